What follows belongs to an exercise in optimizing a design on an open flow for small area; a production flow would make more cautious choices.
At most, simulation tests tie the RTL to the original design; equivalence was not proved.
The runs stand in the order in which they began. Some may have run side by side, so a run need not build on the results above it, and the first need not be the original design.
Some runs may be left out. An edit can pass the tests and still lose a function that they never use.
Function not checked in runs 6 and 17: the RTL went through the layout flow alone.

==> design/flow/design.v <==
module mvm_seq_sat #(
    parameter int N      = 8,
    parameter int S      = 8,
    parameter int R      = 4,
    parameter int SIGNED = 0
) (
    input  logic             CLOCK_50,
    input  logic             reset_n,
    input  logic             in_valid,
    output logic             in_ready,
    input  logic [R*S*N-1:0] w,
    input  logic [S*N-1:0]   u,
    output logic             out_valid,
    input  logic             out_ready,
    output logic [R*N-1:0]   v
    ,
    output logic [R-1:0]     sat_flag
);
    localparam int RW = (R > 1) ? $clog2(R) : 1;
    localparam int PW = 2 * N + 2;
    localparam logic signed [PW-1:0] ONE  = PW'(1);
    localparam logic signed [PW-1:0] MAXV = (SIGNED != 0) ? (ONE <<< (N - 1)) - ONE : (ONE <<< N) - ONE;
    localparam logic signed [PW-1:0] MINV = (SIGNED != 0) ? -(ONE <<< (N - 1)) : PW'(0);
    typedef enum logic [1:0] {
        IDLE,
        COMPUTE,
        DONE
    } state_e;
    state_e             state_q, state_d;
    logic [RW-1:0]      row_q, row_d;
    logic [R*S*N-1:0]   w_q, w_d;
    logic [S*N-1:0]     u_q, u_d;
    logic [R*N-1:0]     v_q, v_d;
    logic [N-1:0]       row_v;
    logic signed [PW-1:0] prod, m, sum, acc, acc_n;
    logic [R-1:0]       flag_q, flag_d;
    logic               row_sat;
    function automatic logic signed [PW-1:0] ext(input logic [N-1:0] e);
        if (SIGNED != 0) begin
            ext = {{(PW - N){e[N-1]}}, e};
        end else begin
            ext = {{(PW - N){1'b0}}, e};
        end
    endfunction
    function automatic logic signed [PW-1:0] clamp(input logic signed [PW-1:0] x);
        if (x > MAXV) begin
            clamp = MAXV;
        end else if (x < MINV) begin
            clamp = MINV;
        end else begin
            clamp = x;
        end
    endfunction
    always_comb begin
        prod  = '0;
        m     = '0;
        sum   = '0;
        acc   = '0;
        acc_n = '0;
        row_sat = 1'b0;
        for (int unsigned i = 0; i < S; i++) begin
            prod  = ext(w_q[(int'(row_q) * S + i) * N +: N]) * ext(u_q[i * N +: N]);
            m     = clamp(prod);
            sum   = (i == 0) ? m : acc + m;
            acc_n = clamp(sum);
            row_sat = row_sat | (m != prod) | (acc_n != sum);
            acc = acc_n;
        end
        row_v = acc[N-1:0];
    end
    always_ff @(posedge CLOCK_50 or negedge reset_n) begin
        if (!reset_n) begin
            state_q <= IDLE;
            row_q   <= '0;
            w_q     <= '0;
            u_q     <= '0;
            v_q     <= '0;
            flag_q  <= '0;
        end else begin
            state_q <= state_d;
            row_q   <= row_d;
            w_q     <= w_d;
            u_q     <= u_d;
            v_q     <= v_d;
            flag_q  <= flag_d;
        end
    end
    always_comb begin
        state_d = state_q;
        row_d   = row_q;
        w_d     = w_q;
        u_d     = u_q;
        v_d     = v_q;
        flag_d  = flag_q;
        case (state_q)
            IDLE: begin
                if (in_valid) begin
                    w_d     = w;
                    u_d     = u;
                    row_d   = '0;
                    state_d = COMPUTE;
                end
            end
            COMPUTE: begin
                v_d[int'(row_q) * N +: N] = row_v;
                flag_d[row_q] = row_sat;
                if (row_q == RW'(R - 1)) begin
                    row_d   = '0;
                    state_d = DONE;
                end else begin
                    row_d = row_q + RW'(1);
                end
            end
            DONE: begin
                if (out_ready) begin
                    state_d = IDLE;
                end
            end
            default: state_d = IDLE;
        endcase
    end
    always_comb begin
        in_ready  = reset_n && (state_q == IDLE);
        out_valid = (state_q == DONE);
        v         = v_q;
        sat_flag  = flag_q;
    end
endmodule
module mvm_top (
    input  logic         CLOCK_50,
    input  logic         reset_n,
    input  logic         in_valid,
    output logic         in_ready,
    input  logic [511:0] w,
    input  logic [63:0]  u,
    output logic         out_valid,
    input  logic         out_ready,
    output logic [63:0]  v,
    output logic [7:0]   sat_flag
);
    mvm_seq_sat #(
        .N(8),
        .S(8),
        .R(8),
        .SIGNED(1)
    ) u_mvm (
        .CLOCK_50 (CLOCK_50),
        .reset_n  (reset_n),
        .in_valid (in_valid),
        .in_ready (in_ready),
        .w        (w),
        .u        (u),
        .out_valid(out_valid),
        .out_ready(out_ready),
        .v        (v),
        .sat_flag (sat_flag)
    );
endmodule
==> design/flow/run.sh <==
#!/bin/bash
# synth_recipe.tcl (not shown) runs the flow's synth.tcl, then flattens the netlist and writes it again
# the make line also repeats each setting of config.mk as NAME=value (left out here)
make -C /OpenROAD-flow-scripts/flow DESIGN_CONFIG=/design/flow/config.mk WORK_HOME=/design/flow/orfs CLKGATE_MAP_FILE= SYNTH_SCRIPT=/design/flow/synth_recipe.tcl finish
==> design/flow/config.mk <==
export PLATFORM = sky130hd
export DESIGN_NAME = mvm_top
export DESIGN_NICKNAME = mvm_top
export VERILOG_FILES = /design/flow/design.v
export SDC_FILE = /design/flow/constraint.sdc
export NUM_CORES = 4
export LEC_CHECK = 0
export CAP_MARGIN = 20
export CORE_MARGIN = 2
export CORE_UTILIZATION = 40
export SLEW_MARGIN = 20
==> design/flow/constraint.sdc <==
create_clock -name core_clock -period 32.0 [get_ports {CLOCK_50}]
set_input_delay 6.4000 -clock core_clock [delete_from_list [all_inputs] [get_ports {CLOCK_50}]]
set_output_delay 6.4000 -clock core_clock [all_outputs]
set_load 0.01 [all_outputs]
==> results of run 1 <==
==> worst min-delay path: stages, from the launching register on <==
cell	delay [ns]
dfrtp_1	0.34
nand2_1	0.05
o21ai_1	0.06
==> synthesized netlist by cell type (all sizes together) (34+ instances only) <==
| cell | instances |
|---|---|
| a21o | 58 |
| a21oi | 144 |
| and2 | 78 |
| clkbuf | 147 |
| dfrtp | 653 |
| fa | 447 |
| ha | 375 |
| inv | 604 |
| mux2 | 571 |
| mux2i | 47 |
| mux4 | 128 |
| nand2 | 390 |
| nand2b | 101 |
| nand3 | 63 |
| nand4 | 34 |
| nor2 | 128 |
| nor2b | 238 |
| nor3 | 57 |
| o21a | 107 |
| o21ai | 275 |
| xnor2 | 154 |
| xor2 | 61 |
==> sequential cells by signal (all words and copies together) (netlist names) <==
register / count
u_mvm.w_q: 512
u_mvm.flag_q: 8
u_mvm.row_q: 3
u_mvm.u_q: 64
u_mvm.state_q: 2
u_mvm.v_q: 64
==> stage by stage <==
step / TNS [ns] / setup slack [ns] / cell area, sq um / cells / utilization
global placement: 0 / 0.371 / 66200 / 7819 / 0.468
finish: 0 / 1.80 / 69500 / 8006 / 0.491
floorplan: 0 / 0.00778 / 57000 / 5330 / -
global route: -1.14 / -0.209 / 69500 / 7990 / 0.491
CTS: 0 / 0.101 / 69000 / 7967 / 0.488
detailed placement: -1.64 / -0.233 / 66200 / 7819 / 0.468
==> final cells by class <==
type                    instances  area (sq um)
diodes                         25          62.6
flip-flops and latches        653         16300
multi-input cells            3899         38100
well taps                    1890          2360
clock buffers                 113          2240
fillers                     12931         71900
inverters                     605          2280
clock inverters                29           350
repair buffers                792          7730
==> kinds of logic after synthesis <==
group,Yosys count,share of synthesized area
fa+ha+maj,822,0.239
mux,746,0.172
xor+xnor,217,0.0340
buf+inv,778,0.0516
compound gates,860,0.100
simple gates,1254,0.116
flops,653,0.287
==> final timing paths <==
check | from | endpoint | slack [ns]
setup reg to reg | u_mvm.row_q[0]$_DFFE_PN0P_ | u_mvm.flag_q[4]$_DFFE_PN0P_ | 1.80
min in group asynchronous | reset_n | u_mvm.w_q[390]$_DFFE_PN0P_ | 5.75
hold reg to reg | u_mvm.v_q[11]$_DFFE_PN0P_ | u_mvm.v_q[11]$_DFFE_PN0P_ | 0.48
hold / removal | u_mvm.v_q[11]$_DFFE_PN0P_ | u_mvm.v_q[11]$_DFFE_PN0P_ | 0.48
setup / recovery | u_mvm.row_q[0]$_DFFE_PN0P_ | u_mvm.flag_q[4]$_DFFE_PN0P_ | 1.80
max in group asynchronous | reset_n | u_mvm.u_q[25]$_DFFE_PN0P_ | 23.26
==> layer usage <==
metal	share of wire	vias to the layer above	global-route usage
met5	0.0027	-	0
li1	-	19849	-
met4	0.025	70	0.0622
met1	0.43	21972	0.319
met3	0.064	283	0.0539
met2	0.48	1048	0.401
==> timing repair <==
item | 4_1_cts | 5_1_grt
gates resized for setup | 4 | 99
setup buffers | 6 | 14
endpoints found under the setup margin | 8 | 72
pin swaps | 1 | 20
==> flow_summary.json, run 1 <==
{
  "status": "timing/DRC/antenna clean",
  "final_common_cell": "clkdlybuf4s50_1",
  "yosysTopAreaCellShare": 0.287,
  "skew_ns": 0.0401,
  "viasPerCell": 5.40,
  "crit_path_top_delay_cell": "or4b_2",
  "clk_latency_ns": 0.70,
  "worstPathArrival_ns": 30.74,
  "path_max_fanout": 17,
  "cpMostUsedCell": "ha_1",
  "maxSlewViolCount": 0,
  "synth_area_leaders": "dfrtp_1 29%, fa_1 16%, mux2_2 11%, ha_1 8.2%, mux4_2 5.1%",
  "dieArea_sq_um": 145000,
  "worst_slew_pin_slew_ns": 1.15,
  "crit_required_ns": 32.54,
  "place_congestion": 0.922,
  "maxCapViolCount": 0,
  "async_reset_ff_frac": 1.00,
  "ios": 654,
  "worstSetupStartpointType": "flip-flop",
  "io_buffer_count": 653,
  "relSlewSlack": 0.210,
  "start_util": 0.403,
  "area_growth_pct": 22.0,
  "setup.worst_path.end_class": "flip-flop",
  "drcViolationCount": 0,
  "drtIter0Drc": 2756,
  "path_buf_inv": 20,
  "layout.nets": 7430,
  "hold_buffers": 0,
  "netlist_instances": 5330,
  "synth_cell_types": 96,
  "die_x_um": 381,
  "synthFlopType": "dfrtp_1",
  "synth_area_per_cell_sq_um": 10.7,
  "cts_buffers": 77,
  "yosysSeqAreaShare": 0.287,
  "reg2reg_depth": 129,
  "yosysWarningCount": 1,
  "drtAntennaViolNets": 0,
  "core_sq_um": 141000,
  "path_clk_slew_ns": 0.06,
  "syn_area_sq_um": 57000,
  "hold_viol_final": 0,
  "grt_usage": 0.242,
  "period_minus_slack_ns": 30.20,
  "num_rows": 138,
  "slowest_delay_ns": 0.64,
  "synth_largest_area_cell": "dfrtp_1",
  "min_path_cells": 2,
  "final-setup-viol-count": 0,
  "grt_max_degree": 170,
  "via_count": 43222,
  "synth_nets": 6732,
  "timing.hold.ws_ns": 0.483,
  "fmax_ghz": 0.0331,
  "yosys_register_bits": 653,
  "wl_per_cell_um": 22.0,
  "cts_buffer_depth": 3,
  "hold_class": "reg2reg",
  "grt_pass1_vias": 44393,
  "layout_worst_path_cycle_share": 0.944,
  "dr.pass1.iters": 7,
  "layout_common_cells": "652 x clkdlybuf4s50_1, 650 x dfrtp_1, 603 x inv_1",
  "critical_path_depth": 129,
  "final_layout_size_suffix_gt1_frac": 0.180,
  "cts_root_buf": "clkbuf_16",
  "htree_levels": 3,
  "die_h_um": 381,
  "critical_path.top_delay_family": "simple AND/OR/NAND/NOR gates",
  "antenna_found_initial": 68,
  "grt_overflow": 0,
  "grt_pass1_wl_um": 270000,
  "dp_hpwl_um": 144000,
  "cts_sinks": 653,
  "synth_edf_count": 0,
  "critPathKind": "reg2reg",
  "routed_wl_um": 176000,
  "cts_tree": "done"
}
Power of run 1 is left out: the tool's default activity adds up to more than one toggle a clock period on the data nets, which glitch-free logic cannot reach.
==> run 2, diff against run 1 <==
==> design/flow/design.v (replaced) <==
module mvm_seq_sat (
    input  logic         CLOCK_50,
    input  logic         reset_n,
    input  logic         in_valid,
    output logic         in_ready,
    input  logic [511:0] w,
    input  logic [63:0]  u,
    output logic         out_valid,
    input  logic         out_ready,
    output logic [63:0]  v,
    output logic [7:0]   sat_flag
);
    logic        busy_q, done_q, fl_q, ph_q;
    logic [5:0]  cnt_q;
    logic [7:0]  wq [64];
    logic [7:0]  uq [8];
    logic [7:0]  vq [8];
    logic [7:0]  fq;
    logic        load;
    logic        first, last, lastrow;
    assign in_ready  = reset_n && !busy_q && !done_q && !fl_q && !ph_q;
    assign out_valid = done_q;
    assign load      = in_valid && in_ready;
    assign first     = (cnt_q[2:0] == 3'd0);
    assign last      = (cnt_q == 6'd63);
    assign lastrow   = (cnt_q[5:3] == 3'd7);
    logic signed [7:0]  wh, uh;
    logic signed [15:0] prod;
    logic signed [7:0]  m;
    logic               pov;
    logic signed [8:0]  sum;
    logic signed [7:0]  acc_n;
    logic               sov;
    always_comb begin
        wh    = wq[0] ^ {8{ph_q}};
        uh    = uq[0] ^ {8{ph_q}};
        prod  = wh * uh;
        pov   = (prod > 16'sd127) || (prod < -16'sd128);
        m     = (prod > 16'sd127) ? 8'sd127 : (prod < -16'sd128) ? -8'sd128 : prod[7:0];
        sum   = first ? {m[7], m} : {vq[7][7], vq[7]} + {m[7], m};
        sov   = (sum > 9'sd127) || (sum < -9'sd128);
        acc_n = (sum > 9'sd127) ? 8'sd127 : (sum < -9'sd128) ? -8'sd128 : sum[7:0];
    end
    always_ff @(posedge CLOCK_50 or negedge reset_n) begin
        if (!reset_n) begin
            busy_q <= 1'b0;
            done_q <= 1'b0;
            fl_q   <= 1'b1;
            ph_q   <= 1'b0;
            cnt_q  <= 6'd0;
        end else begin
            ph_q  <= !ph_q;
            cnt_q <= cnt_q + {5'd0, busy_q | fl_q};
            if (last) begin
                fl_q <= 1'b0;
            end
            if (load) begin
                busy_q <= 1'b1;
            end else if (busy_q && last) begin
                busy_q <= 1'b0;
                done_q <= 1'b1;
            end else if (done_q && out_ready) begin
                done_q <= 1'b0;
            end
        end
    end
    always_ff @(posedge CLOCK_50) begin
        for (int k = 0; k < 64; k++) begin
            wq[k] <= ~(({8{load}} & w[k*8 +: 8]) | ((k == 63) ? {8{ph_q}} : wq[k+1]));
        end
        for (int i = 0; i < 8; i++) begin
            uq[i] <= ~(({8{load}} & u[i*8 +: 8]) |
                       ((i == 7) ? (lastrow ? {8{ph_q}} : uq[0]) : uq[i+1]));
        end
        if (busy_q) begin
            if (first) begin
                for (int r = 0; r < 7; r++) begin
                    vq[r] <= vq[r+1];
                    fq[r] <= fq[r+1];
                end
                vq[7] <= acc_n;
                fq[7] <= pov;
            end else begin
                vq[7] <= acc_n;
                fq[7] <= fq[7] | pov | sov;
            end
        end
    end
    always_comb begin
        for (int r = 0; r < 8; r++) begin
            v[r*8 +: 8] = vq[r];
        end
        sat_flag = fq;
    end
endmodule
module mvm_top (
    input  logic         CLOCK_50,
    input  logic         reset_n,
    input  logic         in_valid,
    output logic         in_ready,
    input  logic [511:0] w,
    input  logic [63:0]  u,
    output logic         out_valid,
    input  logic         out_ready,
    output logic [63:0]  v,
    output logic [7:0]   sat_flag
);
    mvm_seq_sat u_mvm (
        .CLOCK_50 (CLOCK_50),
        .reset_n  (reset_n),
        .in_valid (in_valid),
        .in_ready (in_ready),
        .w        (w),
        .u        (u),
        .out_valid(out_valid),
        .out_ready(out_ready),
        .v        (v),
        .sat_flag (sat_flag)
    );
endmodule
==> run 2 against run 1 <==
Compared with the run above:
- utilization up 8.8 points
- global-route usage is 1.7 points lower
- synthesized cell count is 66% lower
- worst setup slack gained 15 ns
- sequential share of layout area grew 22 points
- non-clock buffer count fell by 134
- register-to-register slack gained 22 ns
- synthesized area down 63%
- count of clock-buffer cells in the layout shrank 11
==> flow_summary.json, run 2 <==
{
  "yosys_register_bits": 658,
  "final_common_cell": "clkdlybuf4s50_1",
  "crit_chain": "clkdlybuf4s50_1 > nor4b_1 > clkdlybuf4s50_1",
  "routed_wl_um": 63700,
  "synth_largest_area_cell": "dfxtp_1",
  "grt_max_degree": 235,
  "yosysSeqAreaShare": 0.658,
  "worst_slew_pin_slew_ns": 1.05,
  "reg2reg_depth": 29,
  "rsz0062_at_grt": "false",
  "hold_class": "reg2reg",
  "fmax_ghz": 0.0679,
  "grt_usage": 0.224,
  "hold_viol_final": 0,
  "maxSlewViolCount": 0,
  "drtAntennaViolNets": 0,
  "synthTopCellsByCount": "596 x a21oi_1, 576 x dfxtp_1, 82 x inv_1",
  "cts_root_buf": "clkbuf_16",
  "async_reset_ff_frac": 0.0152,
  "start_util": 0.404,
  "relSlewSlack": 0.298,
  "netlist_instances": 1836,
  "htree_levels": 3,
  "num_rows": 84,
  "nFillCells": 4419,
  "die_h_um": 234,
  "yosysWarningCount": 4,
  "skew_ns": 0.0285,
  "die_x_um": 234,
  "drcViolationCount": 0,
  "synth_most_common_cell": "a21oi_1",
  "place_congestion": 0.847,
  "grt_overflow": 0,
  "cts_sinks": 658,
  "ios": 654,
  "clk_latency_ns": 0.60,
  "antenna_found_initial": 19,
  "worstSetupStartpointType": "input pin",
  "grt_pass1_vias": 15747,
  "min_path_cells": 1,
  "status": "timing/DRC/antenna clean",
  "slowest_delay_ns": 0.84,
  "grt_pass1_wl_um": 91200,
  "hold_buffers": 0,
  "worstPathArrival_ns": 8.32,
  "path_clk_slew_ns": 0.08,
  "area_growth_pct": 43.4,
  "post_cts_buffers": 0,
  "syn_area_sq_um": 21200,
  "synth_edf_count": 72,
  "io_buffer_count": 653,
  "setup.worst_path.end_class": "primary output",
  "drtIter0Drc": 789,
  "synth_nets": 2511,
  "dr.pass1.iters": 7,
  "critPathKind": "in2out",
  "final_layout_size_suffix_gt1_frac": 0.0517,
  "synth_area_per_cell_sq_um": 11.5,
  "dp_hpwl_um": 48600,
  "cts_buffer_depth": 3,
  "reg_top3": "u_mvm.wq: 512 flops, u_mvm.uq: 64 flops, u_mvm.vq: 64 flops",
  "dieArea_sq_um": 54900,
  "path_max_fanout": 11,
  "cpMostUsedCell": "clkdlybuf4s50_1",
  "core_sq_um": 52400,
  "synth_cell_types": 69,
  "cts_tree": "done",
  "layout.nets": 3143,
  "wl_per_cell_um": 19.8,
  "synth_area_leaders": "dfxtp_1 54%, a21oi_1 14%, edfxtp_1 10%, fa_1 5.3%, ha_1 2.3%",
  "period_minus_slack_ns": 14.72,
  "cts_resized": 0,
  "layout_common_cells": "653 x clkdlybuf4s50_1, 596 x a21oi_1, 576 x dfxtp_1",
  "final-setup-viol-count": 0,
  "layout_worst_path_cycle_share": 0.460,
  "synthFlopType": "dfxtp_1",
  "viasPerCell": 4.90,
  "via_count": 15750,
  "largest_register": "u_mvm.wq",
  "crit_required_ns": 25.60,
  "largest_reg_flops": 512,
  "maxCapViolCount": 0,
  "crit_path_top_delay_cell": "clkdlybuf4s50_1",
  "tns_ns": 0,
  "cts_buffers": 68,
  "yosysTopAreaCellShare": 0.544
}
==> run 2: layout make-up <==
cell class / count / area [sq um] / area share
flip-flops and latches: 658 / 13900 / 0.459
repair buffers: 658 / 6590 / 0.217
multi-input cells: 1000 / 6510 / 0.214
clock buffers: 102 / 2030 / 0.0669
well taps: 688 / 861 / 0.0283
inverters: 82 / 308 / 0.0101
clock inverters: 16 / 140 / 0.00461
diodes: 8 / 20.0 / 0.000658
==> run 2: through the flow <==
| stage | setup slack (ns) | hold WS (ns) | cell area (sq um) | std cells | utilization |
|---|---|---|---|---|---|
| after global placement | 17.32 | 0.366 | 28200 | 3086 | 0.538 |
| after detailed placement | 17.25 | 0.368 | 28200 | 3086 | 0.538 |
| after floorplan | 18.74 | 0.365 | 21200 | 1836 | - |
| after global routing | 17.17 | 0.373 | 30400 | 3210 | 0.580 |
| final | 17.28 | 0.361 | 30400 | 3212 | 0.580 |
| after CTS | 17.23 | 0.366 | 30400 | 3204 | 0.579 |
==> run 2: worst max-delay path: cells and delay by family <==
family	cells	cell delay (ns)
and+or+nand+nor	1	0.45
buffers and inverters	2	1.47
==> run 2: path summary, 6_finish.rpt <==
check	start	end	slack (ns)
worst max-delay path	reset_n	in_ready	17.28
max in group asynchronous	reset_n	u_mvm.ph_q$_DFF_PN0_	25.39
worst max register to register	u_mvm.ph_q$_DFF_PN0_	u_mvm.vq[7][0]$_SDFFCE_PN1P_	23.61
worst min register to register	u_mvm.wq[3][0]$_DFF_P_	u_mvm.wq[2][0]$_DFF_P_	0.36
min in group asynchronous	reset_n	u_mvm.done_q$_DFFE_PN0P_	6.19
worst min-delay path	u_mvm.wq[3][0]$_DFF_P_	u_mvm.wq[2][0]$_DFF_P_	0.36
==> run 2: layer usage <==
| metal | share of wire | global-route usage | wire (um) | up-vias |
|---|---|---|---|---|
| li1 | - | - | - | 7647 |
| met1 | 0.36 | 0.232 | 22900 | 7394 |
| met2 | 0.50 | 0.400 | 31800 | 569 |
| met3 | 0.11 | 0.101 | 7040 | 118 |
| met4 | 0.027 | 0.0807 | 1730 | 22 |
| met5 | 0.0024 | 0 | 151 | - |
==> run 2: logic make-up (layout without fill, tap and decap cells) <==
logic type,count (synthesis),in the layout,synth area share
AOI/OAI and AO/OA,716,716,0.185
DFF,658,658,0.658
buffers and inverters,178,858,0.0356
and+or+nand+nor,168,168,0.0370
adders and majority gates,95,95,0.0759
xor gates and xnor gates,19,19,0.00820
muxes,2,2,0.00100
other,0,8,0
Power of run 2 is not shown: the default activity estimate is doubtful for this run.
==> run 3, diff against run 2 <==
==> design/flow/design.v (replaced) <==
module mvm_seq_sat (
    input  logic         CLOCK_50,
    input  logic         reset_n,
    input  logic         in_valid,
    output logic         in_ready,
    input  logic [511:0] w,
    input  logic [63:0]  u,
    output logic         out_valid,
    input  logic         out_ready,
    output logic [63:0]  v,
    output logic [7:0]   sat_flag
);
    logic        busy_q, done_q, fl_q, ph_q;
    logic [5:0]  cnt_q;
    logic [7:0]  wq [64];
    logic [7:0]  uq [8];
    logic [7:0]  acc_q;
    logic        facc_q;
    logic [7:0]  fq;
    logic        load;
    logic        first, lastcol, last, lastrow, inj;
    assign in_ready  = reset_n && !busy_q && !done_q && !fl_q && !ph_q;
    assign out_valid = done_q;
    assign load      = in_valid && in_ready;
    assign first     = (cnt_q[2:0] == 3'd0);
    assign lastcol   = (cnt_q[2:0] == 3'd7);
    assign last      = (cnt_q == 6'd63);
    assign lastrow   = (cnt_q[5:3] == 3'd7);
    assign inj       = busy_q && lastcol;
    logic signed [7:0]  wh, uh;
    logic signed [15:0] prod;
    logic signed [7:0]  m;
    logic               pov;
    logic signed [8:0]  sum;
    logic signed [7:0]  acc_n;
    logic               sov;
    logic               flag_n;
    always_comb begin
        wh     = wq[0] ^ {8{ph_q}};
        uh     = uq[0] ^ {8{ph_q}};
        prod   = wh * uh;
        pov    = (prod > 16'sd127) || (prod < -16'sd128);
        m      = (prod > 16'sd127) ? 8'sd127 : (prod < -16'sd128) ? -8'sd128 : prod[7:0];
        sum    = first ? {m[7], m} : {acc_q[7], acc_q} + {m[7], m};
        sov    = (sum > 9'sd127) || (sum < -9'sd128);
        acc_n  = (sum > 9'sd127) ? 8'sd127 : (sum < -9'sd128) ? -8'sd128 : sum[7:0];
        flag_n = (!first && facc_q) || pov || sov;
    end
    always_ff @(posedge CLOCK_50 or negedge reset_n) begin
        if (!reset_n) begin
            busy_q <= 1'b0;
            done_q <= 1'b0;
            fl_q   <= 1'b1;
            ph_q   <= 1'b0;
            cnt_q  <= 6'd0;
        end else begin
            ph_q  <= !ph_q;
            cnt_q <= cnt_q + {5'd0, busy_q | fl_q};
            if (load) begin
                busy_q <= 1'b1;
            end else if (busy_q && last) begin
                busy_q <= 1'b0;
                done_q <= 1'b1;
            end else if (done_q && out_ready) begin
                done_q <= 1'b0;
                fl_q   <= 1'b1;
            end else if (fl_q && last) begin
                fl_q <= 1'b0;
            end
        end
    end
    always_ff @(posedge CLOCK_50) begin
        for (int k = 0; k < 64; k++) begin
            if (!(done_q && (k % 8 == 7))) begin
                wq[k] <= ~(({8{load}} & w[k*8 +: 8]) |
                           ((k == 63) ? (inj ? ~acc_n : {8{ph_q}}) : wq[k+1]));
            end
        end
        for (int i = 0; i < 8; i++) begin
            uq[i] <= ~(({8{load}} & u[i*8 +: 8]) |
                       ((i == 7) ? (lastrow ? {8{ph_q}} : uq[0]) : uq[i+1]));
        end
        acc_q  <= acc_n;
        facc_q <= flag_n;
        if (inj) begin
            for (int r = 0; r < 7; r++) begin
                fq[r] <= fq[r+1];
            end
            fq[7] <= flag_n;
        end
    end
    always_comb begin
        for (int r = 0; r < 8; r++) begin
            v[r*8 +: 8] = wq[r*8 + 7];
        end
        sat_flag = fq;
    end
endmodule
module mvm_top (
    input  logic         CLOCK_50,
    input  logic         reset_n,
    input  logic         in_valid,
    output logic         in_ready,
    input  logic [511:0] w,
    input  logic [63:0]  u,
    output logic         out_valid,
    input  logic         out_ready,
    output logic [63:0]  v,
    output logic [7:0]   sat_flag
);
    mvm_seq_sat u_mvm (
        .CLOCK_50 (CLOCK_50),
        .reset_n  (reset_n),
        .in_valid (in_valid),
        .in_ready (in_ready),
        .w        (w),
        .u        (u),
        .out_valid(out_valid),
        .out_ready(out_ready),
        .v        (v),
        .sat_flag (sat_flag)
    );
endmodule
==> run 3 against run 2 <==
Compared with the run above:
- first-iteration DRC count increased by 17%
- via count decreased by 0.80%
- global-route usage increased by 3.0 points
- synthesized cell count shrank 3.2%
- synthesized area shrank 5.2%
- die area is 5.1% lower
- cell area fell by 3.7%
- highest routed layer unchanged
- register-to-register slack worse by 0.45 ns
- critical path depth stayed put
- fmax increased by 0.32%
==> flow_summary.json, run 3 <==
{
  "status": "timing/DRC/antenna clean",
  "antenna_found_initial": 20,
  "yosysWarningCount": 3,
  "dp_hpwl_um": 52600,
  "setup.worst_path.end_class": "primary output",
  "yosysTopAreaCellShare": 0.519,
  "period_minus_slack_ns": 14.68,
  "final_layout_size_suffix_gt1_frac": 0.0499,
  "synth_nets": 2453,
  "final_common_cell": "clkdlybuf4s50_1",
  "layout_setup_ws_ns": 17.32,
  "maxCapViolCount": 0,
  "drcViolationCount": 0,
  "fmax_ghz": 0.0681,
  "io_buffer_count": 653,
  "crit_required_ns": 25.60,
  "wl_per_cell_um": 21.4,
  "crit_path_top_delay_cell": "clkdlybuf4s50_1",
  "layout.nets": 3087,
  "timing.hold.ws_ns": 0.352,
  "place_congestion": 0.912,
  "tns_ns": 0,
  "worstPathArrival_ns": 8.28,
  "post_cts_buffers": 0,
  "final-setup-viol-count": 0,
  "die_h_um": 228,
  "layout_worst_path_cycle_share": 0.459,
  "skew_ns": 0.0370,
  "drtIter0Drc": 920,
  "synth_area_leaders": "dfxtp_1 52%, a21oi_1 15%, edfxtp_1 11%, fa_1 5.6%, ha_1 2.4%",
  "synthTopCellsByCount": "583 x a21oi_1, 521 x dfxtp_1, 86 x inv_1",
  "dieArea_sq_um": 52100,
  "relSlewSlack": 0.259,
  "largest_reg_flops": 512,
  "cts_resized": 0,
  "slowest_delay_ns": 0.86,
  "hold_buffers": 0,
  "critical_path.top_delay_family": "buffers and inverters",
  "viasPerCell": 4.96,
  "reg_top3": "u_mvm.wq: 512 flops, u_mvm.uq: 64 flops",
  "grt_pass1_vias": 15793,
  "grt_overflow": 0,
  "cts_buffers": 60,
  "layout_common_cells": "653 x clkdlybuf4s50_1, 583 x a21oi_1, 521 x dfxtp_1",
  "grt_pass1_wl_um": 99200,
  "grt_usage": 0.254,
  "ios": 654,
  "nFillCells": 4309,
  "die_x_um": 228,
  "core_sq_um": 49900,
  "netlist_instances": 1778,
  "cts_sinks": 603,
  "grt_max_degree": 228,
  "cts_buffer_depth": 3,
  "dr.pass1.iters": 6,
  "cts_tree": "done",
  "synth_cell_types": 63,
  "path_max_fanout": 11,
  "start_util": 0.403,
  "synth_most_common_cell": "a21oi_1",
  "hold_viol_final": 0,
  "routed_wl_um": 67400,
  "synthFlopType": "dfxtp_1",
  "syn_area_sq_um": 20100,
  "yosysSeqAreaShare": 0.639,
  "num_rows": 82,
  "rsz0062_at_grt": "false",
  "clk_latency_ns": 0.63,
  "layout.area.seq_sq_um": 12800,
  "multi_input_area_sq_um": 6520,
  "synth_edf_count": 72,
  "hold_class": "reg2reg",
  "cpMostUsedCell": "clkdlybuf4s50_1",
  "synth_area_per_cell_sq_um": 11.3,
  "async_reset_ff_frac": 0.0166,
  "area_growth_pct": 45.6,
  "path_clk_slew_ns": 0.06,
  "synth_largest_area_cell": "dfxtp_1",
  "critPathKind": "in2out",
  "via_count": 15624,
  "crit_chain": "clkdlybuf4s50_1 > nor4b_1 > clkdlybuf4s50_1",
  "largest_register": "u_mvm.wq",
  "worstSetupStartpointType": "input pin",
  "yosys_register_bits": 603,
  "worst_slew_pin_slew_ns": 1.11,
  "post-place-ws_ns": 17.26,
  "htree_levels": 2,
  "maxSlewViolCount": 0,
  "cts_root_buf": "clkbuf_16",
  "path_buf_inv": 2,
  "drtAntennaViolNets": 0
}
run 3: cell count changes after synthesis, moves of 4 or more:
| cell | previous run | this run |
|---|---|---|
| inv_1 | 82 | 86 |
| o21ai_0 | 28 | 42 |
| nand2b_1 | 17 | 22 |
| nor2_1 | 45 | 35 |
| clkbuf_1 | 31 | 26 |
| dfxtp_1 | 576 | 521 |
| a21oi_1 | 596 | 583 |
| a31oi_1 | 5 | 1 |
| a21o_1 | 4 | 9 |
| nand2_1 | 66 | 70 |
run 3: final timing paths:
kind	from	depth (start not counted)	slack [ns]	to
max reg2reg	u_mvm.ph_q$_DFF_PN0_	29	23.16	u_mvm.wq[63][7]$_DFFE_PN_
max	reset_n	3	17.32	in_ready
min reg2reg	u_mvm.wq[51][0]$_DFF_P_	1	0.35	u_mvm.wq[50][0]$_DFF_P_
min	u_mvm.wq[51][0]$_DFF_P_	1	0.35	u_mvm.wq[50][0]$_DFF_P_
max in group asynchronous	reset_n	1	25.41	u_mvm.ph_q$_DFF_PN0_
min in group asynchronous	reset_n	1	6.19	u_mvm.cnt_q[3]$_DFF_PN0_
run 3: cell type report:
| cell class | instances | share of cell area |
|---|---|---|
| Multi-Input combinational cell | 999 | 0.223 |
| Sequential cell | 603 | 0.439 |
| Inverter | 87 | 0.0112 |
| Timing Repair Buffer | 661 | 0.226 |
| Clock buffer | 82 | 0.0593 |
| Tap cell | 672 | 0.0287 |
| Clock inverter | 32 | 0.0120 |
| Antenna cell | 15 | 0.00128 |
run 3: per-layer routing:
| metal | vias up | wire length (um) | track usage |
|---|---|---|---|
| met1 | 7469 | 26600 | 0.299 |
| met4 | 8 | 1560 | 0.0758 |
| li1 | 7483 | - | - |
| met5 | - | 55 | 0 |
| met2 | 572 | 33600 | 0.441 |
| met3 | 92 | 5650 | 0.0823 |
run 3: cells by family after synthesis:
logic type      share of synthesized area
compound gates                      0.194
flops                               0.639
buf+inv                            0.0368
simple gates                       0.0378
fa+ha+maj                          0.0800
xor+xnor                           0.0108
mux                               0.00199
run 3: stage by stage:
stage,instances,utilization,cell area [sq um]
after floorplan,1778,-,20100
after global placement,3022,0.544,27100
after detailed placement,3022,0.544,27100
after CTS,3136,0.586,29200
after global routing,3148,0.587,29300
final,3151,0.587,29300
Power of run 3 is not shown: default switching activity piles up to over one toggle a cycle in this logic, so the estimate is an artifact.
==> run 4, diff against run 3 <==
==> design/flow/flow/run.sh (new file) <==
#!/bin/bash
set -euo pipefail
export BUFFER_PORTS_ARGS="-buffer_cell sky130_fd_sc_hd__buf_1"
export CTS_ARGS="-sink_clustering_enable -repair_clock_nets -dont_use_dummy_load"
bash standard.sh finish > run_standard.log 2>&1
==> design/flow/standard.sh (new file) <==
#!/bin/bash
# synth_recipe.tcl (not shown) runs the flow's synth.tcl, then flattens the netlist and writes it again
# the make line also repeats each setting of config.mk as NAME=value (left out here)
make -C /OpenROAD-flow-scripts/flow DESIGN_CONFIG=/design/flow/config.mk WORK_HOME=/design/flow/orfs CLKGATE_MAP_FILE= SYNTH_SCRIPT=/design/flow/synth_recipe.tcl "${@:-finish}"
removed: design/flow/run.sh
==> run 4 against run 3 <==
Compared with the run above:
- fmax grew 5.5%
- non-clock buffer count is 2 lower
- largest cell class unchanged
- utilization is 9.5 points lower
- cell count shrank 2.0%
- critical path type unchanged
- highest routed layer unchanged
- still clean
- worst setup slack better by 0.77 ns
- global-route usage shrank 2.4 points
- synthesized cell count unchanged
- count of clock-buffer cells in the layout is 23 lower
- first-iteration DRC count is 3.8% lower
- wire length is 8.8% lower
==> flow_summary.json, run 4 <==
{
  "status": "timing/DRC/antenna clean",
  "worstSetupStartpointType": "input pin",
  "cts_buffers": 59,
  "htree_levels": 2,
  "grt_pass1_vias": 15398,
  "largest_reg_flops": 512,
  "skew_ns": 0.0685,
  "grt_max_degree": 220,
  "critPathKind": "in2out",
  "ios": 654,
  "synthFlopType": "dfxtp_1",
  "critical_path.top_delay_family": "buffers and inverters",
  "hold_viol_final": 0,
  "cts_sinks": 603,
  "period_minus_slack_ns": 13.91,
  "layout_worst_path_cycle_share": 0.435,
  "viasPerCell": 5.01,
  "drtAntennaViolNets": 0,
  "path_max_fanout": 11,
  "yosys_register_bits": 603,
  "final-setup-viol-count": 0,
  "path_clk_slew_ns": 0.06,
  "yosysWarningCount": 3,
  "synth_comb_area_leader": "compound AO/OA/AOI/OAI gates",
  "async_reset_ff_frac": 0.0166,
  "antenna_found_initial": 15,
  "drcViolationCount": 0,
  "dr.pass1.iters": 5,
  "netlist_instances": 1778,
  "io_buffer_count": 653,
  "synth_cell_types": 63,
  "maxCapViolCount": 0,
  "use_met3": 0.0813,
  "layout_common_cells": "653 x buf_1, 583 x a21oi_1, 521 x dfxtp_1",
  "largest_register": "u_mvm.wq",
  "met1_usage": 0.267,
  "area_growth_pct": 22.1,
  "synthMuxAreaShare": 0.00199,
  "clk_latency_ns": 0.62,
  "synth_edf_count": 72,
  "cts_resized": 0,
  "routed_wl_um": 61500,
  "die_x_um": 228,
  "hold_class": "reg2reg",
  "grt_usage": 0.230,
  "post_cts_buffers": 0,
  "num_rows": 82,
  "setup.worst_path.end_class": "primary output",
  "syn_area_sq_um": 20100,
  "cts_root_buf": "clkbuf_16",
  "busiest_layer": "met2",
  "synth_xor_area_frac": 0.0108,
  "drtIter0Drc": 885,
  "grt_pass1_wl_um": 89500,
  "dp_hpwl_um": 48100,
  "yosysSeqAreaShare": 0.639,
  "worstPathArrival_ns": 7.51,
  "rsz0062_at_grt": "false",
  "crit_path_top_delay_cell": "buf_1",
  "synth_fa_ha_area_frac": 0.0800,
  "grt_overflow": 0,
  "layout.nets": 3084,
  "die_h_um": 228,
  "maxSlewViolCount": 0,
  "relSlewSlack": 0.214,
  "fmax_ghz": 0.0719,
  "wl_per_cell_um": 19.9,
  "cts_buffer_depth": 3,
  "cpMostUsedCell": "buf_1",
  "synth_largest_area_cell": "dfxtp_1",
  "yosysTopAreaCellShare": 0.519,
  "synth_most_common_cell": "a21oi_1",
  "crit_chain": "buf_1 > nor4b_1 > buf_1",
  "use_met2": 0.381,
  "dieArea_sq_um": 52100,
  "core_sq_um": 49900,
  "tns_ns": 0,
  "synth_area_per_cell_sq_um": 11.3,
  "synth_area_leaders": "dfxtp_1 52%, a21oi_1 15%, edfxtp_1 11%, fa_1 5.6%, ha_1 2.4%",
  "place_congestion": 0.947,
  "synth_compound_area_frac": 0.194,
  "reg_top3": "u_mvm.wq: 512 flops, u_mvm.uq: 64 flops",
  "worst_slew_pin_slew_ns": 1.18,
  "crit_required_ns": 25.60,
  "synth-simple-area-share": 0.0378,
  "start_util": 0.403,
  "final_layout_size_suffix_gt1_frac": 0.0341,
  "synth_nets": 2453,
  "final_common_cell": "buf_1",
  "cts_tree": "done",
  "synthTopCellsByCount": "583 x a21oi_1, 521 x dfxtp_1, 86 x inv_1",
  "hold_buffers": 0,
  "slowest_delay_ns": 0.48,
  "via_count": 15464,
  "path_buf_inv": 2
}
## run 4: per-stage QoR
step / util / hold WS [ns] / std cells / worst slack [ns] / area (sq um)
2_1_floorplan: - / 0.365 / 1778 / 18.74 / 20100
3_3_place_gp: 0.462 / 0.366 / 3020 / 18.06 / 23000
3_5_place_dp: 0.462 / 0.368 / 3020 / 18.02 / 23000
4_1_cts: 0.492 / 0.327 / 3079 / 18.01 / 24500
5_1_grt: 0.492 / 0.344 / 3088 / 17.89 / 24500
6_report: 0.492 / 0.325 / 3089 / 18.09 / 24500
## run 4: final cells by class
| cell class | count | area [sq um] |
|---|---|---|
| flip-flops and latches | 603 | 12800 |
| diodes | 10 | 25.0 |
| inverters | 87 | 328 |
| multi-input cells | 999 | 6530 |
| well taps | 672 | 841 |
| fillers | 4715 | 25300 |
| repair buffers | 659 | 2510 |
| clock buffers | 59 | 1480 |
## run 4: kinds of logic after synthesis
group	count (synthesis)
AOI/OAI and AO/OA	716
buffers and inverters	176
muxes	4
and+or+nand+nor	161
DFF	603
xor gates and xnor gates	23
adders and majority gates	95
## run 4: final timing paths
kind                                             end  slack [ns]               startpoint  depth (start not counted)
max                                         in_ready       18.09                  reset_n                          3
min                          u_mvm.wq[51][0]$_DFF_P_        0.33  u_mvm.wq[52][0]$_DFF_P_                          1
max reg2reg                u_mvm.wq[63][2]$_DFFE_PN_       23.24     u_mvm.ph_q$_DFF_PN0_                         28
min reg2reg                  u_mvm.wq[51][0]$_DFF_P_        0.33  u_mvm.wq[52][0]$_DFF_P_                          1
max in group asynchronous   u_mvm.cnt_q[2]$_DFF_PN0_       25.75                  reset_n                          1
min in group asynchronous   u_mvm.done_q$_DFFE_PN0P_        5.84                  reset_n                          1
## run 4: layer usage
metal / up-vias / part of all wire / wire length, um
met3: 124 / 0.094 / 5790
met5: - / 0.00021 / 13
met2: 615 / 0.47 / 29200
met4: 2 / 0.039 / 2380
li1: 7422 / - / -
met1: 7301 / 0.39 / 24100
Power of run 4 is left out for the same reason.
==> run 5, diff against run 4 <==
--- a/design/flow/design.v
+++ b/design/flow/design.v
@@ -27,23 +27,24 @@
     assign last      = (cnt_q == 6'd63);
     assign lastrow   = (cnt_q[5:3] == 3'd7);
     assign inj       = busy_q && lastcol;
-    logic signed [7:0]  wh, uh;
-    logic signed [15:0] prod;
-    logic signed [7:0]  m;
-    logic               pov;
-    logic signed [8:0]  sum;
-    logic signed [7:0]  acc_n;
-    logic               sov;
-    logic               flag_n;
+    logic [7:0]  wh, uh, m, a, s, acc_n;
+    logic [14:0] pn;
+    logic        pov, sgn, sov, flag_n;
+    mul8s u_mul (
+        .a (wh),
+        .b (uh),
+        .pn(pn)
+    );
     always_comb begin
         wh     = wq[0] ^ {8{ph_q}};
         uh     = uq[0] ^ {8{ph_q}};
-        prod   = wh * uh;
-        pov    = (prod > 16'sd127) || (prod < -16'sd128);
-        m      = (prod > 16'sd127) ? 8'sd127 : (prod < -16'sd128) ? -8'sd128 : prod[7:0];
-        sum    = first ? {m[7], m} : {acc_q[7], acc_q} + {m[7], m};
-        sov    = (sum > 9'sd127) || (sum < -9'sd128);
-        acc_n  = (sum > 9'sd127) ? 8'sd127 : (sum < -9'sd128) ? -8'sd128 : sum[7:0];
+        pov    = !((&pn[14:7]) || !(|pn[14:7]));
+        sgn    = wq[0][7] ^ uq[0][7];
+        m      = pov ? {sgn, {7{!sgn}}} : ~pn[7:0];
+        a      = first ? 8'd0 : acc_q;
+        s      = a + m;
+        sov    = (a[7] == m[7]) && (s[7] != a[7]);
+        acc_n  = sov ? {a[7], {7{!a[7]}}} : s;
         flag_n = (!first && facc_q) || pov || sov;
     end
     always_ff @(posedge CLOCK_50 or negedge reset_n) begin
@@ -95,6 +96,204 @@
         end
         sat_flag = fq;
     end
+endmodule
+module mul8s (
+    input  logic [7:0]  a,
+    input  logic [7:0]  b,
+    output logic [14:0] pn
+);
+    logic c66, c68, c70, c72, c74, c76, c78, c80, c82, c84, c86, c88;
+    logic c90, c92, c94, c96, c98, c100, c102, c104, c106, c108, c110, c112;
+    logic c114, c116, c118, c120, c122, c124, c126, c128, c130, c132, c134, c136;
+    logic c138, c140, c142, c144, c146, c148, c150, c152, c154, c156, c158, c160;
+    logic c162, c164, c166, c168, c170, c172, c174, c176, p1, p2, p3, p4;
+    logic p5, p6, p7, p8, p9, p10, p11, p12, p13, p14, p15, p16;
+    logic p17, p18, p19, p20, p21, p22, p23, p24, p25, p26, p27, p28;
+    logic p29, p30, p31, p32, p33, p34, p35, p36, p37, p38, p39, p40;
+    logic p41, p42, p43, p44, p45, p46, p47, p48, p49, p50, p51, p52;
+    logic p53, p54, p55, p56, p57, p58, p59, p60, p61, p62, p63, p64;
+    logic s65, s67, s69, s71, s73, s75, s77, s79, s81, s83, s85, s87;
+    logic s89, s91, s93, s95, s97, s99, s101, s103, s105, s107, s109, s111;
+    logic s113, s115, s117, s119, s121, s123, s125, s127, s129, s131, s133, s135;
+    logic s137, s139, s141, s143, s145, s147, s149, s151, s153, s155, s157, s159;
+    logic s161, s163, s165, s167, s169, s171, s173, s175;
+    assign p1 = ~(a[0] & b[0]);
+    assign p2 = ~(a[0] & b[1]);
+    assign p3 = ~(a[1] & b[0]);
+    assign p4 = ~(a[0] & b[2]);
+    assign p5 = ~(a[1] & b[1]);
+    assign p6 = ~(a[2] & b[0]);
+    assign p7 = ~(a[0] & b[3]);
+    assign p8 = ~(a[1] & b[2]);
+    assign p9 = ~(a[2] & b[1]);
+    assign p10 = ~(a[3] & b[0]);
+    assign p11 = ~(a[0] & b[4]);
+    assign p12 = ~(a[1] & b[3]);
+    assign p13 = ~(a[2] & b[2]);
+    assign p14 = ~(a[3] & b[1]);
+    assign p15 = ~(a[4] & b[0]);
+    assign p16 = ~(a[0] & b[5]);
+    assign p17 = ~(a[1] & b[4]);
+    assign p18 = ~(a[2] & b[3]);
+    assign p19 = ~(a[3] & b[2]);
+    assign p20 = ~(a[4] & b[1]);
+    assign p21 = ~(a[5] & b[0]);
+    assign p22 = ~(a[0] & b[6]);
+    assign p23 = ~(a[1] & b[5]);
+    assign p24 = ~(a[2] & b[4]);
+    assign p25 = ~(a[3] & b[3]);
+    assign p26 = ~(a[4] & b[2]);
+    assign p27 = ~(a[5] & b[1]);
+    assign p28 = ~(a[6] & b[0]);
+    assign p29 = (a[0] & b[7]);
+    assign p30 = ~(a[1] & b[6]);
+    assign p31 = ~(a[2] & b[5]);
+    assign p32 = ~(a[3] & b[4]);
+    assign p33 = ~(a[4] & b[3]);
+    assign p34 = ~(a[5] & b[2]);
+    assign p35 = ~(a[6] & b[1]);
+    assign p36 = (a[7] & b[0]);
+    assign p37 = (a[1] & b[7]);
+    assign p38 = ~(a[2] & b[6]);
+    assign p39 = ~(a[3] & b[5]);
+    assign p40 = ~(a[4] & b[4]);
+    assign p41 = ~(a[5] & b[3]);
+    assign p42 = ~(a[6] & b[2]);
+    assign p43 = (a[7] & b[1]);
+    assign p44 = (a[2] & b[7]);
+    assign p45 = ~(a[3] & b[6]);
+    assign p46 = ~(a[4] & b[5]);
+    assign p47 = ~(a[5] & b[4]);
+    assign p48 = ~(a[6] & b[3]);
+    assign p49 = (a[7] & b[2]);
+    assign p50 = (a[3] & b[7]);
+    assign p51 = ~(a[4] & b[6]);
+    assign p52 = ~(a[5] & b[5]);
+    assign p53 = ~(a[6] & b[4]);
+    assign p54 = (a[7] & b[3]);
+    assign p55 = (a[4] & b[7]);
+    assign p56 = ~(a[5] & b[6]);
+    assign p57 = ~(a[6] & b[5]);
+    assign p58 = (a[7] & b[4]);
+    assign p59 = (a[5] & b[7]);
+    assign p60 = ~(a[6] & b[6]);
+    assign p61 = (a[7] & b[5]);
+    assign p62 = (a[6] & b[7]);
+    assign p63 = (a[7] & b[6]);
+    assign p64 = ~(a[7] & b[7]);
+    assign s65 = ~(p22 ^ p23);
+    assign c66 = p22 | p23;
+    assign s67 = p29 ^ p30 ^ p31;
+    assign c68 = (p29 & p30) | (p29 & p31) | (p30 & p31);
+    assign s69 = ~(p32 ^ p33);
+    assign c70 = p32 | p33;
+    assign s71 = p37 ^ p38 ^ p39;
+    assign c72 = (p37 & p38) | (p37 & p39) | (p38 & p39);
+    assign s73 = p40 ^ p41 ^ p42;
+    assign c74 = (p40 & p41) | (p40 & p42) | (p41 & p42);
+    assign s75 = p44 ^ p45 ^ p46;
+    assign c76 = (p44 & p45) | (p44 & p46) | (p45 & p46);
+    assign s77 = ~(p11 ^ p12);
+    assign c78 = p11 | p12;
+    assign s79 = p16 ^ p17 ^ p18;
+    assign c80 = (p16 & p17) | (p16 & p18) | (p17 & p18);
+    assign s81 = ~(p19 ^ p20);
+    assign c82 = p19 | p20;
+    assign s83 = s65 ^ p24 ^ p25;
+    assign c84 = (s65 & p24) | (s65 & p25) | (p24 & p25);
+    assign s85 = p26 ^ p27 ^ p28;
+    assign c86 = (p26 & p27) | (p26 & p28) | (p27 & p28);
+    assign s87 = s67 ^ s69 ^ p34;
+    assign c88 = (s67 & s69) | (s67 & p34) | (s69 & p34);
+    assign s89 = p35 ^ p36 ^ c66;
+    assign c90 = (p35 & p36) | (p35 & c66) | (p36 & c66);
+    assign s91 = s71 ^ s73 ^ p43;
+    assign c92 = (s71 & s73) | (s71 & p43) | (s73 & p43);
+    assign s93 = c68 ^ c70;
+    assign c94 = c68 & c70;
+    assign s95 = s75 ^ p47 ^ p48;
+    assign c96 = (s75 & p47) | (s75 & p48) | (p47 & p48);
+    assign s97 = p49 ^ c72 ^ c74;
+    assign c98 = (p49 & c72) | (p49 & c74) | (c72 & c74);
+    assign s99 = p50 ^ p51 ^ p52;
+    assign c100 = (p50 & p51) | (p50 & p52) | (p51 & p52);
+    assign s101 = p53 ^ p54 ^ c76;
+    assign c102 = (p53 & p54) | (p53 & c76) | (p54 & c76);
+    assign s103 = p55 ^ p56 ^ p57;
+    assign c104 = (p55 & p56) | (p55 & p57) | (p56 & p57);
+    assign s105 = ~(p7 ^ p8);
+    assign c106 = p7 | p8;
+    assign s107 = s77 ^ p13 ^ p14;
+    assign c108 = (s77 & p13) | (s77 & p14) | (p13 & p14);
+    assign s109 = s79 ^ s81 ^ p21;
+    assign c110 = (s79 & s81) | (s79 & p21) | (s81 & p21);
+    assign s111 = s83 ^ s85 ^ c80;
+    assign c112 = (s83 & s85) | (s83 & c80) | (s85 & c80);
+    assign s113 = s87 ^ s89 ^ c84;
+    assign c114 = (s87 & s89) | (s87 & c84) | (s89 & c84);
+    assign s115 = s91 ^ s93 ^ c88;
+    assign c116 = (s91 & s93) | (s91 & c88) | (s93 & c88);
+    assign s117 = s95 ^ s97 ^ c92;
+    assign c118 = (s95 & s97) | (s95 & c92) | (s97 & c92);
+    assign s119 = s99 ^ s101 ^ c96;
+    assign c120 = (s99 & s101) | (s99 & c96) | (s101 & c96);
+    assign s121 = s103 ^ p58 ^ c100;
+    assign c122 = (s103 & p58) | (s103 & c100) | (p58 & c100);
+    assign s123 = p59 ^ p60 ^ p61;
+    assign c124 = (p59 & p60) | (p59 & p61) | (p60 & p61);
+    assign s125 = ~(p4 ^ p5);
+    assign c126 = p4 | p5;
+    assign s127 = s105 ^ p9 ^ p10;
+    assign c128 = (s105 & p9) | (s105 & p10) | (p9 & p10);
+    assign s129 = s107 ^ p15 ^ c106;
+    assign c130 = (s107 & p15) | (s107 & c106) | (p15 & c106);
+    assign s131 = s109 ^ c78 ^ c108;
+    assign c132 = (s109 & c78) | (s109 & c108) | (c78 & c108);
+    assign s133 = s111 ^ c82 ^ c110;
+    assign c134 = (s111 & c82) | (s111 & c110) | (c82 & c110);
+    assign s135 = s113 ^ c86 ^ c112;
+    assign c136 = (s113 & c86) | (s113 & c112) | (c86 & c112);
+    assign s137 = s115 ^ c90 ^ c114;
+    assign c138 = (s115 & c90) | (s115 & c114) | (c90 & c114);
+    assign s139 = s117 ^ c94 ^ c116;
+    assign c140 = (s117 & c94) | (s117 & c116) | (c94 & c116);
+    assign s141 = s119 ^ c98 ^ c118;
+    assign c142 = (s119 & c98) | (s119 & c118) | (c98 & c118);
+    assign s143 = s121 ^ c102 ^ c120;
+    assign c144 = (s121 & c102) | (s121 & c120) | (c102 & c120);
+    assign s145 = s123 ^ c104 ^ c122;
+    assign c146 = (s123 & c104) | (s123 & c122) | (c104 & c122);
+    assign s147 = p62 ^ p63 ^ c124;
+    assign c148 = (p62 & p63) | (p62 & c124) | (p63 & c124);
+    assign s149 = ~(p2 ^ p3);
+    assign c150 = p2 | p3;
+    assign s151 = s125 ^ p6 ^ c150;
+    assign c152 = (s125 & p6) | (s125 & c150) | (p6 & c150);
+    assign s153 = s127 ^ c126 ^ c152;
+    assign c154 = (s127 & c126) | (s127 & c152) | (c126 & c152);
+    assign s155 = s129 ^ c128 ^ c154;
+    assign c156 = (s129 & c128) | (s129 & c154) | (c128 & c154);
+    assign s157 = s131 ^ c130 ^ c156;
+    assign c158 = (s131 & c130) | (s131 & c156) | (c130 & c156);
+    assign s159 = s133 ^ c132 ^ c158;
+    assign c160 = (s133 & c132) | (s133 & c158) | (c132 & c158);
+    assign s161 = s135 ^ c134 ^ c160;
+    assign c162 = (s135 & c134) | (s135 & c160) | (c134 & c160);
+    assign s163 = s137 ^ c136 ^ c162;
+    assign c164 = (s137 & c136) | (s137 & c162) | (c136 & c162);
+    assign s165 = s139 ^ c138 ^ c164;
+    assign c166 = (s139 & c138) | (s139 & c164) | (c138 & c164);
+    assign s167 = s141 ^ c140 ^ c166;
+    assign c168 = (s141 & c140) | (s141 & c166) | (c140 & c166);
+    assign s169 = s143 ^ c142 ^ c168;
+    assign c170 = (s143 & c142) | (s143 & c168) | (c142 & c168);
+    assign s171 = s145 ^ c144 ^ c170;
+    assign c172 = (s145 & c144) | (s145 & c170) | (c144 & c170);
+    assign s173 = s147 ^ c146 ^ c172;
+    assign c174 = (s147 & c146) | (s147 & c172) | (c146 & c172);
+    assign s175 = p64 ^ c148 ^ c174;
+    assign c176 = (p64 & c148) | (p64 & c174) | (c148 & c174);
+    assign pn = {s175, s173, s171, s169, s167, s165, s163, s161, s159, s157, s155, s153, s151, s149, p1};
 endmodule
 module mvm_top (
     input  logic         CLOCK_50,
==> design/flow/flow/run.sh (replaced) <==
#!/bin/bash
set -euo pipefail
export BUFFER_PORTS_ARGS="-buffer_cell sky130_fd_sc_hd__buf_1"
export CTS_ARGS="-sink_clustering_enable -repair_clock_nets -dont_use_dummy_load -sink_clustering_size 25 -sink_clustering_max_diameter 100"
bash standard.sh finish > run_standard.log 2>&1
--- a/design/flow/config.mk
+++ b/design/flow/config.mk
@@ -5,6 +5,7 @@
 export SDC_FILE = /design/flow/constraint.sdc
 export NUM_CORES = 4
 export LEC_CHECK = 0
+export ABC_AREA = 1
 export CAP_MARGIN = 20
 export CORE_MARGIN = 2
 export CORE_UTILIZATION = 40
==> run 5 against run 4 <==
Compared with the run above:
- global-route usage is 2.9 points lower
- die area fell by 6.4%
- wire length shrank 15%
- cell count shrank 7.5%
- synthesized cell count fell by 8.6%
- sequential share of layout area rose by 5.1 points
- fmax grew 0.91%
- still clean on timing, DRC and antenna
- non-clock buffer count shrank 2
- synthesized area fell by 6.5%
- cell area is 8.8% lower
- critical endpoint unchanged
- utilization is 1.1 points lower
==> flow_summary.json, run 5 <==
{
  "r2r_slack_ns": 22.23,
  "start_util": 0.405,
  "fmax_ghz": 0.0726,
  "netlist_instances": 1625,
  "synth_nets": 2270,
  "reg2reg_from": "u_mvm.ph_q$_DFF_PN0_",
  "cts_buffer_depth": 3,
  "min_path_cells": 1,
  "grt_usage": 0.201,
  "layout.nets": 2891,
  "synth_most_common_cell": "a21oi_1",
  "crit_chain": "buf_1 > nand3_1 > nor2_1 > buf_1",
  "yosysTopAreaCellShare": 0.555,
  "clk_latency_ns": 0.60,
  "wl_per_cell_um": 18.4,
  "area_growth_pct": 19.1,
  "utilization": 0.482,
  "tns_ns": 0,
  "worstHoldStart": "u_mvm.wq[49][4]$_DFF_P_",
  "synth_largest_area_cell": "dfxtp_1",
  "dr.pass1.iters": 5,
  "reg_top3": "u_mvm.wq: 512 flops, u_mvm.uq: 64 flops",
  "num_rows": 79,
  "cpMostUsedCell": "buf_1",
  "synth_edf_count": 72,
  "crit_required_ns": 25.60,
  "whs_endpoint": "u_mvm.wq[48][4]$_DFF_P_",
  "cts_buffers": 28,
  "nFillCells": 4492,
  "via_count": 13682,
  "layout_worst_path_cycle_share": 0.431,
  "synth_area_leaders": "dfxtp_1 55%, a21oi_1 15%, edfxtp_1 12%, fa_1 5.1%, inv_1 2.1%",
  "cts_resized": 0,
  "async_reset_ff_frac": 0.0166,
  "drtAntennaViolNets": 0,
  "synthTopCellsByCount": "571 x a21oi_1, 521 x dfxtp_1, 106 x inv_1",
  "ios": 654,
  "skew_ns": 0.0554,
  "synth_cell_types": 38,
  "reg2reg_depth": 35,
  "io_buffer_count": 653,
  "core_sq_um": 46500,
  "dp_hpwl_um": 40100,
  "final_layout_size_suffix_gt1_frac": 0.0236,
  "synth_area_per_cell_sq_um": 11.6,
  "final-setup-viol-count": 0,
  "layoutNonFillerInstCount": 2857,
  "worstSetupStartpointType": "input pin",
  "largest_reg_flops": 512,
  "cts_root_buf": "clkbuf_16",
  "status": "timing/DRC/antenna clean",
  "rsz0062_at_grt": "false",
  "maxSlewViolCount": 0,
  "grt_overflow": 0,
  "drtIter0Drc": 765,
  "grt_max_degree": 215,
  "hold_viol_final": 0,
  "die_x_um": 221,
  "htree_levels": 1,
  "post_cts_buffers": 0,
  "place_congestion": 0.885,
  "worstPathArrival_ns": 7.38,
  "grt_pass1_vias": 13321,
  "path_max_fanout": 11,
  "syn_area_sq_um": 18800,
  "period_minus_slack_ns": 13.78,
  "relSlewSlack": 0.323,
  "antenna_found_initial": 2,
  "yosys_register_bits": 603,
  "die_h_um": 221,
  "grt_pass1_wl_um": 74200,
  "layout_common_cells": "653 x buf_1, 571 x a21oi_1, 521 x dfxtp_1",
  "maxCapViolCount": 0,
  "worst_slew_pin_slew_ns": 1.02,
  "r2r_end": "u_mvm.wq[63][4]$_DFFE_PN_",
  "dieArea_sq_um": 48700,
  "dp_cells": 2823,
  "crit_path_top_delay_cell": "buf_1",
  "viasPerCell": 4.79,
  "yosysSeqAreaShare": 0.683,
  "cts_sinks": 603,
  "hold_buffers": 0,
  "drcViolationCount": 0,
  "largest_register": "u_mvm.wq",
  "final_common_cell": "buf_1",
  "setup.worst_path.end_class": "primary output",
  "path_buf_inv": 2,
  "routed_wl_um": 52500,
  "path_clk_slew_ns": 0.10,
  "critPathKind": "in2out",
  "yosysWarningCount": 3,
  "slowest_delay_ns": 0.43,
  "critical_path.top_delay_family": "buffers and inverters",
  "cts_tree": "done",
  "synthFlopType": "dfxtp_1",
  "hold_class": "reg2reg"
}
## run 5: cell count changes in the layout (fill, tap and decap cells not counted), moves of 7 or more
cell / previous run / this run
nor2_1: 35 / 59
o21ai_1: 7 / 0
ha_1: 39 / 17
o22ai_1: 22 / 0
nand3_1: 6 / 13
a21oi_1: 583 / 571
inv_1: 85 / 105
fa_1: 56 / 48
nor2b_1: 8 / 0
clkbuf_16: 59 / 28
nand2_2: 0 / 7
a21o_1: 9 / 0
nand2b_1: 22 / 0
o21ai_0: 42 / 6
## run 5: cell families (layout without fill, tap and decap cells)
kind of cell	Yosys count	in the layout	synth area share
AOI/OAI and AO/OA	591	591	0.160
xor gates and xnor gates	24	24	0.0112
adders and majority gates	65	65	0.0624
buffers and inverters	174	793	0.0426
DFF	603	603	0.683
other	0	6	0
and+or+nand+nor	168	168	0.0405
## run 5: cell type report
class | count | area [sq um] | share of cell area
Inverter | 108 | 419 | 0.0187
Antenna cell | 6 | 15.0 | 0.000671
Tap cell | 607 | 759 | 0.0339
Timing Repair Buffer | 657 | 2490 | 0.111
Multi-Input combinational cell | 848 | 5150 | 0.230
Clock buffer | 28 | 701 | 0.0313
Sequential cell | 603 | 12800 | 0.574
## run 5: per-layer routing
layer	share of wire	global-route usage	routed length (um)	vias to the layer above
li1	-	-	-	6730
met4	0.024	0.0567	1240	2
met3	0.073	0.0482	3820	68
met1	0.41	0.248	21500	6421
met2	0.49	0.348	25900	461
met5	0.00025	0	13	-
## run 5: worst max path at each step
stage | from | to | slack, ns | cells past startpoint
after global placement | reset_n | in_ready | 18.22 | 4
final | reset_n | in_ready | 18.22 | 4
after global routing | reset_n | in_ready | 18.05 | 4
after floorplan | reset_n | in_ready | 18.85 | 2
after CTS | reset_n | in_ready | 18.17 | 4
after detailed placement | reset_n | in_ready | 18.16 | 4
## run 5: stage by stage
step                setup WS, ns  hold slack, ns  area, sq um
floorplan                  18.85           0.365        18800
global placement           18.22           0.366        21700
detailed placement         18.16           0.368        21700
CTS                        18.17           0.346        22400
global route               18.05           0.330        22400
finish                     18.22           0.338        22400
## run 5: worst reg2reg max path, delay by kind of cell (launching register included)
kind	cells	cell delay, ns
flip-flops	1	0.99
AND/OR/NAND/NOR	9	1.42
AO/OA/AOI/OAI	4	0.94
XOR/XNOR	1	0.44
adder cells (fa/ha/maj)	13	5.05
buffers and inverters	8	0.68
Power of run 5 is not shown: the default activity estimate is doubtful for this run.
==> run 6, diff against run 5 <==
--- a/design/flow/design.v
+++ b/design/flow/design.v
@@ -181,120 +181,92 @@
     assign p62 = (a[6] & b[7]);
     assign p63 = (a[7] & b[6]);
     assign p64 = ~(a[7] & b[7]);
-    assign s65 = ~(p22 ^ p23);
-    assign c66 = p22 | p23;
-    assign s67 = p29 ^ p30 ^ p31;
-    assign c68 = (p29 & p30) | (p29 & p31) | (p30 & p31);
-    assign s69 = ~(p32 ^ p33);
-    assign c70 = p32 | p33;
-    assign s71 = p37 ^ p38 ^ p39;
-    assign c72 = (p37 & p38) | (p37 & p39) | (p38 & p39);
-    assign s73 = p40 ^ p41 ^ p42;
-    assign c74 = (p40 & p41) | (p40 & p42) | (p41 & p42);
-    assign s75 = p44 ^ p45 ^ p46;
-    assign c76 = (p44 & p45) | (p44 & p46) | (p45 & p46);
-    assign s77 = ~(p11 ^ p12);
-    assign c78 = p11 | p12;
-    assign s79 = p16 ^ p17 ^ p18;
-    assign c80 = (p16 & p17) | (p16 & p18) | (p17 & p18);
-    assign s81 = ~(p19 ^ p20);
-    assign c82 = p19 | p20;
-    assign s83 = s65 ^ p24 ^ p25;
-    assign c84 = (s65 & p24) | (s65 & p25) | (p24 & p25);
-    assign s85 = p26 ^ p27 ^ p28;
-    assign c86 = (p26 & p27) | (p26 & p28) | (p27 & p28);
-    assign s87 = s67 ^ s69 ^ p34;
-    assign c88 = (s67 & s69) | (s67 & p34) | (s69 & p34);
-    assign s89 = p35 ^ p36 ^ c66;
-    assign c90 = (p35 & p36) | (p35 & c66) | (p36 & c66);
-    assign s91 = s71 ^ s73 ^ p43;
-    assign c92 = (s71 & s73) | (s71 & p43) | (s73 & p43);
-    assign s93 = c68 ^ c70;
-    assign c94 = c68 & c70;
-    assign s95 = s75 ^ p47 ^ p48;
-    assign c96 = (s75 & p47) | (s75 & p48) | (p47 & p48);
-    assign s97 = p49 ^ c72 ^ c74;
-    assign c98 = (p49 & c72) | (p49 & c74) | (c72 & c74);
-    assign s99 = p50 ^ p51 ^ p52;
-    assign c100 = (p50 & p51) | (p50 & p52) | (p51 & p52);
-    assign s101 = p53 ^ p54 ^ c76;
-    assign c102 = (p53 & p54) | (p53 & c76) | (p54 & c76);
-    assign s103 = p55 ^ p56 ^ p57;
-    assign c104 = (p55 & p56) | (p55 & p57) | (p56 & p57);
-    assign s105 = ~(p7 ^ p8);
-    assign c106 = p7 | p8;
-    assign s107 = s77 ^ p13 ^ p14;
-    assign c108 = (s77 & p13) | (s77 & p14) | (p13 & p14);
-    assign s109 = s79 ^ s81 ^ p21;
-    assign c110 = (s79 & s81) | (s79 & p21) | (s81 & p21);
-    assign s111 = s83 ^ s85 ^ c80;
-    assign c112 = (s83 & s85) | (s83 & c80) | (s85 & c80);
-    assign s113 = s87 ^ s89 ^ c84;
-    assign c114 = (s87 & s89) | (s87 & c84) | (s89 & c84);
-    assign s115 = s91 ^ s93 ^ c88;
-    assign c116 = (s91 & s93) | (s91 & c88) | (s93 & c88);
-    assign s117 = s95 ^ s97 ^ c92;
-    assign c118 = (s95 & s97) | (s95 & c92) | (s97 & c92);
-    assign s119 = s99 ^ s101 ^ c96;
-    assign c120 = (s99 & s101) | (s99 & c96) | (s101 & c96);
-    assign s121 = s103 ^ p58 ^ c100;
-    assign c122 = (s103 & p58) | (s103 & c100) | (p58 & c100);
-    assign s123 = p59 ^ p60 ^ p61;
-    assign c124 = (p59 & p60) | (p59 & p61) | (p60 & p61);
-    assign s125 = ~(p4 ^ p5);
-    assign c126 = p4 | p5;
-    assign s127 = s105 ^ p9 ^ p10;
-    assign c128 = (s105 & p9) | (s105 & p10) | (p9 & p10);
-    assign s129 = s107 ^ p15 ^ c106;
-    assign c130 = (s107 & p15) | (s107 & c106) | (p15 & c106);
-    assign s131 = s109 ^ c78 ^ c108;
-    assign c132 = (s109 & c78) | (s109 & c108) | (c78 & c108);
-    assign s133 = s111 ^ c82 ^ c110;
-    assign c134 = (s111 & c82) | (s111 & c110) | (c82 & c110);
-    assign s135 = s113 ^ c86 ^ c112;
-    assign c136 = (s113 & c86) | (s113 & c112) | (c86 & c112);
-    assign s137 = s115 ^ c90 ^ c114;
-    assign c138 = (s115 & c90) | (s115 & c114) | (c90 & c114);
-    assign s139 = s117 ^ c94 ^ c116;
-    assign c140 = (s117 & c94) | (s117 & c116) | (c94 & c116);
-    assign s141 = s119 ^ c98 ^ c118;
-    assign c142 = (s119 & c98) | (s119 & c118) | (c98 & c118);
-    assign s143 = s121 ^ c102 ^ c120;
-    assign c144 = (s121 & c102) | (s121 & c120) | (c102 & c120);
-    assign s145 = s123 ^ c104 ^ c122;
-    assign c146 = (s123 & c104) | (s123 & c122) | (c104 & c122);
-    assign s147 = p62 ^ p63 ^ c124;
-    assign c148 = (p62 & p63) | (p62 & c124) | (p63 & c124);
-    assign s149 = ~(p2 ^ p3);
-    assign c150 = p2 | p3;
-    assign s151 = s125 ^ p6 ^ c150;
-    assign c152 = (s125 & p6) | (s125 & c150) | (p6 & c150);
-    assign s153 = s127 ^ c126 ^ c152;
-    assign c154 = (s127 & c126) | (s127 & c152) | (c126 & c152);
-    assign s155 = s129 ^ c128 ^ c154;
-    assign c156 = (s129 & c128) | (s129 & c154) | (c128 & c154);
-    assign s157 = s131 ^ c130 ^ c156;
-    assign c158 = (s131 & c130) | (s131 & c156) | (c130 & c156);
-    assign s159 = s133 ^ c132 ^ c158;
-    assign c160 = (s133 & c132) | (s133 & c158) | (c132 & c158);
-    assign s161 = s135 ^ c134 ^ c160;
-    assign c162 = (s135 & c134) | (s135 & c160) | (c134 & c160);
-    assign s163 = s137 ^ c136 ^ c162;
-    assign c164 = (s137 & c136) | (s137 & c162) | (c136 & c162);
-    assign s165 = s139 ^ c138 ^ c164;
-    assign c166 = (s139 & c138) | (s139 & c164) | (c138 & c164);
-    assign s167 = s141 ^ c140 ^ c166;
-    assign c168 = (s141 & c140) | (s141 & c166) | (c140 & c166);
-    assign s169 = s143 ^ c142 ^ c168;
-    assign c170 = (s143 & c142) | (s143 & c168) | (c142 & c168);
-    assign s171 = s145 ^ c144 ^ c170;
-    assign c172 = (s145 & c144) | (s145 & c170) | (c144 & c170);
-    assign s173 = s147 ^ c146 ^ c172;
-    assign c174 = (s147 & c146) | (s147 & c172) | (c146 & c172);
-    assign s175 = p64 ^ c148 ^ c174;
-    assign c176 = (p64 & c148) | (p64 & c174) | (c148 & c174);
+    hn1 u_s65 (.a(p22), .b(p23), .s(s65), .co(c66));
+    fa1 u_s67 (.a(p29), .b(p30), .c(p31), .s(s67), .co(c68));
+    hn1 u_s69 (.a(p32), .b(p33), .s(s69), .co(c70));
+    fa1 u_s71 (.a(p37), .b(p38), .c(p39), .s(s71), .co(c72));
+    fa1 u_s73 (.a(p40), .b(p41), .c(p42), .s(s73), .co(c74));
+    fa1 u_s75 (.a(p44), .b(p45), .c(p46), .s(s75), .co(c76));
+    hn1 u_s77 (.a(p11), .b(p12), .s(s77), .co(c78));
+    fa1 u_s79 (.a(p16), .b(p17), .c(p18), .s(s79), .co(c80));
+    hn1 u_s81 (.a(p19), .b(p20), .s(s81), .co(c82));
+    fa1 u_s83 (.a(s65), .b(p24), .c(p25), .s(s83), .co(c84));
+    fa1 u_s85 (.a(p26), .b(p27), .c(p28), .s(s85), .co(c86));
+    fa1 u_s87 (.a(s67), .b(s69), .c(p34), .s(s87), .co(c88));
+    fa1 u_s89 (.a(p35), .b(p36), .c(c66), .s(s89), .co(c90));
+    fa1 u_s91 (.a(s71), .b(s73), .c(p43), .s(s91), .co(c92));
+    ha1 u_s93 (.a(c68), .b(c70), .s(s93), .co(c94));
+    fa1 u_s95 (.a(s75), .b(p47), .c(p48), .s(s95), .co(c96));
+    fa1 u_s97 (.a(p49), .b(c72), .c(c74), .s(s97), .co(c98));
+    fa1 u_s99 (.a(p50), .b(p51), .c(p52), .s(s99), .co(c100));
+    fa1 u_s101 (.a(p53), .b(p54), .c(c76), .s(s101), .co(c102));
+    fa1 u_s103 (.a(p55), .b(p56), .c(p57), .s(s103), .co(c104));
+    hn1 u_s105 (.a(p7), .b(p8), .s(s105), .co(c106));
+    fa1 u_s107 (.a(s77), .b(p13), .c(p14), .s(s107), .co(c108));
+    fa1 u_s109 (.a(s79), .b(s81), .c(p21), .s(s109), .co(c110));
+    fa1 u_s111 (.a(s83), .b(s85), .c(c80), .s(s111), .co(c112));
+    fa1 u_s113 (.a(s87), .b(s89), .c(c84), .s(s113), .co(c114));
+    fa1 u_s115 (.a(s91), .b(s93), .c(c88), .s(s115), .co(c116));
+    fa1 u_s117 (.a(s95), .b(s97), .c(c92), .s(s117), .co(c118));
+    fa1 u_s119 (.a(s99), .b(s101), .c(c96), .s(s119), .co(c120));
+    fa1 u_s121 (.a(s103), .b(p58), .c(c100), .s(s121), .co(c122));
+    fa1 u_s123 (.a(p59), .b(p60), .c(p61), .s(s123), .co(c124));
+    hn1 u_s125 (.a(p4), .b(p5), .s(s125), .co(c126));
+    fa1 u_s127 (.a(s105), .b(p9), .c(p10), .s(s127), .co(c128));
+    fa1 u_s129 (.a(s107), .b(p15), .c(c106), .s(s129), .co(c130));
+    fa1 u_s131 (.a(s109), .b(c78), .c(c108), .s(s131), .co(c132));
+    fa1 u_s133 (.a(s111), .b(c82), .c(c110), .s(s133), .co(c134));
+    fa1 u_s135 (.a(s113), .b(c86), .c(c112), .s(s135), .co(c136));
+    fa1 u_s137 (.a(s115), .b(c90), .c(c114), .s(s137), .co(c138));
+    fa1 u_s139 (.a(s117), .b(c94), .c(c116), .s(s139), .co(c140));
+    fa1 u_s141 (.a(s119), .b(c98), .c(c118), .s(s141), .co(c142));
+    fa1 u_s143 (.a(s121), .b(c102), .c(c120), .s(s143), .co(c144));
+    fa1 u_s145 (.a(s123), .b(c104), .c(c122), .s(s145), .co(c146));
+    fa1 u_s147 (.a(p62), .b(p63), .c(c124), .s(s147), .co(c148));
+    hn1 u_s149 (.a(p2), .b(p3), .s(s149), .co(c150));
+    fa1 u_s151 (.a(s125), .b(p6), .c(c150), .s(s151), .co(c152));
+    fa1 u_s153 (.a(s127), .b(c126), .c(c152), .s(s153), .co(c154));
+    fa1 u_s155 (.a(s129), .b(c128), .c(c154), .s(s155), .co(c156));
+    fa1 u_s157 (.a(s131), .b(c130), .c(c156), .s(s157), .co(c158));
+    fa1 u_s159 (.a(s133), .b(c132), .c(c158), .s(s159), .co(c160));
+    fa1 u_s161 (.a(s135), .b(c134), .c(c160), .s(s161), .co(c162));
+    fa1 u_s163 (.a(s137), .b(c136), .c(c162), .s(s163), .co(c164));
+    fa1 u_s165 (.a(s139), .b(c138), .c(c164), .s(s165), .co(c166));
+    fa1 u_s167 (.a(s141), .b(c140), .c(c166), .s(s167), .co(c168));
+    fa1 u_s169 (.a(s143), .b(c142), .c(c168), .s(s169), .co(c170));
+    fa1 u_s171 (.a(s145), .b(c144), .c(c170), .s(s171), .co(c172));
+    fa1 u_s173 (.a(s147), .b(c146), .c(c172), .s(s173), .co(c174));
+    fa1 u_s175 (.a(p64), .b(c148), .c(c174), .s(s175), .co(c176));
     assign pn = {s175, s173, s171, s169, s167, s165, s163, s161, s159, s157, s155, s153, s151, s149, p1};
 endmodule
+module fa1 (
+    input  logic a,
+    input  logic b,
+    input  logic c,
+    output logic s,
+    output logic co
+);
+    assign s  = a ^ b ^ c;
+    assign co = (a & b) | (a & c) | (b & c);
+endmodule
+module ha1 (
+    input  logic a,
+    input  logic b,
+    output logic s,
+    output logic co
+);
+    assign s  = a ^ b;
+    assign co = a & b;
+endmodule
+module hn1 (
+    input  logic a,
+    input  logic b,
+    output logic s,
+    output logic co
+);
+    assign s  = ~(a ^ b);
+    assign co = a | b;
+endmodule
 module mvm_top (
     input  logic         CLOCK_50,
     input  logic         reset_n,
==> design/flow/flow/run.sh (replaced) <==
#!/bin/bash
set -euo pipefail
export PRE_GLOBAL_PLACE_TCL="$PWD/flow/downsize.tcl"
export BUFFER_PORTS_ARGS="-buffer_cell sky130_fd_sc_hd__buf_1"
export CTS_ARGS="-sink_clustering_enable -repair_clock_nets -dont_use_dummy_load -sink_clustering_size 25 -sink_clustering_max_diameter 100"
bash standard.sh finish > run_standard.log 2>&1
==> design/flow/flow/downsize.tcl (new file) <==
# Before global placement: give every combinational cell the smallest drive
# strength of its own cell family (same function and pins). Synthesis maps
# some gates at larger drives; at this clock period none needs it, and the
# later repair steps still buffer or resize wherever slew or capacitance
# requires it.
set block [ord::get_db_block]
set n 0
set saved 0.0
foreach inst [$block getInsts] {
  set master [$inst getMaster]
  set name [$master getName]
  if {![regexp {^(sky130_fd_sc_hd__[a-z0-9]+)_([0-9]+)$} $name -> base drive]} { continue }
  if {[regexp {df|dl|sdf|edf|tap|fill|decap|diode|conb|clkbuf|clkinv|clkdly} $base]} { continue }
  set area [expr {[$master getWidth] * [$master getHeight]}]
  set best $name
  set best_area $area
  foreach d {0 1 2 3 4 6 8 12 16} {
    set cand "${base}_$d"
    if {$cand eq $name} { continue }
    set m [[ord::get_db] findMaster $cand]
    if {$m eq "NULL" || $m eq ""} { continue }
    set lc [get_lib_cells -quiet */$cand]
    if {[llength $lc] == 0} { continue }
    if {[get_property $lc dont_use]} { continue }
    set a [expr {[$m getWidth] * [$m getHeight]}]
    if {$a < $best_area} { set best $cand; set best_area $a }
  }
  if {$best ne $name} {
    replace_cell [$inst getName] $best
    incr n
    set saved [expr {$saved + ($area - $best_area) / 1e6}]
  }
}
puts "downsize: resized $n cells, saved $saved um^2"
--- a/design/flow/config.mk
+++ b/design/flow/config.mk
@@ -10,3 +10,4 @@
 export CORE_MARGIN = 2
 export CORE_UTILIZATION = 40
 export SLEW_MARGIN = 20
+export SYNTH_HIERARCHICAL = 1
==> run 6 against run 5 <==
Compared with the run above:
- still clean on timing, DRC and antenna
- cell area decreased by 0.34%
- count of clock-buffer cells in the layout unchanged
- global-route usage increased by 0.29 points
- register-to-register slack got worse by 0.60 ns
- critical path depth unchanged
- clock skew decreased by 0.0086 ns
- worst setup slack improved by 0.025 ns
- synthesized cell count increased by 1.0%
- first-iteration DRC count decreased by 21%
- utilization decreased by 1.6 points
- critical endpoint unchanged
- highest routed layer unchanged
==> flow_summary.json, run 6 <==
{
  "tns_ns": 0,
  "worstPathArrival_ns": 7.36,
  "maxCapViolCount": 0,
  "final-setup-viol-count": 0,
  "synth_area_leaders": "dfxtp_1 54%, a21oi_1 12%, edfxtp_1 11%, fa_1 5.0%, a21oi_2 4.5%",
  "drcViolationCount": 0,
  "grt_overflow": 0,
  "wl_per_cell_um": 18.8,
  "path_max_fanout": 11,
  "hold_class": "reg2reg",
  "largest_reg_flops": 512,
  "die_x_um": 224,
  "cpMostUsedCell": "buf_1",
  "slowest_delay_ns": 0.45,
  "clk_latency_ns": 0.60,
  "critical_path_depth": 4,
  "worstSetupStartpointType": "input pin",
  "core_sq_um": 47800,
  "path_clk_slew_ns": 0.10,
  "period_minus_slack_ns": 13.76,
  "grt_usage": 0.203,
  "reg_top3": "u_mvm.wq: 512 flops, u_mvm.uq: 64 flops",
  "final_layout_size_suffix_gt1_frac": 0.0188,
  "layout_common_cells": "653 x buf_1, 575 x a21oi_1, 521 x dfxtp_1",
  "synthFlopType": "dfxtp_1",
  "viasPerCell": 4.78,
  "status": "timing/DRC/antenna clean",
  "yosysWarningCount": 9,
  "reg2reg_depth": 34,
  "yosysSeqAreaShare": 0.661,
  "netlist_instances": 1642,
  "num_rows": 80,
  "yosys_register_bits": 603,
  "cp-startpoint": "reset_n",
  "r2r_slack_ns": 21.63,
  "cts_resized": 0,
  "fmax_ghz": 0.0727,
  "place_congestion": 0.924,
  "final_common_cell": "buf_1",
  "syn_area_sq_um": 19400,
  "synth_most_common_cell": "dfxtp_1",
  "area_growth_pct": 14.8,
  "dr.pass1.iters": 4,
  "path_buf_inv": 2,
  "grt_max_degree": 224,
  "nFillCells": 4576,
  "drtAntennaViolNets": 0,
  "cts_buffer_depth": 3,
  "layout_worst_path_cycle_share": 0.430,
  "worst_slew_pin_slew_ns": 1.13,
  "start_util": 0.406,
  "antenna_found_initial": 13,
  "r2r_end": "u_mvm.wq[63][1]$_DFFE_PN_",
  "crit_chain": "buf_1 > nand3_1 > nor2_1 > buf_1",
  "routed_wl_um": 53900,
  "cts_buffers": 28,
  "dieArea_sq_um": 50400,
  "rsz0062_at_grt": "false",
  "maxSlewViolCount": 0,
  "cts_sinks": 603,
  "cts_tree": "done",
  "setup.worst_path.end_class": "primary output",
  "synth_nets": 2288,
  "hold_buffers": 0,
  "hold_viol_final": 0,
  "die_h_um": 224,
  "layout.nets": 2881,
  "grt_pass1_wl_um": 77900,
  "crit_end": "in_ready",
  "io_buffer_count": 653,
  "drtIter0Drc": 607,
  "critical_path.top_delay_family": "buffers and inverters",
  "ios": 654,
  "largest_register": "u_mvm.wq",
  "dp_hpwl_um": 41700,
  "synth_edf_count": 72,
  "htree_levels": 1,
  "async_reset_ff_frac": 0.0166,
  "synth_area_per_cell_sq_um": 11.8,
  "relSlewSlack": 0.249,
  "skew_ns": 0.0467,
  "via_count": 13670,
  "crit_required_ns": 25.60,
  "reg2reg_from": "u_mvm.ph_q$_DFF_PN0_",
  "crit_path_top_delay_cell": "buf_1",
  "synth_cell_types": 31,
  "post_cts_buffers": 0,
  "synthTopCellsByCount": "521 x dfxtp_1, 475 x a21oi_1, 116 x nand2_1",
  "critPathKind": "in2out",
  "synth_largest_area_cell": "dfxtp_1",
  "grt_pass1_vias": 13786,
  "cts_root_buf": "clkbuf_16",
  "yosysTopAreaCellShare": 0.537
}
## run 6: cell count changes after synthesis, sizes merged, moves of 3 or more
cell / before / now
nand2: 81 / 116
buf: 65 / 96
nor2: 60 / 31
inv: 108 / 90
xnor2: 17 / 4
xor2: 7 / 20
a21oi: 571 / 575
nand3: 16 / 13
## run 6: layout make-up
class                      count  area (sq um)  area share
sequential                   603         12800       0.576
clock buffer                  28           701      0.0314
multi-input combinational    850          5080       0.228
tap                          615           769      0.0345
antenna                       12          30.0     0.00135
timing repair buffer         661          2540       0.114
inverter                      91           344      0.0154
## run 6: logic make-up after synthesis
group           Yosys count  share of synthesized area
simple gates            164                     0.0337
xor+xnor                 24                     0.0108
buf+inv                 189                     0.0584
compound gates          596                      0.175
flops                   603                      0.661
fa+ha+maj                66                     0.0614
## run 6: worst reg2reg max path: cells and delay by family, from the launching register on
| family | cells | cell delay (ns) |
|---|---|---|
| AOI/OAI and AO/OA | 5 | 1.12 |
| DFF | 1 | 0.87 |
| buffers and inverters | 3 | 0.23 |
| adders and majority gates | 15 | 5.96 |
| and+or+nand+nor | 10 | 1.31 |
| xor gates and xnor gates | 1 | 0.60 |
## run 6: how the worst min path moves through the flow
| stage | slack [ns] | end | from | cells after the start |
|---|---|---|---|---|
| floorplan | 0.37 | u_mvm.uq[0][7]$_DFF_P_ | u_mvm.uq[1][7]$_DFF_P_ | 1 |
| global placement | 0.37 | u_mvm.wq[44][7]$_DFF_P_ | u_mvm.wq[45][7]$_DFF_P_ | 1 |
| detailed placement | 0.37 | u_mvm.uq[1][5]$_DFF_P_ | u_mvm.uq[2][5]$_DFF_P_ | 1 |
| CTS | 0.37 | u_mvm.uq[0][7]$_DFF_P_ | u_mvm.uq[1][7]$_DFF_P_ | 1 |
| global route | 0.37 | u_mvm.wq[4][1]$_DFF_P_ | u_mvm.wq[5][1]$_DFF_P_ | 1 |
| finish | 0.37 | u_mvm.wq[4][1]$_DFF_P_ | u_mvm.wq[5][1]$_DFF_P_ | 1 |
## run 6: routing by layer
layer	GRT usage	share of wire	vias to the layer above
met5	0	0.00041	-
met4	0.0688	0.029	4
met3	0.0532	0.076	77
met2	0.364	0.50	475
met1	0.236	0.39	6406
li1	-	-	6708
## run 6: Yosys stat by module (local to each module, per instance), a selection
module       flops+latches  cells inside
fa1                      0             1
ha1                      0             1
hn1                      0             5
mul8s                    0           109
mvm_seq_sat            603          1449
## run 6: per-stage QoR
| stage | cell area (sq um) | hold slack [ns] | utilization | instances | setup slack, ns |
|---|---|---|---|---|---|
| 2_1_floorplan | 19400 | 0.365 | - | 1642 | 18.88 |
| 3_3_place_gp | 21600 | 0.366 | 0.450 | 2819 | 18.20 |
| 3_5_place_dp | 21600 | 0.368 | 0.450 | 2819 | 18.21 |
| 4_1_cts | 22300 | 0.372 | 0.465 | 2847 | 18.21 |
| 5_1_grt | 22300 | 0.375 | 0.466 | 2857 | 18.07 |
| 6_report | 22300 | 0.369 | 0.466 | 2860 | 18.24 |
Power of run 6 is not shown: the default activity estimate is doubtful for this run.
==> run 7, diff against run 6 <==
==> design/flow/design.v: back to that of run 5 <==
--- a/design/flow/config.mk
+++ b/design/flow/config.mk
@@ -10,4 +10,3 @@
 export CORE_MARGIN = 2
 export CORE_UTILIZATION = 40
 export SLEW_MARGIN = 20
-export SYNTH_HIERARCHICAL = 1
==> run 7 against run 6 <==
Compared with the run above:
- flip-flop and latch count did not move
- still clean on timing, DRC and antenna
- cell area barely moved
- die area fell by 3.2%
==> flow_summary.json, run 7 <==
{
  "status": "timing/DRC/antenna clean",
  "routed_wl_um": 52400,
  "cts_buffer_depth": 3,
  "relSlewSlack": 0.251,
  "worst_slew_pin_slew_ns": 1.12,
  "skew_ns": 0.0360,
  "post-place-ws_ns": 18.25,
  "synthTopCellsByCount": "571 x a21oi_1, 521 x dfxtp_1, 106 x inv_1",
  "async_reset_ff_frac": 0.0166,
  "layout.nets": 2892,
  "worstHoldStart": "u_mvm.wq[9][7]$_DFF_P_",
  "die_x_um": 221,
  "grt_max_degree": 210,
  "layout_setup_ws_ns": 18.27,
  "cts_buffers": 28,
  "largest_register": "u_mvm.wq",
  "cts_root_buf": "clkbuf_16",
  "crit_required_ns": 25.60,
  "cpMostUsedCell": "buf_1",
  "period_minus_slack_ns": 13.73,
  "yosysTopAreaCellShare": 0.555,
  "synth_largest_area_cell": "dfxtp_1",
  "critPathKind": "in2out",
  "grt_pass1_vias": 13361,
  "fmax_ghz": 0.0728,
  "dp_hpwl_um": 40200,
  "start_util": 0.405,
  "slowest_delay_ns": 0.44,
  "drtAntennaViolNets": 0,
  "drcViolationCount": 0,
  "largest_reg_flops": 512,
  "cts_sinks": 603,
  "synth_cell_types": 38,
  "synthFlopType": "dfxtp_1",
  "dieArea_sq_um": 48700,
  "layout_common_cells": "653 x buf_1, 571 x a21oi_1, 521 x dfxtp_1",
  "final_area_sq_um": 22300,
  "netlist_instances": 1625,
  "final_common_cell": "buf_1",
  "io_buffer_count": 653,
  "die_h_um": 221,
  "critical_path.top_delay_family": "buffers and inverters",
  "crit_path_top_delay_cell": "buf_1",
  "synth_area_leaders": "dfxtp_1 55%, a21oi_1 15%, edfxtp_1 12%, fa_1 5.1%, inv_1 2.1%",
  "reg_top3": "u_mvm.wq: 512 flops, u_mvm.uq: 64 flops",
  "worstSetupStartpointType": "input pin",
  "grt_pass1_wl_um": 74500,
  "yosysSeqAreaShare": 0.683,
  "clk_latency_ns": 0.59,
  "cts_resized": 0,
  "synth_edf_count": 72,
  "maxSlewViolCount": 0,
  "cts_tree": "done",
  "yosysWarningCount": 3,
  "drtIter0Drc": 781,
  "wl_per_cell_um": 18.4,
  "hold_class": "reg2reg",
  "yosys_register_bits": 603,
  "ios": 654,
  "reg2reg_from": "u_mvm.ph_q$_DFF_PN0_",
  "synth_area_per_cell_sq_um": 11.6,
  "post_cts_buffers": 0,
  "crit_chain": "buf_1 > nand3_1 > nor2_1 > buf_1",
  "core_sq_um": 46500,
  "synth_most_common_cell": "a21oi_1",
  "utilization": 0.480,
  "hold_buffers": 0,
  "num_rows": 79,
  "dpl_cell_area_sq_um": 21600,
  "antenna_found_initial": 1,
  "hold_viol_final": 0,
  "place_congestion": 0.897,
  "grt_overflow": 0,
  "path_clk_slew_ns": 0.09,
  "path_max_fanout": 11,
  "final-setup-viol-count": 0,
  "via_count": 13770,
  "syn_area_sq_um": 18800,
  "final_layout_size_suffix_gt1_frac": 0.0169,
  "worstPathArrival_ns": 7.33,
  "viasPerCell": 4.82,
  "htree_levels": 1,
  "grt_usage": 0.201,
  "tns_ns": 0,
  "path_buf_inv": 2,
  "cp-startpoint": "reset_n",
  "maxCapViolCount": 0,
  "layout_worst_path_cycle_share": 0.429,
  "rsz0062_at_grt": "false",
  "area_growth_pct": 18.6,
  "dr.pass1.iters": 5,
  "setup.worst_path.end_class": "primary output",
  "r2r_slack_ns": 22.25,
  "synth_nets": 2270
}
run 7: routing by layer:
layer | share of wire | global-route usage | vias to the layer above
met1 | 0.41 | 0.255 | 6502
li1 | - | - | 6724
met5 | 0.00025 | 0 | -
met4 | 0.024 | 0.0564 | 2
met2 | 0.49 | 0.346 | 467
met3 | 0.073 | 0.0423 | 75
run 7: cell type report:
type | count | area [sq um]
flip-flops and latches | 603 | 12800
diodes | 2 | 5.00
fillers | 4441 | 24200
inverters | 108 | 414
repair buffers | 658 | 2500
clock buffers | 28 | 701
well taps | 607 | 759
multi-input cells | 848 | 5060
run 7: worst paths after layout:
| check | to | cells past startpoint |
|---|---|---|
| min in group asynchronous | u_mvm.cnt_q[4]$_DFF_PN0_ | 1 |
| setup reg to reg | u_mvm.wq[63][4]$_DFFE_PN_ | 35 |
| setup / recovery | in_ready | 4 |
| max in group asynchronous | u_mvm.cnt_q[2]$_DFF_PN0_ | 1 |
| hold / removal | u_mvm.wq[8][7]$_DFF_P_ | 1 |
| hold reg to reg | u_mvm.wq[8][7]$_DFF_P_ | 1 |
run 7: logic make-up (layout without fill, tap and decap cells):
logic type               after synthesis  after routing  share of synthesized area
adder cells (fa/ha/maj)               65             65                     0.0624
buffers and inverters                174            794                     0.0426
AND/OR/NAND/NOR                      168            168                     0.0405
other                                  0              2                          0
AO/OA/AOI/OAI                        591            591                      0.160
XOR/XNOR                              24             24                     0.0112
flip-flops                           603            603                      0.683
run 7: worst reg2reg max path, delay by kind of cell, from the launching register on:
kind / cells / cell delay (ns)
AO/OA/AOI/OAI: 3 / 0.69
XOR/XNOR: 1 / 0.42
adder cells (fa/ha/maj): 13 / 5.21
buffers and inverters: 7 / 0.53
flip-flops: 1 / 0.92
AND/OR/NAND/NOR: 11 / 1.75
run 7: through the flow:
step | instances | hold slack [ns]
global placement | 2824 | 0.366
CTS | 2852 | 0.356
finish | 2854 | 0.349
global route | 2852 | 0.351
detailed placement | 2824 | 0.368
floorplan | 1625 | 0.365
Power of run 7 is not shown: the default activity estimate is doubtful for this run.
==> run 8, diff against run 7 <==
--- a/design/flow/config.mk
+++ b/design/flow/config.mk
@@ -8,5 +8,5 @@
 export ABC_AREA = 1
 export CAP_MARGIN = 20
 export CORE_MARGIN = 2
-export CORE_UTILIZATION = 40
+export CORE_UTILIZATION = 65
 export SLEW_MARGIN = 20
==> run 8 against run 7 <==
Compared with the run above:
- the flow now stops in 3_2_place_iop
- synthesized area is the same
- synthesized cell count is the same
==> flow_summary.json, run 8 <==
{
  "stop_stage": "3_2_place_iop",
  "die_x_um": 174,
  "error": "[ERROR PPL-0024] Number of IO pins (654) exceeds maximum number of available positions (622). Increase the die perimeter from 696.22um to 889.44um.",
  "synth_fa_ha_area_frac": 0.0624,
  "synth_compound_area_frac": 0.160,
  "yosysWarningCount": 3,
  "synthFlopType": "dfxtp_1",
  "synth_cell_types": 38,
  "start_util": 0.657,
  "async_reset_ff_frac": 0.0166,
  "synth_edf_count": 72,
  "synth-simple-area-share": 0.0405,
  "die_h_um": 174,
  "netlist_instances": 1625,
  "yosys_register_bits": 603,
  "synth_most_common_cell": "a21oi_1",
  "num_rows": 62,
  "syn_area_sq_um": 18800,
  "synth_nets": 2270,
  "synthMuxAreaShare": 0,
  "synth_area_leaders": "dfxtp_1 55%, a21oi_1 15%, edfxtp_1 12%, fa_1 5.1%, inv_1 2.1%",
  "synth_comb_area_leader": "compound AO/OA/AOI/OAI gates",
  "status": "stopped before the end",
  "yosysTopAreaCellShare": 0.555,
  "synth_area_per_cell_sq_um": 11.6,
  "synthTopCellsByCount": "571 x a21oi_1, 521 x dfxtp_1, 106 x inv_1",
  "yosysSeqAreaShare": 0.683,
  "synth_largest_area_cell": "dfxtp_1",
  "synth_xor_area_frac": 0.0112
}
## run 8: cell counts after synthesis
Identical to the previous run, type by type.
## run 8: cell families after synthesis
family | count (synthesis)
xor+xnor | 24
simple gates | 168
buf+inv | 174
fa+ha+maj | 65
compound gates | 591
flops | 603
==> run 9, diff against run 8 <==
==> design/flow/flow/run.sh (replaced) <==
#!/bin/bash
set -euo pipefail
export PRE_GLOBAL_PLACE_TCL="$PWD/flow/downsize.tcl"
export BUFFER_PORTS_ARGS="-buffer_cell sky130_fd_sc_hd__buf_1"
export CTS_ARGS="-sink_clustering_enable -repair_clock_nets -dont_use_dummy_load -sink_clustering_size 35 -sink_clustering_max_diameter 100"
bash standard.sh finish > run_standard.log 2>&1
==> run 9 against run 8 <==
Compared with the run above:
- the flow again stops in 3_2_place_iop
- synthesized area did not move
- synthesized cell count did not move
==> flow_summary.json, run 9 <==
{
  "status": "stopped before the end",
  "stop_stage": "3_2_place_iop",
  "error": "[ERROR PPL-0024] Number of IO pins (654) exceeds maximum number of available positions (622). Increase the die perimeter from 696.22um to 889.44um.",
  "start_util": 0.657,
  "yosysWarningCount": 3,
  "die_x_um": 174,
  "synth_xor_area_frac": 0.0112,
  "yosysTopAreaCellShare": 0.555,
  "synth_area_per_cell_sq_um": 11.6,
  "yosysSeqAreaShare": 0.683,
  "synth_most_common_cell": "a21oi_1",
  "async_reset_ff_frac": 0.0166,
  "synthTopCellsByCount": "571 x a21oi_1, 521 x dfxtp_1, 106 x inv_1",
  "synth_cell_types": 38,
  "synth_comb_area_leader": "compound AO/OA/AOI/OAI gates",
  "synth_edf_count": 72,
  "syn_area_sq_um": 18800,
  "synth_compound_area_frac": 0.160,
  "netlist_instances": 1625,
  "synth_largest_area_cell": "dfxtp_1",
  "num_rows": 62,
  "synth_nets": 2270,
  "yosys_register_bits": 603,
  "synthMuxAreaShare": 0,
  "synth_area_leaders": "dfxtp_1 55%, a21oi_1 15%, edfxtp_1 12%, fa_1 5.1%, inv_1 2.1%",
  "die_h_um": 174,
  "synth-simple-area-share": 0.0405,
  "synthFlopType": "dfxtp_1",
  "synth_fa_ha_area_frac": 0.0624
}
run 9: cell families after synthesis:
group                    count (synthesis)
AO/OA/AOI/OAI                          591
XOR/XNOR                                24
AND/OR/NAND/NOR                        168
flip-flops                             603
adder cells (fa/ha/maj)                 65
buffers and inverters                  174
==> run 10, diff against run 9 <==
==> design/flow/flow/run.sh (replaced) <==
#!/bin/bash
set -euo pipefail
export PRE_GLOBAL_PLACE_TCL="$PWD/flow/downsize.tcl"
export BUFFER_PORTS_ARGS="-buffer_cell sky130_fd_sc_hd__buf_1"
export CTS_ARGS="-sink_clustering_enable -repair_clock_nets -dont_use_dummy_load -buf_list sky130_fd_sc_hd__clkbuf_8 -sink_clustering_size 16 -sink_clustering_max_diameter 100"
bash standard.sh finish > run_standard.log 2>&1
--- a/design/flow/config.mk
+++ b/design/flow/config.mk
@@ -8,5 +8,5 @@
 export ABC_AREA = 1
 export CAP_MARGIN = 20
 export CORE_MARGIN = 2
-export CORE_UTILIZATION = 65
+export CORE_UTILIZATION = 40
 export SLEW_MARGIN = 20
==> run 10 against run 9 <==
Compared with the run above:
- the run now finishes clean
- synthesized cell count did not move
- synthesized area stayed put
==> flow_summary.json, run 10 <==
{
  "viasPerCell": 4.84,
  "layout.nets": 2907,
  "synth_cell_types": 38,
  "yosysTopAreaCellShare": 0.555,
  "yosys_register_bits": 603,
  "final_common_cell": "buf_1",
  "cts_buffers": 43,
  "layout_worst_path_cycle_share": 0.429,
  "synthTopCellsByCount": "571 x a21oi_1, 521 x dfxtp_1, 106 x inv_1",
  "cts_tree": "done",
  "reg2reg_depth": 35,
  "whs_endpoint": "u_mvm.wq[56][7]$_DFF_P_",
  "drtAntennaViolNets": 0,
  "die_h_um": 221,
  "grt_pass1_wl_um": 75000,
  "synth_nets": 2270,
  "post_cts_buffers": 0,
  "grt_pass1_vias": 13594,
  "setup.worst_path.end_class": "primary output",
  "crit_path_top_delay_cell": "buf_1",
  "grt_max_degree": 210,
  "path_max_fanout": 11,
  "place_congestion": 0.897,
  "final-setup-viol-count": 0,
  "synth_area_leaders": "dfxtp_1 55%, a21oi_1 15%, edfxtp_1 12%, fa_1 5.1%, inv_1 2.1%",
  "cp-startpoint": "reset_n",
  "cts_resized": 0,
  "synth_area_per_cell_sq_um": 11.6,
  "worst_slew_pin_slew_ns": 1.13,
  "layoutNonFillerInstCount": 2874,
  "r2r_end": "u_mvm.wq[63][4]$_DFFE_PN_",
  "area_growth_pct": 18.1,
  "async_reset_ff_frac": 0.0166,
  "cts_buffer_depth": 3,
  "reg2reg_from": "u_mvm.ph_q$_DFF_PN0_",
  "min_path_cells": 1,
  "syn_area_sq_um": 18800,
  "drtIter0Drc": 695,
  "hold_buffers": 0,
  "cts_root_buf": "clkbuf_8",
  "layout_common_cells": "653 x buf_1, 571 x a21oi_1, 521 x dfxtp_1",
  "die_x_um": 221,
  "tns_ns": 0,
  "grt_overflow": 0,
  "synth_largest_area_cell": "dfxtp_1",
  "r2r_slack_ns": 22.20,
  "synth_edf_count": 72,
  "worstSetupStartpointType": "input pin",
  "cpMostUsedCell": "buf_1",
  "largest_reg_flops": 512,
  "largest_register": "u_mvm.wq",
  "synth_most_common_cell": "a21oi_1",
  "netlist_instances": 1625,
  "htree_levels": 2,
  "dp_cells": 2824,
  "synthFlopType": "dfxtp_1",
  "skew_ns": 0.0361,
  "wl_per_cell_um": 18.4,
  "maxSlewViolCount": 0,
  "start_util": 0.405,
  "yosysWarningCount": 3,
  "io_buffer_count": 653,
  "dr.pass1.iters": 5,
  "num_rows": 79,
  "ios": 654,
  "crit_required_ns": 25.60,
  "status": "timing/DRC/antenna clean",
  "relSlewSlack": 0.249,
  "core_sq_um": 46500,
  "drcViolationCount": 0,
  "critPathKind": "in2out",
  "maxCapViolCount": 0,
  "reg_top3": "u_mvm.wq: 512 flops, u_mvm.uq: 64 flops",
  "period_minus_slack_ns": 13.72,
  "rsz0062_at_grt": "false",
  "dp_hpwl_um": 40200,
  "routed_wl_um": 53000,
  "antenna_found_initial": 3,
  "hold_class": "reg2reg",
  "dieArea_sq_um": 48700,
  "yosysSeqAreaShare": 0.683,
  "cts_sinks": 603,
  "worstHoldStart": "u_mvm.wq[57][7]$_DFF_P_",
  "clk_latency_ns": 0.61,
  "grt_usage": 0.205,
  "crit_chain": "buf_1 > nand3_1 > nor2_1 > buf_1",
  "worstPathArrival_ns": 7.32,
  "via_count": 13899,
  "fmax_ghz": 0.0729,
  "slowest_delay_ns": 0.44,
  "hold_viol_final": 0,
  "path_clk_slew_ns": 0.09,
  "final_layout_size_suffix_gt1_frac": 0.0235
}
[run 10: how the worst max path moves through the flow]
stage,slack [ns],to
after floorplan,18.85,in_ready
after global placement,18.27,in_ready
after detailed placement,18.25,in_ready
after CTS,18.24,in_ready
after global routing,18.15,in_ready
final,18.28,in_ready
[run 10: routing by layer]
metal | track usage | share of wire | vias up
li1 | - | - | 6758
met1 | 0.250 | 0.40 | 6546
met2 | 0.341 | 0.48 | 494
met3 | 0.0573 | 0.081 | 99
met4 | 0.0822 | 0.032 | 2
met5 | 0 | 0.00030 | -
[run 10: metrics by stage]
| step | hold slack (ns) | util | instance area [sq um] | setup slack [ns] |
|---|---|---|---|---|
| detailed placement | 0.368 | 0.465 | 21600 | 18.25 |
| CTS | 0.363 | 0.477 | 22200 | 18.24 |
| floorplan | 0.365 | - | 18800 | 18.85 |
| global placement | 0.366 | 0.465 | 21600 | 18.27 |
| finish | 0.371 | 0.478 | 22200 | 18.28 |
| global route | 0.382 | 0.477 | 22200 | 18.15 |
[run 10: worst max-delay path, delay by kind of cell]
family | cells | cell delay, ns
buffers and inverters | 2 | 0.62
and+or+nand+nor | 2 | 0.30
[run 10: final cells by class]
cell class | count | area [sq um]
antenna | 7 | 17.5
clock buffer | 43 | 592
fill | 4471 | 24300
inverter | 108 | 414
multi-input combinational | 848 | 5060
sequential | 603 | 12800
tap | 607 | 759
timing repair buffer | 658 | 2500
[run 10: cell families after synthesis]
| kind of cell | count (synthesis) | synth area share |
|---|---|---|
| AO/OA/AOI/OAI | 591 | 0.160 |
| AND/OR/NAND/NOR | 168 | 0.0405 |
| buffers and inverters | 174 | 0.0426 |
| flip-flops | 603 | 0.683 |
| XOR/XNOR | 24 | 0.0112 |
| adder cells (fa/ha/maj) | 65 | 0.0624 |
Power of run 10 is not shown: the default activity estimate is doubtful for this run.
==> run 11, diff against run 10 <==
--- a/design/flow/design.v
+++ b/design/flow/design.v
@@ -14,11 +14,11 @@
     logic [5:0]  cnt_q;
     logic [7:0]  wq [64];
     logic [7:0]  uq [8];
-    logic [7:0]  acc_q;
     logic        facc_q;
     logic [7:0]  fq;
     logic        load;
     logic        first, lastcol, last, lastrow, inj;
+    logic [7:0]  acc_q;
     assign in_ready  = reset_n && !busy_q && !done_q && !fl_q && !ph_q;
     assign out_valid = done_q;
     assign load      = in_valid && in_ready;
@@ -27,6 +27,7 @@
     assign last      = (cnt_q == 6'd63);
     assign lastrow   = (cnt_q[5:3] == 3'd7);
     assign inj       = busy_q && lastcol;
+    assign acc_q     = wq[63];
     logic [7:0]  wh, uh, m, a, s, acc_n;
     logic [14:0] pn;
     logic        pov, sgn, sov, flag_n;
@@ -74,14 +75,13 @@
         for (int k = 0; k < 64; k++) begin
             if (!(done_q && (k % 8 == 7))) begin
                 wq[k] <= ~(({8{load}} & w[k*8 +: 8]) |
-                           ((k == 63) ? (inj ? ~acc_n : {8{ph_q}}) : wq[k+1]));
+                           ((k == 63) ? (busy_q ? ~acc_n : {8{ph_q}}) : wq[k+1]));
             end
         end
         for (int i = 0; i < 8; i++) begin
             uq[i] <= ~(({8{load}} & u[i*8 +: 8]) |
                        ((i == 7) ? (lastrow ? {8{ph_q}} : uq[0]) : uq[i+1]));
         end
-        acc_q  <= acc_n;
         facc_q <= flag_n;
         if (inj) begin
             for (int r = 0; r < 7; r++) begin
==> run 11 against run 10 <==
Compared with the run above:
- first-iteration DRC count rose by 4.3%
- non-clock buffer count down 2
- critical endpoint unchanged
- largest cell class unchanged
- still clean
- critical path type unchanged
- flip-flop and latch count is 8 lower
==> flow_summary.json, run 11 <==
{
  "final_common_cell": "buf_1",
  "cts_resized": 0,
  "layout_worst_path_cycle_share": 0.428,
  "area_growth_pct": 16.5,
  "dieArea_sq_um": 48900,
  "grt_usage": 0.216,
  "die_h_um": 221,
  "busiest_layer": "met2",
  "synthTopCellsByCount": "571 x a21oi_1, 513 x dfxtp_1, 94 x inv_1",
  "rsz0062_at_grt": "false",
  "cts_tree": "done",
  "synth_edf_count": 72,
  "grt_pass1_wl_um": 81200,
  "relSlewSlack": 0.257,
  "cts_buffer_depth": 3,
  "yosys_register_bits": 595,
  "status": "timing/DRC/antenna clean",
  "yosysWarningCount": 3,
  "use_met3": 0.0686,
  "grt_overflow": 0,
  "setup.worst_path.end_class": "primary output",
  "htree_levels": 2,
  "synth-simple-area-share": 0.0403,
  "cpMostUsedCell": "buf_1",
  "synth_largest_area_cell": "dfxtp_1",
  "synthFlopType": "dfxtp_1",
  "io_buffer_count": 653,
  "drcViolationCount": 0,
  "nFillCells": 4443,
  "use_met2": 0.369,
  "largest_reg_flops": 512,
  "cts_sinks": 595,
  "synth_area_leaders": "dfxtp_1 54%, a21oi_1 15%, edfxtp_1 11%, fa_1 5.1%, buf_6 3.3%",
  "async_reset_ff_frac": 0.0168,
  "grt_max_degree": 259,
  "synth_cell_types": 38,
  "synthMuxAreaShare": 0,
  "synth_compound_area_frac": 0.158,
  "period_minus_slack_ns": 13.70,
  "layout_common_cells": "653 x buf_1, 571 x a21oi_1, 513 x dfxtp_1",
  "tns_ns": 0,
  "viasPerCell": 4.84,
  "place_congestion": 0.965,
  "hold_viol_final": 0,
  "worst_slew_pin_slew_ns": 1.11,
  "skew_ns": 0.0511,
  "dp_hpwl_um": 41300,
  "antenna_found_initial": 12,
  "synth_xor_area_frac": 0.0111,
  "routed_wl_um": 54500,
  "wl_per_cell_um": 19.1,
  "layout.nets": 2886,
  "num_rows": 79,
  "synth_comb_area_leader": "compound AO/OA/AOI/OAI gates",
  "post_cts_buffers": 0,
  "die_x_um": 221,
  "critical_path.top_delay_family": "buffers and inverters",
  "final_layout_size_suffix_gt1_frac": 0.0232,
  "drtAntennaViolNets": 0,
  "slowest_delay_ns": 0.45,
  "largest_register": "u_mvm.wq",
  "path_clk_slew_ns": 0.09,
  "synth_nets": 2252,
  "grt_pass1_vias": 14319,
  "path_max_fanout": 11,
  "syn_area_sq_um": 18900,
  "synth_area_per_cell_sq_um": 11.7,
  "worstSetupStartpointType": "input pin",
  "synth_most_common_cell": "a21oi_1",
  "dr.pass1.iters": 4,
  "cts_buffers": 43,
  "netlist_instances": 1607,
  "yosysTopAreaCellShare": 0.544,
  "critPathKind": "in2out",
  "yosysSeqAreaShare": 0.672,
  "clk_latency_ns": 0.64,
  "crit_path_top_delay_cell": "buf_1",
  "drtIter0Drc": 725,
  "hold_buffers": 0,
  "ios": 654,
  "start_util": 0.405,
  "worstPathArrival_ns": 7.30,
  "core_sq_um": 46600,
  "final-setup-viol-count": 0,
  "crit_chain": "buf_1 > nand3_1 > nor2_1 > buf_1",
  "maxCapViolCount": 0,
  "reg_top3": "u_mvm.wq: 512 flops, u_mvm.uq: 64 flops, u_mvm.fq: 8 flops",
  "crit_required_ns": 25.60,
  "synth_fa_ha_area_frac": 0.0622,
  "via_count": 13812,
  "fmax_ghz": 0.0730,
  "cts_root_buf": "clkbuf_8",
  "met1_usage": 0.252,
  "maxSlewViolCount": 0,
  "hold_class": "reg2reg",
  "path_buf_inv": 2
}
==> run 11: area by class of cell <==
class	instances	area (sq um)	share of cell area
inverters	96	378	0.0172
repair buffers	656	2490	0.113
multi-input cells	849	5060	0.230
diodes	9	22.5	0.00102
flip-flops and latches	595	12700	0.577
clock buffers	43	592	0.0269
well taps	607	759	0.0345
==> run 11: logic make-up after synthesis <==
group	after synthesis
adder cells (fa/ha/maj)	65
AO/OA/AOI/OAI	588
flip-flops	595
XOR/XNOR	24
buffers and inverters	163
AND/OR/NAND/NOR	172
==> run 11: metal layers <==
| metal | vias to the layer above | part of all wire |
|---|---|---|
| met5 | - | 0.00083 |
| met4 | 6 | 0.030 |
| met3 | 92 | 0.083 |
| met2 | 483 | 0.49 |
| met1 | 6539 | 0.39 |
| li1 | 6692 | - |
==> run 11: stage by stage <==
step	utilization	cells	setup slack, ns	hold slack (ns)	cell area (sq um)
3_5_place_dp	0.459	2803	18.26	0.368	21400
3_3_place_gp	0.459	2803	18.26	0.365	21400
2_1_floorplan	-	1607	18.90	0.365	18900
4_1_cts	0.472	2846	18.27	0.355	22000
5_1_grt	0.472	2854	18.17	0.366	22000
6_report	0.472	2855	18.30	0.356	22000
==> run 11: worst paths after layout <==
check / startpoint / end / slack (ns) / cells past startpoint
max in group asynchronous: reset_n / u_mvm.cnt_q[3]$_DFF_PN0_ / 25.84 / 1
min in group asynchronous: reset_n / u_mvm.busy_q$_DFFE_PN0P_ / 5.78 / 1
hold / removal: u_mvm.wq[54][1]$_DFF_P_ / u_mvm.wq[53][1]$_DFF_P_ / 0.36 / 1
setup / recovery: reset_n / in_ready / 18.30 / 4
hold reg to reg: u_mvm.wq[54][1]$_DFF_P_ / u_mvm.wq[53][1]$_DFF_P_ / 0.36 / 1
setup reg to reg: u_mvm.ph_q$_DFF_PN0_ / u_mvm.wq[63][6]$_DFFE_PN_ / 22.31 / 36
Power of run 11 is not shown: the default activity estimate is doubtful for this run.
==> run 12, diff against run 11 <==
--- a/design/flow/config.mk
+++ b/design/flow/config.mk
@@ -9,4 +9,5 @@
 export CAP_MARGIN = 20
 export CORE_MARGIN = 2
 export CORE_UTILIZATION = 40
+export PLACE_DENSITY = 0.85
 export SLEW_MARGIN = 20
==> run 12 against run 11 <==
Compared with the run above:
- clock skew increased by 0.0044 ns
- count of clock-buffer cells in the layout is the same
- still clean on timing, DRC and antenna
- critical path type unchanged
- cell count is 0.14% lower
- synthesized cell count is the same
==> flow_summary.json, run 12 <==
{
  "status": "timing/DRC/antenna clean",
  "rsz0062_at_grt": "false",
  "largest_register": "u_mvm.wq",
  "cts_resized": 0,
  "post_cts_buffers": 0,
  "drtAntennaViolNets": 0,
  "grt_pass1_vias": 14319,
  "synth_area_leaders": "dfxtp_1 54%, a21oi_1 15%, edfxtp_1 11%, fa_1 5.1%, buf_6 3.3%",
  "io_buffer_count": 653,
  "critPathKind": "in2out",
  "num_rows": 79,
  "cts_sinks": 595,
  "layout_common_cells": "653 x buf_1, 571 x a21oi_1, 513 x dfxtp_1",
  "async_reset_ff_frac": 0.0168,
  "clk_latency_ns": 0.62,
  "period_minus_slack_ns": 13.66,
  "htree_levels": 2,
  "fmax_ghz": 0.0732,
  "reg_top3": "u_mvm.wq: 512 flops, u_mvm.uq: 64 flops, u_mvm.fq: 8 flops",
  "dieArea_sq_um": 48900,
  "synthFlopType": "dfxtp_1",
  "layout_worst_path_cycle_share": 0.427,
  "grt_max_degree": 290,
  "final_layout_size_suffix_gt1_frac": 0.0237,
  "syn_area_sq_um": 18900,
  "hold_viol_final": 0,
  "drtIter0Drc": 865,
  "skew_ns": 0.0555,
  "grt_overflow": 0,
  "synth_most_common_cell": "a21oi_1",
  "via_count": 14071,
  "r2r_slack_ns": 22.42,
  "drcViolationCount": 0,
  "viasPerCell": 4.94,
  "area_growth_pct": 16.4,
  "critical_path_depth": 4,
  "synthTopCellsByCount": "571 x a21oi_1, 513 x dfxtp_1, 94 x inv_1",
  "synth_largest_area_cell": "dfxtp_1",
  "synth_cell_types": 38,
  "cts_tree": "done",
  "yosysTopAreaCellShare": 0.544,
  "wl_per_cell_um": 18.1,
  "synth_area_per_cell_sq_um": 11.7,
  "maxSlewViolCount": 0,
  "cts_root_buf": "clkbuf_8",
  "cts_buffers": 43,
  "cts_buffer_depth": 3,
  "crit_path_top_delay_cell": "buf_1",
  "path_clk_slew_ns": 0.09,
  "netlist_instances": 1607,
  "crit_end": "in_ready",
  "largest_reg_flops": 512,
  "core_sq_um": 46600,
  "dr.pass1.iters": 5,
  "die_h_um": 221,
  "worstSetupStartpointType": "input pin",
  "maxCapViolCount": 0,
  "layout.nets": 2887,
  "path_buf_inv": 2,
  "die_x_um": 221,
  "start_util": 0.405,
  "place_congestion": 0.902,
  "routed_wl_um": 51700,
  "tns_ns": 0,
  "reg2reg_from": "u_mvm.ph_q$_DFF_PN0_",
  "crit_required_ns": 25.60,
  "ios": 654,
  "worstPathArrival_ns": 7.26,
  "reg2reg_depth": 36,
  "antenna_found_initial": 5,
  "path_max_fanout": 11,
  "hold_class": "reg2reg",
  "slowest_delay_ns": 0.42,
  "cp-startpoint": "reset_n",
  "r2r_end": "u_mvm.wq[63][6]$_DFFE_PN_",
  "setup.worst_path.end_class": "primary output",
  "hold_buffers": 0,
  "worst_slew_pin_slew_ns": 1.11,
  "final-setup-viol-count": 0,
  "relSlewSlack": 0.257,
  "critical_path.top_delay_family": "buffers and inverters",
  "grt_pass1_wl_um": 76500,
  "synth_edf_count": 72,
  "dp_hpwl_um": 38500,
  "yosys_register_bits": 595,
  "yosysWarningCount": 3,
  "grt_usage": 0.202,
  "synth_nets": 2252,
  "final_common_cell": "buf_1",
  "crit_chain": "buf_1 > nand3_1 > nor2_1 > buf_1",
  "cpMostUsedCell": "buf_1",
  "yosysSeqAreaShare": 0.672
}
## run 12: cell types whose count changed in the layout (fill, tap and decap cells not counted)
| cell | before | now |
|---|---|---|
| diode_2 | 9 | 4 |
| buf_4 | 2 | 4 |
| buf_12 | 1 | 0 |
## run 12: cells by family (layout without fill, tap and decap cells)
| group | count (synthesis) | count (layout) | share of synthesized area |
|---|---|---|---|
| DFF | 595 | 595 | 0.672 |
| and+or+nand+nor | 172 | 172 | 0.0403 |
| adders and majority gates | 65 | 65 | 0.0622 |
| AOI/OAI and AO/OA | 588 | 588 | 0.158 |
| xor gates and xnor gates | 24 | 24 | 0.0111 |
| buffers and inverters | 163 | 796 | 0.0562 |
| other | 0 | 4 | 0 |
## run 12: area by class of cell
class	count	area (sq um)
Antenna cell	4	10.0
Clock buffer	43	592
Fill cell	4159	24600
Inverter	96	378
Multi-Input combinational cell	849	5060
Sequential cell	595	12700
Tap cell	607	759
Timing Repair Buffer	657	2480
## run 12: how the worst min path moves through the flow
stage | from | to | slack [ns] | depth (start not counted)
4_1_cts | u_mvm.wq[21][6]$_DFF_P_ | u_mvm.wq[20][6]$_DFF_P_ | 0.33 | 1
3_5_place_dp | u_mvm.wq[13][4]$_DFF_P_ | u_mvm.wq[12][4]$_DFF_P_ | 0.37 | 1
3_3_place_gp | u_mvm.wq[12][5]$_DFF_P_ | u_mvm.wq[11][5]$_DFF_P_ | 0.37 | 1
2_1_floorplan | u_mvm.uq[1][0]$_DFF_P_ | u_mvm.uq[0][0]$_DFF_P_ | 0.37 | 1
5_1_grt | u_mvm.wq[21][6]$_DFF_P_ | u_mvm.wq[20][6]$_DFF_P_ | 0.34 | 1
6_report | u_mvm.wq[21][6]$_DFF_P_ | u_mvm.wq[20][6]$_DFF_P_ | 0.33 | 1
## run 12: stage by stage
stage	instances	hold WS [ns]	area, sq um	worst slack (ns)	util
after global placement	2804	0.365	21400	18.30	0.459
final	2851	0.334	22000	18.34	0.472
after CTS	2847	0.332	22000	18.32	0.472
after global routing	2848	0.341	22000	18.24	0.472
after detailed placement	2804	0.368	21400	18.32	0.459
after floorplan	1607	0.365	18900	18.90	-
## run 12: routing by layer
metal  track usage  up-vias  wire, um
met5             0        -        27
met4         0.103        4      2590
met3        0.0534      151      4730
met2         0.345      678     24700
met1         0.234     6535     19600
li1              -     6703         -
Power of run 12 is not shown: the default activity estimate is doubtful for this run.
==> run 13, diff against run 12 <==
--- a/design/flow/design.v
+++ b/design/flow/design.v
@@ -14,23 +14,20 @@
     logic [5:0]  cnt_q;
     logic [7:0]  wq [64];
     logic [7:0]  uq [8];
-    logic        facc_q;
     logic [7:0]  fq;
     logic        load;
-    logic        first, lastcol, last, lastrow, inj;
+    logic        first, last, lastrow;
     logic [7:0]  acc_q;
     assign in_ready  = reset_n && !busy_q && !done_q && !fl_q && !ph_q;
     assign out_valid = done_q;
     assign load      = in_valid && in_ready;
     assign first     = (cnt_q[2:0] == 3'd0);
-    assign lastcol   = (cnt_q[2:0] == 3'd7);
     assign last      = (cnt_q == 6'd63);
     assign lastrow   = (cnt_q[5:3] == 3'd7);
-    assign inj       = busy_q && lastcol;
     assign acc_q     = wq[63];
     logic [7:0]  wh, uh, m, a, s, acc_n;
     logic [14:0] pn;
-    logic        pov, sgn, sov, flag_n;
+    logic        pov, sgn, sov;
     mul8s u_mul (
         .a (wh),
         .b (uh),
@@ -46,7 +43,6 @@
         s      = a + m;
         sov    = (a[7] == m[7]) && (s[7] != a[7]);
         acc_n  = sov ? {a[7], {7{!a[7]}}} : s;
-        flag_n = (!first && facc_q) || pov || sov;
     end
     always_ff @(posedge CLOCK_50 or negedge reset_n) begin
         if (!reset_n) begin
@@ -82,12 +78,15 @@
             uq[i] <= ~(({8{load}} & u[i*8 +: 8]) |
                        ((i == 7) ? (lastrow ? {8{ph_q}} : uq[0]) : uq[i+1]));
         end
-        facc_q <= flag_n;
-        if (inj) begin
-            for (int r = 0; r < 7; r++) begin
-                fq[r] <= fq[r+1];
+        if (busy_q) begin
+            if (first) begin
+                for (int r = 0; r < 7; r++) begin
+                    fq[r] <= fq[r+1];
+                end
+                fq[7] <= pov || sov;
+            end else begin
+                fq[7] <= fq[7] || pov || sov;
             end
-            fq[7] <= flag_n;
         end
     end
     always_comb begin
--- a/design/flow/config.mk
+++ b/design/flow/config.mk
@@ -7,7 +7,6 @@
 export LEC_CHECK = 0
 export ABC_AREA = 1
 export CAP_MARGIN = 20
-export CORE_MARGIN = 2
-export CORE_UTILIZATION = 40
-export PLACE_DENSITY = 0.85
+export CORE_AREA = 4 4 226 226
+export DIE_AREA = 0 0 230 230
 export SLEW_MARGIN = 20
==> run 13 against run 12 <==
Compared with the run above:
- non-clock buffer count increased by 2
- wire length increased by 9.5%
- register-to-register slack improved by 0.02 ns
- fmax decreased by 0.17%
- synthesized area increased by 0.25%
- sequential share of layout area decreased by 0.32 points
- utilization decreased by 2.0 points
- first-iteration DRC count decreased by 4.0%
- cell area increased by 0.40%
==> flow_summary.json, run 13 <==
{
  "status": "timing/DRC/antenna clean",
  "reg2reg_depth": 36,
  "drtIter0Drc": 830,
  "synth_area_leaders": "dfxtp_1 54%, a21oi_1 15%, edfxtp_1 11%, fa_1 5.1%, buf_6 3.1%",
  "path_clk_slew_ns": 0.10,
  "reg_top3": "u_mvm.wq: 512 flops, u_mvm.uq: 64 flops, u_mvm.fq: 8 flops",
  "cts_root_buf": "clkbuf_8",
  "yosysWarningCount": 3,
  "largest_reg_flops": 512,
  "viasPerCell": 4.75,
  "met1_usage": 0.242,
  "critPathKind": "in2out",
  "synth_nets": 2253,
  "synth_most_common_cell": "a21oi_1",
  "worst_slew_pin_slew_ns": 0.988,
  "crit_required_ns": 25.60,
  "grt_usage": 0.205,
  "synthTopCellsByCount": "557 x a21oi_1, 512 x dfxtp_1, 93 x nand2_1",
  "path_max_fanout": 11,
  "syn_area_sq_um": 18900,
  "grt_max_degree": 210,
  "worstHoldStart": "u_mvm.wq[4][7]$_DFF_P_",
  "worstSetupStartpointType": "input pin",
  "cpMostUsedCell": "buf_1",
  "antenna_found_initial": 13,
  "wl_per_cell_um": 19.4,
  "period_minus_slack_ns": 13.68,
  "final-setup-viol-count": 0,
  "yosysSeqAreaShare": 0.669,
  "dp_hpwl_um": 43600,
  "core_sq_um": 48800,
  "layout_common_cells": "653 x buf_1, 574 x a21oi_1, 512 x dfxtp_1",
  "layout_worst_path_cycle_share": 0.427,
  "hold_class": "reg2reg",
  "ios": 654,
  "grt_pass1_wl_um": 83600,
  "cts_resized": 0,
  "die_x_um": 230,
  "synth_area_per_cell_sq_um": 11.8,
  "layout.nets": 2891,
  "utilization": 0.452,
  "crit_chain": "buf_1 > nand3_1 > nor2_1 > buf_1",
  "post_cts_buffers": 0,
  "critical_path.top_delay_family": "buffers and inverters",
  "async_reset_ff_frac": 0.0168,
  "cts_buffer_depth": 3,
  "min_path_cells": 1,
  "maxCapViolCount": 0,
  "clk_latency_ns": 0.60,
  "dp_cells": 2864,
  "tns_ns": 0,
  "fmax_ghz": 0.0731,
  "synth_cell_types": 38,
  "grt_pass1_vias": 14478,
  "final_layout_size_suffix_gt1_frac": 0.0245,
  "num_rows": 81,
  "cts_tree": "done",
  "use_met2": 0.359,
  "slowest_delay_ns": 0.42,
  "synth_largest_area_cell": "dfxtp_1",
  "drcViolationCount": 0,
  "hold_viol_final": 0,
  "skew_ns": 0.0525,
  "htree_levels": 2,
  "final_common_cell": "buf_1",
  "dr.pass1.iters": 5,
  "routed_wl_um": 56600,
  "reg2reg_from": "u_mvm.ph_q$_DFF_PN0_",
  "path_buf_inv": 2,
  "cts_sinks": 594,
  "synthFlopType": "dfxtp_1",
  "maxSlewViolCount": 0,
  "cts_buffers": 43,
  "drtAntennaViolNets": 0,
  "yosysTopAreaCellShare": 0.542,
  "crit_path_top_delay_cell": "buf_1",
  "start_util": 0.387,
  "rsz0062_at_grt": "false",
  "layoutNonFillerInstCount": 2915,
  "netlist_instances": 1608,
  "synth_edf_count": 72,
  "grt_overflow": 0,
  "critical_path_depth": 4,
  "yosys_register_bits": 594,
  "worstPathArrival_ns": 7.28,
  "hold_buffers": 0,
  "place_congestion": 0.901,
  "use_met3": 0.0650,
  "setup.worst_path.end_class": "primary output",
  "relSlewSlack": 0.342,
  "io_buffer_count": 653,
  "dieArea_sq_um": 52900,
  "via_count": 13849,
  "cp-startpoint": "reset_n",
  "die_h_um": 230,
  "timing.hold.ws_ns": 0.370,
  "largest_register": "u_mvm.wq",
  "busiest_layer": "met2",
  "area_growth_pct": 16.6
}
==> run 13: per-layer routing <==
| layer | up-vias | routed length, um |
|---|---|---|
| met3 | 97 | 4750 |
| li1 | 6709 | - |
| met1 | 6541 | 22200 |
| met5 | - | 61 |
| met4 | 10 | 1650 |
| met2 | 492 | 27900 |
==> run 13: path summary, 6_finish.rpt <==
| path | end | slack (ns) |
|---|---|---|
| worst max-delay path | in_ready | 18.32 |
| min in group asynchronous | u_mvm.done_q$_DFFE_PN0P_ | 5.76 |
| max in group asynchronous | u_mvm.fl_q$_DFFE_PN1P_ | 25.87 |
| worst max register to register | u_mvm.wq[63][6]$_DFFE_PN_ | 22.44 |
| worst min register to register | u_mvm.wq[3][7]$_DFF_P_ | 0.37 |
| worst min-delay path | u_mvm.wq[3][7]$_DFF_P_ | 0.37 |
==> run 13: kinds of logic (layout without fill, tap and decap cells) <==
group | after synthesis | count (layout) | synth area share
buffers and inverters | 161 | 797 | 0.0559
AND/OR/NAND/NOR | 172 | 172 | 0.0397
flip-flops | 594 | 594 | 0.669
XOR/XNOR | 24 | 24 | 0.0111
AO/OA/AOI/OAI | 592 | 592 | 0.162
other | 0 | 7 | 0
adder cells (fa/ha/maj) | 65 | 65 | 0.0620
==> run 13: area by class of cell <==
cell class / count / area, sq um
multi-input combinational: 853 / 5070
clock buffer: 43 / 592
antenna: 7 / 17.5
inverter: 95 / 374
sequential: 594 / 12700
fill: 4821 / 26800
timing repair buffer: 659 / 2510
tap: 664 / 831
==> run 13: stage by stage <==
step	cell area (sq um)	setup WS, ns
CTS	22000	18.27
global route	22100	18.15
global placement	21400	18.25
floorplan	18900	18.90
finish	22100	18.32
detailed placement	21400	18.27
Power of run 13 is not shown: the default activity estimate is doubtful for this run.
==> run 14, diff against run 13 <==
--- a/design/flow/config.mk
+++ b/design/flow/config.mk
@@ -7,6 +7,6 @@
 export LEC_CHECK = 0
 export ABC_AREA = 1
 export CAP_MARGIN = 20
-export CORE_AREA = 4 4 226 226
-export DIE_AREA = 0 0 230 230
+export CORE_AREA = 4 4 236 236
+export DIE_AREA = 0 0 240 240
 export SLEW_MARGIN = 20
==> run 14 against run 13 <==
Compared with the run above:
- still clean on timing, DRC and antenna
- utilization down 3.5 points
- non-clock buffer count unchanged
- flip-flop and latch count unchanged
- cell count up 0.75%
- worst setup slack worse by 0.038 ns
- die area up 8.9%
- fmax down 0.28%
- register-to-register slack better by 0.47 ns
- synthesized area unchanged
- critical endpoint unchanged
- largest cell class unchanged
==> flow_summary.json, run 14 <==
{
  "status": "timing/DRC/antenna clean",
  "area_growth_pct": 16.6,
  "synth_most_common_cell": "a21oi_1",
  "setup.worst_path.end_class": "primary output",
  "rsz0062_at_grt": "false",
  "final-setup-viol-count": 0,
  "netlist_instances": 1608,
  "fmax_ghz": 0.0729,
  "layout_worst_path_cycle_share": 0.429,
  "routed_wl_um": 54100,
  "post_cts_buffers": 0,
  "reg2reg_depth": 38,
  "synth-simple-area-share": 0.0397,
  "num_rows": 84,
  "synth_area_leaders": "dfxtp_1 54%, a21oi_1 15%, edfxtp_1 11%, fa_1 5.1%, buf_6 3.1%",
  "critical_path.top_delay_family": "buffers and inverters",
  "r2r_end": "u_mvm.wq[63][6]$_DFFE_PN_",
  "synthFlopType": "dfxtp_1",
  "cts_buffer_depth": 3,
  "synth_fa_ha_area_frac": 0.0620,
  "drcViolationCount": 0,
  "largest_reg_flops": 512,
  "crit_path_top_delay_cell": "buf_1",
  "worst_slew_pin_slew_ns": 1.06,
  "utilization": 0.417,
  "yosysSeqAreaShare": 0.669,
  "syn_area_sq_um": 18900,
  "synth_compound_area_frac": 0.162,
  "yosys_register_bits": 594,
  "multi_input_area_sq_um": 5070,
  "hold_buffers": 0,
  "synth_edf_count": 72,
  "worstPathArrival_ns": 7.32,
  "reg2reg_from": "u_mvm.ph_q$_DFF_PN0_",
  "period_minus_slack_ns": 13.72,
  "core_sq_um": 53000,
  "yosysWarningCount": 3,
  "skew_ns": 0.0576,
  "synth_nets": 2253,
  "antenna_found_initial": 9,
  "synth_largest_area_cell": "dfxtp_1",
  "cts_root_buf": "clkbuf_8",
  "ios": 654,
  "layout.area.seq_sq_um": 12700,
  "yosysTopAreaCellShare": 0.542,
  "relSlewSlack": 0.291,
  "reg_top3": "u_mvm.wq: 512 flops, u_mvm.uq: 64 flops, u_mvm.fq: 8 flops",
  "final_layout_size_suffix_gt1_frac": 0.0245,
  "grt_pass1_vias": 14088,
  "synthTopCellsByCount": "557 x a21oi_1, 512 x dfxtp_1, 93 x nand2_1",
  "wl_per_cell_um": 18.4,
  "grt_max_degree": 229,
  "grt_overflow": 0,
  "layout.nets": 2891,
  "critPathKind": "in2out",
  "cp-startpoint": "reset_n",
  "cts_buffers": 43,
  "synth_area_per_cell_sq_um": 11.8,
  "maxSlewViolCount": 0,
  "die_h_um": 240,
  "worstHoldStart": "u_mvm.wq[60][3]$_DFF_P_",
  "cts_tree": "done",
  "via_count": 13696,
  "r2r_slack_ns": 22.91,
  "clk_latency_ns": 0.61,
  "die_x_um": 240,
  "path_buf_inv": 2,
  "grt_pass1_wl_um": 78700,
  "drtIter0Drc": 594,
  "worstSetupStartpointType": "input pin",
  "synth_comb_area_leader": "compound AO/OA/AOI/OAI gates",
  "synth_xor_area_frac": 0.0111,
  "io_buffer_count": 653,
  "cpMostUsedCell": "buf_1",
  "whs_endpoint": "u_mvm.wq[59][3]$_DFF_P_",
  "async_reset_ff_frac": 0.0168,
  "dieArea_sq_um": 57600,
  "dp_cells": 2889,
  "synth_cell_types": 38,
  "drtAntennaViolNets": 0,
  "hold_class": "reg2reg",
  "min_path_cells": 1,
  "hold_viol_final": 0,
  "dp_hpwl_um": 41300,
  "largest_register": "u_mvm.wq",
  "slowest_delay_ns": 0.43,
  "layoutNonFillerInstCount": 2937,
  "cts_resized": 0,
  "tns_ns": 0,
  "dr.pass1.iters": 5,
  "start_util": 0.357,
  "synthMuxAreaShare": 0,
  "layout_common_cells": "653 x buf_1, 574 x a21oi_1, 512 x dfxtp_1",
  "nFillCells": 5232,
  "crit_required_ns": 25.60,
  "crit_chain": "buf_1 > nand3_1 > nor2_1 > buf_1",
  "grt_usage": 0.177,
  "cts_sinks": 594,
  "viasPerCell": 4.66,
  "place_congestion": 0.890,
  "path_max_fanout": 11,
  "final_common_cell": "buf_1",
  "path_clk_slew_ns": 0.10,
  "maxCapViolCount": 0,
  "htree_levels": 2
}
## run 14: cell counts after synthesis
Identical to the previous run, type by type.
## run 14: worst max path at each step
stage	end	slack [ns]	depth (start not counted)
floorplan	in_ready	18.90	2
global placement	in_ready	18.22	4
detailed placement	in_ready	18.24	4
CTS	in_ready	18.23	4
global route	in_ready	18.06	4
finish	in_ready	18.28	4
## run 14: cell type report
class	instances	area share
clock buffers	43	0.0268
inverters	95	0.0170
multi-input cells	853	0.230
repair buffers	659	0.113
flip-flops and latches	594	0.574
diodes	5	0.000567
well taps	688	0.0390
## run 14: stage by stage
step | worst slack, ns | area (sq um) | hold slack [ns]
2_1_floorplan | 18.90 | 18900 | 0.365
3_3_place_gp | 18.22 | 21500 | 0.366
3_5_place_dp | 18.24 | 21500 | 0.368
4_1_cts | 18.23 | 22100 | 0.353
5_1_grt | 18.06 | 22100 | 0.354
6_report | 18.28 | 22100 | 0.359
## run 14: cell families (layout without fill, tap and decap cells)
logic type	count (synthesis)	after routing
other cells	0	5
simple gates	172	172
fa+ha+maj	65	65
xor+xnor	24	24
buf+inv	161	797
flops	594	594
compound gates	592	592
## run 14: layer usage
| layer | share of wire | wire length [um] | GRT usage |
|---|---|---|---|
| met5 | 0.00085 | 46 | 0 |
| met4 | 0.034 | 1840 | 0.0631 |
| met3 | 0.085 | 4610 | 0.0520 |
| met2 | 0.49 | 26400 | 0.305 |
| met1 | 0.39 | 21200 | 0.210 |
## run 14: worst reg2reg max path, delay by kind of cell, from the launching register on
kind / cells / cell delay, ns
adder cells (fa/ha/maj): 14 / 5.27
AND/OR/NAND/NOR: 12 / 1.41
buffers and inverters: 8 / 0.81
XOR/XNOR: 2 / 0.75
flip-flops: 1 / 0.38
AO/OA/AOI/OAI: 2 / 0.23
Power of run 14 is not shown: the default activity estimate is doubtful for this run.
==> run 15, diff against run 14 <==
==> design/flow/flow/run.sh (replaced) <==
#!/bin/bash
set -euo pipefail
export PRE_GLOBAL_PLACE_TCL="$PWD/flow/downsize.tcl"
export BUFFER_PORTS_ARGS="-buffer_cell sky130_fd_sc_hd__buf_1"
export CTS_ARGS="-sink_clustering_enable -repair_clock_nets -dont_use_dummy_load -buf_list sky130_fd_sc_hd__clkbuf_8 -sink_clustering_size 20 -sink_clustering_max_diameter 100"
bash standard.sh finish > run_standard.log 2>&1
==> run 15 against run 14 <==
Compared with the run above:
- synthesized cell count did not move
- first-iteration DRC count up 10%
- global-route usage about the same
- via count is 0.12% lower
- worst hold slack better by 0.0040 ns
- utilization decreased by 0.20 points
- flip-flop and latch count is the same
- critical endpoint unchanged
- highest routed layer unchanged
==> flow_summary.json, run 15 <==
{
  "largest_register": "u_mvm.wq",
  "drcViolationCount": 0,
  "cts_sinks": 594,
  "viasPerCell": 4.67,
  "r2r_end": "u_mvm.wq[63][6]$_DFFE_PN_",
  "grt_usage": 0.176,
  "syn_area_sq_um": 18900,
  "drtIter0Drc": 655,
  "drtAntennaViolNets": 0,
  "dp_hpwl_um": 41300,
  "synthTopCellsByCount": "557 x a21oi_1, 512 x dfxtp_1, 93 x nand2_1",
  "worstPathArrival_ns": 7.33,
  "io_buffer_count": 653,
  "grt_max_degree": 229,
  "grt_pass1_vias": 13970,
  "layout_common_cells": "653 x buf_1, 574 x a21oi_1, 512 x dfxtp_1",
  "nFillCells": 5237,
  "critPathKind": "in2out",
  "htree_levels": 2,
  "fmax_ghz": 0.0729,
  "reg2reg_depth": 38,
  "hold_buffers": 0,
  "reg_top3": "u_mvm.wq: 512 flops, u_mvm.uq: 64 flops, u_mvm.fq: 8 flops",
  "whs_endpoint": "u_mvm.wq[36][7]$_DFF_P_",
  "grt_pass1_wl_um": 78400,
  "final_layout_size_suffix_gt1_frac": 0.0210,
  "rsz0062_at_grt": "false",
  "place_congestion": 0.890,
  "crit_required_ns": 25.60,
  "path_clk_slew_ns": 0.12,
  "start_util": 0.357,
  "synth_area_per_cell_sq_um": 11.8,
  "maxSlewViolCount": 0,
  "wl_per_cell_um": 18.4,
  "hold_viol_final": 0,
  "cts_root_buf": "clkbuf_8",
  "min_path_cells": 1,
  "cts_buffer_depth": 3,
  "tns_ns": 0,
  "hold_class": "reg2reg",
  "synthFlopType": "dfxtp_1",
  "cts_tree": "done",
  "synth_nets": 2253,
  "final-setup-viol-count": 0,
  "netlist_instances": 1608,
  "num_rows": 84,
  "cts_buffers": 35,
  "yosysSeqAreaShare": 0.669,
  "largest_reg_flops": 512,
  "post_cts_buffers": 0,
  "r2r_slack_ns": 22.91,
  "dpl_cell_area_sq_um": 21500,
  "dr.pass1.iters": 5,
  "maxCapViolCount": 0,
  "layout.nets": 2883,
  "worst_slew_pin_slew_ns": 1.07,
  "antenna_found_initial": 9,
  "ios": 654,
  "yosysTopAreaCellShare": 0.542,
  "die_h_um": 240,
  "final_common_cell": "buf_1",
  "skew_ns": 0.0543,
  "layout_worst_path_cycle_share": 0.429,
  "synth_cell_types": 38,
  "setup.worst_path.end_class": "primary output",
  "clk_latency_ns": 0.63,
  "async_reset_ff_frac": 0.0168,
  "cts_resized": 0,
  "routed_wl_um": 54100,
  "yosys_register_bits": 594,
  "dieArea_sq_um": 57600,
  "synth_edf_count": 72,
  "synth_most_common_cell": "a21oi_1",
  "path_max_fanout": 11,
  "yosysWarningCount": 3,
  "relSlewSlack": 0.284,
  "status": "timing/DRC/antenna clean",
  "synth_largest_area_cell": "dfxtp_1",
  "core_sq_um": 53000,
  "period_minus_slack_ns": 13.73,
  "synth_area_leaders": "dfxtp_1 54%, a21oi_1 15%, edfxtp_1 11%, fa_1 5.1%, buf_6 3.1%",
  "grt_overflow": 0,
  "reg2reg_from": "u_mvm.ph_q$_DFF_PN0_",
  "final_area_sq_um": 22000,
  "worstHoldStart": "u_mvm.wq[37][7]$_DFF_P_",
  "worstSetupStartpointType": "input pin",
  "area_growth_pct": 16.1,
  "die_x_um": 240,
  "via_count": 13679
}
-- run 15: cell counts after synthesis --
No cell type changed its count.
-- run 15: metrics by stage --
step / hold WS [ns] / utilization / cells / setup WS (ns)
2_1_floorplan: 0.365 / - / 1608 / 18.90
3_3_place_gp: 0.366 / 0.405 / 2889 / 18.22
3_5_place_dp: 0.368 / 0.405 / 2889 / 18.24
4_1_cts: 0.358 / 0.414 / 2924 / 18.23
5_1_grt: 0.362 / 0.414 / 2928 / 18.06
6_report: 0.363 / 0.415 / 2930 / 18.27
-- run 15: per-layer routing --
layer | global-route usage | share of wire | vias to the layer above
li1 | - | - | 6689
met1 | 0.210 | 0.39 | 6386
met2 | 0.305 | 0.49 | 492
met3 | 0.0505 | 0.081 | 106
met4 | 0.0647 | 0.035 | 6
met5 | 0 | 0.00085 | -
-- run 15: worst max-delay path by stage --
| stage | endpoint | start | slack (ns) |
|---|---|---|---|
| final | in_ready | reset_n | 18.27 |
| after CTS | in_ready | reset_n | 18.23 |
| after global placement | in_ready | reset_n | 18.22 |
| after detailed placement | in_ready | reset_n | 18.24 |
| after global routing | in_ready | reset_n | 18.06 |
| after floorplan | in_ready | reset_n | 18.90 |
-- run 15: cell families after synthesis --
| group | synth area share |
|---|---|
| flip-flops | 0.669 |
| AO/OA/AOI/OAI | 0.162 |
| AND/OR/NAND/NOR | 0.0397 |
| buffers and inverters | 0.0559 |
| adder cells (fa/ha/maj) | 0.0620 |
| XOR/XNOR | 0.0111 |
-- run 15: final cells by class --
class / instances / area [sq um] / share of cell area
Sequential cell: 594 / 12700 / 0.577
Multi-Input combinational cell: 853 / 5070 / 0.231
Timing Repair Buffer: 659 / 2500 / 0.114
Tap cell: 688 / 861 / 0.0392
Clock buffer: 35 / 482 / 0.0219
Inverter: 95 / 374 / 0.0170
Antenna cell: 6 / 15.0 / 0.000684
-- run 15: worst max-delay path, stage by stage --
cell,delay [ns]
buf_1,0.43
nand3_1,0.13
nor2_1,0.18
buf_1,0.18
Power of run 15 is not shown: the default activity estimate is doubtful for this run.
==> run 16, diff against run 15 <==
==> design/flow/flow/run.sh (replaced) <==
#!/bin/bash
set -euo pipefail
export PRE_GLOBAL_PLACE_TCL="$PWD/flow/downsize.tcl"
export BUFFER_PORTS_ARGS="-buffer_cell sky130_fd_sc_hd__buf_1"
export CTS_ARGS="-sink_clustering_enable -repair_clock_nets -dont_use_dummy_load -buf_list sky130_fd_sc_hd__clkbuf_8 -sink_clustering_size 18 -sink_clustering_max_diameter 100"
bash standard.sh finish > run_standard.log 2>&1
==> run 16 against run 15 <==
Compared with the run above:
- worst setup slack better by 0.0023 ns
- flip-flop and latch count stayed put
- die area stayed put
- first-iteration DRC count is 6.7% lower
- non-clock buffer count stayed put
- critical endpoint unchanged
==> flow_summary.json, run 16 <==
{
  "synthFlopType": "dfxtp_1",
  "ios": 654,
  "layout_common_cells": "653 x buf_1, 574 x a21oi_1, 512 x dfxtp_1",
  "r2r_slack_ns": 22.88,
  "via_count": 13682,
  "synth_comb_area_leader": "compound AO/OA/AOI/OAI gates",
  "num_rows": 84,
  "tns_ns": 0,
  "place_congestion": 0.890,
  "drtAntennaViolNets": 0,
  "netlist_instances": 1608,
  "yosysTopAreaCellShare": 0.542,
  "drtIter0Drc": 611,
  "path_clk_slew_ns": 0.11,
  "worstHoldStart": "u_mvm.wq[62][2]$_DFF_P_",
  "io_buffer_count": 653,
  "cts_buffers": 39,
  "die_x_um": 240,
  "core_sq_um": 53000,
  "worstPathArrival_ns": 7.32,
  "worstSetupStartpointType": "input pin",
  "synth-simple-area-share": 0.0397,
  "reg2reg_depth": 38,
  "synth_compound_area_frac": 0.162,
  "slowest_delay_ns": 0.43,
  "synth_edf_count": 72,
  "synth_cell_types": 38,
  "grt_usage": 0.177,
  "yosysSeqAreaShare": 0.669,
  "skew_ns": 0.0506,
  "cts_root_buf": "clkbuf_8",
  "synthTopCellsByCount": "557 x a21oi_1, 512 x dfxtp_1, 93 x nand2_1",
  "crit_chain": "buf_1 > nand3_1 > nor2_1 > buf_1",
  "largest_register": "u_mvm.wq",
  "crit_path_top_delay_cell": "buf_1",
  "relSlewSlack": 0.278,
  "dr.pass1.iters": 5,
  "rsz0062_at_grt": "false",
  "syn_area_sq_um": 18900,
  "synth_fa_ha_area_frac": 0.0620,
  "synth_nets": 2253,
  "synth_area_per_cell_sq_um": 11.8,
  "start_util": 0.357,
  "htree_levels": 2,
  "async_reset_ff_frac": 0.0168,
  "final_common_cell": "buf_1",
  "fmax_ghz": 0.0729,
  "critPathKind": "in2out",
  "dp_cells": 2889,
  "maxCapViolCount": 0,
  "cts_buffer_depth": 3,
  "crit_required_ns": 25.60,
  "cp-startpoint": "reset_n",
  "yosysWarningCount": 3,
  "reg_top3": "u_mvm.wq: 512 flops, u_mvm.uq: 64 flops, u_mvm.fq: 8 flops",
  "hold_class": "reg2reg",
  "post-place-ws_ns": 18.24,
  "grt_overflow": 0,
  "nFillCells": 5228,
  "grt_max_degree": 229,
  "final_layout_size_suffix_gt1_frac": 0.0228,
  "die_h_um": 240,
  "post_cts_buffers": 0,
  "grt_pass1_vias": 14011,
  "dp_hpwl_um": 41300,
  "drcViolationCount": 0,
  "synth_xor_area_frac": 0.0111,
  "viasPerCell": 4.66,
  "r2r_end": "u_mvm.wq[63][6]$_DFFE_PN_",
  "dieArea_sq_um": 57600,
  "crit_end": "in_ready",
  "maxSlewViolCount": 0,
  "area_growth_pct": 16.4,
  "synth_most_common_cell": "a21oi_1",
  "cts_tree": "done",
  "reg2reg_from": "u_mvm.ph_q$_DFF_PN0_",
  "cts_sinks": 594,
  "routed_wl_um": 54200,
  "status": "timing/DRC/antenna clean",
  "timing.hold.ws_ns": 0.347,
  "critical_path_depth": 4,
  "final-setup-viol-count": 0,
  "path_max_fanout": 11,
  "hold_buffers": 0,
  "layout.nets": 2887,
  "largest_reg_flops": 512,
  "cts_resized": 0,
  "path_buf_inv": 2,
  "clk_latency_ns": 0.62,
  "wl_per_cell_um": 18.5,
  "layout_setup_ws_ns": 18.28,
  "critical_path.top_delay_family": "buffers and inverters",
  "setup.worst_path.end_class": "primary output",
  "grt_pass1_wl_um": 78700,
  "synth_area_leaders": "dfxtp_1 54%, a21oi_1 15%, edfxtp_1 11%, fa_1 5.1%, buf_6 3.1%",
  "cpMostUsedCell": "buf_1",
  "layout_worst_path_cycle_share": 0.429,
  "yosys_register_bits": 594,
  "synthMuxAreaShare": 0,
  "period_minus_slack_ns": 13.72,
  "layoutNonFillerInstCount": 2933,
  "hold_viol_final": 0,
  "synth_largest_area_cell": "dfxtp_1",
  "antenna_found_initial": 8,
  "worst_slew_pin_slew_ns": 1.08
}
-- run 16: cell type report --
type,count,area [sq um],area share
Sequential cell,594,12700,0.575
Antenna cell,5,12.5,0.000568
Timing Repair Buffer,659,2500,0.113
Tap cell,688,861,0.0391
Clock buffer,39,537,0.0244
Inverter,95,374,0.0170
Multi-Input combinational cell,853,5070,0.230
-- run 16: cells by family (layout without fill, tap and decap cells) --
kind of cell / count (synthesis) / in the layout
xor gates and xnor gates: 24 / 24
AOI/OAI and AO/OA: 592 / 592
DFF: 594 / 594
buffers and inverters: 161 / 793
adders and majority gates: 65 / 65
and+or+nand+nor: 172 / 172
other: 0 / 5
-- run 16: stage by stage --
step,util,cell area (sq um)
2_1_floorplan,-,18900
3_3_place_gp,0.405,21500
3_5_place_dp,0.405,21500
4_1_cts,0.415,22000
5_1_grt,0.415,22000
6_report,0.416,22000
-- run 16: worst register-to-register path: cells and delay by family, from the launching register on --
family                     cells  cell delay, ns
DFF                            1            0.37
xor gates and xnor gates       2            0.67
and+or+nand+nor               12            1.42
adders and majority gates     14            5.27
AOI/OAI and AO/OA              2            0.23
buffers and inverters          8            0.90
-- run 16: per-layer routing --
| metal | GRT usage | share of wire | vias up |
|---|---|---|---|
| met5 | 0 | 0.00076 | - |
| met4 | 0.0638 | 0.034 | 6 |
| met3 | 0.0515 | 0.082 | 107 |
| met2 | 0.306 | 0.49 | 497 |
| met1 | 0.210 | 0.39 | 6375 |
| li1 | - | - | 6697 |
-- run 16: how the worst min path moves through the flow --
stage,endpoint,slack (ns),depth (start not counted)
floorplan,u_mvm.uq[0][0]$_DFF_P_,0.37,1
global placement,u_mvm.wq[19][7]$_DFF_P_,0.37,1
detailed placement,u_mvm.uq[3][0]$_DFF_P_,0.37,1
CTS,u_mvm.wq[2][5]$_DFF_P_,0.35,1
global route,u_mvm.wq[60][3]$_DFF_P_,0.35,1
finish,u_mvm.wq[61][2]$_DFF_P_,0.35,1
Power of run 16 is not shown: the default activity estimate is doubtful for this run.
==> run 17, diff against run 16 <==
--- a/design/flow/design.v
+++ b/design/flow/design.v
@@ -180,120 +180,92 @@
     assign p62 = (a[6] & b[7]);
     assign p63 = (a[7] & b[6]);
     assign p64 = ~(a[7] & b[7]);
-    assign s65 = ~(p22 ^ p23);
-    assign c66 = p22 | p23;
-    assign s67 = p29 ^ p30 ^ p31;
-    assign c68 = (p29 & p30) | (p29 & p31) | (p30 & p31);
-    assign s69 = ~(p32 ^ p33);
-    assign c70 = p32 | p33;
-    assign s71 = p37 ^ p38 ^ p39;
-    assign c72 = (p37 & p38) | (p37 & p39) | (p38 & p39);
-    assign s73 = p40 ^ p41 ^ p42;
-    assign c74 = (p40 & p41) | (p40 & p42) | (p41 & p42);
-    assign s75 = p44 ^ p45 ^ p46;
-    assign c76 = (p44 & p45) | (p44 & p46) | (p45 & p46);
-    assign s77 = ~(p11 ^ p12);
-    assign c78 = p11 | p12;
-    assign s79 = p16 ^ p17 ^ p18;
-    assign c80 = (p16 & p17) | (p16 & p18) | (p17 & p18);
-    assign s81 = ~(p19 ^ p20);
-    assign c82 = p19 | p20;
-    assign s83 = s65 ^ p24 ^ p25;
-    assign c84 = (s65 & p24) | (s65 & p25) | (p24 & p25);
-    assign s85 = p26 ^ p27 ^ p28;
-    assign c86 = (p26 & p27) | (p26 & p28) | (p27 & p28);
-    assign s87 = s67 ^ s69 ^ p34;
-    assign c88 = (s67 & s69) | (s67 & p34) | (s69 & p34);
-    assign s89 = p35 ^ p36 ^ c66;
-    assign c90 = (p35 & p36) | (p35 & c66) | (p36 & c66);
-    assign s91 = s71 ^ s73 ^ p43;
-    assign c92 = (s71 & s73) | (s71 & p43) | (s73 & p43);
-    assign s93 = c68 ^ c70;
-    assign c94 = c68 & c70;
-    assign s95 = s75 ^ p47 ^ p48;
-    assign c96 = (s75 & p47) | (s75 & p48) | (p47 & p48);
-    assign s97 = p49 ^ c72 ^ c74;
-    assign c98 = (p49 & c72) | (p49 & c74) | (c72 & c74);
-    assign s99 = p50 ^ p51 ^ p52;
-    assign c100 = (p50 & p51) | (p50 & p52) | (p51 & p52);
-    assign s101 = p53 ^ p54 ^ c76;
-    assign c102 = (p53 & p54) | (p53 & c76) | (p54 & c76);
-    assign s103 = p55 ^ p56 ^ p57;
-    assign c104 = (p55 & p56) | (p55 & p57) | (p56 & p57);
-    assign s105 = ~(p7 ^ p8);
-    assign c106 = p7 | p8;
-    assign s107 = s77 ^ p13 ^ p14;
-    assign c108 = (s77 & p13) | (s77 & p14) | (p13 & p14);
-    assign s109 = s79 ^ s81 ^ p21;
-    assign c110 = (s79 & s81) | (s79 & p21) | (s81 & p21);
-    assign s111 = s83 ^ s85 ^ c80;
-    assign c112 = (s83 & s85) | (s83 & c80) | (s85 & c80);
-    assign s113 = s87 ^ s89 ^ c84;
-    assign c114 = (s87 & s89) | (s87 & c84) | (s89 & c84);
-    assign s115 = s91 ^ s93 ^ c88;
-    assign c116 = (s91 & s93) | (s91 & c88) | (s93 & c88);
-    assign s117 = s95 ^ s97 ^ c92;
-    assign c118 = (s95 & s97) | (s95 & c92) | (s97 & c92);
-    assign s119 = s99 ^ s101 ^ c96;
-    assign c120 = (s99 & s101) | (s99 & c96) | (s101 & c96);
-    assign s121 = s103 ^ p58 ^ c100;
-    assign c122 = (s103 & p58) | (s103 & c100) | (p58 & c100);
-    assign s123 = p59 ^ p60 ^ p61;
-    assign c124 = (p59 & p60) | (p59 & p61) | (p60 & p61);
-    assign s125 = ~(p4 ^ p5);
-    assign c126 = p4 | p5;
-    assign s127 = s105 ^ p9 ^ p10;
-    assign c128 = (s105 & p9) | (s105 & p10) | (p9 & p10);
-    assign s129 = s107 ^ p15 ^ c106;
-    assign c130 = (s107 & p15) | (s107 & c106) | (p15 & c106);
-    assign s131 = s109 ^ c78 ^ c108;
-    assign c132 = (s109 & c78) | (s109 & c108) | (c78 & c108);
-    assign s133 = s111 ^ c82 ^ c110;
-    assign c134 = (s111 & c82) | (s111 & c110) | (c82 & c110);
-    assign s135 = s113 ^ c86 ^ c112;
-    assign c136 = (s113 & c86) | (s113 & c112) | (c86 & c112);
-    assign s137 = s115 ^ c90 ^ c114;
-    assign c138 = (s115 & c90) | (s115 & c114) | (c90 & c114);
-    assign s139 = s117 ^ c94 ^ c116;
-    assign c140 = (s117 & c94) | (s117 & c116) | (c94 & c116);
-    assign s141 = s119 ^ c98 ^ c118;
-    assign c142 = (s119 & c98) | (s119 & c118) | (c98 & c118);
-    assign s143 = s121 ^ c102 ^ c120;
-    assign c144 = (s121 & c102) | (s121 & c120) | (c102 & c120);
-    assign s145 = s123 ^ c104 ^ c122;
-    assign c146 = (s123 & c104) | (s123 & c122) | (c104 & c122);
-    assign s147 = p62 ^ p63 ^ c124;
-    assign c148 = (p62 & p63) | (p62 & c124) | (p63 & c124);
-    assign s149 = ~(p2 ^ p3);
-    assign c150 = p2 | p3;
-    assign s151 = s125 ^ p6 ^ c150;
-    assign c152 = (s125 & p6) | (s125 & c150) | (p6 & c150);
-    assign s153 = s127 ^ c126 ^ c152;
-    assign c154 = (s127 & c126) | (s127 & c152) | (c126 & c152);
-    assign s155 = s129 ^ c128 ^ c154;
-    assign c156 = (s129 & c128) | (s129 & c154) | (c128 & c154);
-    assign s157 = s131 ^ c130 ^ c156;
-    assign c158 = (s131 & c130) | (s131 & c156) | (c130 & c156);
-    assign s159 = s133 ^ c132 ^ c158;
-    assign c160 = (s133 & c132) | (s133 & c158) | (c132 & c158);
-    assign s161 = s135 ^ c134 ^ c160;
-    assign c162 = (s135 & c134) | (s135 & c160) | (c134 & c160);
-    assign s163 = s137 ^ c136 ^ c162;
-    assign c164 = (s137 & c136) | (s137 & c162) | (c136 & c162);
-    assign s165 = s139 ^ c138 ^ c164;
-    assign c166 = (s139 & c138) | (s139 & c164) | (c138 & c164);
-    assign s167 = s141 ^ c140 ^ c166;
-    assign c168 = (s141 & c140) | (s141 & c166) | (c140 & c166);
-    assign s169 = s143 ^ c142 ^ c168;
-    assign c170 = (s143 & c142) | (s143 & c168) | (c142 & c168);
-    assign s171 = s145 ^ c144 ^ c170;
-    assign c172 = (s145 & c144) | (s145 & c170) | (c144 & c170);
-    assign s173 = s147 ^ c146 ^ c172;
-    assign c174 = (s147 & c146) | (s147 & c172) | (c146 & c172);
-    assign s175 = p64 ^ c148 ^ c174;
-    assign c176 = (p64 & c148) | (p64 & c174) | (c148 & c174);
+    hn1 u_s65 (.a(p22), .b(p23), .s(s65), .co(c66));
+    fa1 u_s67 (.a(p29), .b(p30), .c(p31), .s(s67), .co(c68));
+    hn1 u_s69 (.a(p32), .b(p33), .s(s69), .co(c70));
+    fa1 u_s71 (.a(p37), .b(p38), .c(p39), .s(s71), .co(c72));
+    fa1 u_s73 (.a(p40), .b(p41), .c(p42), .s(s73), .co(c74));
+    fa1 u_s75 (.a(p44), .b(p45), .c(p46), .s(s75), .co(c76));
+    hn1 u_s77 (.a(p11), .b(p12), .s(s77), .co(c78));
+    fa1 u_s79 (.a(p16), .b(p17), .c(p18), .s(s79), .co(c80));
+    hn1 u_s81 (.a(p19), .b(p20), .s(s81), .co(c82));
+    fa1 u_s83 (.a(s65), .b(p24), .c(p25), .s(s83), .co(c84));
+    fa1 u_s85 (.a(p26), .b(p27), .c(p28), .s(s85), .co(c86));
+    fa1 u_s87 (.a(s67), .b(s69), .c(p34), .s(s87), .co(c88));
+    fa1 u_s89 (.a(p35), .b(p36), .c(c66), .s(s89), .co(c90));
+    fa1 u_s91 (.a(s71), .b(s73), .c(p43), .s(s91), .co(c92));
+    ha1 u_s93 (.a(c68), .b(c70), .s(s93), .co(c94));
+    fa1 u_s95 (.a(s75), .b(p47), .c(p48), .s(s95), .co(c96));
+    fa1 u_s97 (.a(p49), .b(c72), .c(c74), .s(s97), .co(c98));
+    fa1 u_s99 (.a(p50), .b(p51), .c(p52), .s(s99), .co(c100));
+    fa1 u_s101 (.a(p53), .b(p54), .c(c76), .s(s101), .co(c102));
+    fa1 u_s103 (.a(p55), .b(p56), .c(p57), .s(s103), .co(c104));
+    hn1 u_s105 (.a(p7), .b(p8), .s(s105), .co(c106));
+    fa1 u_s107 (.a(s77), .b(p13), .c(p14), .s(s107), .co(c108));
+    fa1 u_s109 (.a(s79), .b(s81), .c(p21), .s(s109), .co(c110));
+    fa1 u_s111 (.a(s83), .b(s85), .c(c80), .s(s111), .co(c112));
+    fa1 u_s113 (.a(s87), .b(s89), .c(c84), .s(s113), .co(c114));
+    fa1 u_s115 (.a(s91), .b(s93), .c(c88), .s(s115), .co(c116));
+    fa1 u_s117 (.a(s95), .b(s97), .c(c92), .s(s117), .co(c118));
+    fa1 u_s119 (.a(s99), .b(s101), .c(c96), .s(s119), .co(c120));
+    fa1 u_s121 (.a(s103), .b(p58), .c(c100), .s(s121), .co(c122));
+    fa1 u_s123 (.a(p59), .b(p60), .c(p61), .s(s123), .co(c124));
+    hn1 u_s125 (.a(p4), .b(p5), .s(s125), .co(c126));
+    fa1 u_s127 (.a(s105), .b(p9), .c(p10), .s(s127), .co(c128));
+    fa1 u_s129 (.a(s107), .b(p15), .c(c106), .s(s129), .co(c130));
+    fa1 u_s131 (.a(s109), .b(c78), .c(c108), .s(s131), .co(c132));
+    fa1 u_s133 (.a(s111), .b(c82), .c(c110), .s(s133), .co(c134));
+    fa1 u_s135 (.a(s113), .b(c86), .c(c112), .s(s135), .co(c136));
+    fa1 u_s137 (.a(s115), .b(c90), .c(c114), .s(s137), .co(c138));
+    fa1 u_s139 (.a(s117), .b(c94), .c(c116), .s(s139), .co(c140));
+    fa1 u_s141 (.a(s119), .b(c98), .c(c118), .s(s141), .co(c142));
+    fa1 u_s143 (.a(s121), .b(c102), .c(c120), .s(s143), .co(c144));
+    fa1 u_s145 (.a(s123), .b(c104), .c(c122), .s(s145), .co(c146));
+    fa1 u_s147 (.a(p62), .b(p63), .c(c124), .s(s147), .co(c148));
+    hn1 u_s149 (.a(p2), .b(p3), .s(s149), .co(c150));
+    fa1 u_s151 (.a(s125), .b(p6), .c(c150), .s(s151), .co(c152));
+    fa1 u_s153 (.a(s127), .b(c126), .c(c152), .s(s153), .co(c154));
+    fa1 u_s155 (.a(s129), .b(c128), .c(c154), .s(s155), .co(c156));
+    fa1 u_s157 (.a(s131), .b(c130), .c(c156), .s(s157), .co(c158));
+    fa1 u_s159 (.a(s133), .b(c132), .c(c158), .s(s159), .co(c160));
+    fa1 u_s161 (.a(s135), .b(c134), .c(c160), .s(s161), .co(c162));
+    fa1 u_s163 (.a(s137), .b(c136), .c(c162), .s(s163), .co(c164));
+    fa1 u_s165 (.a(s139), .b(c138), .c(c164), .s(s165), .co(c166));
+    fa1 u_s167 (.a(s141), .b(c140), .c(c166), .s(s167), .co(c168));
+    fa1 u_s169 (.a(s143), .b(c142), .c(c168), .s(s169), .co(c170));
+    fa1 u_s171 (.a(s145), .b(c144), .c(c170), .s(s171), .co(c172));
+    fa1 u_s173 (.a(s147), .b(c146), .c(c172), .s(s173), .co(c174));
+    fa1 u_s175 (.a(p64), .b(c148), .c(c174), .s(s175), .co(c176));
     assign pn = {s175, s173, s171, s169, s167, s165, s163, s161, s159, s157, s155, s153, s151, s149, p1};
 endmodule
+module fa1 (
+    input  logic a,
+    input  logic b,
+    input  logic c,
+    output logic s,
+    output logic co
+);
+    assign s  = a ^ b ^ c;
+    assign co = (a & b) | (a & c) | (b & c);
+endmodule
+module ha1 (
+    input  logic a,
+    input  logic b,
+    output logic s,
+    output logic co
+);
+    assign s  = a ^ b;
+    assign co = a & b;
+endmodule
+module hn1 (
+    input  logic a,
+    input  logic b,
+    output logic s,
+    output logic co
+);
+    assign s  = ~(a ^ b);
+    assign co = a | b;
+endmodule
 module mvm_top (
     input  logic         CLOCK_50,
     input  logic         reset_n,
--- a/design/flow/config.mk
+++ b/design/flow/config.mk
@@ -10,3 +10,4 @@
 export CORE_AREA = 4 4 236 236
 export DIE_AREA = 0 0 240 240
 export SLEW_MARGIN = 20
+export SYNTH_HIERARCHICAL = 1
==> run 17 against run 16 <==
Compared with the run above:
- critical path depth stayed put
- count of clock-buffer cells in the layout is 1 lower
- via count hardly changed
- fmax is 0.73% lower
- utilization is 0.099 points lower
- largest cell class unchanged
- die area stayed put
- first-iteration DRC count is 3.6% lower
- clock skew is 0.0052 ns lower
- cell count is 0.31% lower
- wire length is 1.2% lower
==> flow_summary.json, run 17 <==
{
  "drtAntennaViolNets": 0,
  "grt_usage": 0.174,
  "routed_wl_um": 53600,
  "relSlewSlack": 0.258,
  "path_max_fanout": 11,
  "drt-met1-wl_um": 21100,
  "die_x_um": 240,
  "cts_sinks": 594,
  "critPathKind": "in2out",
  "largest_reg_flops": 512,
  "worstSetupStartpointType": "input pin",
  "reg2reg_from": "u_mvm.ph_q$_DFF_PN0_",
  "yosysTopAreaCellShare": 0.540,
  "worst_slew_pin_slew_ns": 1.11,
  "drcViolationCount": 0,
  "cts_resized": 0,
  "setup.worst_path.end_class": "primary output",
  "io_buffer_count": 653,
  "htree_levels": 2,
  "dp_hpwl_um": 41500,
  "post_cts_buffers": 0,
  "whs_endpoint": "u_mvm.wq[51][0]$_DFF_P_",
  "layout_common_cells": "653 x buf_1, 574 x a21oi_1, 512 x dfxtp_1",
  "grt_max_degree": 234,
  "synth_nets": 2278,
  "num_rows": 84,
  "path_clk_slew_ns": 0.11,
  "synth_largest_area_cell": "dfxtp_1",
  "reg_top3": "u_mvm.wq: 512 flops, u_mvm.uq: 64 flops, u_mvm.fq: 8 flops",
  "dr.pass1.iters": 4,
  "hold_buffers": 0,
  "synth_area_per_cell_sq_um": 11.6,
  "grt_pass1_vias": 13879,
  "synthTopCellsByCount": "574 x a21oi_1, 512 x dfxtp_1, 134 x nand2_1",
  "dieArea_sq_um": 57600,
  "hold_class": "reg2reg",
  "r2r_end": "u_mvm.wq[63][3]$_DFFE_PN_",
  "syn_area_sq_um": 19000,
  "area_growth_pct": 15.7,
  "top_layer": "met5",
  "clk_latency_ns": 0.60,
  "yosysSeqAreaShare": 0.667,
  "synth_cell_types": 26,
  "maxSlewViolCount": 0,
  "worstHoldStart": "u_mvm.wq[52][0]$_DFF_P_",
  "min_path_cells": 1,
  "via_count": 13689,
  "status": "timing/DRC/antenna clean",
  "final-setup-viol-count": 0,
  "met2_length_um": 26300,
  "layout.nets": 2879,
  "hold_viol_final": 0,
  "skew_ns": 0.0455,
  "maxCapViolCount": 0,
  "synth_most_common_cell": "a21oi_1",
  "drtIter0Drc": 589,
  "layout_worst_path_cycle_share": 0.432,
  "synthFlopType": "dfxtp_1",
  "final_common_cell": "buf_1",
  "rsz0062_at_grt": "false",
  "synth_area_leaders": "dfxtp_1 54%, a21oi_1 15%, edfxtp_1 11%, fa_1 5.2%, buf_6 2.9%",
  "yosysWarningCount": 9,
  "die_h_um": 240,
  "reg2reg_depth": 35,
  "cts_buffer_depth": 3,
  "cts_tree": "done",
  "r2r_slack_ns": 21.98,
  "wl_per_cell_um": 18.3,
  "cts_buffers": 38,
  "worstPathArrival_ns": 7.42,
  "core_sq_um": 53000,
  "antenna_found_initial": 4,
  "tns_ns": 0,
  "largest_register": "u_mvm.wq",
  "grt_overflow": 0,
  "ios": 654,
  "netlist_instances": 1632,
  "place_congestion": 0.895,
  "final_layout_size_suffix_gt1_frac": 0.0215,
  "grt_pass1_wl_um": 77300,
  "yosys_register_bits": 594,
  "synth_edf_count": 72,
  "fmax_ghz": 0.0723,
  "route.met3.wl_um": 4580,
  "start_util": 0.358,
  "cts_root_buf": "clkbuf_8",
  "crit_required_ns": 25.60,
  "viasPerCell": 4.68,
  "period_minus_slack_ns": 13.82,
  "async_reset_ff_frac": 0.0168
}
## run 17: final cells by class
type                       instances  area (sq um)
sequential                       594         12700
inverter                          84           324
multi-input combinational        857          5080
clock buffer                      38           523
antenna                            5          12.5
fill                            5267         31000
timing repair buffer             658          2500
tap                              688           861
## run 17: cell families after synthesis
logic type      Yosys count  synth area share
simple gates            176            0.0370
xor+xnor                 24            0.0111
compound gates          591             0.157
buf+inv                 181            0.0647
fa+ha+maj                66            0.0629
flops                   594             0.667
## run 17: metal layers
layer | global-route usage | vias up
met5 | 0 | -
met4 | 0.0565 | 4
met3 | 0.0530 | 88
met2 | 0.302 | 504
met1 | 0.206 | 6416
li1 | - | 6677
## run 17: critical path, cell delays in order
cell,delay [ns]
buf_1,0.46
nand3_1,0.15
nor2_1,0.20
buf_1,0.21
## run 17: stage by stage
step / cell area (sq um) / utilization / setup WS, ns / instances / hold slack (ns)
2_1_floorplan: 19000 / - / 18.92 / 1632 / 0.365
5_1_grt: 22000 / 0.414 / 18.01 / 2920 / 0.390
6_report: 22000 / 0.415 / 18.18 / 2924 / 0.366
4_1_cts: 21900 / 0.414 / 18.14 / 2919 / 0.374
3_3_place_gp: 21400 / 0.404 / 18.17 / 2881 / 0.365
3_5_place_dp: 21400 / 0.404 / 18.16 / 2881 / 0.368
## run 17: worst max-delay path by stage
stage / endpoint / slack (ns) / startpoint / depth (start not counted)
floorplan: in_ready / 18.92 / reset_n / 2
global placement: in_ready / 18.17 / reset_n / 4
detailed placement: in_ready / 18.16 / reset_n / 4
CTS: in_ready / 18.14 / reset_n / 4
global route: in_ready / 18.01 / reset_n / 4
finish: in_ready / 18.18 / reset_n / 4
## run 17: modules after synthesis, one instance, submodules excluded, a selection
module / times used / flops+latches / area, sq um
mvm_seq_sat: 1 / 594 / 17300
mul8s: 1 / 0 / 548
hn1: 7 / 0 / 27.5
fa1: 48 / 0 / 20.0
ha1: 1 / 0 / 12.5
Power of run 17 is not shown: the default activity estimate is doubtful for this run.

==> afterwards: timing with drivers on the ports <==
The flow's constraints put no driver on any port. The routed layouts listed below were extracted and timed again, unchanged, in two steps. Step 1 (the two cells are an assumption about what drives the block):
set clk [get_ports {CLOCK_50}]
set_driving_cell -lib_cell sky130_fd_sc_hd__clkbuf_16 $clk
set_driving_cell -lib_cell sky130_fd_sc_hd__buf_2 [delete_from_list [all_inputs] $clk]
Step 2 times the ports against the registers' clock, not the clock port: input delays grow and output delays shrink by t, the midpoint of the rising clock arrivals with the driver on. Three values: ideal, step 1, step 2; two values: the first two.
run	shift t [ns]	setup slack, ns	clock arrival spread, ns	worst slew at a driven data input, ns	pins driven straight from the clock port
run 1	0.732	1.805 / 1.805 / 1.805	0.041 / 0.040	0.17	1
run 2	0.645	17.276 / 17.252 / 17.252	0.031 / 0.031	0.11	1
run 3	0.668	17.323 / 17.298 / 17.298	0.039 / 0.039	0.14	1
run 4	0.647	18.091 / 18.064 / 18.064	0.071 / 0.071	0.12	1
run 5	0.631	18.217 / 18.170 / 18.170	0.057 / 0.057	0.13	1
run 6	0.635	18.242 / 18.212 / 18.212	0.052 / 0.052	0.11	1
run 7	0.620	18.270 / 18.223 / 18.223	0.042 / 0.042	0.10	1
run 10	0.637	18.282 / 18.238 / 18.238	0.038 / 0.038	0.10	1
run 11	0.666	18.298 / 18.270 / 18.270	0.053 / 0.053	0.12	1
run 12	0.653	18.344 / 18.300 / 18.300	0.056 / 0.055	0.14	1
run 13	0.631	18.320 / 18.265 / 18.265	0.055 / 0.055	0.12	1
run 14	0.638	18.282 / 18.251 / 18.251	0.059 / 0.058	0.12	1
run 15	0.653	18.275 / 18.244 / 18.244	0.058 / 0.057	0.13	1
run 16	0.643	18.277 / 18.247 / 18.247	0.052 / 0.051	0.13	1
run 17	0.631	18.177 / 18.122 / 18.122	0.054 / 0.054	0.11	1
After both steps every run listed still meets setup and hold.
